Source: an optimization exercise on an open RTL-to-GDS flow (aim: small area and a short achievable clock period). Production flows keep margins and buffers that such runs may drop.
Where RTL was checked, it was by simulation tests only, not by an equivalence proof against the original.
Runs are listed by start time; runs that overlapped did not see each other's results, and the first one shown may already differ from the original design.
Not every run is shown, and edits may drop behaviour that the tests do not exercise.
The RTL of runs 1 and 8 to 11 was laid out without a check of its function.
In runs 9 to 29 the design's own scripts or RTL, not TritonCTS, make the clock network.
The clock input has no modelled driver; a real chip could not lean on it and would need a root buffer or a full tree.

==> design/flow/design.v <==
localparam int MMIO_WORDS = 16;
localparam logic [3:0] REG_CMD           = 4'd0;
localparam logic [3:0] REG_CAM0_CMD      = 4'd1;
localparam logic [3:0] REG_CAM1_CMD      = 4'd2;
localparam logic [3:0] REG_FRAME_BYTES0  = 4'd3;
localparam logic [3:0] REG_TRIBUF_ADDR0  = 4'd4;
localparam logic [3:0] REG_FRAME_BYTES1  = 4'd5;
localparam logic [3:0] REG_TRIBUF_ADDR1  = 4'd6;
localparam logic [3:0] REG_FRAME_BYTES2  = 4'd7;
localparam logic [3:0] REG_TRIBUF_ADDR2  = 4'd8;
localparam logic [3:0] REG_CAM0_RESP     = 4'd9;
localparam logic [3:0] REG_CAM0_RESP_CNT = 4'd10;
localparam logic [3:0] REG_CAM1_RESP     = 4'd11;
localparam logic [3:0] REG_CAM1_RESP_CNT = 4'd12;
localparam logic [3:0] REG_CAM_STATUS    = 4'd13;
localparam logic [3:0] REG_IRQ_EN        = 4'd14;
localparam logic [3:0] REG_IRQ_STAT      = 4'd15;
localparam logic [1:0] RESP_OKAY   = 2'b00;
localparam logic [1:0] RESP_SLVERR = 2'b10;
`timescale 1ns/1ns
module cam_port #(
    parameter int CAM_CREDITS = 2
) (
    input  logic        fclk,
    input  logic        rst_n,
    input  logic        wready,
    input  logic        push,
    input  logic [31:0] wdata,
    input  logic [17:0] cam_resp,
    input  logic        cam_resp_valid,
    output logic [31:0] cam_cmd,
    output logic        cam_cmd_valid,
    output logic [7:0]  status,
    output logic [17:0] last_resp,
    output logic [15:0] resp_cnt
);
    logic [31:0] ring [3];
    logic [1:0]  wp, rp;            
    logic [2:0]  fill;
    logic [3:0]  credits;
    logic        overflow;
    logic        full, accept, send, hload;
    logic [2:0]  fill_d;
    logic [3:0]  credits_d;
    function automatic logic [1:0] inc3(input logic [1:0] p);
        inc3 = (p == 2'd2) ? 2'd0 : p + 2'd1;
    endfunction
    assign full   = fill[2];
    assign accept = push && !full;
    assign send   = cam_cmd_valid;
    assign hload  = send ? (fill != 3'd1 || accept) : (fill == 3'd0 && accept);
    assign fill_d    = fill + 3'(accept) - 3'(send);
    assign credits_d = credits + 4'(cam_resp_valid) - 4'(send);
    always_ff @(posedge fclk) begin
        if (wready && (!full || send)) ring[wp] <= wdata;
        if (hload) cam_cmd <= ring[rp];
    end
    always_ff @(posedge fclk) begin
        if (!rst_n) begin
            wp            <= '0;
            rp            <= '0;
            fill          <= '0;
            credits       <= 4'(CAM_CREDITS);
            overflow      <= 1'b0;
            cam_cmd_valid <= 1'b0;
        end else begin
            if (accept) wp <= inc3(wp);
            if (hload) rp <= inc3(rp);
            fill          <= fill_d;
            credits       <= credits_d;
            cam_cmd_valid <= (fill_d != 3'd0) && (credits_d != 4'd0);
            if (push && full) overflow <= 1'b1;
        end
    end
    always_ff @(posedge fclk) begin
        if (!rst_n) begin
            last_resp <= '0;
            resp_cnt  <= '0;
        end else if (cam_resp_valid) begin
            last_resp <= cam_resp;
            resp_cnt  <= resp_cnt + 16'd1;
        end
    end
    assign status = {overflow, fill, credits};
endmodule
`timescale 1ns/1ns
module mmio_top #(
    parameter logic [31:0] MMIO_BASE   = 32'h7000_0000,
    parameter int          CAM_CREDITS = 2,
    parameter int          CMD_DEPTH   = 4
) (
    input  logic        fclk,
    input  logic        rst_n,
    input  logic [31:0] araddr,
    input  logic        arvalid,
    output logic        arready,
    output logic [31:0] rdata,
    output logic [1:0]  rresp,
    output logic        rvalid,
    input  logic        rready,
    input  logic [31:0] awaddr,
    input  logic        awvalid,
    output logic        awready,
    input  logic [31:0] wdata,
    input  logic [3:0]  wstrb,
    input  logic        wvalid,
    output logic        wready,
    output logic [1:0]  bresp,
    output logic        bvalid,
    input  logic        bready,
    output logic [31:0] frame_bytes0,
    output logic [31:0] frame_bytes1,
    output logic [31:0] frame_bytes2,
    output logic [31:0] tribuf_addr0,
    output logic [31:0] tribuf_addr1,
    output logic [31:0] tribuf_addr2,
    output logic [31:0] mmio_cmd,
    output logic        mmio_cmd_valid,
    output logic [31:0] cam0_cmd,
    output logic        cam0_cmd_valid,
    input  logic [17:0] cam0_resp,
    input  logic        cam0_resp_valid,
    output logic [31:0] cam1_cmd,
    output logic        cam1_cmd_valid,
    input  logic [17:0] cam1_resp,
    input  logic        cam1_resp_valid,
    output logic        irq
);
localparam int MMIO_WORDS = 16;
localparam logic [3:0] REG_CMD           = 4'd0;
localparam logic [3:0] REG_CAM0_CMD      = 4'd1;
localparam logic [3:0] REG_CAM1_CMD      = 4'd2;
localparam logic [3:0] REG_FRAME_BYTES0  = 4'd3;
localparam logic [3:0] REG_TRIBUF_ADDR0  = 4'd4;
localparam logic [3:0] REG_FRAME_BYTES1  = 4'd5;
localparam logic [3:0] REG_TRIBUF_ADDR1  = 4'd6;
localparam logic [3:0] REG_FRAME_BYTES2  = 4'd7;
localparam logic [3:0] REG_TRIBUF_ADDR2  = 4'd8;
localparam logic [3:0] REG_CAM0_RESP     = 4'd9;
localparam logic [3:0] REG_CAM0_RESP_CNT = 4'd10;
localparam logic [3:0] REG_CAM1_RESP     = 4'd11;
localparam logic [3:0] REG_CAM1_RESP_CNT = 4'd12;
localparam logic [3:0] REG_CAM_STATUS    = 4'd13;
localparam logic [3:0] REG_IRQ_EN        = 4'd14;
localparam logic [3:0] REG_IRQ_STAT      = 4'd15;
localparam logic [1:0] RESP_OKAY   = 2'b00;
localparam logic [1:0] RESP_SLVERR = 2'b10;
    function automatic logic addr_ok(input logic [31:0] addr);
        addr_ok = (addr[31:6] == MMIO_BASE[31:6]) && (addr[1:0] == 2'b00);
    endfunction
    logic       wr_bad_q;      
    logic [3:0] wr_idx_q;
    always_ff @(posedge fclk) begin
        if (!rst_n) begin
            awready <= 1'b1;
            wready  <= 1'b0;
            bvalid  <= 1'b0;
        end else begin
            if (awready && awvalid) begin
                awready <= 1'b0;
                wready  <= 1'b1;
            end
            if (wready && wvalid) begin
                wready <= 1'b0;
                bvalid <= 1'b1;
            end
            if (bvalid && bready) begin
                bvalid  <= 1'b0;
                awready <= 1'b1;
            end
        end
    end
    always_ff @(posedge fclk) begin
        if (awready) begin
            wr_idx_q <= awaddr[5:2];
            wr_bad_q <= !addr_ok(awaddr);
        end
    end
    assign bresp = {wr_bad_q, 1'b0};
    logic        wr_en;
    logic [15:0] we;
    assign wr_en = wready && wvalid && !wr_bad_q;
    always_comb begin
        for (int k = 0; k < 16; k++) we[k] = wr_en && (wr_idx_q == 4'(k));
    end
    logic [5:0][31:0] cfg;
    logic [1:0]  irq_en;
    logic [1:0]  irq_stat;
    logic        push0, push1;
    logic [31:0] wdata_r;
    assign wdata_r = wdata & {32{rst_n}};
    for (genvar i = 0; i < 6; i++) begin : g_cfg
        logic [31:0] word;
        always_ff @(posedge fclk) begin
            for (int b = 0; b < 4; b++) begin
                if (!rst_n || (we[3+i] && wstrb[b])) word[8*b +: 8] <= wdata_r[8*b +: 8];
            end
        end
        assign cfg[i] = word;
    end
    always_ff @(posedge fclk) begin
        if (we[REG_CMD]) mmio_cmd <= wdata;
    end
    logic [1:0] irq_en_d, irq_stat_d;
    always_comb begin
        irq_en_d = irq_en;
        if (we[REG_IRQ_EN] && wstrb[0]) irq_en_d = wdata[1:0];
        irq_stat_d = (irq_stat & ~((we[REG_IRQ_STAT] && wstrb[0]) ? wdata[1:0] : 2'b00))
                   | {cam1_resp_valid, cam0_resp_valid};
    end
    always_ff @(posedge fclk) begin
        if (!rst_n) begin
            irq_en         <= '0;
            irq_stat       <= '0;
            irq            <= 1'b0;
            mmio_cmd_valid <= 1'b0;
            push0          <= 1'b0;
            push1          <= 1'b0;
        end else begin
            mmio_cmd_valid <= we[REG_CMD];
            push0          <= we[REG_CAM0_CMD];
            push1          <= we[REG_CAM1_CMD];
            irq_en         <= irq_en_d;
            irq_stat       <= irq_stat_d;
            irq            <= |(irq_stat_d & irq_en_d);
        end
    end
    assign frame_bytes0 = cfg[0];
    assign tribuf_addr0 = cfg[1];
    assign frame_bytes1 = cfg[2];
    assign tribuf_addr1 = cfg[3];
    assign frame_bytes2 = cfg[4];
    assign tribuf_addr2 = cfg[5];
    logic [7:0]  status0, status1;
    logic [17:0] resp0, resp1;
    logic [15:0] cnt0, cnt1;
    cam_port #(.CAM_CREDITS(CAM_CREDITS)) u_cam0 (
        .fclk, .rst_n, .wready, .push(push0), .wdata,
        .cam_resp(cam0_resp), .cam_resp_valid(cam0_resp_valid),
        .cam_cmd(cam0_cmd), .cam_cmd_valid(cam0_cmd_valid),
        .status(status0), .last_resp(resp0), .resp_cnt(cnt0)
    );
    cam_port #(.CAM_CREDITS(CAM_CREDITS)) u_cam1 (
        .fclk, .rst_n, .wready, .push(push1), .wdata,
        .cam_resp(cam1_resp), .cam_resp_valid(cam1_resp_valid),
        .cam_cmd(cam1_cmd), .cam_cmd_valid(cam1_cmd_valid),
        .status(status1), .last_resp(resp1), .resp_cnt(cnt1)
    );
    logic [31:0] rd_mux;
    logic        rresp_bad;
    always_comb begin
        case (araddr[5:2])
            REG_FRAME_BYTES0:  rd_mux = frame_bytes0;
            REG_TRIBUF_ADDR0:  rd_mux = tribuf_addr0;
            REG_FRAME_BYTES1:  rd_mux = frame_bytes1;
            REG_TRIBUF_ADDR1:  rd_mux = tribuf_addr1;
            REG_FRAME_BYTES2:  rd_mux = frame_bytes2;
            REG_TRIBUF_ADDR2:  rd_mux = tribuf_addr2;
            REG_CAM0_RESP:     rd_mux = {14'd0, resp0};
            REG_CAM0_RESP_CNT: rd_mux = {16'd0, cnt0};
            REG_CAM1_RESP:     rd_mux = {14'd0, resp1};
            REG_CAM1_RESP_CNT: rd_mux = {16'd0, cnt1};
            REG_CAM_STATUS:    rd_mux = {16'd0, status1, status0};
            REG_IRQ_EN:        rd_mux = {30'd0, irq_en};
            REG_IRQ_STAT:      rd_mux = {30'd0, irq_stat};
            default:           rd_mux = '0;
        endcase
    end
    always_ff @(posedge fclk) begin
        if (!rst_n) begin
            rvalid  <= 1'b0;
            arready <= 1'b1;
        end else if (!rvalid) begin
            rvalid  <= arvalid;
            arready <= !arvalid;
        end else if (rready) begin
            rvalid  <= 1'b0;
            arready <= 1'b1;
        end
    end
    always_ff @(posedge fclk) begin
        if (!rvalid) begin
            rdata     <= addr_ok(araddr) ? rd_mux : 32'd0;
            rresp_bad <= !addr_ok(araddr);
        end
    end
    assign rresp = {rresp_bad, 1'b0};
endmodule
==> design/flow/run.sh <==
#!/bin/bash
# synth_recipe.tcl (not shown) runs the flow's synth.tcl, then flattens the netlist and writes it again
# the make line also repeats each setting of config.mk as NAME=value (left out here)
make -C /OpenROAD-flow-scripts/flow DESIGN_CONFIG=/design/flow/config.mk WORK_HOME=/design/flow/orfs CLKGATE_MAP_FILE= SYNTH_SCRIPT=/design/flow/synth_recipe.tcl finish
==> design/flow/config.mk <==
export PLATFORM = sky130hd
export DESIGN_NAME = mmio_top
export DESIGN_NICKNAME = mmio_top
export VERILOG_FILES = /design/flow/design.v
export SDC_FILE = /design/flow/constraint.sdc
export NUM_CORES = 4
export LEC_CHECK = 0
export CAP_MARGIN = 20
export CORE_MARGIN = 2
export CORE_UTILIZATION = 55
export SETUP_SLACK_MARGIN = 1.7
export SLEW_MARGIN = 20
==> design/flow/constraint.sdc <==
create_clock -name core_clock -period 3.5 [get_ports {fclk}]
set_input_delay 0.7000 -clock core_clock [delete_from_list [all_inputs] [get_ports {fclk}]]
set_output_delay 0.7000 -clock core_clock [all_outputs]
set_load 0.01 [all_outputs]
==> summary.md, run 1 <==
| Metric | Value |
|---|---|
| Mux share of post-synthesis cell area | `6.24%` |
| Max incr delay on CP | `about 520 ps` |
| I/O Pins | `between 400 and 500` |
| Fillers | `2696` |
| Reg-to-reg setup timing slack | `1480 ps` |
| Syn_area_per_cell | `14.7 um^2` |
| Slew @ Worst Pin | `between 900 and 1000 ps` |
| Post-synthesis cell type count | `68` |
| Hold Crit Class | `primary input to flip-flop` |
| Fin. max-slew vios | `0` |
| Final hold vios | `0` |
| Clk buf depth | `3` |
| Worst Hold Path EP | `u_cam1.credits[1]` |
| Port Buffer Count | `approximately 480` |
| RSZ-0062 raised after global routing | `yes` |
| CTS tree | `built` |
| Buf/Inv on CP | `1` |
| DRT iter0 DRCs | `~2100` |
| HPWL Detailed | `roughly 57000 um` |
| Total area of sequential cells | `about 18000 um^2` |
| Compound-Gate Fraction of Synth Area | `approximately 8.5%` |
| CTS Sinks | `625` |
| DP Area | `roughly 30000 um^2` |
| Period minus WS final | `between 2000 and 2500 ps` |
| First-pass GRT wire length | `between 100000 and 150000 um` |
| Setup TNS | `0 ps` |
| Commonest non-fill, non-tap cell in the layout | `edfxtp_1` |
| Vias per Instance | `between 6 and 7` |
| Vias in the first global route | `roughly 18000` |
| Yosys top cell by area | `edfxtp_1` |
| Worst reg2reg path depth | `9` |
| Worst hold start | `rst_n` |
| Vias | `between 15000 and 20000` |
| Final Cycle Share | `about three fifths` |
| Fin area | `approximately 34000 um^2` |
| Final #Nets | `about 2500` |
| Fmax | `487 MHz` |
| CP Launch Type | `flip-flop` |
| Worst r2r src | `u_cam0.fill[0]` |
| Drt total wl | `about 84000 um` |
| Multi-input gate area | `roughly 7200 um^2` |
| Initial antenna violation count | `14` |
| Core area | `between 40000 and 50000 um^2` |
| Synth warnings | `2` |
| Top cell type's share of synthesized area | `63.5%` |
| Xor and xnor area share after synthesis | `1.00%` |
| Sequential share of the synthesized area | `between 70 and 80%` |
| Drt first pass iters | `8` |
| CTS Hold Bufs | `0` |
| Req. time, crit path | `roughly 2800 ps` |
| Clk slew on worst S/H paths | `60 ps` |
| Simple-Gate Fraction of Synth Area | `under 10%` |
| Fin Clk Skew | `~19 ps` |
| GRT Residual Overflow | `0` |
| Drt drc | `0` |
| Crit path max-delay family | `flip-flops` |
| Critical path, cell by cell | `buf_2` |
| Die width | `215 um` |
| Adder-cell share of the synthesized area | `under 10%` |
| H-Tree Level Count | `2` |
| Slew HR | `approximately 37%` |
| Clock latency on the worst-skew pair | `between 600 and 700 ps` |
| Worst Path Arrival | `between 1000 and 1500 ps` |
| Top FF cell, synth | `edfxtp_1` |
| Synth area leaders | `edfxtp_1 63%, dfxtp_1 8.7%, mux2i_1 5.3%` |
| Most frequent cells in the layout | `518 x edfxtp_1, 287 x buf_2, 171 x buf_4` |
| GP Congestion | `0.967` |
| Die Y | `between 200 and 250 um` |
| Site Rows | `between 70 and 80` |
| FFs w/ async S/R, synth | `0%` |
| Critical Path Sink Type | `primary output` |
| Outcome | `timing/DRC/antenna clean` |
| Number of synthesized flops with an enable pin | `518` |
| CP Max Fanout | `2` |
| CP max-delay cell | `edfxtp_1` |
| Routed WL per cell | `around 28 um` |
| Total GRT Usage | `35.1%` |
| Root Buffer | `clkbuf_16` |
| Max Cap Violations | `0` |
| Hold depth | `2` |
| Starting Density | `between 50% and 60%` |
| Largest net degree at the start of global routing | `approximately 70` |
| Post-Syn Area | `24500 um^2` |
| Endpoints failing setup | `0` |
| Area Growth Syn to Fin | `37.6%` |
| Register bit total from synthesis | `625` |
| Main combinational cell family by area after synthesis | `compound AO/OA/AOI/OAI gates` |
| Critical path class | `flip-flop to primary output` |
| Die area | `around 46000 um^2` |
| CTS Buf Count | `61` |
| Share of layout cells above drive strength 1 | `roughly 36%` |
| Detail Route Antenna Nets | `0` |
| Synth Instances | `roughly 1700` |
| R2r endpoint | `u_cam0.cam_cmd_valid` |
[state kept, by name, summed over array words and instances (netlist names), 2 cells and up]
register / cells
u_cam0.ring: 96
wr_idx_q: 4
u_cam1.rp: 2
u_cam0.wp: 2
u_cam1.fill: 3
u_cam1.resp_cnt: 16
u_cam1.credits: 4
u_cam1.ring: 96
u_cam0.last_resp: 18
irq_stat: 2
u_cam0.fill: 3
u_cam1.last_resp: 18
rdata: 32
mmio_cmd: 32
g_cfg.word: 192
irq_en: 2
u_cam1.cam_cmd: 32
u_cam1.wp: 2
u_cam0.resp_cnt: 16
u_cam0.rp: 2
u_cam0.credits: 4
u_cam0.cam_cmd: 32
[worst max path at each step]
stage                                  from                   end  slack (ps)  depth (start not counted)
after floorplan                      wvalid           mmio_cmd[0]        1240                          4
after global placement               wvalid     g_cfg[5].word[25]         410                          5
after detailed placement             wvalid      g_cfg[5].word[9]         340                          5
after CTS                 g_cfg[1].word[18]      tribuf_addr0[18]        1440                          1
after global routing         u_cam0.fill[0]  u_cam0.cam_cmd_valid        1400                          9
final                     g_cfg[1].word[18]      tribuf_addr0[18]        1450                          1
[area by class of cell]
| class | instances | area share (%) |
|---|---|---|
| Timing Repair Buffer | 707 | 17.0 |
| Clock buffer | 76 | 4.82 |
| Sequential cell | 625 | 52.6 |
| Antenna cell | 6 | 0.0445 |
| Tap cell | 592 | 2.20 |
| Inverter | 38 | 0.430 |
| Clock inverter | 40 | 1.50 |
| Multi-Input combinational cell | 908 | 21.4 |
[cells in the mapped netlist (6+ instances only)]
cell type	count
a31oi_1	15
a221oi_1	16
nand2b_1	6
o2bb2ai_1	6
nor4_1	12
a32o_1	7
o21ai_1	6
a21o_1	7
xnor2_1	15
nand4_1	15
ha_1	14
a32oi_1	11
dfxtp_1	107
mux2_2	14
a21oi_1	36
mux2i_1	129
nor2b_1	14
or3_1	11
nor3_1	18
nand3_1	18
a22o_1	41
clkbuf_1	57
nand2_1	120
nor3b_1	7
buf_4	6
buf_1	7
o21ai_0	101
xor2_1	13
edfxtp_1	518
a22oi_1	21
buf_2	26
nor2_1	87
and3_1	15
or4_1	8
nand3b_1	9
and2_1	45
inv_1	35
[worst register-to-register path: cells and delay by family, from the launching register on]
kind            cells  cell delay (ps)
buf+inv             2               70
compound gates      1              290
xor+xnor            2              270
simple gates        1              170
flops               1              360
fa+ha+maj           3              760
[kinds of logic (layout without fill, tap and decap cells)]
group                    after synthesis  in the layout
AO/OA/AOI/OAI                        304            304
XOR/XNOR                              28             28
AND/OR/NAND/NOR                      408            409
flip-flops                           625            625
other                                  1              8
adder cells (fa/ha/maj)               18             18
multiplexers                         147            147
buffers and inverters                138            861
[per-stage QoR]
step           setup slack [ps]  hold slack [ps]  utilization (%)  cells
2_1_floorplan              1240              437                -   1670
3_3_place_gp                414              448             69.0   2684
3_5_place_dp                340              461             69.0   2684
4_1_cts                    1440              394             74.4   2927
5_1_grt                    1400              426             76.4   2990
6_report                   1450              424             76.4   2992
[metal layers]
metal  up-vias  track usage (%)  share of wire (%)
li1       7714                -                  -
met1      9016             44.8                 37
met2      1175             57.2                 48
met3       221             7.86                9.7
met4        14             17.3                5.0
met5         -                0               0.16
[what timing repair did]
item | 4_1_cts | 5_1_grt
setup buffers | 121 | 56
cloned | 6 | 3
pin swaps | 47 | 33
endpoints found under the hold margin | 0 | 0
endpoints found under the setup margin | 682 | 791
gates resized for setup | 1539 | 94
Power of run 1 is not shown: the default activity estimate is doubtful for this run.
==> inputs of run 2 (changes only) <==
--- a/design/flow/design.v
+++ b/design/flow/design.v
@@ -51,4 +51,23 @@
     assign hload  = send ? (fill != 3'd1 || accept) : (fill == 3'd0 && accept);
-    assign fill_d    = fill + 3'(accept) - 3'(send);
-    assign credits_d = credits + 4'(cam_resp_valid) - 4'(send);
+    always_comb begin
+        case ({accept, send})
+            2'b10:   fill_d = fill + 3'd1;
+            2'b01:   fill_d = fill - 3'd1;
+            default: fill_d = fill;
+        endcase
+        case ({cam_resp_valid, send})
+            2'b10:   credits_d = credits + 4'd1;
+            2'b01:   credits_d = credits - 4'd1;
+            default: credits_d = credits;
+        endcase
+    end
+    logic fill_nz_d, cred_nz_d;
+    assign fill_nz_d = accept || fill[2] || fill[1] || (fill[0] && !send);
+    always_comb begin
+        case ({cam_resp_valid, send})
+            2'b10:   cred_nz_d = (credits != 4'd15);
+            2'b01:   cred_nz_d = (credits != 4'd1);
+            default: cred_nz_d = (credits != 4'd0);
+        endcase
+    end
     always_ff @(posedge fclk) begin
@@ -70,3 +89,3 @@
             credits       <= credits_d;
-            cam_cmd_valid <= (fill_d != 3'd0) && (credits_d != 4'd0);
+            cam_cmd_valid <= fill_nz_d && cred_nz_d;
             if (push && full) overflow <= 1'b1;
@@ -250,20 +269,21 @@
     logic        rresp_bad;
-    always_comb begin
-        case (araddr[5:2])
-            REG_FRAME_BYTES0:  rd_mux = frame_bytes0;
-            REG_TRIBUF_ADDR0:  rd_mux = tribuf_addr0;
-            REG_FRAME_BYTES1:  rd_mux = frame_bytes1;
-            REG_TRIBUF_ADDR1:  rd_mux = tribuf_addr1;
-            REG_FRAME_BYTES2:  rd_mux = frame_bytes2;
-            REG_TRIBUF_ADDR2:  rd_mux = tribuf_addr2;
-            REG_CAM0_RESP:     rd_mux = {14'd0, resp0};
-            REG_CAM0_RESP_CNT: rd_mux = {16'd0, cnt0};
-            REG_CAM1_RESP:     rd_mux = {14'd0, resp1};
-            REG_CAM1_RESP_CNT: rd_mux = {16'd0, cnt1};
-            REG_CAM_STATUS:    rd_mux = {16'd0, status1, status0};
-            REG_IRQ_EN:        rd_mux = {30'd0, irq_en};
-            REG_IRQ_STAT:      rd_mux = {30'd0, irq_stat};
-            default:           rd_mux = '0;
-        endcase
-    end
+    logic        ar_good;
+    logic [15:0] rsel;
+    assign ar_good = addr_ok(araddr);
+    always_comb begin
+        for (int k = 0; k < 16; k++) rsel[k] = ar_good && (araddr[5:2] == 4'(k));
+    end
+    assign rd_mux = ({32{rsel[REG_FRAME_BYTES0]}}  & frame_bytes0)
+                  | ({32{rsel[REG_TRIBUF_ADDR0]}}  & tribuf_addr0)
+                  | ({32{rsel[REG_FRAME_BYTES1]}}  & frame_bytes1)
+                  | ({32{rsel[REG_TRIBUF_ADDR1]}}  & tribuf_addr1)
+                  | ({32{rsel[REG_FRAME_BYTES2]}}  & frame_bytes2)
+                  | ({32{rsel[REG_TRIBUF_ADDR2]}}  & tribuf_addr2)
+                  | ({32{rsel[REG_CAM0_RESP]}}     & {14'd0, resp0})
+                  | ({32{rsel[REG_CAM0_RESP_CNT]}} & {16'd0, cnt0})
+                  | ({32{rsel[REG_CAM1_RESP]}}     & {14'd0, resp1})
+                  | ({32{rsel[REG_CAM1_RESP_CNT]}} & {16'd0, cnt1})
+                  | ({32{rsel[REG_CAM_STATUS]}}    & {16'd0, status1, status0})
+                  | ({32{rsel[REG_IRQ_EN]}}        & {30'd0, irq_en})
+                  | ({32{rsel[REG_IRQ_STAT]}}      & {30'd0, irq_stat});
     always_ff @(posedge fclk) begin
@@ -282,4 +302,4 @@
         if (!rvalid) begin
-            rdata     <= addr_ok(araddr) ? rd_mux : 32'd0;
-            rresp_bad <= !addr_ok(araddr);
+            rdata     <= rd_mux;
+            rresp_bad <= !ar_good;
         end
--- a/design/flow/config.mk
+++ b/design/flow/config.mk
@@ -10,3 +10,3 @@
 export CORE_UTILIZATION = 55
-export SETUP_SLACK_MARGIN = 1.7
+export SETUP_SLACK_MARGIN = 1.5
 export SLEW_MARGIN = 20
==> run 2 against run 1 <==
Area after synthesis shrank 2.1%. Routed wire length shrank 6.1%. Worst setup slack lost 21 ps. Sequential cell count is the same. Global-route usage shrank 0.80 points. First-iteration DRC count grew 5.0%. Cell count shrank 2.2%. Clock skew grew 21 ps.
==> summary.md, run 2 <==
| Metric | Value |
|---|---|
| Outcome | `timing/DRC/antenna clean (unchanged)` |
| Setup TNS | `0 ps (unchanged)` |
| Top FF cell, synth | `edfxtp_1 (unchanged)` |
| Max reg flops | `192 (unchanged)` |
| Worst Setup SP | `g_cfg[1].word[16] (was g_cfg[1].word[18])` |
| Yosys top cell by area | `edfxtp_1 (unchanged)` |
| CP Max Fanout | `2 (unchanged)` |
| Drt total wl | `78700 um (was 83800 um)` |
| FFs w/ async S/R, synth | `0% (unchanged)` |
| Root Buffer | `clkbuf_16 (unchanged)` |
| Core area | `43100 um^2 (was 44100 um^2)` |
| Share of layout cells above drive strength 1 | `31.6% (was 35.9%)` |
| Cell count along the critical path | `1 (unchanged)` |
| GRT Residual Overflow | `0 (unchanged)` |
| Worst reg2reg path depth | `4 (was 9)` |
| Synth warnings | `2 (unchanged)` |
| Worst Setup Slack, final | `1430 ps (was 1450 ps)` |
| Fmax | `482 MHz (was 487 MHz)` |
| Starting Density | `55.7% (was 55.5%)` |
| Clk buf depth | `3 (unchanged)` |
| CTS Buf Count | `60 (was 61)` |
| Largest registers | `g_cfg.word: 192 flops, u_cam0.ring: 96 flops, u_cam1.ring: 96 flops (unchanged)` |
| Site Rows | `76 (was 77)` |
| Period minus WS final | `2070 ps (was 2050 ps)` |
| Fin. max-slew vios | `0 (unchanged)` |
| H-Tree Level Count | `2 (unchanged)` |
| Buf/Inv on CP | `1 (unchanged)` |
| Req. time, crit path | `2800 ps (about the same)` |
| Max incr delay on CP | `520 ps (about the same)` |
| Top cell type's share of synthesized area | `64.8% (was 63.5%)` |
| Slew @ Worst Pin | `944 ps (was 936 ps)` |
| Largest net degree at the start of global routing | `68 (unchanged)` |
| R2r endpoint | `g_cfg[3].word[4] (was u_cam0.cam_cmd_valid)` |
| Fin area | `32600 um^2 (was 33700 um^2)` |
| Fillers | `2775 (was 2696)` |
| Vias per Instance | `5.92 (was 6.06)` |
| Register bit total from synthesis | `625 (unchanged)` |
| Total GRT Usage | `34.3% (was 35.1%)` |
| Detail Route Antenna Nets | `0 (unchanged)` |
| Fin Clk Skew | `39.9 ps (was 18.8 ps)` |
| Area Growth Syn to Fin | `36.1% (was 37.6%)` |
| Place WS | `244 ps (was 340 ps)` |
| Vias | `17300 (was 18100)` |
| I/O Pins | `478 (unchanged)` |
| Endpoints failing setup | `0 (unchanged)` |
| Routed WL per cell | `26.9 um (was 28.0 um)` |
| Critical Path Sink Type | `primary output (unchanged)` |
| Worst Path Arrival | `1370 ps (was 1350 ps)` |
| Drt first pass iters | `7 (was 8)` |
| Die area | `45300 um^2 (was 46200 um^2)` |
| DP Area | `30100 um^2 (was 30500 um^2)` |
| Top-count cell post-synth | `edfxtp_1 (unchanged)` |
| Max Cap Violations | `0 (unchanged)` |
| Syn_area_per_cell | `14.9 um^2 (was 14.7 um^2)` |
| Drt drc | `0 (unchanged)` |
| HPWL Detailed | `52500 um (was 56600 um)` |
| Top post-synthesis cells by count | `518 x edfxtp_1, 117 x mux2i_1, 107 x dfxtp_1, 107 x nor2_1, 106 x nand2_1 (was 518 x edfxtp_1, 129 x mux2i_1, 120 x nand2_1)` |
| Crit path max-delay family | `flip-flops (unchanged)` |
| Die width | `213 um (was 215 um)` |
| Post-Syn Area | `24000 um^2 (was 24500 um^2)` |
| Synth area leaders | `edfxtp_1 65%, dfxtp_1 8.9%, mux2i_1 4.9% (was edfxtp_1 63%, dfxtp_1 8.7%, mux2i_1 5.3%)` |
| CTS tree | `built (unchanged)` |
| First-pass GRT wire length | `111000 um (was 118000 um)` |
| CP Launch Type | `flip-flop (unchanged)` |
| Critical path class | `flip-flop to primary output (unchanged)` |
| Slew HR | `35.4% (was 37.3%)` |
| Vias in the first global route | `16800 (was 17800)` |
| Most flop-heavy register | `g_cfg.word (unchanged)` |
| RSZ-0062 raised after global routing | `yes (unchanged)` |
| Commonest non-fill, non-tap cell in the layout | `edfxtp_1 (unchanged)` |
| Final hold vios | `0 (unchanged)` |
| Die Y | `213 um (was 215 um)` |
| Most frequent cells in the layout | `518 x edfxtp_1, 200 x buf_2, 178 x buf_4 (was 518 x edfxtp_1, 287 x buf_2, 171 x buf_4)` |
| Hold WS | `471 ps (was 424 ps)` |
| Sequential share of the synthesized area | `73.8% (was 72.2%)` |
| Initial antenna violation count | `2 (was 14)` |
| DRT iter0 DRCs | `2244 (was 2137)` |
| Number of synthesized flops with an enable pin | `518 (unchanged)` |
| Post-synthesis cell type count | `59 (was 68)` |
| CTS Sinks | `625 (unchanged)` |
| Worst setup path end | `tribuf_addr0[16] (was tribuf_addr0[18])` |
| Final Cycle Share | `59.3% (was 58.7%)` |
| GP Congestion | `0.952 (was 0.967)` |
| Clock latency on the worst-skew pair | `650 ps (was 630 ps)` |
| Critical path, cell by cell | `buf_2 (unchanged)` |
| Hold Crit Class | `flip-flop to flip-flop (was primary input to flip-flop)` |
| Port Buffer Count | `475 (unchanged)` |
| Clk slew on worst S/H paths | `60 ps (about the same)` |
| CP max-delay cell | `edfxtp_1 (unchanged)` |
| Reg-to-reg setup timing slack | `1510 ps (was 1480 ps)` |
| Synth Instances | `1605 (was 1669)` |
| Final #Nets | `2457 (was 2504)` |
| Worst r2r src | `wr_idx_q[3] (was u_cam0.fill[0])` |
[run 2: cell types whose count changed after synthesis, moves of 12 or more]
cell,before,now
nor2_1,87,107
a222oi_1,2,18
mux2i_1,129,117
a22o_1,41,10
nand3_1,18,39
a221oi_1,16,3
a22oi_1,21,80
a31oi_1,15,0
nand2_1,120,106
[run 2: repair_timing]
item / CTS / global route
hold buffers: 0 / 0
gates resized for setup: 1178 / 175
setup endpoints to repair: 711 / 456
pin swaps: 33 / 35
setup buffers: 120 / 27
gates cloned: 13 / 1
[run 2: worst min-delay path by stage]
stage                            endpoint            start  slack (ps)  cells after the start
after floorplan           u_cam1.overflow  u_cam1.overflow         430                      2
after CTS                         arready          arready         450                      2
after detailed placement          arready          arready         440                      2
after global routing              arready          arready         490                      2
after global placement            arready          arready         430                      2
final                             arready          arready         470                      2
[run 2: worst reg2reg max path: stages (launching register included)]
cell and delay (ps):
edfxtp_1 500, nor2b_1 420, nand2_1 320, o21ai_1 210, buf_4 210
[run 2: layer usage]
metal | share of wire [%] | global-route usage (%)
met1 | 37 | 44.5
met2 | 49 | 56.3
met5 | 0 | 0
met3 | 9.1 | 6.21
met4 | 5.6 | 16.5
[run 2: area by class of cell]
type / instances / area (um^2) / area share (%)
Sequential cell: 625 / 17700 / 54.3
Multi-Input combinational cell: 869 / 6400 / 19.6
Timing Repair Buffer: 702 / 5660 / 17.3
Clock buffer: 80 / 1620 / 4.95
Tap cell: 585 / 732 / 2.24
Clock inverter: 31 / 394 / 1.21
Inverter: 32 / 120 / 0.368
Antenna cell: 1 / 2.50 / 0.00766
[run 2: metrics by stage]
stage / std cells / utilization (%)
floorplan: 1606 / -
global placement: 2652 / 69.8
detailed placement: 2652 / 69.8
CTS: 2896 / 76.0
global route: 2925 / 75.8
finish: 2925 / 75.8
[run 2: kinds of logic (layout without fill, tap and decap cells)]
family | after synthesis | after routing | synth area share (%)
buffers and inverters | 113 | 845 | 2.02
and+or+nand+nor | 418 | 419 | 9.01
other | 1 | 3 | 0.0156
AOI/OAI and AO/OA | 260 | 260 | 7.14
muxes | 131 | 131 | 5.63
xor gates and xnor gates | 35 | 35 | 1.28
DFF | 625 | 625 | 73.8
adders and majority gates | 22 | 22 | 1.15
Power of run 2 is not shown: the default activity estimate is doubtful for this run.
==> inputs of run 3 (changes only) <==
--- a/design/flow/config.mk
+++ b/design/flow/config.mk
@@ -10,2 +10,4 @@
 export CORE_UTILIZATION = 55
+export CTS_CLUSTER_DIAMETER = 60
+export CTS_CLUSTER_SIZE = 25
 export SETUP_SLACK_MARGIN = 1.5
==> run 3 against run 2 <==
Fmax up 2.5%. Global-route usage down 0.57 points. Clock-buffer cell count down 36. Design area down 0.66%. Clock skew down 18 ps. Register-to-register slack about the same. Sequential cell count unchanged. Still clean. First-iteration DRC count down 4.9%. Cell count down 1.7%.
==> summary.md, run 3 <==
| Metric | Value |
|---|---|
| Outcome | `timing/DRC/antenna clean (unchanged)` |
| Detail Route Antenna Nets | `0 (unchanged)` |
| Most flop-heavy register | `g_cfg.word (unchanged)` |
| Vias in the first global route | `16500 (was 16800)` |
| Top cell type's share of synthesized area | `64.8% (unchanged)` |
| Adder-cell share of the synthesized area | `1.15% (unchanged)` |
| Drt drc | `0 (unchanged)` |
| Endpoints failing setup | `0 (unchanged)` |
| Routed WL per cell | `27.0 um (was 26.9 um)` |
| Vias | `17100 (was 17300)` |
| Worst Setup SP | `wstrb[0] (was g_cfg[1].word[16])` |
| Req. time, crit path | `3980 ps (was 2800 ps)` |
| CP Launch Type | `primary input (was flip-flop)` |
| Register bit total from synthesis | `625 (unchanged)` |
| Number of synthesized flops with an enable pin | `518 (unchanged)` |
| DP Area | `30100 um^2 (unchanged)` |
| H-Tree Level Count | `2 (unchanged)` |
| Root Buffer | `clkbuf_16 (unchanged)` |
| Xor and xnor area share after synthesis | `1.28% (unchanged)` |
| Largest registers | `g_cfg.word: 192 flops, u_cam0.ring: 96 flops, u_cam1.ring: 96 flops (unchanged)` |
| Die Y | `213 um (unchanged)` |
| Post-synthesis cell type count | `59 (unchanged)` |
| Main combinational cell family by area after synthesis | `simple AND/OR/NAND/NOR gates (unchanged)` |
| Clk buf depth | `3 (unchanged)` |
| Fmax | `494 MHz (was 482 MHz)` |
| CTS tree | `built (unchanged)` |
| Share of layout cells above drive strength 1 | `24.4% (was 31.6%)` |
| Yosys top cell by area | `edfxtp_1 (unchanged)` |
| Clk slew on worst S/H paths | `80 ps (was 60 ps)` |
| Die width | `213 um (unchanged)` |
| FFs w/ async S/R, synth | `0% (unchanged)` |
| Post-Syn Area | `24000 um^2 (unchanged)` |
| Period minus WS final | `2020 ps (was 2070 ps)` |
| Total GRT Usage | `33.7% (was 34.3%)` |
| CTS Buf Count | `39 (was 60)` |
| Starting Density | `55.7% (unchanged)` |
| CTS Sinks | `625 (unchanged)` |
| Final #Nets | `2428 (was 2457)` |
| Fin Clk Skew | `21.9 ps (was 39.9 ps)` |
| Die area | `45300 um^2 (unchanged)` |
| Max reg flops | `192 (unchanged)` |
| CP max-delay cell | `clkdlybuf4s50_1 (was edfxtp_1)` |
| GP Congestion | `0.952 (unchanged)` |
| Largest net degree at the start of global routing | `68 (unchanged)` |
| Initial antenna violation count | `2 (unchanged)` |
| Slew @ Worst Pin | `915 ps (was 944 ps)` |
| Area Growth Syn to Fin | `35.2% (was 36.1%)` |
| Compound-Gate Fraction of Synth Area | `7.14% (unchanged)` |
| Max incr delay on CP | `590 ps (was 520 ps)` |
| Core area | `43100 um^2 (unchanged)` |
| Worst r2r src | `wr_idx_q[3] (unchanged)` |
| Hold Crit Class | `flip-flop to flip-flop (unchanged)` |
| GRT Residual Overflow | `0 (unchanged)` |
| Most frequent cells in the layout | `518 x edfxtp_1, 176 x buf_4, 116 x mux2i_1 (was 518 x edfxtp_1, 200 x buf_2, 178 x buf_4)` |
| Critical path class | `primary input to flip-flop (was flip-flop to primary output)` |
| I/O Pins | `478 (unchanged)` |
| Top FF cell, synth | `edfxtp_1 (unchanged)` |
| RSZ-0062 raised after global routing | `yes (unchanged)` |
| Simple-Gate Fraction of Synth Area | `9.01% (unchanged)` |
| Syn_area_per_cell | `14.9 um^2 (unchanged)` |
| CTS Hold Bufs | `0 (unchanged)` |
| Worst Path Arrival | `2510 ps (was 1370 ps)` |
| Mux share of post-synthesis cell area | `5.63% (unchanged)` |
| Drt first pass iters | `7 (unchanged)` |
| DRT iter0 DRCs | `2134 (was 2244)` |
| Top-count cell post-synth | `edfxtp_1 (unchanged)` |
| Crit path max-delay family | `buffers and inverters (was flip-flops)` |
| Drt total wl | `77600 um (was 78700 um)` |
| Site Rows | `76 (unchanged)` |
| Vias per Instance | `5.95 (was 5.92)` |
| Worst hold start | `arready (unchanged)` |
| Critical path, cell by cell | `clkdlybuf4s50_1, nand3_2, nor3_4, mux2i_1, nand2b_1, o32ai_4, buf_4 (was buf_2)` |
| HPWL Detailed | `52500 um (unchanged)` |
| Fin area | `32400 um^2 (was 32600 um^2)` |
| Setup TNS | `0 ps (unchanged)` |
| Synth Instances | `1605 (unchanged)` |
| Synth warnings | `2 (unchanged)` |
| First-pass GRT wire length | `109000 um (was 111000 um)` |
| Max Cap Violations | `0 (unchanged)` |
| Port Buffer Count | `475 (unchanged)` |
| Final Cycle Share | `57.8% (was 59.3%)` |
| Commonest non-fill, non-tap cell in the layout | `edfxtp_1 (unchanged)` |
| Synth area leaders | `edfxtp_1 65%, dfxtp_1 8.9%, mux2i_1 4.9% (unchanged)` |
| CP Max Fanout | `2 (unchanged)` |
| Final hold vios | `0 (unchanged)` |
| Clock latency on the worst-skew pair | `590 ps (was 650 ps)` |
| Buf/Inv on CP | `2 (was 1)` |
| Top post-synthesis cells by count | `518 x edfxtp_1, 117 x mux2i_1, 107 x dfxtp_1, 107 x nor2_1, 106 x nand2_1 (unchanged)` |
| Critical Path Sink Type | `flip-flop (was primary output)` |
| Slew HR | `37.4% (was 35.4%)` |
| Sequential share of the synthesized area | `73.8% (unchanged)` |
| Fin. max-slew vios | `0 (unchanged)` |
run 3: cell counts after synthesis:
No cell type changed its count.
run 3: logic make-up (layout without fill, tap and decap cells):
logic type,Yosys count,after routing
DFF,625,625
and+or+nand+nor,418,419
AOI/OAI and AO/OA,260,260
muxes,131,131
buffers and inverters,113,794
xor gates and xnor gates,35,35
adders and majority gates,22,22
other,1,4
run 3: timing repair:
| item | in CTS | in global routing |
|---|---|---|
| cloned | 10 | 2 |
| resized for setup | 849 | 136 |
| setup endpoints to repair | 712 | 319 |
| pin swaps | 39 | 23 |
| setup buffers | 113 | 28 |
run 3: worst register-to-register path, cell delays in order (launching register included):
cell and delay (ps):
edfxtp_1 530, nor2b_1 310, nand3_1 360, o21ai_1 270, buf_4 250
run 3: final cells by class:
class / count / area [um^2]
antenna: 2 / 5.00
clock buffer: 44 / 1040
clock inverter: 24 / 279
fill: 2783 / 10600
inverter: 32 / 120
multi-input combinational: 869 / 6370
sequential: 625 / 17700
tap: 585 / 732
timing repair buffer: 694 / 6160
run 3: metrics by stage:
step	instances	hold WS, ps	util, %	setup slack, ps
floorplan	1606	431	-	1230
global placement	2652	433	69.8	269
detailed placement	2652	444	69.8	244
CTS	2843	453	75.2	1470
global route	2874	491	75.3	1430
finish	2875	456	75.3	1480
run 3: path summary, 6_finish.rpt:
| check | endpoint | slack [ps] | cells past startpoint |
|---|---|---|---|
| worst max-delay path | irq | 1480 | 7 |
| worst min register to register | arready | 460 | 2 |
| worst min-delay path | arready | 460 | 2 |
| worst max register to register | g_cfg[2].word[28] | 1500 | 4 |
run 3: per-layer routing:
layer | vias to the layer above | part of all wire [%] | GRT usage [%]
met4 | 0 | 5.8 | 17.2
met1 | 8435 | 38 | 43.5
met3 | 236 | 8.2 | 5.56
li1 | 7439 | - | -
met2 | 983 | 48 | 55.6
met5 | - | 0 | 0
Power of run 3 is not shown: the default activity estimate is doubtful for this run.
==> inputs of run 4 (changes only) <==
--- a/design/flow/config.mk
+++ b/design/flow/config.mk
@@ -9,6 +9,6 @@
 export CORE_MARGIN = 2
-export CORE_UTILIZATION = 55
+export CORE_UTILIZATION = 65
 export CTS_CLUSTER_DIAMETER = 60
 export CTS_CLUSTER_SIZE = 25
-export SETUP_SLACK_MARGIN = 1.5
+export SETUP_SLACK_MARGIN = 1.3
 export SLEW_MARGIN = 20
==> run 4 against run 3 <==
Still clean on timing, DRC and antenna. Synthesized cell count unchanged. Cell count is 7.7% lower. Hold slack got worse by 3.4 ps. Critical endpoint is now rdata[7].
==> summary.md, run 4 <==
| Metric | Value |
|---|---|
| Routed WL per cell | `29.4 um (was 27.0 um)` |
| DRT iter0 DRCs | `2764 (was 2134)` |
| Req. time, crit path | `3930 ps (was 3980 ps)` |
| Simple-Gate Fraction of Synth Area | `9.01% (unchanged)` |
| RSZ-0062 raised after global routing | `yes (unchanged)` |
| Largest registers | `g_cfg.word: 192 flops, u_cam0.ring: 96 flops, u_cam1.ring: 96 flops (unchanged)` |
| Vias per Instance | `6.62 (was 5.95)` |
| Starting Density | `65.7% (was 55.7%)` |
| Outcome | `timing/DRC/antenna clean (unchanged)` |
| GRT Residual Overflow | `0 (unchanged)` |
| Vias | `17600 (was 17100)` |
| First-pass GRT wire length | `111000 um (was 109000 um)` |
| Final hold vios | `0 (unchanged)` |
| Main combinational cell family by area after synthesis | `simple AND/OR/NAND/NOR gates (unchanged)` |
| Number of synthesized flops with an enable pin | `518 (unchanged)` |
| GP Congestion | `0.967 (was 0.952)` |
| Area Growth Syn to Fin | `31.9% (was 35.2%)` |
| Clk buf depth | `3 (unchanged)` |
| Die width | `196 um (was 213 um)` |
| Syn_area_per_cell | `14.9 um^2 (unchanged)` |
| Die Y | `196 um (was 213 um)` |
| CTS Buf Count | `37 (was 39)` |
| Top FF cell, synth | `edfxtp_1 (unchanged)` |
| DP Area | `29700 um^2 (was 30100 um^2)` |
| H-Tree Level Count | `2 (unchanged)` |
| Clk slew on worst S/H paths | `100 ps (was 80 ps)` |
| Critical Path Sink Type | `flip-flop (unchanged)` |
| Fmax | `448 MHz (was 494 MHz)` |
| Register bit total from synthesis | `625 (unchanged)` |
| Fin. max-slew vios | `0 (unchanged)` |
| Root Buffer | `clkbuf_16 (unchanged)` |
| HPWL Detailed | `52700 um (was 52500 um)` |
| Synth area leaders | `edfxtp_1 65%, dfxtp_1 8.9%, mux2i_1 4.9% (unchanged)` |
| FFs w/ async S/R, synth | `0% (unchanged)` |
| CP Launch Type | `primary input (unchanged)` |
| CTS Sinks | `625 (unchanged)` |
| Mux share of post-synthesis cell area | `5.63% (unchanged)` |
| Total GRT Usage | `39.8% (was 33.7%)` |
| Most flop-heavy register | `g_cfg.word (unchanged)` |
| Top post-synthesis cells by count | `518 x edfxtp_1, 117 x mux2i_1, 107 x dfxtp_1, 107 x nor2_1, 106 x nand2_1 (unchanged)` |
| Period minus WS final | `2230 ps (was 2020 ps)` |
| CTS Hold Bufs | `0 (unchanged)` |
| Slew @ Worst Pin | `1050 ps (was 915 ps)` |
| Clock latency on the worst-skew pair | `570 ps (was 590 ps)` |
| Share of layout cells above drive strength 1 | `12.1% (was 24.4%)` |
| Xor and xnor area share after synthesis | `1.28% (unchanged)` |
| Reg-to-reg setup timing slack | `1300 ps (was 1500 ps)` |
| Drt total wl | `78200 um (was 77600 um)` |
| Critical path class | `primary input to flip-flop (unchanged)` |
| Worst Path Arrival | `2660 ps (was 2510 ps)` |
| Die area | `38500 um^2 (was 45300 um^2)` |
| Vias in the first global route | `17100 (was 16500)` |
| Fin Clk Skew | `29.3 ps (was 21.9 ps)` |
| Post-synthesis cell type count | `59 (unchanged)` |
| Endpoints failing setup | `0 (unchanged)` |
| Drt drc | `0 (unchanged)` |
| Adder-cell share of the synthesized area | `1.15% (unchanged)` |
| Yosys top cell by area | `edfxtp_1 (unchanged)` |
| Post-Syn Area | `24000 um^2 (unchanged)` |
| Setup TNS | `0 ps (unchanged)` |
| Site Rows | `70 (was 76)` |
| Sequential share of the synthesized area | `73.8% (unchanged)` |
| Final #Nets | `2323 (was 2428)` |
| Top cell type's share of synthesized area | `64.8% (unchanged)` |
| Core area | `36500 um^2 (was 43100 um^2)` |
| Initial antenna violation count | `6 (was 2)` |
| Synth warnings | `2 (unchanged)` |
| Most frequent cells in the layout | `518 x edfxtp_1, 232 x clkdlybuf4s50_1, 165 x dlygate4sd2_1 (was 518 x edfxtp_1, 176 x buf_4, 116 x mux2i_1)` |
| Max reg flops | `192 (unchanged)` |
| Largest net degree at the start of global routing | `68 (unchanged)` |
| I/O Pins | `478 (unchanged)` |
| Port Buffer Count | `475 (unchanged)` |
| Detail Route Antenna Nets | `0 (unchanged)` |
| Fin area | `31700 um^2 (was 32400 um^2)` |
| CTS tree | `built (unchanged)` |
| Max Cap Violations | `0 (unchanged)` |
| Final Cycle Share | `63.7% (was 57.8%)` |
| Commonest non-fill, non-tap cell in the layout | `edfxtp_1 (unchanged)` |
| Hold Crit Class | `flip-flop to flip-flop (unchanged)` |
| CP Max Fanout | `8 (was 2)` |
| Drt first pass iters | `9 (was 7)` |
| Synth Instances | `1605 (unchanged)` |
| Compound-Gate Fraction of Synth Area | `7.14% (unchanged)` |
| Slew HR | `30.0% (was 37.4%)` |
| Top-count cell post-synth | `edfxtp_1 (unchanged)` |
-- run 4: cell counts after synthesis --
Identical to the previous run, type by type.
-- run 4: layout make-up --
cell class / instances / area [um^2]
Antenna cell: 3 / 7.51
Clock buffer: 43 / 1010
Clock inverter: 24 / 309
Fill cell: 1655 / 4870
Inverter: 32 / 120
Multi-Input combinational cell: 870 / 6130
Sequential cell: 625 / 17700
Tap cell: 468 / 586
Timing Repair Buffer: 590 / 5780
-- run 4: layer usage --
metal / vias up / wire length, um / GRT usage, %
met5: - / 34 / 0
li1: 7228 / - / -
met4: 6 / 4940 / 19.9
met2: 1570 / 36600 / 64.2
met3: 319 / 9900 / 8.68
met1: 8462 / 26600 / 51.8
-- run 4: path summary, 6_finish.rpt --
path | startpoint | end | cells past startpoint
max | araddr[4] | rdata[7] | 10
max reg2reg | wr_bad_q | g_cfg[3].word[20] | 6
min | arready | arready | 2
min reg2reg | arready | arready | 2
-- run 4: cell families (layout without fill, tap and decap cells) --
group,after synthesis,after routing
flops,625,625
other cells,1,5
simple gates,418,420
compound gates,260,260
fa+ha+maj,22,22
xor+xnor,35,35
buf+inv,113,689
mux,131,131
-- run 4: worst max-delay path: stages --
cell and delay, ps:
clkdlybuf4s15_1 280, buf_6 170, nand2b_4 80, or4_4 520, nor3_4 290, buf_12 160, buf_6 110, buf_6 130
a22oi_1 100, nand3_1 110
-- run 4: timing repair --
action	4_1_cts	5_1_grt
cloned	5	3
setup endpoints to repair	280	258
resized for setup	220	123
pin swaps	18	15
setup buffers	33	7
-- run 4: metrics by stage --
step	hold slack (ps)	instances	setup slack (ps)	utilization [%]
after detailed placement	439	2537	289	81.3
after floorplan	431	1606	1220	-
after CTS	454	2642	1280	85.7
after global routing	503	2654	1250	86.7
after global placement	436	2537	233	81.3
final	453	2655	1270	86.7
Power of run 4 is not shown: the default activity estimate is doubtful for this run.
==> inputs of run 5 (changes only) <==
==> design/flow/flow/run.sh (new file) <==
#!/bin/bash
# Own flow: the standard layout (standard.sh) with two changes after synthesis:
#  - port buffers are plain sky130 buffers (buffer_ports -buffer_cell) instead of delay cells
#  - the delay cells are kept out of repair, so the resizer sizes port buffers among real buffers
# Synthesis runs first with no change, exactly as the standard flow.
set -euo pipefail
bash standard.sh synth > synth.log 2>&1
export BUFFER_PORTS_ARGS="-buffer_cell sky130_fd_sc_hd__buf_2"
export DONT_USE_CELLS="sky130_fd_sc_hd__clkdlybuf4s15_1 sky130_fd_sc_hd__clkdlybuf4s15_2 sky130_fd_sc_hd__clkdlybuf4s18_1 sky130_fd_sc_hd__clkdlybuf4s18_2 sky130_fd_sc_hd__clkdlybuf4s25_1 sky130_fd_sc_hd__clkdlybuf4s25_2 sky130_fd_sc_hd__clkdlybuf4s50_1 sky130_fd_sc_hd__clkdlybuf4s50_2 sky130_fd_sc_hd__dlygate4sd1_1 sky130_fd_sc_hd__dlygate4sd2_1 sky130_fd_sc_hd__dlygate4sd3_1 sky130_fd_sc_hd__dlymetal6s2s_1 sky130_fd_sc_hd__dlymetal6s4s_1 sky130_fd_sc_hd__dlymetal6s6s_1"
bash standard.sh > layout.log 2>&1
==> design/flow/standard.sh (new file) <==
#!/bin/bash
# synth_recipe.tcl (not shown) runs the flow's synth.tcl, then flattens the netlist and writes it again
# the make line also repeats each setting of config.mk as NAME=value (left out here)
make -C /OpenROAD-flow-scripts/flow DESIGN_CONFIG=/design/flow/config.mk WORK_HOME=/design/flow/orfs CLKGATE_MAP_FILE= SYNTH_SCRIPT=/design/flow/synth_recipe.tcl "${@:-finish}"
--- a/design/flow/config.mk
+++ b/design/flow/config.mk
@@ -9,6 +9,6 @@
 export CORE_MARGIN = 2
-export CORE_UTILIZATION = 65
+export CORE_UTILIZATION = 55
 export CTS_CLUSTER_DIAMETER = 60
 export CTS_CLUSTER_SIZE = 25
-export SETUP_SLACK_MARGIN = 1.3
+export SETUP_SLACK_MARGIN = 1.5
 export SLEW_MARGIN = 20
removed: design/flow/run.sh
==> run 5 against run 4 <==
Still clean on timing, DRC and antenna. Sequential share of layout area increased by 4.6 points. Clock skew decreased by 1.3 ps. Worst setup slack improved by 190 ps. Routed wire length decreased by 7.5%. Clock-buffer cell count increased by 7. Critical path depth decreased by 5. Cell count increased by 2.9%. Sequential cell count unchanged. Fmax increased by 9.1%. Synthesized cell count unchanged.
==> summary.md, run 5 <==
| Metric | Value |
|---|---|
| Outcome | `timing/DRC/antenna clean (unchanged)` |
| Synth area leaders | `edfxtp_1 65%, dfxtp_1 8.9%, mux2i_1 4.9% (unchanged)` |
| Hold Crit Class | `primary input to flip-flop (was flip-flop to flip-flop)` |
| Worst Path Arrival | `2370 ps (was 2660 ps)` |
| Period minus WS final | `2050 ps (was 2230 ps)` |
| Critical path class | `flip-flop to flip-flop (was primary input to flip-flop)` |
| Slew HR | `31.2% (was 30.0%)` |
| Top post-synthesis cells by count | `518 x edfxtp_1, 117 x mux2i_1, 107 x dfxtp_1, 107 x nor2_1, 106 x nand2_1 (unchanged)` |
| Sequential share of the synthesized area | `73.8% (unchanged)` |
| Number of synthesized flops with an enable pin | `518 (unchanged)` |
| CP Max Fanout | `15 (was 8)` |
| Worst Setup SP | `u_cam1.fill[0] (was araddr[4])` |
| Max Cap Violations | `0 (unchanged)` |
| Top-count cell post-synth | `edfxtp_1 (unchanged)` |
| CTS Sinks | `625 (unchanged)` |
| GRT Residual Overflow | `0 (unchanged)` |
| Routed WL per cell | `26.5 um (was 29.4 um)` |
| Top cell type's share of synthesized area | `64.8% (unchanged)` |
| Drt total wl | `72300 um (was 78200 um)` |
| Worst Setup Slack, final | `1450 ps (was 1270 ps)` |
| Synth warnings | `2 (unchanged)` |
| R2r endpoint | `u_cam1.cam_cmd[18] (was g_cfg[3].word[20])` |
| Post-synthesis cell type count | `59 (unchanged)` |
| Root Buffer | `clkbuf_16 (unchanged)` |
| Largest net degree at the start of global routing | `62 (was 68)` |
| Core area | `43100 um^2 (was 36500 um^2)` |
| Hold WS | `292 ps (was 453 ps)` |
| CTS tree | `built (unchanged)` |
| Commonest non-fill, non-tap cell in the layout | `edfxtp_1 (unchanged)` |
| CTS Buf Count | `39 (was 37)` |
| Hold depth | `1 (was 2)` |
| Core Util, Final | `67.9% (was 86.7%)` |
| Reg-to-reg setup timing slack | `1450 ps (was 1300 ps)` |
| Clk slew on worst S/H paths | `90 ps (was 100 ps)` |
| Endpoints failing setup | `0 (unchanged)` |
| Die area | `45300 um^2 (was 38500 um^2)` |
| Starting Density | `55.7% (was 65.7%)` |
| I/O Pins | `478 (unchanged)` |
| Port Buffer Count | `475 (unchanged)` |
| CP Launch Type | `flip-flop (was primary input)` |
| Fin. max-slew vios | `0 (unchanged)` |
| Detail Route Antenna Nets | `0 (unchanged)` |
| First-pass GRT wire length | `103000 um (was 111000 um)` |
| HPWL Detailed | `51600 um (was 52700 um)` |
| Register bit total from synthesis | `625 (unchanged)` |
| Vias in the first global route | `15600 (was 17100)` |
| Site Rows | `76 (was 70)` |
| Die Y | `213 um (was 196 um)` |
| Clk buf depth | `3 (unchanged)` |
| Final #Nets | `2282 (was 2323)` |
| Fillers | `3111 (was 1655)` |
| Share of layout cells above drive strength 1 | `32.9% (was 12.1%)` |
| Place WS | `668 ps (was 289 ps)` |
| Vias per Instance | `5.92 (was 6.62)` |
| Setup TNS | `0 ps (unchanged)` |
| Worst hold start | `awaddr[5] (was arready)` |
| Total GRT Usage | `31.6% (was 39.8%)` |
| Die width | `213 um (was 196 um)` |
| Drt first pass iters | `6 (was 9)` |
| Critical Path Sink Type | `flip-flop (unchanged)` |
| Initial antenna violation count | `5 (was 6)` |
| Fmax | `489 MHz (was 448 MHz)` |
| Area Growth Syn to Fin | `21.8% (was 31.9%)` |
| Final Cycle Share | `58.5% (was 63.7%)` |
| Largest registers | `g_cfg.word: 192 flops, u_cam0.ring: 96 flops, u_cam1.ring: 96 flops (unchanged)` |
| Final hold vios | `0 (unchanged)` |
| GP Congestion | `0.930 (was 0.967)` |
| Synth Instances | `1605 (unchanged)` |
| Worst r2r src | `u_cam1.fill[0] (was wr_bad_q)` |
| Most frequent cells in the layout | `518 x edfxtp_1, 472 x buf_2, 117 x mux2i_1 (was 518 x edfxtp_1, 232 x clkdlybuf4s50_1, 165 x dlygate4sd2_1)` |
| H-Tree Level Count | `2 (unchanged)` |
| Drt drc | `0 (unchanged)` |
| Worst Hold Path EP | `wr_idx_q[3] (was arready)` |
| RSZ-0062 raised after global routing | `yes (unchanged)` |
| Slew @ Worst Pin | `1010 ps (was 1050 ps)` |
| Top FF cell, synth | `edfxtp_1 (unchanged)` |
| CTS Hold Bufs | `0 (unchanged)` |
| Most flop-heavy register | `g_cfg.word (unchanged)` |
| Syn_area_per_cell | `14.9 um^2 (unchanged)` |
| Fin Clk Skew | `28.0 ps (was 29.3 ps)` |
| Req. time, crit path | `3830 ps (was 3930 ps)` |
| Max reg flops | `192 (unchanged)` |
| DRT iter0 DRCs | `1965 (was 2764)` |
| Clock latency on the worst-skew pair | `590 ps (was 570 ps)` |
| Vias | `16200 (was 17600)` |
| FFs w/ async S/R, synth | `0% (unchanged)` |
| Yosys top cell by area | `edfxtp_1 (unchanged)` |
| Worst reg2reg path depth | `5 (was 6)` |
| Post-Syn Area | `24000 um^2 (unchanged)` |
==> run 5: repair_timing <==
action,in CTS,in global routing
setup endpoints to repair,147,285
setup buffers,8,3
pin swaps,6,2
gates resized for setup,10,27
cloned,2,1
==> run 5: how the worst max path moves through the flow <==
stage	endpoint	slack, ps	cells past startpoint
6_report	u_cam1.cam_cmd[18]	1450	5
5_1_grt	u_cam1.cam_cmd[18]	1410	5
4_1_cts	u_cam0.cam_cmd[6]	1390	5
3_5_place_dp	rdata[10]	670	6
3_3_place_gp	rdata[6]	710	7
2_1_floorplan	mmio_cmd[0]	1230	4
==> run 5: cell families (layout without fill, tap and decap cells) <==
group	count (synthesis)	count (layout)	synth area share, %
flip-flops	625	625	73.8
multiplexers	131	131	5.63
buffers and inverters	113	651	2.02
AO/OA/AOI/OAI	260	260	7.14
XOR/XNOR	35	35	1.28
adder cells (fa/ha/maj)	22	22	1.15
AND/OR/NAND/NOR	418	420	9.01
other	1	4	0.0156
==> run 5: worst max-delay path, cell delays in order, from the launching register on <==
cell	delay, ps
dfxtp_1	450
inv_1	110
ha_1	210
a21oi_1	530
nor2_4	210
buf_4	270
==> run 5: per-stage QoR <==
step | cells | instance area, um^2
3_3_place_gp | 2645 | 27600
5_1_grt | 2731 | 29200
2_1_floorplan | 1606 | 24400
4_1_cts | 2727 | 29100
3_5_place_dp | 2645 | 27600
6_report | 2733 | 29200
==> run 5: cell type report <==
cell class,count,area (um^2),share of cell area [%]
Tap cell,585,732,2.50
Clock buffer,50,1100,3.77
Sequential cell,625,17700,60.6
Timing Repair Buffer,547,3040,10.4
Multi-Input combinational cell,870,6240,21.3
Inverter,32,120,0.411
Antenna cell,2,5.00,0.0171
Clock inverter,22,283,0.967
==> run 5: routing by layer <==
| layer | routed length [um] | part of all wire (%) | vias to the layer above | global-route usage (%) |
|---|---|---|---|---|
| li1 | - | - | 7145 | - |
| met1 | 28200 | 39 | 8080 | 42.0 |
| met2 | 35700 | 49 | 782 | 52.9 |
| met3 | 5250 | 7.3 | 168 | 4.79 |
| met4 | 3110 | 4.3 | 4 | 12.3 |
| met5 | 26 | 0.036 | - | 0 |
Power of run 5 is not shown: the default activity estimate is doubtful for this run.
==> inputs of run 6 (changes only) <==
==> design/flow/flow/run.sh (replaced) <==
#!/bin/bash
# Own flow: the standard layout (standard.sh), with a few ORFS variables changed after
# synthesis (see env.sh). Synthesis runs first with no change, exactly as the standard flow.
# Each tool's output goes to a log file in this folder.
set -euo pipefail
bash standard.sh synth > synth.log 2>&1
source flow/env.sh
bash standard.sh > layout.log 2>&1
==> design/flow/flow/env.sh (new file) <==
# Port buffers are plain buffers, not the delay cells buffer_ports would pick
export BUFFER_PORTS_ARGS="-buffer_cell sky130_fd_sc_hd__buf_1"
# Keep delay cells out of repair so port buffers are sized among real buffers
export DONT_USE_CELLS="sky130_fd_sc_hd__clkdlybuf4s15_1 sky130_fd_sc_hd__clkdlybuf4s15_2 sky130_fd_sc_hd__clkdlybuf4s18_1 sky130_fd_sc_hd__clkdlybuf4s18_2 sky130_fd_sc_hd__clkdlybuf4s25_1 sky130_fd_sc_hd__clkdlybuf4s25_2 sky130_fd_sc_hd__clkdlybuf4s50_1 sky130_fd_sc_hd__clkdlybuf4s50_2 sky130_fd_sc_hd__dlygate4sd1_1 sky130_fd_sc_hd__dlygate4sd2_1 sky130_fd_sc_hd__dlygate4sd3_1 sky130_fd_sc_hd__dlymetal6s2s_1 sky130_fd_sc_hd__dlymetal6s4s_1 sky130_fd_sc_hd__dlymetal6s6s_1"
# Clock tree without dummy loads
export CTS_ARGS="-sink_clustering_enable -repair_clock_nets -sink_clustering_size 25 -sink_clustering_max_diameter 60 -dont_use_dummy_load"
--- a/design/flow/config.mk
+++ b/design/flow/config.mk
@@ -9,5 +9,3 @@
 export CORE_MARGIN = 2
-export CORE_UTILIZATION = 55
-export CTS_CLUSTER_DIAMETER = 60
-export CTS_CLUSTER_SIZE = 25
+export CORE_UTILIZATION = 65
 export SETUP_SLACK_MARGIN = 1.5
==> run 6 against run 5 <==
Area after synthesis is the same. Cell count shrank 4.8%. Critical path type unchanged. Still clean. Via count grew 2.7%. Critical path depth is the same. Worst setup slack gained 45 ps.
==> summary.md, run 6 <==
| Metric | Value |
|---|---|
| Clk buf depth | `3 (unchanged)` |
| Detail Route Antenna Nets | `0 (unchanged)` |
| FFs w/ async S/R, synth | `0% (unchanged)` |
| Drt total wl | `70500 um (was 72300 um)` |
| Top FF cell, synth | `edfxtp_1 (unchanged)` |
| Critical Path Sink Type | `flip-flop (unchanged)` |
| Top post-synthesis cells by count | `518 x edfxtp_1, 117 x mux2i_1, 107 x dfxtp_1, 107 x nor2_1, 106 x nand2_1 (unchanged)` |
| Die Y | `196 um (was 213 um)` |
| Worst reg2reg path depth | `5 (unchanged)` |
| H-Tree Level Count | `2 (unchanged)` |
| Max incr delay on CP | `480 ps (was 530 ps)` |
| Drt first pass iters | `7 (was 6)` |
| Post-Syn Area | `24000 um^2 (unchanged)` |
| Share of layout cells above drive strength 1 | `11.0% (was 32.9%)` |
| Area Growth Syn to Fin | `18.0% (was 21.8%)` |
| Cell count along the critical path | `5 (unchanged)` |
| Die area | `38500 um^2 (was 45300 um^2)` |
| Initial antenna violation count | `4 (was 5)` |
| Vias per Instance | `6.39 (was 5.92)` |
| Fin Clk Skew | `32.9 ps (was 28.0 ps)` |
| Largest registers | `g_cfg.word: 192 flops, u_cam0.ring: 96 flops, u_cam1.ring: 96 flops (unchanged)` |
| RSZ-0062 raised after global routing | `yes (unchanged)` |
| CTS tree | `built (unchanged)` |
| GP Congestion | `1.06 (was 0.930)` |
| Worst hold start | `awaddr[2] (was awaddr[5])` |
| Final hold vios | `0 (unchanged)` |
| Largest net degree at the start of global routing | `68 (was 62)` |
| Port Buffer Count | `475 (unchanged)` |
| Most frequent cells in the layout | `518 x edfxtp_1, 464 x buf_1, 116 x mux2i_1 (was 518 x edfxtp_1, 472 x buf_2, 117 x mux2i_1)` |
| Most flop-heavy register | `g_cfg.word (unchanged)` |
| HPWL Detailed | `50400 um (was 51600 um)` |
| Core area | `36500 um^2 (was 43100 um^2)` |
| Clock latency on the worst-skew pair | `550 ps (was 590 ps)` |
| DRT iter0 DRCs | `2135 (was 1965)` |
| Req. time, crit path | `3720 ps (was 3830 ps)` |
| Sequential share of the synthesized area | `73.8% (unchanged)` |
| Top-count cell post-synth | `edfxtp_1 (unchanged)` |
| Routed WL per cell | `27.1 um (was 26.5 um)` |
| Final #Nets | `2299 (was 2282)` |
| Max Cap Violations | `0 (unchanged)` |
| Commonest non-fill, non-tap cell in the layout | `edfxtp_1 (unchanged)` |
| Starting Density | `65.7% (was 55.7%)` |
| Crit path max-delay family | `simple AND/OR/NAND/NOR gates (was compound AO/OA/AOI/OAI gates)` |
| Clk slew on worst S/H paths | `90 ps (about the same)` |
| Drt drc | `0 (unchanged)` |
| Final Cycle Share | `57.2% (was 58.5%)` |
| Worst setup path end | `g_cfg[3].word[11] (was u_cam1.cam_cmd[18])` |
| Max reg flops | `192 (unchanged)` |
| Worst r2r src | `wr_bad_q (was u_cam1.fill[0])` |
| Hold Crit Class | `primary input to flip-flop (unchanged)` |
| CTS Buf Count | `37 (was 39)` |
| R2r endpoint | `g_cfg[3].word[11] (was u_cam1.cam_cmd[18])` |
| Fmax | `500 MHz (was 489 MHz)` |
| Syn_area_per_cell | `14.9 um^2 (unchanged)` |
| CP Max Fanout | `8 (was 15)` |
| Top cell type's share of synthesized area | `64.8% (unchanged)` |
| Critical path class | `flip-flop to flip-flop (unchanged)` |
| Yosys top cell by area | `edfxtp_1 (unchanged)` |
| Vias | `16600 (was 16200)` |
| GRT Residual Overflow | `0 (unchanged)` |
| Site Rows | `70 (was 76)` |
| I/O Pins | `478 (unchanged)` |
| Register bit total from synthesis | `625 (unchanged)` |
| Synth area leaders | `edfxtp_1 65%, dfxtp_1 8.9%, mux2i_1 4.9% (unchanged)` |
| Synth Instances | `1605 (unchanged)` |
| Synth warnings | `2 (unchanged)` |
| Critical path, cell by cell | `nand4b_1, nor2_1, nand2_1, o21ai_1, buf_4 (was inv_1, ha_1, a21oi_1, nor2_4, buf_4)` |
| CTS Sinks | `625 (unchanged)` |
| Vias in the first global route | `15400 (was 15600)` |
| CTS Hold Bufs | `0 (unchanged)` |
| Worst Path Arrival | `2230 ps (was 2370 ps)` |
| Reg-to-reg setup timing slack | `1500 ps (was 1450 ps)` |
| CP max-delay cell | `edfxtp_1 (was a21oi_1)` |
| Root Buffer | `clkbuf_16 (unchanged)` |
| Outcome | `timing/DRC/antenna clean (unchanged)` |
| Slew HR | `37.7% (was 31.2%)` |
| Buf/Inv on CP | `1 (was 2)` |
| Slew @ Worst Pin | `934 ps (was 1010 ps)` |
| First-pass GRT wire length | `100000 um (was 103000 um)` |
| Endpoints failing setup | `0 (unchanged)` |
| Post-synthesis cell type count | `59 (unchanged)` |
| CP Launch Type | `flip-flop (unchanged)` |
| Total GRT Usage | `36.1% (was 31.6%)` |
| Fin. max-slew vios | `0 (unchanged)` |
| Number of synthesized flops with an enable pin | `518 (unchanged)` |
| Period minus WS final | `2000 ps (was 2050 ps)` |
| Setup TNS | `0 ps (unchanged)` |
| Worst Setup SP | `wr_bad_q (was u_cam1.fill[0])` |
| Die width | `196 um (was 213 um)` |
[run 6: cell count changes in the layout (fill, tap and decap cells not counted), sizes merged]
cell,previous run,this run
diode,2,3
bufinv,1,0
clkbuf,52,45
clkinvlp,3,0
clkinv,6,0
nor2,112,110
buf,545,560
inv,44,32
[run 6: routing by layer]
metal	global-route usage (%)	vias to the layer above	wire length (um)
met5	0	-	9
met4	15.7	2	3570
met3	7.41	181	8570
met1	48.9	8069	25300
li1	-	7140	-
met2	57.7	1228	33100
[run 6: layout make-up]
| type | count | area [um^2] |
|---|---|---|
| Multi-Input combinational cell | 868 | 6280 |
| Inverter | 32 | 120 |
| Antenna cell | 3 | 7.51 |
| Fill cell | 2237 | 8200 |
| Tap cell | 468 | 586 |
| Timing Repair Buffer | 568 | 2700 |
| Clock buffer | 37 | 926 |
| Sequential cell | 625 | 17700 |
[run 6: worst min path at each step]
stage / slack (ps) / end / cells past startpoint
floorplan: 430 / u_cam1.overflow / 2
global placement: 430 / arready / 2
detailed placement: 440 / arready / 2
CTS: 310 / wr_idx_q[0] / 1
global route: 300 / wr_idx_q[0] / 1
finish: 320 / wr_idx_q[0] / 1
[run 6: per-stage QoR]
stage          hold WS, ps  setup slack (ps)  std cells  area, um^2  utilization, %
2_1_floorplan          431              1230       1606       24400               -
3_3_place_gp           431               566       2526       26800            73.5
3_5_place_dp           438               465       2526       26800            73.5
4_1_cts                307              1470       2578       28000            76.7
5_1_grt                300              1380       2601       28300            77.6
6_report               317              1500       2601       28300            77.6
[run 6: logic make-up (layout without fill, tap and decap cells)]
kind of cell | count (synthesis) | after routing | synth area share (%)
other | 1 | 5 | 0.0156
XOR/XNOR | 35 | 35 | 1.28
buffers and inverters | 113 | 637 | 2.02
AND/OR/NAND/NOR | 418 | 418 | 9.01
adder cells (fa/ha/maj) | 22 | 22 | 1.15
multiplexers | 131 | 131 | 5.63
AO/OA/AOI/OAI | 260 | 260 | 7.14
flip-flops | 625 | 625 | 73.8
[run 6: repair_timing]
action | CTS | global route
setup buffers | 15 | 18
setup endpoints to repair | 178 | 267
resized for setup | 30 | 32
gates cloned | 0 | 2
pin swaps | 5 | 12
Power of run 6 is not shown: the default activity estimate is doubtful for this run.
==> inputs of run 7 (changes only) <==
--- a/design/flow/config.mk
+++ b/design/flow/config.mk
@@ -10,3 +10,3 @@
 export CORE_UTILIZATION = 65
-export SETUP_SLACK_MARGIN = 1.5
+export SETUP_SLACK_MARGIN = 1.75
 export SLEW_MARGIN = 20
==> run 7 against run 6 <==
Still clean on timing, DRC and antenna. Routed wire length up 15%. First-iteration DRC count rose by 19%. Global-route usage increased by 0.61 points. Die area stayed put. Via count up 11%. Utilization increased by 8.2 points. Critical endpoint is now rdata[30]. Highest routed layer is now met4.
==> summary.md, run 7 <==
| Metric | Value |
|---|---|
| Outcome | `timing/DRC/antenna clean (unchanged)` |
| Hold Crit Class | `primary input to flip-flop (unchanged)` |
| Vias | `18400 (was 16600)` |
| Clk slew on worst S/H paths | `80 ps (was 90 ps)` |
| Slew HR | `22.2% (was 37.7%)` |
| Multi-input gate area | `6680 um^2 (was 6280 um^2)` |
| Site Rows | `70 (unchanged)` |
| CTS Hold Bufs | `0 (unchanged)` |
| Worst path most repeated cell | `buf_6` |
| Sequential share of the synthesized area | `73.8% (unchanged)` |
| Total GRT Usage | `36.7% (was 36.1%)` |
| Die width | `196 um (unchanged)` |
| Fin. max-slew vios | `0 (unchanged)` |
| Hold depth | `1 (unchanged)` |
| CP Launch Type | `primary input (was flip-flop)` |
| Clock latency on the worst-skew pair | `570 ps (was 550 ps)` |
| Register bit total from synthesis | `625 (unchanged)` |
| Area Growth Syn to Fin | `30.5% (was 18.0%)` |
| Critical path class | `primary input to flip-flop (was flip-flop to flip-flop)` |
| Top FF cell, synth | `edfxtp_1 (unchanged)` |
| Most flop-heavy register | `g_cfg.word (unchanged)` |
| Synth Instances | `1605 (unchanged)` |
| Synth area leaders | `edfxtp_1 65%, dfxtp_1 8.9%, mux2i_1 4.9% (unchanged)` |
| Total area of sequential cells | `17700 um^2 (about the same)` |
| Most frequent cells in the layout | `518 x edfxtp_1, 234 x clkbuf_2, 214 x buf_4 (was 518 x edfxtp_1, 464 x buf_1, 116 x mux2i_1)` |
| Final hold vios | `0 (unchanged)` |
| Commonest non-fill, non-tap cell in the layout | `edfxtp_1 (unchanged)` |
| FFs w/ async S/R, synth | `0% (unchanged)` |
| Core area | `36500 um^2 (unchanged)` |
| Largest net degree at the start of global routing | `68 (unchanged)` |
| Largest registers | `g_cfg.word: 192 flops, u_cam0.ring: 96 flops, u_cam1.ring: 96 flops (unchanged)` |
| Initial antenna violation count | `1 (was 4)` |
| CTS tree | `built (unchanged)` |
| CTS Sinks | `625 (unchanged)` |
| First-pass GRT wire length | `102000 um (was 100000 um)` |
| CP max-delay cell | `or4_4 (was edfxtp_1)` |
| Buf/Inv on CP | `3 (was 1)` |
| I/O Pins | `478 (unchanged)` |
| Final #Nets | `2501 (was 2299)` |
| Fmax | `473 MHz (was 500 MHz)` |
| DRT iter0 DRCs | `2536 (was 2135)` |
| Post-Syn Area | `24000 um^2 (unchanged)` |
| Max incr delay on CP | `540 ps (was 480 ps)` |
| GP Congestion | `0.905 (was 1.06)` |
| Worst Path Arrival | `2520 ps (was 2230 ps)` |
| Top post-synthesis cells by count | `518 x edfxtp_1, 117 x mux2i_1, 107 x dfxtp_1, 107 x nor2_1, 106 x nand2_1 (unchanged)` |
| Fillers | `1714 (was 2237)` |
| Endpoints failing setup | `0 (unchanged)` |
| Yosys top cell by area | `edfxtp_1 (unchanged)` |
| Clk buf depth | `3 (unchanged)` |
| Drt total wl | `80900 um (was 70500 um)` |
| Syn_area_per_cell | `14.9 um^2 (unchanged)` |
| Vias in the first global route | `16500 (was 15400)` |
| Vias per Instance | `6.57 (was 6.39)` |
| Max Cap Violations | `0 (unchanged)` |
| Worst reg2reg path depth | `7 (was 5)` |
| Final Cycle Share | `60.3% (was 57.2%)` |
| CP Max Fanout | `10 (was 8)` |
| Req. time, crit path | `3910 ps (was 3720 ps)` |
| GRT Residual Overflow | `0 (unchanged)` |
| Synth warnings | `2 (unchanged)` |
| Routed WL per cell | `28.9 um (was 27.1 um)` |
| CTS Buf Count | `36 (was 37)` |
| RSZ-0062 raised after global routing | `yes (unchanged)` |
| Post-synthesis cell type count | `59 (unchanged)` |
| H-Tree Level Count | `2 (unchanged)` |
| Period minus WS final | `2110 ps (was 2000 ps)` |
| Crit path max-delay family | `simple AND/OR/NAND/NOR gates (unchanged)` |
| Starting Density | `65.7% (unchanged)` |
| Max reg flops | `192 (unchanged)` |
| HPWL Detailed | `48500 um (was 50400 um)` |
| Top cell type's share of synthesized area | `64.8% (unchanged)` |
| Setup TNS | `0 ps (unchanged)` |
| Drt drc | `0 (unchanged)` |
| Top-count cell post-synth | `edfxtp_1 (unchanged)` |
| Share of layout cells above drive strength 1 | `34.0% (was 11.0%)` |
| Cell count along the critical path | `8 (was 5)` |
| Drt first pass iters | `8 (was 7)` |
| Root Buffer | `clkbuf_16 (unchanged)` |
| Die area | `38500 um^2 (unchanged)` |
| Die Y | `196 um (unchanged)` |
| Port Buffer Count | `475 (unchanged)` |
| Worst Setup Slack, final | `1390 ps (was 1500 ps)` |
| Slew @ Worst Pin | `1170 ps (was 934 ps)` |
| Place WS | `475 ps (was 465 ps)` |
| Fin Clk Skew | `48.3 ps (was 32.9 ps)` |
| Critical Path Sink Type | `flip-flop (unchanged)` |
| Critical path, cell by cell | `buf_6, nand4b_1, or4_4, nor3_4, buf_6, buf_12, a22oi_1, nand3_1 (was nand4b_1, nor2_1, nand2_1, o21ai_1, buf_4)` |
| Detail Route Antenna Nets | `0 (unchanged)` |
| Number of synthesized flops with an enable pin | `518 (unchanged)` |
## run 7: metrics by stage
| step | utilization [%] | instance area, um^2 | hold slack [ps] | instances |
|---|---|---|---|---|
| 2_1_floorplan | - | 24400 | 431 | 1606 |
| 3_3_place_gp | 73.4 | 26800 | 430 | 2531 |
| 3_5_place_dp | 73.4 | 26800 | 438 | 2531 |
| 4_1_cts | 81.6 | 29800 | 322 | 2716 |
| 5_1_grt | 85.7 | 31300 | 314 | 2801 |
| 6_report | 85.7 | 31300 | 326 | 2802 |
## run 7: path summary, 6_finish.rpt
check	start	to	slack, ps
max	araddr[31]	rdata[30]	1390
min	awaddr[4]	wr_idx_q[2]	330
max reg2reg	wr_bad_q	mmio_cmd[5]	1590
min reg2reg	arready	arready	450
## run 7: metal layers
layer | vias up | GRT usage [%] | routed length [um]
met1 | 8933 | 48.6 | 26800
met3 | 393 | 6.89 | 10500
met4 | 0 | 17.0 | 5740
met2 | 1529 | 59.8 | 38000
li1 | 7557 | - | -
met5 | - | 0 | 0
## run 7: cells by family after synthesis
group	share of synthesized area, %
XOR/XNOR	1.28
buffers and inverters	2.02
AND/OR/NAND/NOR	9.01
flip-flops	73.8
multiplexers	5.63
adder cells (fa/ha/maj)	1.15
other	0.0156
AO/OA/AOI/OAI	7.14
## run 7: layout make-up
class | count | area share [%]
sequential | 625 | 56.6
multi-input combinational | 869 | 21.3
timing repair buffer | 770 | 16.8
clock buffer | 36 | 2.88
tap | 468 | 1.87
inverter | 32 | 0.408
antenna | 2 | 0.0160
## run 7: repair_timing
action | in CTS | in global routing
pin swaps | 38 | 29
setup buffers | 142 | 79
resized for setup | 283 | 356
endpoints found under the setup margin | 774 | 757
cloned | 7 | 5
hold endpoints to repair | 0 | 0
Power of run 7 is not shown: the default activity estimate is doubtful for this run.
==> inputs of run 8 (changes only) <==
--- a/design/flow/design.v
+++ b/design/flow/design.v
@@ -33,3 +33,4 @@
     output logic [7:0]  status,
-    output logic [17:0] last_resp,
+    output logic [17:0] last_resp,     
+    output logic        resp_seen,
     output logic [15:0] resp_cnt
@@ -37,3 +38,4 @@
     logic [31:0] ring [3];
-    logic [1:0]  wp, rp;            
+    logic [1:0]  wp;                
+    logic [2:0]  rp;                
     logic [2:0]  fill;
@@ -74,3 +76,4 @@
         if (wready && (!full || send)) ring[wp] <= wdata;
-        if (hload) cam_cmd <= ring[rp];
+        if (hload) cam_cmd <= ({32{rp[0]}} & ring[0]) | ({32{rp[1]}} & ring[1])
+                            | ({32{rp[2]}} & ring[2]);
     end
@@ -79,3 +82,3 @@
             wp            <= '0;
-            rp            <= '0;
+            rp            <= 3'b001;
             fill          <= '0;
@@ -86,3 +89,3 @@
             if (accept) wp <= inc3(wp);
-            if (hload) rp <= inc3(rp);
+            if (hload) rp <= {rp[1:0], rp[2]};
             fill          <= fill_d;
@@ -94,7 +97,10 @@
     always_ff @(posedge fclk) begin
+        if (cam_resp_valid) last_resp <= cam_resp;
+    end
+    always_ff @(posedge fclk) begin
         if (!rst_n) begin
-            last_resp <= '0;
+            resp_seen <= 1'b0;
             resp_cnt  <= '0;
         end else if (cam_resp_valid) begin
-            last_resp <= cam_resp;
+            resp_seen <= 1'b1;
             resp_cnt  <= resp_cnt + 16'd1;
@@ -255,2 +261,3 @@
     logic [15:0] cnt0, cnt1;
+    logic        seen0, seen1;
     cam_port #(.CAM_CREDITS(CAM_CREDITS)) u_cam0 (
@@ -259,3 +266,3 @@
         .cam_cmd(cam0_cmd), .cam_cmd_valid(cam0_cmd_valid),
-        .status(status0), .last_resp(resp0), .resp_cnt(cnt0)
+        .status(status0), .last_resp(resp0), .resp_seen(seen0), .resp_cnt(cnt0)
     );
@@ -265,3 +272,3 @@
         .cam_cmd(cam1_cmd), .cam_cmd_valid(cam1_cmd_valid),
-        .status(status1), .last_resp(resp1), .resp_cnt(cnt1)
+        .status(status1), .last_resp(resp1), .resp_seen(seen1), .resp_cnt(cnt1)
     );
@@ -281,5 +288,5 @@
                   | ({32{rsel[REG_TRIBUF_ADDR2]}}  & tribuf_addr2)
-                  | ({32{rsel[REG_CAM0_RESP]}}     & {14'd0, resp0})
+                  | ({32{rsel[REG_CAM0_RESP] && seen0}} & {14'd0, resp0})
                   | ({32{rsel[REG_CAM0_RESP_CNT]}} & {16'd0, cnt0})
-                  | ({32{rsel[REG_CAM1_RESP]}}     & {14'd0, resp1})
+                  | ({32{rsel[REG_CAM1_RESP] && seen1}} & {14'd0, resp1})
                   | ({32{rsel[REG_CAM1_RESP_CNT]}} & {16'd0, cnt1})
--- a/design/flow/config.mk
+++ b/design/flow/config.mk
@@ -10,3 +10,3 @@
 export CORE_UTILIZATION = 65
-export SETUP_SLACK_MARGIN = 1.75
+export SETUP_SLACK_MARGIN = 1.5
 export SLEW_MARGIN = 20
==> run 8 against run 7 <==
Worst setup slack gained 34 ps. Fmax grew 1.6%. Sequential cell count grew 4. Critical path depth decreased by 6. Non-clock buffer count fell by 231. Sequential share of layout area increased by 8.8 points. Utilization is 9.6 points lower.
==> summary.md, run 8 <==
| Metric | Value |
|---|---|
| Outcome | `timing/DRC/antenna clean (unchanged)` |
| Drt total wl | `66200 um (was 80900 um)` |
| Critical path class | `flip-flop to primary output (was primary input to flip-flop)` |
| Core Util, Final | `76.1% (was 85.7%)` |
| Sequential share of the synthesized area | `75.8% (was 73.8%)` |
| Synth Instances | `1470 (was 1605)` |
| Detail Route Antenna Nets | `0 (unchanged)` |
| Top post-synthesis cells by count | `554 x edfxtp_1, 88 x inv_1, 86 x a222oi_1 (was 518 x edfxtp_1, 117 x mux2i_1, 107 x dfxtp_1, 107 x nor2_1, 106 x nand2_1)` |
| RSZ-0062 raised after global routing | `yes (unchanged)` |
| GRT Residual Overflow | `0 (unchanged)` |
| First-pass GRT wire length | `94400 um (was 102000 um)` |
| Most frequent cells in the layout | `554 x edfxtp_1, 470 x buf_1, 88 x inv_1 (was 518 x edfxtp_1, 234 x clkbuf_2, 214 x buf_4)` |
| Slew @ Worst Pin | `1190 ps (was 1170 ps)` |
| Clock latency on the worst-skew pair | `590 ps (was 570 ps)` |
| Req. time, crit path | `2800 ps (was 3910 ps)` |
| GP Congestion | `0.914 (was 0.905)` |
| Clk buf depth | `3 (unchanged)` |
| FFs w/ async S/R, synth | `0% (unchanged)` |
| Slew HR | `20.8% (was 22.2%)` |
| Hold Crit Class | `primary input to flip-flop (unchanged)` |
| Share of layout cells above drive strength 1 | `9.60% (was 34.0%)` |
| Fmax | `481 MHz (was 473 MHz)` |
| Area Growth Syn to Fin | `15.9% (was 30.5%)` |
| Worst Path Arrival | `1380 ps (was 2520 ps)` |
| CP Launch Type | `flip-flop (was primary input)` |
| Commonest non-fill, non-tap cell in the layout | `edfxtp_1 (unchanged)` |
| Reg-to-reg setup timing slack | `1500 ps (was 1590 ps)` |
| Starting Density | `65.7% (about the same)` |
| Largest registers | `g_cfg.word: 192 flops, u_cam0.ring: 96 flops, u_cam1.ring: 96 flops (unchanged)` |
| Fillers | `2278 (was 1714)` |
| Drt first pass iters | `7 (was 8)` |
| CTS tree | `built (unchanged)` |
| Max reg flops | `192 (unchanged)` |
| Final #Nets | `2138 (was 2501)` |
| Die width | `196 um (about the same)` |
| Site Rows | `70 (unchanged)` |
| Initial antenna violation count | `2 (was 1)` |
| Die area | `38400 um^2 (was 38500 um^2)` |
| Routed WL per cell | `27.2 um (was 28.9 um)` |
| DRT iter0 DRCs | `1876 (was 2536)` |
| Antenna diode count | `0 (was 2)` |
| H-Tree Level Count | `2 (unchanged)` |
| Post-Syn Area | `23900 um^2 (was 24000 um^2)` |
| CP Max Fanout | `4 (was 10)` |
| Top-count cell post-synth | `edfxtp_1 (unchanged)` |
| Final Cycle Share | `59.4% (was 60.3%)` |
| Top cell type's share of synthesized area | `69.5% (was 64.8%)` |
| Critical Path Sink Type | `primary output (was flip-flop)` |
| Post-route insts no fill | `2437 (was 2802)` |
| CTS Buf Count | `39 (was 36)` |
| Setup TNS | `0 ps (unchanged)` |
| Vias per Instance | `6.39 (was 6.57)` |
| Syn_area_per_cell | `16.3 um^2 (was 14.9 um^2)` |
| Vias | `15600 (was 18400)` |
| Most flop-heavy register | `g_cfg.word (unchanged)` |
| Period minus WS final | `2080 ps (was 2110 ps)` |
| Fin. max-slew vios | `0 (unchanged)` |
| Largest net degree at the start of global routing | `58 (was 68)` |
| Yosys top cell by area | `edfxtp_1 (unchanged)` |
| Final hold vios | `0 (unchanged)` |
| Root Buffer | `clkbuf_16 (unchanged)` |
| Endpoints failing setup | `0 (unchanged)` |
| Core area | `36400 um^2 (was 36500 um^2)` |
| Clk slew on worst S/H paths | `90 ps (was 80 ps)` |
| Post-synthesis cell type count | `65 (was 59)` |
| Fin Clk Skew | `61.2 ps (was 48.3 ps)` |
| DP Cell Count | `2384 (was 2531)` |
| I/O Pins | `478 (unchanged)` |
| CTS Sinks | `629 (was 625)` |
| Drt drc | `0 (unchanged)` |
| Synth area leaders | `edfxtp_1 70%, dfxtp_1 6.3%, a222oi_1 3.6% (was edfxtp_1 65%, dfxtp_1 8.9%, mux2i_1 4.9%)` |
| Top FF cell, synth | `edfxtp_1 (unchanged)` |
| Total GRT Usage | `34.0% (was 36.7%)` |
| Number of synthesized flops with an enable pin | `554 (was 518)` |
| Register bit total from synthesis | `629 (was 625)` |
| Synth warnings | `2 (unchanged)` |
| Die Y | `196 um (about the same)` |
| Vias in the first global route | `14800 (was 16500)` |
| Port Buffer Count | `475 (unchanged)` |
| Max Cap Violations | `0 (unchanged)` |
| HPWL Detailed | `46600 um (was 48500 um)` |
==> run 8: per-layer routing <==
metal  GRT usage [%]  routed length, um  vias up
li1                -                  -     6695
met1            46.3              24700     7760
met2            55.1              32200      966
met3            6.05               6240      155
met4            14.1               2960        4
met5               0                 29        -
==> run 8: worst max-delay path, cell delays in order (launching register included) <==
cell	delay, ps
edfxtp_1	500
buf_4	190
buf_6	110
==> run 8: worst paths after layout <==
check | depth (start not counted) | from | end
min reg2reg | 2 | arready | arready
max reg2reg | 5 | wr_bad_q | g_cfg[2].word[14]
min | 1 | awaddr[4] | wr_idx_q[2]
max | 2 | wr_bad_q | bresp[1]
==> run 8: through the flow <==
stage | hold WS (ps) | setup WS [ps] | instance area [um^2]
detailed placement | 445 | 635 | 26400
finish | 272 | 1420 | 27700
CTS | 253 | 1370 | 27600
floorplan | 433 | 1220 | 24100
global route | 278 | 1390 | 27700
global placement | 433 | 653 | 26400
==> run 8: cell families after synthesis <==
kind of cell	synth area share, %
AO/OA/AOI/OAI	8.50
adder cells (fa/ha/maj)	1.15
AND/OR/NAND/NOR	7.49
multiplexers	2.52
XOR/XNOR	1.32
buffers and inverters	3.21
flip-flops	75.8
other	0.0157
==> run 8: cell type report <==
cell class	instances	area, um^2	area share, %
flip-flops and latches	629	18100	65.4
multi-input cells	673	5350	19.3
inverters	89	337	1.21
well taps	468	586	2.11
repair buffers	539	2340	8.45
clock buffers	39	976	3.52
==> run 8: what timing repair did <==
action                                  CTS  global route
hold buffers                              0             0
setup buffers                             4             8
gates cloned                              1             1
resized for setup                        33            28
pin swaps                                 3             3
endpoints found under the setup margin  244           187
Power of run 8 is not shown: the default activity estimate is doubtful for this run.
==> inputs of run 9 (changes only) <==
--- a/design/flow/design.v
+++ b/design/flow/design.v
@@ -176,3 +176,2 @@
     logic       wr_bad_q;      
-    logic [3:0] wr_idx_q;
     always_ff @(posedge fclk) begin
@@ -198,14 +197,18 @@
     always_ff @(posedge fclk) begin
-        if (awready) begin
-            wr_idx_q <= awaddr[5:2];
-            wr_bad_q <= !addr_ok(awaddr);
-        end
+        if (awready) wr_bad_q <= !addr_ok(awaddr);
     end
     assign bresp = {wr_bad_q, 1'b0};
-    logic        wr_en;
+    logic [15:0] wsel;
     logic [15:0] we;
-    assign wr_en = wready && wvalid && !wr_bad_q;
-    always_comb begin
-        for (int k = 0; k < 16; k++) we[k] = wr_en && (wr_idx_q == 4'(k));
+    always_ff @(posedge fclk) begin
+        if (!rst_n) begin
+            wsel <= '0;
+        end else if (awready) begin
+            for (int k = 0; k < 16; k++)
+                wsel[k] <= awvalid && addr_ok(awaddr) && (awaddr[5:2] == 4'(k));
+        end else if (wvalid) begin
+            wsel <= '0;
+        end
     end
+    assign we = wsel & {16{wvalid}};
     logic [5:0][31:0] cfg;
@@ -308,6 +311,4 @@
     always_ff @(posedge fclk) begin
-        if (!rvalid) begin
-            rdata     <= rd_mux;
-            rresp_bad <= !ar_good;
-        end
+        rdata     <= (rd_mux & {32{!rvalid}}) | (rdata & {32{rvalid}});
+        rresp_bad <= rvalid ? rresp_bad : !ar_good;
     end
==> design/flow/flow/cts_tree.tcl (new file) <==
# Clock tree built here instead of TritonCTS: the clock port drives NROOT root buffers, each
# root drives the leaf buffers of its region, each leaf buffer drives one compact cluster of
# flip-flops (recursive bisection of the flip-flop positions). Every flip-flop sits behind
# exactly two buffers of the same type, so the tree is balanced; it just has fewer levels.
set cts_buf sky130_fd_sc_hd__clkbuf_16
set nroot_levels 2   ;# 2**2 = 4 roots
set nleaf_levels 5   ;# 2**5 = 32 leaves
if {[info exists ::env(MCTS_ROOT_LEVELS)]} { set nroot_levels $::env(MCTS_ROOT_LEVELS) }
if {[info exists ::env(MCTS_LEAF_LEVELS)]} { set nleaf_levels $::env(MCTS_LEAF_LEVELS) }

set block [ord::get_db_block]
set clknet [$block findNet fclk]
set sinks {}
foreach it [$clknet getITerms] {
  set inst [$it getInst]
  set bb [$inst getBBox]
  set x [expr {([$bb xMin] + [$bb xMax]) / 2}]
  set y [expr {([$bb yMin] + [$bb yMax]) / 2}]
  lappend sinks [list $x $y "[$inst getName]/[[$it getMTerm] getName]"]
}
puts "mcts: [llength $sinks] sinks"

# Recursive bisection along the longer side, into 2**levels groups of equal size
proc bisect {pts levels} {
  if {$levels == 0 || [llength $pts] < 2} { return [list $pts] }
  set xs [lmap p $pts {lindex $p 0}]; set ys [lmap p $pts {lindex $p 1}]
  set dx [expr {[tcl::mathfunc::max {*}$xs] - [tcl::mathfunc::min {*}$xs]}]
  set dy [expr {[tcl::mathfunc::max {*}$ys] - [tcl::mathfunc::min {*}$ys]}]
  set k [expr {$dx >= $dy ? 0 : 1}]
  set s [lsort -integer -index $k $pts]
  set h [expr {[llength $s] / 2}]
  return [concat [bisect [lrange $s 0 [expr {$h - 1}]] [expr {$levels - 1}]] \
                 [bisect [lrange $s $h end] [expr {$levels - 1}]]]
}
proc centroid {pts} {
  set sx 0; set sy 0
  foreach p $pts { set sx [expr {$sx + [lindex $p 0]}]; set sy [expr {$sy + [lindex $p 1]}] }
  set n [llength $pts]
  return [list [expr {$sx / $n}] [expr {$sy / $n}]]
}

set dbu [$block getDbUnitsPerMicron]
set regions [bisect $sinks $nroot_levels]
set li 0
set ri 0
foreach region $regions {
  set leaves [bisect $region [expr {$nleaf_levels - $nroot_levels}]]
  set leaf_pins {}
  set leaf_pts {}
  foreach leaf $leaves {
    set c [centroid $leaf]
    set loc [list [expr {double([lindex $c 0]) / $dbu}] [expr {double([lindex $c 1]) / $dbu}]]
    set pins [lmap p $leaf {get_pins [lindex $p 2]}]
    insert_buffer -buffer_cell $cts_buf -net fclk -load_pins $pins -location $loc \
      -buffer_name mcts_leaf_$li -net_name mcts_leafnet_$li
    # insert_buffer adds a suffix to the name: find the buffer from the first sink
    set first [lindex $leaf 0 2]
    set drv ""
    foreach it [[[$block findITerm $first] getNet] getITerms] {
      if {[$it isOutputSignal]} { set drv [$it getInst] }
    }
    lappend leaf_pins [get_pins "[$drv getName]/A"]
    lappend leaf_pts [list [lindex $c 0] [lindex $c 1] x]
    incr li
  }
  set c [centroid $leaf_pts]
  set loc [list [expr {double([lindex $c 0]) / $dbu}] [expr {double([lindex $c 1]) / $dbu}]]
  insert_buffer -buffer_cell $cts_buf -net fclk -load_pins $leaf_pins -location $loc \
    -buffer_name mcts_root_$ri -net_name mcts_rootnet_$ri
  incr ri
}
foreach net [$block getNets] {
  if {[string match mcts_* [$net getName]] || [$net getName] eq "fclk"} { $net setSigType CLOCK }
}
puts "mcts: $ri roots, $li leaves"
set_propagated_clock [all_clocks]

# The tree is built; TritonCTS is not run
proc clock_tree_synthesis {args} { puts "mcts: clock_tree_synthesis skipped" }
==> design/flow/flow/env.sh (replaced) <==
# Port buffers are plain buffers, not the delay cells buffer_ports would pick
export BUFFER_PORTS_ARGS="-buffer_cell sky130_fd_sc_hd__buf_1"
# Keep delay cells out of repair so port buffers are sized among real buffers
export DONT_USE_CELLS="sky130_fd_sc_hd__clkdlybuf4s15_1 sky130_fd_sc_hd__clkdlybuf4s15_2 sky130_fd_sc_hd__clkdlybuf4s18_1 sky130_fd_sc_hd__clkdlybuf4s18_2 sky130_fd_sc_hd__clkdlybuf4s25_1 sky130_fd_sc_hd__clkdlybuf4s25_2 sky130_fd_sc_hd__clkdlybuf4s50_1 sky130_fd_sc_hd__clkdlybuf4s50_2 sky130_fd_sc_hd__dlygate4sd1_1 sky130_fd_sc_hd__dlygate4sd2_1 sky130_fd_sc_hd__dlygate4sd3_1 sky130_fd_sc_hd__dlymetal6s2s_1 sky130_fd_sc_hd__dlymetal6s4s_1 sky130_fd_sc_hd__dlymetal6s6s_1"
# Two-level balanced clock tree (flow/cts_tree.tcl) in place of TritonCTS
export PRE_CTS_TCL="$(pwd)/flow/cts_tree.tcl"
==> run 9 against run 8 <==
Still clean on timing, DRC and antenna. Cell count increased by 5.2%. Die area grew 0.70%. Fmax decreased by 12%. Sequential cell count grew 7. Utilization increased by 4.2 points. Area after synthesis is 0.71% higher. Hold slack improved by 190 ps. Worst setup slack got worse by 290 ps. Clock skew is 34 ps lower. Largest cell class unchanged. Sequential share of layout area shrank 3.2 points. Critical path depth increased by 9.
==> summary.md, run 9 <==
| Metric | Value |
|---|---|
| Outcome | `timing/DRC/antenna clean (unchanged)` |
| I/O Pins | `478 (unchanged)` |
| CP Launch Type | `primary input (was flip-flop)` |
| Vias per Instance | `6.66 (was 6.39)` |
| RSZ-0062 raised after global routing | `yes (unchanged)` |
| GRT Residual Overflow | `0 (unchanged)` |
| Max incr delay on CP | `500 ps (about the same)` |
| Top FF cell, synth | `edfxtp_1 (unchanged)` |
| Top post-synthesis cells by count | `550 x edfxtp_1, 86 x dfxtp_1, 85 x inv_1 (was 554 x edfxtp_1, 88 x inv_1, 86 x a222oi_1)` |
| Worst hold start | `arready (was awaddr[4])` |
| Vias in the first global route | `16200 (was 14800)` |
| Max Cap Violations | `0 (unchanged)` |
| Fillers | `1974 (was 2278)` |
| Slew HR | `26.1% (was 20.8%)` |
| Setup TNS | `0 ps (unchanged)` |
| Die area | `38600 um^2 (was 38400 um^2)` |
| Post-synthesis cell type count | `62 (was 65)` |
| CP Max Fanout | `6 (was 4)` |
| Commonest non-fill, non-tap cell in the layout | `edfxtp_1 (unchanged)` |
| Hold Crit Class | `flip-flop to flip-flop (was primary input to flip-flop)` |
| Total area of sequential cells | `18200 um^2 (was 18100 um^2)` |
| Hold depth | `2 (was 1)` |
| Worst reg2reg path depth | `5 (unchanged)` |
| Fin Clk Skew | `27.5 ps (was 61.2 ps)` |
| Req. time, crit path | `3600 ps (was 2800 ps)` |
| FFs w/ async S/R, synth | `0% (unchanged)` |
| Slew @ Worst Pin | `1110 ps (was 1190 ps)` |
| Fin area | `29300 um^2 (was 27700 um^2)` |
| Fmax | `423 MHz (was 481 MHz)` |
| Die width | `197 um (was 196 um)` |
| DP Area | `26700 um^2 (was 26400 um^2)` |
| Detail Route Antenna Nets | `0 (unchanged)` |
| Period minus WS final | `2360 ps (was 2080 ps)` |
| Register bit total from synthesis | `636 (was 629)` |
| Reg-to-reg setup timing slack | `1370 ps (was 1500 ps)` |
| Worst Path Arrival | `2460 ps (was 1380 ps)` |
| Syn_area_per_cell | `15.7 um^2 (was 16.3 um^2)` |
| Top-count cell post-synth | `edfxtp_1 (unchanged)` |
| Core area | `36500 um^2 (was 36400 um^2)` |
| Yosys top cell by area | `edfxtp_1 (unchanged)` |
| Number of synthesized flops with an enable pin | `550 (was 554)` |
| Critical Path Sink Type | `flip-flop (was primary output)` |
| Largest registers | `g_cfg.word: 192 flops, u_cam0.ring: 96 flops, u_cam1.ring: 96 flops (unchanged)` |
| HPWL Detailed | `48800 um (was 46600 um)` |
| Clock latency on the worst-skew pair | `380 ps (was 590 ps)` |
| Synth Instances | `1535 (was 1470)` |
| Final Cycle Share | `67.5% (was 59.4%)` |
| Top cell type's share of synthesized area | `68.5% (was 69.5%)` |
| Multi-input gate area | `5740 um^2 (was 5350 um^2)` |
| Starting Density | `66.0% (was 65.7%)` |
| Drt drc | `0 (unchanged)` |
| Clk slew on worst S/H paths | `90 ps (about the same)` |
| GP Congestion | `0.949 (was 0.914)` |
| Synth warnings | `2 (unchanged)` |
| Most frequent cells in the layout | `550 x edfxtp_1, 458 x buf_1, 86 x dfxtp_1 (was 554 x edfxtp_1, 470 x buf_1, 88 x inv_1)` |
| CTS Hold Bufs | `0 (unchanged)` |
| Worst r2r src | `u_cam0.credits[1] (was wr_bad_q)` |
| Vias | `17100 (was 15600)` |
| Area Growth Syn to Fin | `21.7% (was 15.9%)` |
| Largest net degree at the start of global routing | `36 (was 58)` |
| Critical path, cell by cell | `buf_1, nor4_4, buf_6, buf_12, nand3_1, nor4_4, buf_6, buf_12, buf_16, a222oi_1, nand3_1 (was buf_4, buf_6)` |
| Routed WL per cell | `29.7 um (was 27.2 um)` |
| Endpoints failing setup | `0 (unchanged)` |
| CP max-delay cell | `a222oi_1 (was edfxtp_1)` |
| Worst Hold Path EP | `arready (was wr_idx_q[2])` |
| Worst Setup SP | `araddr[25] (was wr_bad_q)` |
| Share of layout cells above drive strength 1 | `14.2% (was 9.60%)` |
| Port Buffer Count | `475 (unchanged)` |
| Site Rows | `70 (unchanged)` |
| Post-Syn Area | `24100 um^2 (was 23900 um^2)` |
| Final hold vios | `0 (unchanged)` |
| Total GRT Usage | `38.0% (was 34.0%)` |
| Sequential share of the synthesized area | `75.7% (was 75.8%)` |
| Final #Nets | `2259 (was 2138)` |
| Critical path class | `primary input to flip-flop (was flip-flop to primary output)` |
| Max reg flops | `192 (unchanged)` |
| Drt first pass iters | `13 (was 7)` |
| Most flop-heavy register | `g_cfg.word (unchanged)` |
| Fin. max-slew vios | `0 (unchanged)` |
| Synth area leaders | `edfxtp_1 69%, dfxtp_1 7.1%, a222oi_1 3.0% (was edfxtp_1 70%, dfxtp_1 6.3%, a222oi_1 3.6%)` |
| DRT iter0 DRCs | `2408 (was 1876)` |
| Initial antenna violation count | `5 (was 2)` |
| Die Y | `197 um (was 196 um)` |
| Drt total wl | `76300 um (was 66200 um)` |
| First-pass GRT wire length | `106000 um (was 94400 um)` |
==> run 9: cell types whose count changed after synthesis, sizes merged, moves of 12 or more <==
cell and change:
a221oi -15, a222oi -14, a22oi +62, a32oi +12
and2 -31, nand3 +32, nand4 +17, nor2 +42
nor4 +12, o21ai -17, xnor2 -14, xor2 +13
==> run 9: what timing repair did <==
action | 4_1_cts | 5_1_grt
hold endpoints to repair | 0 | 0
setup endpoints to repair | 212 | 69
gates cloned | 16 | 2
setup buffers | 54 | 7
pin swaps | 53 | 32
gates resized for setup | 114 | 48
==> run 9: how the worst max path moves through the flow <==
stage,end,slack [ps],cells past startpoint
finish,flip-flop,1140,11
global route,flip-flop,1140,11
CTS,flip-flop,1370,10
detailed placement,flip-flop,510,8
global placement,flip-flop,550,6
floorplan,flip-flop,1290,7
==> run 9: cell type report, clock buffers not listed <==
cell class | count | area share, %
Antenna cell | 6 | 0.0512
Sequential cell | 636 | 62.2
Timing Repair Buffer | 601 | 12.0
Inverter | 85 | 1.09
Multi-Input combinational cell | 732 | 19.6
Tap cell | 468 | 2.00
==> run 9: cells by family after synthesis <==
logic type                 count (synthesis)  share of synthesized area [%]
muxes                                     31                           1.39
and+or+nand+nor                          383                           8.95
DFF                                      636                           75.7
xor gates and xnor gates                  35                           1.27
AOI/OAI and AO/OA                        258                           8.55
adders and majority gates                 22                           1.14
buffers and inverters                    169                           3.00
other                                      1                         0.0156
==> run 9: through the flow <==
step	cells	utilization, %	hold WS, ps	setup slack (ps)
floorplan	1536	-	417	1290
global placement	2443	73.2	436	550
detailed placement	2443	73.2	446	507
CTS	2549	79.4	456	1370
global route	2560	80.3	483	1140
finish	2564	80.3	457	1140
==> run 9: metal layers <==
metal	routed length [um]	track usage, %	vias to the layer above
li1	-	-	7101
met1	26100	50.2	8293
met2	35800	61.4	1390
met3	9440	7.72	293
met4	4890	18.1	2
met5	12	0	-
==> run 9: worst max-delay path: cells and delay by family <==
kind / cells / cell delay (ps)
AOI/OAI and AO/OA: 1 / 500
and+or+nand+nor: 4 / 420
buffers and inverters: 6 / 840
Power of run 9 is not shown: the default activity estimate is doubtful for this run.
==> inputs of run 10 (changes only) <==
--- a/design/flow/design.v
+++ b/design/flow/design.v
@@ -176,2 +176,3 @@
     logic       wr_bad_q;      
+    logic [3:0] wr_idx_q;
     always_ff @(posedge fclk) begin
@@ -197,18 +198,14 @@
     always_ff @(posedge fclk) begin
-        if (awready) wr_bad_q <= !addr_ok(awaddr);
+        if (awready) begin
+            wr_idx_q <= awaddr[5:2];
+            wr_bad_q <= !addr_ok(awaddr);
+        end
     end
     assign bresp = {wr_bad_q, 1'b0};
-    logic [15:0] wsel;
+    logic        wr_en;
     logic [15:0] we;
-    always_ff @(posedge fclk) begin
-        if (!rst_n) begin
-            wsel <= '0;
-        end else if (awready) begin
-            for (int k = 0; k < 16; k++)
-                wsel[k] <= awvalid && addr_ok(awaddr) && (awaddr[5:2] == 4'(k));
-        end else if (wvalid) begin
-            wsel <= '0;
-        end
+    assign wr_en = wready && wvalid && !wr_bad_q;
+    always_comb begin
+        for (int k = 0; k < 16; k++) we[k] = wr_en && (wr_idx_q == 4'(k));
     end
-    assign we = wsel & {16{wvalid}};
     logic [5:0][31:0] cfg;
@@ -311,4 +308,6 @@
     always_ff @(posedge fclk) begin
-        rdata     <= (rd_mux & {32{!rvalid}}) | (rdata & {32{rvalid}});
-        rresp_bad <= rvalid ? rresp_bad : !ar_good;
+        if (!rvalid) begin
+            rdata     <= rd_mux;
+            rresp_bad <= !ar_good;
+        end
     end
==> run 10 against run 9 <==
Utilization is 3.8 points lower. Sequential cell count is 7 lower. Synthesized cell count is 4.2% lower. Fmax is 17% higher. First-iteration DRC count is 14% lower. Sequential share of layout area is 2.9 points higher. Die area is 0.69% lower. Cell count is 4.6% lower. Clock skew is 8.5 ps lower. Still clean. Register-to-register slack better by 170 ps. Critical path type unchanged. Design area is 5.0% lower.
==> summary.md, run 10 <==
| Metric | Value |
|---|---|
| Outcome | `timing/DRC/antenna clean (unchanged)` |
| Final #Nets | `2145 (was 2259)` |
| Total area of sequential cells | `18100 um^2 (was 18200 um^2)` |
| Synth Instances | `1470 (was 1535)` |
| Final Cycle Share | `57.9% (was 67.5%)` |
| Setup TNS | `0 ps (unchanged)` |
| Top sig layer | `met5 (unchanged)` |
| CTS Hold Bufs | `0 (unchanged)` |
| GRT Residual Overflow | `0 (unchanged)` |
| HPWL Detailed | `46600 um (was 48800 um)` |
| Total GRT Usage | `33.5% (was 38.0%)` |
| Clk slew on worst S/H paths | `80 ps (was 90 ps)` |
| Core area | `36400 um^2 (was 36500 um^2)` |
| Syn_area_per_cell | `16.3 um^2 (was 15.7 um^2)` |
| DRT iter0 DRCs | `2070 (was 2408)` |
| Endpoints failing setup | `0 (unchanged)` |
| Max reg flops | `192 (unchanged)` |
| Vias per Instance | `6.37 (was 6.66)` |
| Number of synthesized flops with an enable pin | `554 (was 550)` |
| DR WL met3 | `6820 um (was 9440 um)` |
| I/O Pins | `478 (unchanged)` |
| Detail Route Antenna Nets | `0 (unchanged)` |
| Most frequent cells in the layout | `554 x edfxtp_1, 469 x buf_1, 88 x inv_1 (was 550 x edfxtp_1, 458 x buf_1, 86 x dfxtp_1)` |
| Synth area leaders | `edfxtp_1 70%, dfxtp_1 6.3%, a222oi_1 3.6% (was edfxtp_1 69%, dfxtp_1 7.1%, a222oi_1 3.0%)` |
| Fillers | `2270 (was 1974)` |
| Worst Hold Path EP | `arready (unchanged)` |
| Fmax | `494 MHz (was 423 MHz)` |
| Sequential share of the synthesized area | `75.8% (was 75.7%)` |
| Top cell type's share of synthesized area | `69.5% (was 68.5%)` |
| CP Launch Type | `primary input (unchanged)` |
| Vias in the first global route | `14900 (was 16200)` |
| Site Rows | `70 (unchanged)` |
| Max Cap Violations | `0 (unchanged)` |
| Fin Clk Skew | `19.0 ps (was 27.5 ps)` |
| Post-Syn Area | `23900 um^2 (was 24100 um^2)` |
| Area Growth Syn to Fin | `16.4% (was 21.7%)` |
| Slew HR | `22.0% (was 26.1%)` |
| Reg-to-reg setup timing slack | `1540 ps (was 1370 ps)` |
| RSZ-0062 raised after global routing | `yes (unchanged)` |
| Worst Path Arrival | `2140 ps (was 2460 ps)` |
| Largest registers | `g_cfg.word: 192 flops, u_cam0.ring: 96 flops, u_cam1.ring: 96 flops (unchanged)` |
| Initial antenna violation count | `1 (was 5)` |
| Top post-synthesis cells by count | `554 x edfxtp_1, 88 x inv_1, 86 x a222oi_1 (was 550 x edfxtp_1, 86 x dfxtp_1, 85 x inv_1)` |
| FFs w/ async S/R, synth | `0% (unchanged)` |
| Routed WL per cell | `27.1 um (was 29.7 um)` |
| Period minus WS final | `2030 ps (was 2360 ps)` |
| Final hold vios | `0 (unchanged)` |
| Slew @ Worst Pin | `1170 ps (was 1110 ps)` |
| Fin. max-slew vios | `0 (unchanged)` |
| Multi-input gate area | `5420 um^2 (was 5740 um^2)` |
| Clock latency on the worst-skew pair | `370 ps (was 380 ps)` |
| CP Max Fanout | `15 (was 6)` |
| Hold Crit Class | `flip-flop to flip-flop (unchanged)` |
| First-pass GRT wire length | `94700 um (was 106000 um)` |
| Die area | `38400 um^2 (was 38600 um^2)` |
| Top FF cell, synth | `edfxtp_1 (unchanged)` |
| Share of layout cells above drive strength 1 | `10.4% (was 14.2%)` |
| Hold depth | `2 (unchanged)` |
| Synth warnings | `2 (unchanged)` |
| Critical Path Sink Type | `flip-flop (unchanged)` |
| Largest net degree at the start of global routing | `58 (was 36)` |
| Die Y | `196 um (was 197 um)` |
| Die width | `196 um (was 197 um)` |
| Worst r2r src | `wr_bad_q (was u_cam0.credits[1])` |
| Req. time, crit path | `3610 ps (was 3600 ps)` |
| Drt drc | `0 (unchanged)` |
| Met1 Routed Length | `24100 um (was 26100 um)` |
| R2r endpoint | `g_cfg[0].word[26]` |
| Most flop-heavy register | `g_cfg.word (unchanged)` |
| Top-count cell post-synth | `edfxtp_1 (unchanged)` |
| Critical path class | `primary input to flip-flop (unchanged)` |
| Worst hold start | `arready (unchanged)` |
| Drt first pass iters | `9 (was 13)` |
| Register bit total from synthesis | `629 (was 636)` |
| GP Congestion | `0.914 (was 0.949)` |
| Vias | `15600 (was 17100)` |
| Port Buffer Count | `475 (unchanged)` |
| Post-synthesis cell type count | `65 (was 62)` |
| Yosys top cell by area | `edfxtp_1 (unchanged)` |
| Starting Density | `65.7% (was 66.0%)` |
| Worst reg2reg path depth | `5 (unchanged)` |
| Drt total wl | `66400 um (was 76300 um)` |
| DR WL met2 | `32100 um (was 35800 um)` |
| Commonest non-fill, non-tap cell in the layout | `edfxtp_1 (unchanged)` |
[run 10: layout make-up, clock buffers not listed]
class,count,share of cell area [%]
repair buffers,549,8.88
well taps,468,2.10
multi-input cells,673,19.5
inverters,89,1.21
diodes,1,0.00898
flip-flops and latches,629,65.1
[run 10: layer usage]
| metal | vias to the layer above | GRT usage [%] |
|---|---|---|
| li1 | 6702 | - |
| met1 | 7663 | 45.7 |
| met2 | 1034 | 55.6 |
| met3 | 162 | 4.38 |
| met4 | 2 | 13.7 |
| met5 | - | 0 |
[run 10: worst max-delay path, stage by stage]
cell	delay, ps
clkbuf_2	120
buf_6	160
nand2b_4	180
nor2_2	50
buf_4	200
a222oi_1	340
nand3_1	160
a22o_1	220
[run 10: timing repair]
action | CTS | global route
gates cloned | 2 | 1
pin swaps | 5 | 7
setup endpoints to repair | 250 | 306
gates resized for setup | 46 | 36
setup buffers | 13 | 8
[run 10: worst max path at each step]
stage,depth (start not counted),from,to
global route,7,araddr[5],rdata[7]
detailed placement,6,araddr[2],rdata[7]
CTS,7,araddr[3],rdata[7]
finish,8,araddr[5],rdata[16]
floorplan,4,wvalid,mmio_cmd[0]
global placement,4,araddr[2],rdata[5]
[run 10: stage by stage]
stage / utilization, % / hold slack, ps / worst slack, ps / cells / area (um^2)
6_report: 76.5 / 454 / 1470 / 2445 / 27900
5_1_grt: 76.5 / 479 / 1440 / 2444 / 27900
4_1_cts: 75.8 / 457 / 1430 / 2435 / 27600
3_5_place_dp: 72.5 / 445 / 635 / 2384 / 26400
3_3_place_gp: 72.5 / 433 / 653 / 2384 / 26400
2_1_floorplan: - / 433 / 1220 / 1471 / 24100
[run 10: cells by family (layout without fill, tap and decap cells)]
kind of cell | after synthesis | in the layout | share of synthesized area [%]
adder cells (fa/ha/maj) | 22 | 22 | 1.15
XOR/XNOR | 36 | 36 | 1.32
AND/OR/NAND/NOR | 316 | 318 | 7.49
multiplexers | 47 | 47 | 2.52
flip-flops | 629 | 629 | 75.8
AO/OA/AOI/OAI | 248 | 248 | 8.50
other | 1 | 3 | 0.0157
buffers and inverters | 171 | 674 | 3.21
Power of run 10 is not shown: the default activity estimate is doubtful for this run.
==> inputs of run 11 (changes only) <==
--- a/design/flow/design.v
+++ b/design/flow/design.v
@@ -176,3 +176,2 @@
     logic       wr_bad_q;      
-    logic [3:0] wr_idx_q;
     always_ff @(posedge fclk) begin
@@ -198,14 +197,18 @@
     always_ff @(posedge fclk) begin
-        if (awready) begin
-            wr_idx_q <= awaddr[5:2];
-            wr_bad_q <= !addr_ok(awaddr);
-        end
+        if (awready) wr_bad_q <= !addr_ok(awaddr);
     end
     assign bresp = {wr_bad_q, 1'b0};
-    logic        wr_en;
+    logic [15:0] wsel;
     logic [15:0] we;
-    assign wr_en = wready && wvalid && !wr_bad_q;
-    always_comb begin
-        for (int k = 0; k < 16; k++) we[k] = wr_en && (wr_idx_q == 4'(k));
+    always_ff @(posedge fclk) begin
+        if (!rst_n) begin
+            wsel <= '0;
+        end else if (awready) begin
+            for (int k = 0; k < 16; k++)
+                wsel[k] <= awvalid && addr_ok(awaddr) && (awaddr[5:2] == 4'(k));
+        end else if (wvalid) begin
+            wsel <= '0;
+        end
     end
+    assign we = wsel & {16{wvalid}};
     logic [5:0][31:0] cfg;
--- a/design/flow/flow/cts_tree.tcl
+++ b/design/flow/flow/cts_tree.tcl
@@ -3,4 +3,7 @@
 # flip-flops (recursive bisection of the flip-flop positions). Every flip-flop sits behind
-# exactly two buffers of the same type, so the tree is balanced; it just has fewer levels.
-set cts_buf sky130_fd_sc_hd__clkbuf_16
+# exactly two buffers (a root and a leaf), so the tree is balanced; it just has fewer levels.
+set root_buf sky130_fd_sc_hd__clkbuf_16
+set leaf_buf sky130_fd_sc_hd__clkbuf_16
+if {[info exists ::env(MCTS_ROOT_BUF)]} { set root_buf $::env(MCTS_ROOT_BUF) }
+if {[info exists ::env(MCTS_LEAF_BUF)]} { set leaf_buf $::env(MCTS_LEAF_BUF) }
 set nroot_levels 2   ;# 2**2 = 4 roots
@@ -53,3 +56,3 @@
     set pins [lmap p $leaf {get_pins [lindex $p 2]}]
-    insert_buffer -buffer_cell $cts_buf -net fclk -load_pins $pins -location $loc \
+    insert_buffer -buffer_cell $leaf_buf -net fclk -load_pins $pins -location $loc \
       -buffer_name mcts_leaf_$li -net_name mcts_leafnet_$li
@@ -67,3 +70,3 @@
   set loc [list [expr {double([lindex $c 0]) / $dbu}] [expr {double([lindex $c 1]) / $dbu}]]
-  insert_buffer -buffer_cell $cts_buf -net fclk -load_pins $leaf_pins -location $loc \
+  insert_buffer -buffer_cell $root_buf -net fclk -load_pins $leaf_pins -location $loc \
     -buffer_name mcts_root_$ri -net_name mcts_rootnet_$ri
==> run 11 against run 10 <==
Die area about the same. Cell count up 0.98%. Critical path type unchanged. Via count up 3.8%. Still clean. Synthesized cell count up 3.1%. Sequential cell count up 7. Register-to-register slack about the same. Area after synthesis about the same. Highest routed layer unchanged. First-iteration DRC count up 17%. Sequential share of layout area up 0.53 points.
==> summary.md, run 11 <==
| Metric | Value |
|---|---|
| Port Buffer Count | `475 (unchanged)` |
| Slew @ Worst Pin | `1130 ps (was 1170 ps)` |
| Compound-Gate Fraction of Synth Area | `9.15% (was 8.50%)` |
| Die width | `196 um (about the same)` |
| Register bit total from synthesis | `636 (was 629)` |
| Top sig layer | `met5 (unchanged)` |
| Critical Path Sink Type | `flip-flop (unchanged)` |
| Post-synthesis cell type count | `62 (was 65)` |
| Initial antenna violation count | `6 (was 1)` |
| Final #Nets | `2166 (was 2145)` |
| Met1 Routed Length | `25700 um (was 24100 um)` |
| Post-Syn Area | `23900 um^2 (about the same)` |
| Routed WL per cell | `28.1 um (was 27.1 um)` |
| Detail Route Antenna Nets | `0 (unchanged)` |
| Mux share of post-synthesis cell area | `1.71% (was 2.52%)` |
| Endpoints failing setup | `0 (unchanged)` |
| Area Growth Syn to Fin | `16.1% (was 16.4%)` |
| Total GRT Usage | `35.2% (was 33.5%)` |
| Share of layout cells above drive strength 1 | `8.96% (was 10.4%)` |
| First-pass GRT wire length | `99000 um (was 94700 um)` |
| Synth Instances | `1515 (was 1470)` |
| Core area | `36400 um^2 (unchanged)` |
| Top FF cell, synth | `edfxtp_1 (unchanged)` |
| Drt first pass iters | `12 (was 9)` |
| Buf/Inv on CP | `4 (was 3)` |
| Yosys top cell by area | `edfxtp_1 (unchanged)` |
| Hold depth | `1 (was 2)` |
| Critical path, cell by cell | `buf_6, nor4_4, nand4_1, or3_4, buf_12, nor2b_4, buf_12, buf_16, a221o_1 (was clkbuf_2, buf_6, nand2b_4, nor2_2, buf_4, a222oi_1, nand3_1, a22o_1)` |
| Cell count along the critical path | `9 (was 8)` |
| DP Cell Count | `2413 (was 2384)` |
| Number of synthesized flops with an enable pin | `550 (was 554)` |
| Critical path class | `primary input to flip-flop (unchanged)` |
| DR WL met2 | `33300 um (was 32100 um)` |
| Post-route insts no fill | `2469 (was 2445)` |
| Fin Clk Skew | `23.0 ps (was 19.0 ps)` |
| Starting Density | `65.7% (about the same)` |
| Fin. max-slew vios | `0 (unchanged)` |
| GP Congestion | `0.964 (was 0.914)` |
| I/O Pins | `478 (unchanged)` |
| Commonest non-fill, non-tap cell in the layout | `edfxtp_1 (unchanged)` |
| Crit path max-delay family | `simple AND/OR/NAND/NOR gates (was compound AO/OA/AOI/OAI gates)` |
| Xor and xnor area share after synthesis | `1.24% (was 1.32%)` |
| CP Launch Type | `primary input (unchanged)` |
| Synth warnings | `2 (unchanged)` |
| Period minus WS final | `2330 ps (was 2030 ps)` |
| FFs w/ async S/R, synth | `0% (unchanged)` |
| Final hold vios | `0 (unchanged)` |
| CTS Hold Bufs | `0 (unchanged)` |
| RSZ-0062 raised after global routing | `yes (unchanged)` |
| Max incr delay on CP | `470 ps (was 340 ps)` |
| Largest net degree at the start of global routing | `51 (was 58)` |
| Setup TNS | `0 ps (unchanged)` |
| Main combinational cell family by area after synthesis | `compound AO/OA/AOI/OAI gates (unchanged)` |
| Simple-Gate Fraction of Synth Area | `7.34% (was 7.49%)` |
| Syn_area_per_cell | `15.8 um^2 (was 16.3 um^2)` |
| Synth area leaders | `edfxtp_1 69%, dfxtp_1 7.2%, a222oi_1 3.7% (was edfxtp_1 70%, dfxtp_1 6.3%, a222oi_1 3.6%)` |
| Clock latency on the worst-skew pair | `380 ps (was 370 ps)` |
| Largest registers | `g_cfg.word: 192 flops, u_cam0.ring: 96 flops, u_cam1.ring: 96 flops (unchanged)` |
| CP Max Fanout | `7 (was 15)` |
| Vias per Instance | `6.54 (was 6.37)` |
| Vias | `16200 (was 15600)` |
| Top-count cell post-synth | `edfxtp_1 (unchanged)` |
| Worst Path Arrival | `2570 ps (was 2140 ps)` |
| DR WL met3 | `7870 um (was 6820 um)` |
| Fin area | `27800 um^2 (was 27900 um^2)` |
| Drt drc | `0 (unchanged)` |
| Worst path most repeated cell | `buf_12` |
| Top cell type's share of synthesized area | `69.0% (was 69.5%)` |
| Reg-to-reg setup timing slack | `1550 ps (was 1540 ps)` |
| Slew HR | `24.3% (was 22.0%)` |
| Die Y | `196 um (about the same)` |
| Site Rows | `70 (unchanged)` |
| DRT iter0 DRCs | `2414 (was 2070)` |
| Drt total wl | `69400 um (was 66400 um)` |
| GRT Residual Overflow | `0 (unchanged)` |
| Die area | `38400 um^2 (about the same)` |
| Sequential share of the synthesized area | `76.2% (was 75.8%)` |
| DP Area | `26500 um^2 (was 26400 um^2)` |
| Vias in the first global route | `15200 (was 14900)` |
| Req. time, crit path | `3730 ps (was 3610 ps)` |
| Adder-cell share of the synthesized area | `1.15% (about the same)` |
| Outcome | `timing/DRC/antenna clean (unchanged)` |
| Hold WS | `477 ps (was 454 ps)` |
| Most flop-heavy register | `g_cfg.word (unchanged)` |
| Hold Crit Class | `flip-flop to flip-flop (unchanged)` |
| Final Cycle Share | `66.7% (was 57.9%)` |
| Top post-synthesis cells by count | `550 x edfxtp_1, 89 x a222oi_1, 88 x inv_1 (was 554 x edfxtp_1, 88 x inv_1, 86 x a222oi_1)` |
| Max reg flops | `192 (unchanged)` |
| CP max-delay cell | `or3_4 (was a222oi_1)` |
| Fmax | `428 MHz (was 494 MHz)` |
| Max Cap Violations | `0 (unchanged)` |
| Clk slew on worst S/H paths | `80 ps (about the same)` |
| Worst reg2reg path depth | `8 (was 5)` |
| HPWL Detailed | `48800 um (was 46600 um)` |
| Most frequent cells in the layout | `550 x edfxtp_1, 466 x buf_1, 89 x a222oi_1 (was 554 x edfxtp_1, 469 x buf_1, 88 x inv_1)` |
## run 11: cell types whose count changed after synthesis, sizes merged, moves of 12 or more
| cell | before | now |
|---|---|---|
| a21oi | 24 | 40 |
| a221o | 7 | 27 |
| and2 | 69 | 36 |
| nand2 | 69 | 84 |
| nor2 | 28 | 69 |
| or2 | 0 | 12 |
| xnor2 | 26 | 14 |
## run 11: cell type report, clock buffers not listed
cell class | instances | area [um^2]
Timing Repair Buffer | 534 | 2440
Inverter | 89 | 334
Sequential cell | 636 | 18200
Fill cell | 2275 | 8650
Antenna cell | 4 | 10.0
Tap cell | 468 | 586
Multi-Input combinational cell | 702 | 5270
## run 11: stage by stage
stage	util, %	worst slack [ps]
after floorplan	-	1350
after global placement	72.6	584
after detailed placement	72.6	514
after CTS	76.0	1240
after global routing	76.2	1100
final	76.3	1170
## run 11: repair_timing
action                                  4_1_cts  5_1_grt
cloned                                        3        0
pin swaps                                    12       11
resized for setup                            42        8
setup buffers                                11        2
endpoints found under the setup margin       58       42
## run 11: logic make-up after synthesis
logic type      after synthesis
mux                          39
other cells                   1
flops                       636
compound gates              268
fa+ha+maj                    22
buf+inv                     179
simple gates                336
xor+xnor                     34
## run 11: path summary, 6_finish.rpt
check                       from      endpoint
setup / recovery       araddr[6]     rdata[23]
hold / removal           wsel[2]         push1
setup reg to reg  u_cam1.fill[1]  u_cam1.rp[1]
hold reg to reg          wsel[2]         push1
## run 11: worst register-to-register path, cell delays in order, from the launching register on
cell	delay, ps
dfxtp_1	430
inv_1	130
ha_1	200
nand2b_1	80
a21oi_1	100
nor2_4	110
buf_4	450
mux2i_1	270
nor2_1	60
## run 11: routing by layer
| metal | up-vias | GRT usage [%] |
|---|---|---|
| met5 | - | 0 |
| met4 | 2 | 10.5 |
| met3 | 164 | 5.66 |
| met2 | 1239 | 57.8 |
| met1 | 7907 | 49.4 |
| li1 | 6847 | - |
Power of run 11 is not shown: the default activity estimate is doubtful for this run.
==> inputs of run 12 (changes only) <==
--- a/design/flow/design.v
+++ b/design/flow/design.v
@@ -283,3 +283,3 @@
     always_comb begin
-        for (int k = 0; k < 16; k++) rsel[k] = ar_good && (araddr[5:2] == 4'(k));
+        for (int k = 0; k < 16; k++) rsel[k] = (araddr[5:2] == 4'(k));
     end
@@ -312,3 +312,3 @@
         if (!rvalid) begin
-            rdata     <= rd_mux;
+            rdata     <= rd_mux & {32{ar_good}};
             rresp_bad <= !ar_good;
--- a/design/flow/config.mk
+++ b/design/flow/config.mk
@@ -10,3 +10,3 @@
 export CORE_UTILIZATION = 65
-export SETUP_SLACK_MARGIN = 1.5
+export SETUP_SLACK_MARGIN = 1.7
 export SLEW_MARGIN = 20
==> run 12 against run 11 <==
Design area grew 2.0%. Area after synthesis down 0.39%. Synthesized cell count shrank 0.86%. Sequential share of layout area is 1.2 points lower. Fmax rose by 26%.
==> summary.md, run 12 <==
| Metric | Value |
|---|---|
| Die Y | `196 um (about the same)` |
| Clock latency on the worst-skew pair | `390 ps (was 380 ps)` |
| Worst reg2reg path depth | `4 (was 8)` |
| Area Growth Syn to Fin | `18.8% (was 16.1%)` |
| Worst r2r src | `u_cam1.fill[1] (unchanged)` |
| Max Cap Violations | `0 (unchanged)` |
| Final hold vios | `0 (unchanged)` |
| First-pass GRT wire length | `104000 um (was 99000 um)` |
| DRT iter0 DRCs | `2822 (was 2414)` |
| Worst Setup Slack, final | `1650 ps (was 1170 ps)` |
| Top-count cell post-synth | `edfxtp_1 (unchanged)` |
| Die width | `196 um (about the same)` |
| Critical path, cell by cell | `buf_8, buf_6, buf_6, and4bb_4, buf_12, a222oi_1, and3_1, a31oi_1 (was buf_6, nor4_4, nand4_1, or3_4, buf_12, nor2b_4, buf_12, buf_16, a221o_1)` |
| CP Launch Type | `primary input (unchanged)` |
| Synth warnings | `2 (unchanged)` |
| Largest net degree at the start of global routing | `70 (was 51)` |
| Req. time, crit path | `3620 ps (was 3730 ps)` |
| Setup TNS | `0 ps (unchanged)` |
| GP Congestion | `0.951 (was 0.964)` |
| Post-synthesis cell type count | `62 (unchanged)` |
| Endpoints failing setup | `0 (unchanged)` |
| Reg-to-reg setup timing slack | `1700 ps (was 1550 ps)` |
| Worst path most repeated cell | `buf_6 (was buf_12)` |
| Drt total wl | `74900 um (was 69400 um)` |
| Largest registers | `g_cfg.word: 192 flops, u_cam0.ring: 96 flops, u_cam1.ring: 96 flops (unchanged)` |
| Site Rows | `70 (unchanged)` |
| Fmax | `541 MHz (was 428 MHz)` |
| HPWL Detailed | `48800 um (about the same)` |
| Drt first pass iters | `9 (was 12)` |
| Detail Route Antenna Nets | `0 (unchanged)` |
| Commonest non-fill, non-tap cell in the layout | `edfxtp_1 (unchanged)` |
| Register bit total from synthesis | `636 (unchanged)` |
| Hold depth | `2 (was 1)` |
| Initial antenna violation count | `8 (was 6)` |
| R2r endpoint | `u_cam1.cam_cmd[24] (was u_cam1.rp[1])` |
| Final Cycle Share | `52.8% (was 66.7%)` |
| Top cell type's share of synthesized area | `69.3% (was 69.0%)` |
| Period minus WS final | `1850 ps (was 2330 ps)` |
| Outcome | `timing/DRC/antenna clean (unchanged)` |
| CP max-delay cell | `a222oi_1 (was or3_4)` |
| Place WS | `648 ps (was 514 ps)` |
| Fin Clk Skew | `43.3 ps (was 23.0 ps)` |
| Clk slew on worst S/H paths | `80 ps (about the same)` |
| Top post-synthesis cells by count | `550 x edfxtp_1, 96 x a222oi_1, 89 x inv_1 (was 550 x edfxtp_1, 89 x a222oi_1, 88 x inv_1)` |
| CP Max Fanout | `14 (was 7)` |
| FFs w/ async S/R, synth | `0% (unchanged)` |
| Vias in the first global route | `15700 (was 15200)` |
| Most frequent cells in the layout | `550 x edfxtp_1, 466 x buf_1, 96 x a222oi_1 (was 550 x edfxtp_1, 466 x buf_1, 89 x a222oi_1)` |
| Max incr delay on CP | `300 ps (was 470 ps)` |
| Sequential share of the synthesized area | `76.5% (was 76.2%)` |
| Number of synthesized flops with an enable pin | `550 (unchanged)` |
| Max reg flops | `192 (unchanged)` |
| Syn_area_per_cell | `15.9 um^2 (was 15.8 um^2)` |
| Critical path class | `primary input to flip-flop (unchanged)` |
| Fin. max-slew vios | `0 (unchanged)` |
| Fin area | `28300 um^2 (was 27800 um^2)` |
| Top FF cell, synth | `edfxtp_1 (unchanged)` |
| Post-route insts no fill | `2488 (was 2469)` |
| Vias per Instance | `6.68 (was 6.54)` |
| Synth Instances | `1502 (was 1515)` |
| Worst hold start | `wsel[1] (was wsel[2])` |
| Starting Density | `65.6% (was 65.7%)` |
| Synth area leaders | `edfxtp_1 69%, dfxtp_1 7.2%, a222oi_1 4.0% (was edfxtp_1 69%, dfxtp_1 7.2%, a222oi_1 3.7%)` |
| Worst Hold Path EP | `wsel[1] (was push1)` |
| Total GRT Usage | `37.9% (was 35.2%)` |
| GRT Residual Overflow | `0 (unchanged)` |
| Post-Syn Area | `23800 um^2 (was 23900 um^2)` |
| Drt drc | `0 (unchanged)` |
| Routed WL per cell | `30.1 um (was 28.1 um)` |
| Critical Path Sink Type | `flip-flop (unchanged)` |
| Core area | `36300 um^2 (was 36400 um^2)` |
| Slew HR | `37.0% (was 24.3%)` |
| I/O Pins | `478 (unchanged)` |
| DP Cell Count | `2385 (was 2413)` |
| CTS Hold Bufs | `0 (unchanged)` |
| Port Buffer Count | `475 (unchanged)` |
| Final #Nets | `2182 (was 2166)` |
| Vias | `16600 (was 16200)` |
| DP Area | `26300 um^2 (was 26500 um^2)` |
| Yosys top cell by area | `edfxtp_1 (unchanged)` |
| Slew @ Worst Pin | `945 ps (was 1130 ps)` |
| Die area | `38200 um^2 (was 38400 um^2)` |
| Share of layout cells above drive strength 1 | `12.1% (was 8.96%)` |
| RSZ-0062 raised after global routing | `yes (unchanged)` |
| Hold Crit Class | `flip-flop to flip-flop (unchanged)` |
| Worst Path Arrival | `1970 ps (was 2570 ps)` |
| Most flop-heavy register | `g_cfg.word (unchanged)` |
-- run 12: cell type report, clock buffers not listed --
cell class              count  area (um^2)
well taps                 468          586
multi-input cells         699         5370
flip-flops and latches    636        18300
diodes                      7         17.5
repair buffers            553         2850
fillers                  2161         8010
inverters                  89          342
-- run 12: metal layers --
| layer | vias to the layer above | routed length [um] | global-route usage (%) |
|---|---|---|---|
| li1 | 6927 | - | - |
| met1 | 8185 | 25700 | 50.4 |
| met2 | 1267 | 35900 | 62.3 |
| met3 | 241 | 8420 | 5.63 |
| met4 | 4 | 4900 | 18.8 |
| met5 | - | 48 | 0 |
-- run 12: worst max-delay path: cells and delay by family --
family	cells	cell delay (ps)
AO/OA/AOI/OAI	2	370
AND/OR/NAND/NOR	2	420
buffers and inverters	4	470
-- run 12: what timing repair did --
action | in CTS | in global routing
gates resized for setup | 60 | 59
endpoints found under the setup margin | 308 | 176
pin swaps | 24 | 34
setup buffers | 23 | 20
gates cloned | 15 | 2
-- run 12: kinds of logic after synthesis --
group           share of synthesized area [%]
compound gates                           9.33
buf+inv                                  3.35
other cells                            0.0157
fa+ha+maj                                1.15
mux                                     0.724
xor+xnor                                 1.10
simple gates                             7.83
flops                                    76.5
-- run 12: worst max-delay path by stage --
stage,from,endpoint,slack [ps]
final,araddr[2],rdata[7],1650
after global routing,araddr[3],rdata[16],1610
after CTS,araddr[2],rdata[3],1630
after detailed placement,araddr[4],rdata[3],650
after global placement,araddr[4],rdata[14],760
after floorplan,araddr[5],rdata[10],1570
-- run 12: per-stage QoR --
| step | hold slack (ps) | utilization [%] |
|---|---|---|
| 2_1_floorplan | 417 | - |
| 3_3_place_gp | 428 | 72.3 |
| 3_5_place_dp | 443 | 72.3 |
| 4_1_cts | 457 | 76.6 |
| 5_1_grt | 484 | 77.9 |
| 6_report | 463 | 78.0 |
Power of run 12 is not shown: the default activity estimate is doubtful for this run.
==> inputs of run 13 (changes only) <==
--- a/design/flow/config.mk
+++ b/design/flow/config.mk
@@ -10,3 +10,3 @@
 export CORE_UTILIZATION = 65
-export SETUP_SLACK_MARGIN = 1.7
+export SETUP_SLACK_MARGIN = 1.5
 export SLEW_MARGIN = 20
==> run 13 against run 12 <==
Highest routed layer unchanged. Via count decreased by 2.4%. Register-to-register slack got worse by 150 ps. Largest cell class unchanged. Worst setup slack got worse by 180 ps. Sequential cell count stayed put. Design area shrank 3.2%. Sequential share of layout area up 2.1 points. Clock skew down 19 ps. Critical path type unchanged. Critical endpoint is now rdata[9]. Hold slack better by 1.4 ps. Global-route usage is 1.6 points lower. Fmax decreased by 9.0%.
==> summary.md, run 13 <==
| Metric | Value |
|---|---|
| FFs w/ async S/R, synth | `0% (unchanged)` |
| Compound-Gate Fraction of Synth Area | `9.33% (unchanged)` |
| Most frequent cells in the layout | `550 x edfxtp_1, 469 x buf_1, 96 x a222oi_1 (was 550 x edfxtp_1, 466 x buf_1, 96 x a222oi_1)` |
| Hold Crit Class | `flip-flop to flip-flop (unchanged)` |
| Detail Route Antenna Nets | `0 (unchanged)` |
| Share of layout cells above drive strength 1 | `7.26% (was 12.1%)` |
| Final hold vios | `0 (unchanged)` |
| Req. time, crit path | `3720 ps (was 3620 ps)` |
| Register bit total from synthesis | `636 (unchanged)` |
| Critical path, cell by cell | `clkbuf_2, buf_4, and4bb_2, a22oi_1, and3_1, a31oi_1 (was buf_8, buf_6, buf_6, and4bb_4, buf_12, a222oi_1, and3_1, a31oi_1)` |
| Clock latency on the worst-skew pair | `370 ps (was 390 ps)` |
| Area Growth Syn to Fin | `15.0% (was 18.8%)` |
| Synth area leaders | `edfxtp_1 69%, dfxtp_1 7.2%, a222oi_1 4.0% (unchanged)` |
| Fin. max-slew vios | `0 (unchanged)` |
| Core area | `36300 um^2 (unchanged)` |
| Max incr delay on CP | `700 ps (was 300 ps)` |
| Site Rows | `70 (unchanged)` |
| GRT Residual Overflow | `0 (unchanged)` |
| Top sig layer | `met5 (unchanged)` |
| Fin Clk Skew | `24.2 ps (was 43.3 ps)` |
| HPWL Detailed | `48100 um (was 48800 um)` |
| Max reg flops | `192 (unchanged)` |
| Max Cap Violations | `0 (unchanged)` |
| CP Max Fanout | `16 (was 14)` |
| Critical Path Sink Type | `flip-flop (unchanged)` |
| Fmax | `492 MHz (was 541 MHz)` |
| First-pass GRT wire length | `100000 um (was 104000 um)` |
| Die Y | `196 um (unchanged)` |
| Post-synthesis cell type count | `62 (unchanged)` |
| Critical path class | `primary input to flip-flop (unchanged)` |
| Post-Syn Area | `23800 um^2 (unchanged)` |
| Main combinational cell family by area after synthesis | `compound AO/OA/AOI/OAI gates (unchanged)` |
| Vias per Instance | `6.61 (was 6.68)` |
| Starting Density | `65.6% (unchanged)` |
| Clk slew on worst S/H paths | `80 ps (about the same)` |
| Vias | `16200 (was 16600)` |
| Simple-Gate Fraction of Synth Area | `7.83% (unchanged)` |
| Endpoints failing setup | `0 (unchanged)` |
| Largest registers | `g_cfg.word: 192 flops, u_cam0.ring: 96 flops, u_cam1.ring: 96 flops (unchanged)` |
| GP Congestion | `0.972 (was 0.951)` |
| Number of synthesized flops with an enable pin | `550 (unchanged)` |
| CTS Hold Bufs | `0 (unchanged)` |
| Period minus WS final | `2030 ps (was 1850 ps)` |
| Vias in the first global route | `15300 (was 15700)` |
| Setup TNS | `0 ps (unchanged)` |
| Sequential share of the synthesized area | `76.5% (unchanged)` |
| Worst Path Arrival | `2250 ps (was 1970 ps)` |
| Top FF cell, synth | `edfxtp_1 (unchanged)` |
| Die width | `196 um (unchanged)` |
| Outcome | `timing/DRC/antenna clean (unchanged)` |
| Final Cycle Share | `58.0% (was 52.8%)` |
| Total GRT Usage | `36.3% (was 37.9%)` |
| Die area | `38200 um^2 (unchanged)` |
| Drt drc | `0 (unchanged)` |
| CP Launch Type | `primary input (unchanged)` |
| Mux share of post-synthesis cell area | `0.724% (unchanged)` |
| CP max-delay cell | `and4bb_2 (was a222oi_1)` |
| Port Buffer Count | `475 (unchanged)` |
| Xor and xnor area share after synthesis | `1.10% (unchanged)` |
| Drt total wl | `71600 um (was 74900 um)` |
| DP Cell Count | `2393 (was 2385)` |
| Syn_area_per_cell | `15.9 um^2 (unchanged)` |
| Fillers | `2322 (was 2161)` |
| Slew @ Worst Pin | `848 ps (was 945 ps)` |
| RSZ-0062 raised after global routing | `yes (unchanged)` |
| Final #Nets | `2152 (was 2182)` |
| Synth Instances | `1502 (unchanged)` |
| Adder-cell share of the synthesized area | `1.15% (unchanged)` |
| DRT iter0 DRCs | `2507 (was 2822)` |
| Top post-synthesis cells by count | `550 x edfxtp_1, 96 x a222oi_1, 89 x inv_1 (unchanged)` |
| Top-count cell post-synth | `edfxtp_1 (unchanged)` |
| Post-route insts no fill | `2456 (was 2488)` |
| Slew HR | `43.5% (was 37.0%)` |
| Met1 Routed Length | `25300 um (was 25700 um)` |
| Initial antenna violation count | `9 (was 8)` |
| DR WL met3 | `7400 um (was 8420 um)` |
| Largest net degree at the start of global routing | `35 (was 70)` |
| Most flop-heavy register | `g_cfg.word (unchanged)` |
| Synth warnings | `2 (unchanged)` |
| Routed WL per cell | `29.1 um (was 30.1 um)` |
| Drt first pass iters | `9 (unchanged)` |
| I/O Pins | `478 (unchanged)` |
| Yosys top cell by area | `edfxtp_1 (unchanged)` |
| Top cell type's share of synthesized area | `69.3% (unchanged)` |
| Commonest non-fill, non-tap cell in the layout | `edfxtp_1 (unchanged)` |
| DR WL met2 | `34100 um (was 35900 um)` |
[run 13: layer usage]
metal,vias to the layer above,global-route usage (%)
met5,-,0
met4,2,19.4
met3,227,5.79
met2,1210,59.0
met1,7935,48.0
li1,6851,-
[run 13: worst max-delay path, delay by kind of cell]
kind / cells / cell delay [ps]
AO/OA/AOI/OAI: 2 / 320
buffers and inverters: 2 / 330
AND/OR/NAND/NOR: 2 / 880
[run 13: final timing paths]
| check | from | to | slack [ps] | cells after the start |
|---|---|---|---|---|
| setup / recovery | araddr[5] | rdata[9] | 1470 | 6 |
| hold / removal | arready | arready | 460 | 2 |
| setup reg to reg | wready | u_cam0.ring[1][19] | 1550 | 4 |
| hold reg to reg | arready | arready | 460 | 2 |
[run 13: kinds of logic after synthesis]
logic type / Yosys count
xor gates and xnor gates: 30
DFF: 636
AOI/OAI and AO/OA: 284
muxes: 17
buffers and inverters: 176
other: 1
and+or+nand+nor: 336
adders and majority gates: 22
[run 13: what timing repair did]
item,4_1_cts,5_1_grt
pin swaps,6,10
setup buffers,5,7
gates resized for setup,15,30
setup endpoints to repair,220,108
cloned,4,6
[run 13: final cells by class, clock buffers not listed]
class / instances / area [um^2] / share of cell area, %
diodes: 5 / 12.5 / 0.0456
multi-input cells: 698 / 5070 / 18.5
repair buffers: 524 / 2270 / 8.30
inverters: 89 / 334 / 1.22
flip-flops and latches: 636 / 18200 / 66.5
well taps: 468 / 586 / 2.14
[run 13: per-stage QoR]
step                setup slack (ps)  util (%)  hold slack, ps  area, um^2
finish                          1470      75.4             464       27400
global route                    1450      75.4             493       27400
CTS                             1480      74.8             457       27200
detailed placement               681      71.9             445       26100
global placement                 767      71.9             438       26100
floorplan                       1350         -             417       24000
Power of run 13 is not shown: the default activity estimate is doubtful for this run.
==> inputs of run 14 (changes only) <==
--- a/design/flow/config.mk
+++ b/design/flow/config.mk
@@ -10,3 +10,3 @@
 export CORE_UTILIZATION = 65
-export SETUP_SLACK_MARGIN = 1.5
+export SETUP_SLACK_MARGIN = 1.9
 export SLEW_MARGIN = 20
==> run 14 against run 13 <==
Register-to-register slack improved by 300 ps. Design area rose by 15%. Area after synthesis did not move. Still clean. Global-route usage rose by 3.9 points. Routed wire length rose by 18%. Critical path type unchanged. Utilization rose by 11 points. Sequential cell count did not move. First-iteration DRC count rose by 35%. Hold slack improved by 11 ps. Cell count rose by 12%. Worst setup slack got worse by 120 ps.
==> summary.md, run 14 <==
| Metric | Value |
|---|---|
| Die Y | `196 um (unchanged)` |
| Top post-synthesis cells by count | `550 x edfxtp_1, 96 x a222oi_1, 89 x inv_1 (unchanged)` |
| First-pass GRT wire length | `111000 um (was 100000 um)` |
| Final hold vios | `0 (unchanged)` |
| Routed WL per cell | `30.8 um (was 29.1 um)` |
| Max reg flops | `192 (unchanged)` |
| Vias per Instance | `6.76 (was 6.61)` |
| Slew @ Worst Pin | `678 ps (was 848 ps)` |
| Critical Path Sink Type | `flip-flop (unchanged)` |
| Synth warnings | `2 (unchanged)` |
| Drt total wl | `84400 um (was 71600 um)` |
| Setup TNS | `0 ps (unchanged)` |
| CP max-delay cell | `a22oi_1 (was and4bb_2)` |
| Total GRT Usage | `40.3% (was 36.3%)` |
| Clock latency on the worst-skew pair | `390 ps (was 370 ps)` |
| CP Max Fanout | `8 (was 16)` |
| Sequential share of the synthesized area | `76.5% (unchanged)` |
| Clk slew on worst S/H paths | `80 ps (about the same)` |
| Starting Density | `65.6% (unchanged)` |
| CTS Hold Bufs | `0 (unchanged)` |
| Die area | `38200 um^2 (unchanged)` |
| Vias | `18500 (was 16200)` |
| GRT Residual Overflow | `0 (unchanged)` |
| DP Area | `26600 um^2 (was 26100 um^2)` |
| Final Cycle Share | `61.5% (was 58.0%)` |
| DRT iter0 DRCs | `3380 (was 2507)` |
| Synth area leaders | `edfxtp_1 69%, dfxtp_1 7.2%, a222oi_1 4.0% (unchanged)` |
| Fmax | `465 MHz (was 492 MHz)` |
| Fin. max-slew vios | `0 (unchanged)` |
| GP Congestion | `0.962 (was 0.972)` |
| Initial antenna violation count | `14 (was 9)` |
| Slew HR | `54.5% (was 43.5%)` |
| Largest registers | `g_cfg.word: 192 flops, u_cam0.ring: 96 flops, u_cam1.ring: 96 flops (unchanged)` |
| FFs w/ async S/R, synth | `0% (unchanged)` |
| RSZ-0062 raised after global routing | `yes (unchanged)` |
| Top-count cell post-synth | `edfxtp_1 (unchanged)` |
| Worst Path Arrival | `2230 ps (was 2250 ps)` |
| Most flop-heavy register | `g_cfg.word (unchanged)` |
| Post-synthesis cell type count | `62 (unchanged)` |
| I/O Pins | `478 (unchanged)` |
| Top FF cell, synth | `edfxtp_1 (unchanged)` |
| Core area | `36300 um^2 (unchanged)` |
| Fin area | `31500 um^2 (was 27400 um^2)` |
| Place WS | `720 ps (was 681 ps)` |
| Worst Setup Slack, final | `1350 ps (was 1470 ps)` |
| Final #Nets | `2432 (was 2152)` |
| Commonest non-fill, non-tap cell in the layout | `edfxtp_1 (unchanged)` |
| Outcome | `timing/DRC/antenna clean (unchanged)` |
| CP Launch Type | `primary input (unchanged)` |
| Detail Route Antenna Nets | `0 (unchanged)` |
| Syn_area_per_cell | `15.9 um^2 (unchanged)` |
| Yosys top cell by area | `edfxtp_1 (unchanged)` |
| Drt drc | `0 (unchanged)` |
| Req. time, crit path | `3580 ps (was 3720 ps)` |
| Site Rows | `70 (unchanged)` |
| Top cell type's share of synthesized area | `69.3% (unchanged)` |
| Endpoints failing setup | `0 (unchanged)` |
| Vias in the first global route | `17200 (was 15300)` |
| HPWL Detailed | `49300 um (was 48100 um)` |
| Period minus WS final | `2150 ps (was 2030 ps)` |
| Die width | `196 um (unchanged)` |
| Post-Syn Area | `23800 um^2 (unchanged)` |
| Hold Crit Class | `flip-flop to flip-flop (unchanged)` |
| Port Buffer Count | `475 (unchanged)` |
| Drt first pass iters | `9 (unchanged)` |
| Max incr delay on CP | `560 ps (was 700 ps)` |
| Critical path class | `primary input to flip-flop (unchanged)` |
| Max Cap Violations | `0 (unchanged)` |
| Synth Instances | `1502 (unchanged)` |
| Largest net degree at the start of global routing | `70 (was 35)` |
| Worst reg2reg path depth | `5 (was 4)` |
| Share of layout cells above drive strength 1 | `34.8% (was 7.26%)` |
| Most frequent cells in the layout | `550 x edfxtp_1, 272 x buf_4, 230 x buf_1 (was 550 x edfxtp_1, 469 x buf_1, 96 x a222oi_1)` |
| Fin Clk Skew | `35.3 ps (was 24.2 ps)` |
| Hold depth | `2 (unchanged)` |
| Number of synthesized flops with an enable pin | `550 (unchanged)` |
| Register bit total from synthesis | `636 (unchanged)` |
| Critical path, cell by cell | `buf_12, buf_8, buf_16, and4bb_2, a22oi_1, a31oi_4 (was clkbuf_2, buf_4, and4bb_2, a22oi_1, and3_1, a31oi_1)` |
| Area Growth Syn to Fin | `31.9% (was 15.0%)` |
## run 14: cell counts after synthesis
Identical to the previous run, type by type.
## run 14: what timing repair did
| item | 4_1_cts | 5_1_grt |
|---|---|---|
| pin swaps | 47 | 33 |
| gates resized for setup | 225 | 263 |
| gates cloned | 21 | 0 |
| setup buffers | 189 | 97 |
| endpoints found under the setup margin | 640 | 534 |
## run 14: final timing paths
kind                                        start   endpoint  slack [ps]
worst max-delay path                    araddr[4]  rdata[25]        1350
worst max register to register  g_cfg[0].word[16]  rdata[16]        1850
worst min register to register            wsel[2]    wsel[2]         480
worst min-delay path                      wsel[2]    wsel[2]         480
## run 14: cells by family after synthesis
kind of cell,after synthesis,synth area share (%)
buf+inv,176,3.35
compound gates,284,9.33
mux,17,0.724
xor+xnor,30,1.10
flops,636,76.5
simple gates,336,7.83
fa+ha+maj,22,1.15
other cells,1,0.0157
## run 14: cell type report, clock buffers not listed
class / count / area, um^2
tap: 468 / 586
multi-input combinational: 701 / 5840
antenna: 13 / 32.5
timing repair buffer: 801 / 5460
fill: 1654 / 4890
sequential: 636 / 18300
inverter: 89 / 343
## run 14: routing by layer
metal	global-route usage (%)	up-vias	wire [um]
li1	-	7445	-
met1	50.3	8881	26700
met2	66.1	1746	39200
met3	6.63	465	10500
met4	26.1	2	8020
met5	0	-	23
## run 14: stage by stage
| step | std cells | hold slack, ps | util (%) |
|---|---|---|---|
| final | 2744 | 475 | 86.5 |
| after global routing | 2740 | 483 | 86.5 |
| after CTS | 2634 | 457 | 82.8 |
| after detailed placement | 2388 | 444 | 73.1 |
| after global placement | 2388 | 436 | 73.1 |
| after floorplan | 1503 | 417 | - |
## run 14: worst max-delay path: cells and delay by family
family          cells  cell delay (ps)
simple gates        1              370
compound gates      2              780
buf+inv             3              380
Power of run 14 is not shown: the default activity estimate is doubtful for this run.
==> inputs of run 15 (changes only) <==
--- a/design/flow/design.v
+++ b/design/flow/design.v
@@ -25,3 +25,2 @@
     input  logic        rst_n,
-    input  logic        wready,
     input  logic        push,
@@ -75,3 +74,3 @@
     always_ff @(posedge fclk) begin
-        if (wready && (!full || send)) ring[wp] <= wdata;
+        if (!push && (!full || send)) ring[wp] <= wdata;
         if (hload) cam_cmd <= ({32{rp[0]}} & ring[0]) | ({32{rp[1]}} & ring[1])
@@ -266,3 +265,3 @@
     cam_port #(.CAM_CREDITS(CAM_CREDITS)) u_cam0 (
-        .fclk, .rst_n, .wready, .push(push0), .wdata,
+        .fclk, .rst_n, .push(push0), .wdata,
         .cam_resp(cam0_resp), .cam_resp_valid(cam0_resp_valid),
@@ -272,3 +271,3 @@
     cam_port #(.CAM_CREDITS(CAM_CREDITS)) u_cam1 (
-        .fclk, .rst_n, .wready, .push(push1), .wdata,
+        .fclk, .rst_n, .push(push1), .wdata,
         .cam_resp(cam1_resp), .cam_resp_valid(cam1_resp_valid),
--- a/design/flow/config.mk
+++ b/design/flow/config.mk
@@ -10,3 +10,3 @@
 export CORE_UTILIZATION = 65
-export SETUP_SLACK_MARGIN = 1.9
+export SETUP_SLACK_MARGIN = 1.7
 export SLEW_MARGIN = 20
==> run 15 against run 14 <==
Fmax rose by 15%. Still clean on timing, DRC and antenna. Register-to-register slack got worse by 140 ps. First-iteration DRC count down 15%. Critical endpoint is now rdata[16]. Hold slack worse by 26 ps. Global-route usage is 1.4 points lower. Routed wire length decreased by 9.5%. Utilization fell by 8.2 points. Die area down 0.55%. Design area decreased by 11%.
==> summary.md, run 15 <==
| Metric | Value |
|---|---|
| Outcome | `timing/DRC/antenna clean (unchanged)` |
| Site Rows | `69 (was 70)` |
| Top FF cell, synth | `edfxtp_1 (unchanged)` |
| Fin. max-slew vios | `0 (unchanged)` |
| GP Congestion | `1.06 (was 0.962)` |
| DP Cell Count | `2375 (was 2388)` |
| First-pass GRT wire length | `107000 um (was 111000 um)` |
| Die area | `38000 um^2 (was 38200 um^2)` |
| Fin Clk Skew | `26.5 ps (was 35.3 ps)` |
| CP Launch Type | `primary input (unchanged)` |
| RSZ-0062 raised after global routing | `yes (unchanged)` |
| Synth Instances | `1496 (was 1502)` |
| Final hold vios | `0 (unchanged)` |
| Drt drc | `0 (unchanged)` |
| Worst Path Arrival | `2080 ps (was 2230 ps)` |
| Most flop-heavy register | `g_cfg.word (unchanged)` |
| Worst Setup SP | `araddr[2] (was araddr[4])` |
| Hold Crit Class | `flip-flop to flip-flop (unchanged)` |
| Detail Route Antenna Nets | `0 (unchanged)` |
| Synth area leaders | `edfxtp_1 70%, dfxtp_1 7.3%, a222oi_1 4.0% (was edfxtp_1 69%, dfxtp_1 7.2%, a222oi_1 4.0%)` |
| Vias in the first global route | `16000 (was 17200)` |
| Clk slew on worst S/H paths | `80 ps (about the same)` |
| Vias per Instance | `6.78 (was 6.76)` |
| Die Y | `195 um (was 196 um)` |
| Area Growth Syn to Fin | `18.1% (was 31.9%)` |
| CP Max Fanout | `21 (was 8)` |
| Critical path, cell by cell | `buf_16, buf_4, nor4b_4, buf_12, buf_12, a22o_1, a221oi_2, a31oi_1 (was buf_12, buf_8, buf_16, and4bb_2, a22oi_1, a31oi_4)` |
| Worst r2r src | `push0 (was g_cfg[0].word[16])` |
| Worst path most repeated cell | `buf_12` |
| Core area | `35700 um^2 (was 36300 um^2)` |
| Sequential share of the synthesized area | `76.9% (was 76.5%)` |
| Most frequent cells in the layout | `550 x edfxtp_1, 467 x buf_1, 95 x a222oi_1 (was 550 x edfxtp_1, 272 x buf_4, 230 x buf_1)` |
| Port Buffer Count | `475 (unchanged)` |
| Commonest non-fill, non-tap cell in the layout | `edfxtp_1 (unchanged)` |
| Register bit total from synthesis | `636 (unchanged)` |
| Post-synthesis cell type count | `60 (was 62)` |
| Vias | `16800 (was 18500)` |
| Worst reg2reg path depth | `5 (unchanged)` |
| Syn_area_per_cell | `15.8 um^2 (was 15.9 um^2)` |
| Routed WL per cell | `30.9 um (was 30.8 um)` |
| Largest net degree at the start of global routing | `38 (was 70)` |
| Slew HR | `39.4% (was 54.5%)` |
| Post-Syn Area | `23700 um^2 (was 23800 um^2)` |
| Max incr delay on CP | `350 ps (was 560 ps)` |
| Share of layout cells above drive strength 1 | `10.7% (was 34.8%)` |
| Clock latency on the worst-skew pair | `380 ps (was 390 ps)` |
| Drt first pass iters | `9 (unchanged)` |
| Core Util, Final | `78.3% (was 86.5%)` |
| CP max-delay cell | `nor4b_4 (was a22oi_1)` |
| Total GRT Usage | `38.9% (was 40.3%)` |
| Yosys top cell by area | `edfxtp_1 (unchanged)` |
| I/O Pins | `478 (unchanged)` |
| Number of synthesized flops with an enable pin | `550 (unchanged)` |
| GRT Residual Overflow | `0 (unchanged)` |
| Top-count cell post-synth | `edfxtp_1 (unchanged)` |
| Critical Path Sink Type | `flip-flop (unchanged)` |
| Initial antenna violation count | `14 (unchanged)` |
| Starting Density | `66.3% (was 65.6%)` |
| Synth warnings | `2 (unchanged)` |
| Max Cap Violations | `0 (unchanged)` |
| Worst setup path end | `rdata[16] (was rdata[25])` |
| Fmax | `536 MHz (was 465 MHz)` |
| Final #Nets | `2164 (was 2432)` |
| FFs w/ async S/R, synth | `0% (unchanged)` |
| Period minus WS final | `1870 ps (was 2150 ps)` |
| Critical path class | `primary input to flip-flop (unchanged)` |
| Hold WS | `449 ps (was 475 ps)` |
| Drt total wl | `76400 um (was 84400 um)` |
| Req. time, crit path | `3710 ps (was 3580 ps)` |
| Top post-synthesis cells by count | `550 x edfxtp_1, 95 x a222oi_1, 92 x inv_1 (was 550 x edfxtp_1, 96 x a222oi_1, 89 x inv_1)` |
| HPWL Detailed | `50500 um (was 49300 um)` |
| Top cell type's share of synthesized area | `69.7% (was 69.3%)` |
| Largest registers | `g_cfg.word: 192 flops, u_cam0.ring: 96 flops, u_cam1.ring: 96 flops (unchanged)` |
| Final Cycle Share | `53.3% (was 61.5%)` |
| Max reg flops | `192 (unchanged)` |
| Slew @ Worst Pin | `909 ps (was 678 ps)` |
| Endpoints failing setup | `0 (unchanged)` |
| Post-route insts no fill | `2471 (was 2744)` |
| DRT iter0 DRCs | `2865 (was 3380)` |
| Reg-to-reg setup timing slack | `1710 ps (was 1850 ps)` |
| Setup TNS | `0 ps (unchanged)` |
| Die width | `195 um (was 196 um)` |
| R2r endpoint | `u_cam0.fill[2] (was rdata[16])` |
| CTS Hold Bufs | `0 (unchanged)` |
## run 15: cell count changes in the layout (fill, tap and decap cells not counted), moves of 7 or more
| cell | previous run | this run |
|---|---|---|
| buf_6 | 59 | 6 |
| buf_12 | 23 | 13 |
| buf_1 | 230 | 467 |
| buf_16 | 11 | 4 |
| nand2_4 | 16 | 2 |
| buf_4 | 272 | 46 |
| nand3_4 | 11 | 1 |
| buf_2 | 22 | 1 |
| nand3_1 | 35 | 44 |
| a22oi_2 | 31 | 1 |
| a22oi_1 | 42 | 74 |
| clkbuf_2 | 175 | 2 |
## run 15: critical path, delay by kind of cell
family | cells | cell delay (ps)
buf+inv | 4 | 640
simple gates | 1 | 350
compound gates | 3 | 370
## run 15: layout make-up, clock buffers not listed
type,instances,area [um^2]
multi-input combinational,686,5180
fill,1990,7740
timing repair buffer,545,2680
antenna,15,37.5
sequential,636,18300
tap,461,577
inverter,92,355
## run 15: worst min path at each step
| stage | to | cells past startpoint | start | slack, ps |
|---|---|---|---|---|
| floorplan | wsel[1] | 2 | wsel[1] | 420 |
| CTS | wsel[2] | 2 | wsel[2] | 450 |
| detailed placement | wsel[2] | 2 | wsel[2] | 440 |
| global placement | wsel[2] | 2 | wsel[2] | 440 |
| global route | wsel[2] | 2 | wsel[2] | 470 |
| finish | wsel[2] | 2 | wsel[2] | 450 |
## run 15: kinds of logic (layout without fill, tap and decap cells)
kind of cell	Yosys count	after routing	synth area share, %
AND/OR/NAND/NOR	326	332	7.53
flip-flops	636	636	76.9
multiplexers	15	15	0.644
other	1	17	0.0158
AO/OA/AOI/OAI	282	282	9.38
buffers and inverters	181	673	3.13
XOR/XNOR	33	33	1.22
adder cells (fa/ha/maj)	22	22	1.16
## run 15: routing by layer
layer  global-route usage, %  vias up  routed length [um]
li1                        -     6881                   -
met1                    50.2     8102               24900
met2                    64.6     1476               37000
met3                    5.61      288                9180
met4                    21.3        4                5350
met5                       0        -                  27
## run 15: what timing repair did
| action | CTS | global route |
|---|---|---|
| resized for setup | 80 | 33 |
| endpoints found under the setup margin | 593 | 327 |
| setup buffers | 23 | 11 |
| cloned | 8 | 3 |
| pin swaps | 18 | 12 |
## run 15: metrics by stage
step                worst slack (ps)  instance area (um^2)
CTS                             1620                 27700
floorplan                       1480                 24100
detailed placement               651                 26200
global route                    1590                 28000
finish                          1630                 28000
global placement                 735                 26200
Power of run 15 is not shown: the default activity estimate is doubtful for this run.
==> inputs of run 16 (changes only) <==
--- a/design/flow/config.mk
+++ b/design/flow/config.mk
@@ -10,3 +10,3 @@
 export CORE_UTILIZATION = 65
-export SETUP_SLACK_MARGIN = 1.7
+export SETUP_SLACK_MARGIN = 1.8
 export SLEW_MARGIN = 20
==> run 16 against run 15 <==
Still clean. Register-to-register slack improved by 80 ps. Area after synthesis unchanged. Sequential share of layout area shrank 3.0 points. Global-route usage about the same. Utilization grew 4.0 points. Worst setup slack worse by 26 ps. Routed wire length increased by 0.50%. Fmax fell by 1.4%. Via count rose by 4.0%. Design area grew 5.1%. Critical path type unchanged. Critical endpoint is now rdata[0].
==> summary.md, run 16 <==
| Metric | Value |
|---|---|
| Largest registers | `g_cfg.word: 192 flops, u_cam0.ring: 96 flops, u_cam1.ring: 96 flops (unchanged)` |
| Final hold vios | `0 (unchanged)` |
| FFs w/ async S/R, synth | `0% (unchanged)` |
| Final Cycle Share | `54.1% (was 53.3%)` |
| Worst Setup SP | `araddr[3] (was araddr[2])` |
| Vias | `17400 (was 16800)` |
| Port Buffer Count | `475 (unchanged)` |
| Most flop-heavy register | `g_cfg.word (unchanged)` |
| Synth Instances | `1496 (unchanged)` |
| Number of synthesized flops with an enable pin | `550 (unchanged)` |
| Max reg flops | `192 (unchanged)` |
| Total GRT Usage | `38.9% (about the same)` |
| Worst r2r src | `u_cam1.resp_cnt[0] (was push0)` |
| Outcome | `timing/DRC/antenna clean (unchanged)` |
| GP Congestion | `0.943 (was 1.06)` |
| Top post-synthesis cells by count | `550 x edfxtp_1, 95 x a222oi_1, 92 x inv_1 (unchanged)` |
| Setup TNS | `0 ps (unchanged)` |
| Fin Clk Skew | `31.3 ps (was 26.5 ps)` |
| Slew HR | `42.2% (was 39.4%)` |
| Site Rows | `69 (unchanged)` |
| Post-synthesis cell type count | `60 (unchanged)` |
| Hold Crit Class | `flip-flop to flip-flop (unchanged)` |
| Yosys top cell by area | `edfxtp_1 (unchanged)` |
| Crit path max-delay family | `simple AND/OR/NAND/NOR gates (was buffers and inverters)` |
| Fin area | `29400 um^2 (was 28000 um^2)` |
| HPWL Detailed | `49800 um (was 50500 um)` |
| Most frequent cells in the layout | `550 x edfxtp_1, 429 x buf_1, 108 x buf_4 (was 550 x edfxtp_1, 467 x buf_1, 95 x a222oi_1)` |
| Top FF cell, synth | `edfxtp_1 (unchanged)` |
| Max incr delay on CP | `370 ps (was 350 ps)` |
| Place WS | `669 ps (was 651 ps)` |
| Die width | `195 um (unchanged)` |
| Detail Route Antenna Nets | `0 (unchanged)` |
| Fin. max-slew vios | `0 (unchanged)` |
| Vias in the first global route | `16000 (about the same)` |
| Clk slew on worst S/H paths | `90 ps (was 80 ps)` |
| Critical path, cell by cell | `buf_12, buf_16, buf_4, and4bb_4, a222oi_1, and3_1, a31oi_1 (was buf_16, buf_4, nor4b_4, buf_12, buf_12, a22o_1, a221oi_2, a31oi_1)` |
| Worst hold start | `arready (was wsel[2])` |
| Critical Path Sink Type | `flip-flop (unchanged)` |
| CP Max Fanout | `8 (was 21)` |
| Area Growth Syn to Fin | `24.2% (was 18.1%)` |
| Final #Nets | `2264 (was 2164)` |
| Die Y | `195 um (unchanged)` |
| GRT Residual Overflow | `0 (unchanged)` |
| Vias per Instance | `6.78 (about the same)` |
| Endpoints failing setup | `0 (unchanged)` |
| Post-Syn Area | `23700 um^2 (unchanged)` |
| Syn_area_per_cell | `15.8 um^2 (unchanged)` |
| Buf/Inv on CP | `3 (was 4)` |
| Worst Path Arrival | `2030 ps (was 2080 ps)` |
| Max Cap Violations | `0 (unchanged)` |
| Fmax | `528 MHz (was 536 MHz)` |
| CP max-delay cell | `a222oi_1 (was nor4b_4)` |
| RSZ-0062 raised after global routing | `yes (unchanged)` |
| Drt drc | `0 (unchanged)` |
| Clock latency on the worst-skew pair | `390 ps (was 380 ps)` |
| Top cell type's share of synthesized area | `69.7% (unchanged)` |
| Synth area leaders | `edfxtp_1 70%, dfxtp_1 7.3%, a222oi_1 4.0% (unchanged)` |
| Register bit total from synthesis | `636 (unchanged)` |
| Routed WL per cell | `29.9 um (was 30.9 um)` |
| Synth warnings | `2 (unchanged)` |
| Slew @ Worst Pin | `867 ps (was 909 ps)` |
| I/O Pins | `478 (unchanged)` |
| DP Area | `26200 um^2 (about the same)` |
| DP Cell Count | `2375 (unchanged)` |
| Req. time, crit path | `3630 ps (was 3710 ps)` |
| Drt total wl | `76800 um (was 76400 um)` |
| Period minus WS final | `1890 ps (was 1870 ps)` |
| Critical path class | `primary input to flip-flop (unchanged)` |
| Die area | `38000 um^2 (unchanged)` |
| Worst Setup Slack, final | `1610 ps (was 1630 ps)` |
| Core area | `35700 um^2 (unchanged)` |
| Commonest non-fill, non-tap cell in the layout | `edfxtp_1 (unchanged)` |
| First-pass GRT wire length | `107000 um (about the same)` |
| Post-route insts no fill | `2570 (was 2471)` |
| CP Launch Type | `primary input (unchanged)` |
| Fillers | `1889 (was 1990)` |
| Top-count cell post-synth | `edfxtp_1 (unchanged)` |
| Initial antenna violation count | `13 (was 14)` |
| Drt first pass iters | `9 (unchanged)` |
| Share of layout cells above drive strength 1 | `18.6% (was 10.7%)` |
| Starting Density | `66.3% (unchanged)` |
| Sequential share of the synthesized area | `76.9% (unchanged)` |
| DRT iter0 DRCs | `3234 (was 2865)` |
| Largest net degree at the start of global routing | `68 (was 38)` |
run 16: stage by stage:
step,utilization [%],hold WS [ps]
final,82.4,452
after global routing,82.3,475
after CTS,80.0,452
after detailed placement,73.4,440
after global placement,73.4,432
after floorplan,-,417
run 16: metal layers:
layer / GRT usage [%] / vias to the layer above / wire, um
met5: 0 / - / 9
met4: 21.4 / 2 / 5570
met3: 7.67 / 330 / 9940
met2: 63.4 / 1586 / 36300
met1: 49.8 / 8422 / 25000
li1: - / 7086 / -
run 16: tightest hold or removal path, cell delays in order, from the launching register on:
cell and delay, ps:
dfxtp_1 320, nand2_1 50, nand2_1 40
run 16: worst paths after layout:
| kind | endpoint | slack (ps) | cells past startpoint |
|---|---|---|---|
| worst min-delay path | arready | 450 | 2 |
| worst max register to register | u_cam1.resp_cnt[15] | 1790 | 4 |
| worst max-delay path | rdata[0] | 1610 | 7 |
| worst min register to register | arready | 450 | 2 |
run 16: repair_timing:
item / in CTS / in global routing
setup buffers: 74 / 49
resized for setup: 153 / 99
hold buffers: 0 / 0
hold endpoints to repair: 0 / 0
pin swaps: 67 / 46
setup endpoints to repair: 347 / 299
gates cloned: 17 / 5
run 16: cell type report, clock buffers not listed:
class | instances | area [um^2] | area share [%]
multi-input cells | 686 | 5410 | 18.4
diodes | 14 | 35.0 | 0.119
repair buffers | 645 | 3850 | 13.1
inverters | 92 | 360 | 1.22
flip-flops and latches | 636 | 18300 | 62.2
well taps | 461 | 577 | 1.96
run 16: logic make-up (layout without fill, tap and decap cells):
| family | after synthesis | after routing | share of synthesized area [%] |
|---|---|---|---|
| adders and majority gates | 22 | 22 | 1.16 |
| xor gates and xnor gates | 33 | 33 | 1.22 |
| AOI/OAI and AO/OA | 282 | 282 | 9.38 |
| muxes | 15 | 15 | 0.644 |
| and+or+nand+nor | 326 | 332 | 7.53 |
| buffers and inverters | 181 | 773 | 3.13 |
| other | 1 | 16 | 0.0158 |
| DFF | 636 | 636 | 76.9 |
Power of run 16 is not shown: the default activity estimate is doubtful for this run.
==> inputs of run 17 (changes only) <==
--- a/design/flow/flow/cts_tree.tcl
+++ b/design/flow/flow/cts_tree.tcl
@@ -8,6 +8,6 @@
 if {[info exists ::env(MCTS_LEAF_BUF)]} { set leaf_buf $::env(MCTS_LEAF_BUF) }
-set nroot_levels 2   ;# 2**2 = 4 roots
-set nleaf_levels 5   ;# 2**5 = 32 leaves
-if {[info exists ::env(MCTS_ROOT_LEVELS)]} { set nroot_levels $::env(MCTS_ROOT_LEVELS) }
-if {[info exists ::env(MCTS_LEAF_LEVELS)]} { set nleaf_levels $::env(MCTS_LEAF_LEVELS) }
+set nroot 4          ;# root buffers, each on its own region
+set nleaf 32         ;# leaf buffers in all
+if {[info exists ::env(MCTS_NROOT)]} { set nroot $::env(MCTS_NROOT) }
+if {[info exists ::env(MCTS_NLEAF)]} { set nleaf $::env(MCTS_NLEAF) }
 
@@ -25,5 +25,5 @@
 
-# Recursive bisection along the longer side, into 2**levels groups of equal size
-proc bisect {pts levels} {
-  if {$levels == 0 || [llength $pts] < 2} { return [list $pts] }
+# Recursive bisection along the longer side into n groups of nearly equal size
+proc bisect {pts n} {
+  if {$n <= 1 || [llength $pts] < 2} { return [list $pts] }
   set xs [lmap p $pts {lindex $p 0}]; set ys [lmap p $pts {lindex $p 1}]
@@ -33,5 +33,6 @@
   set s [lsort -integer -index $k $pts]
-  set h [expr {[llength $s] / 2}]
-  return [concat [bisect [lrange $s 0 [expr {$h - 1}]] [expr {$levels - 1}]] \
-                 [bisect [lrange $s $h end] [expr {$levels - 1}]]]
+  set n1 [expr {$n / 2}]
+  set h [expr {([llength $s] * $n1 + $n / 2) / $n}]
+  return [concat [bisect [lrange $s 0 [expr {$h - 1}]] $n1] \
+                 [bisect [lrange $s $h end] [expr {$n - $n1}]]]
 }
@@ -45,3 +46,3 @@
 set dbu [$block getDbUnitsPerMicron]
-set regions [bisect $sinks $nroot_levels]
+set regions [bisect $sinks $nroot]
 set li 0
@@ -49,3 +50,3 @@
 foreach region $regions {
-  set leaves [bisect $region [expr {$nleaf_levels - $nroot_levels}]]
+  set leaves [bisect $region [expr {$nleaf / $nroot}]]
   set leaf_pins {}
--- a/design/flow/flow/env.sh
+++ b/design/flow/flow/env.sh
@@ -6 +6,4 @@
 export PRE_CTS_TCL="$(pwd)/flow/cts_tree.tcl"
+# 24 leaf buffers (about 26 flip-flops each) under 4 clkbuf_8 roots
+export MCTS_NLEAF=24
+export MCTS_ROOT_BUF=sky130_fd_sc_hd__clkbuf_8
--- a/design/flow/config.mk
+++ b/design/flow/config.mk
@@ -10,3 +10,3 @@
 export CORE_UTILIZATION = 65
-export SETUP_SLACK_MARGIN = 1.8
+export SETUP_SLACK_MARGIN = 1.7
 export SLEW_MARGIN = 20
==> run 17 against run 16 <==
Cell count shrank 5.0%. Sequential share of layout area grew 4.4 points. Utilization fell by 5.6 points. Area after synthesis unchanged. Die area did not move. Worst setup slack better by 42 ps. Routed wire length is 3.1% lower. Critical path depth shrank 6. Critical endpoint is now tribuf_addr0[14].
==> summary.md, run 17 <==
| Metric | Value |
|---|---|
| Top post-synthesis cells by count | `550 x edfxtp_1, 95 x a222oi_1, 92 x inv_1 (unchanged)` |
| Initial antenna violation count | `13 (unchanged)` |
| Die area | `38000 um^2 (unchanged)` |
| Core area | `35700 um^2 (unchanged)` |
| Critical path, cell by cell | `clkbuf_2 (was buf_12, buf_16, buf_4, and4bb_4, a222oi_1, and3_1, a31oi_1)` |
| CTS Hold Bufs | `0 (unchanged)` |
| Slew @ Worst Pin | `824 ps (was 867 ps)` |
| Register bit total from synthesis | `636 (unchanged)` |
| Sequential share of the synthesized area | `76.9% (unchanged)` |
| Critical Path Sink Type | `primary output (was flip-flop)` |
| Max reg flops | `192 (unchanged)` |
| Clock latency on the worst-skew pair | `430 ps (was 390 ps)` |
| Most frequent cells in the layout | `550 x edfxtp_1, 465 x buf_1, 95 x a222oi_1 (was 550 x edfxtp_1, 429 x buf_1, 108 x buf_4)` |
| Max incr delay on CP | `540 ps (was 370 ps)` |
| Worst Path Arrival | `1150 ps (was 2030 ps)` |
| Fin Clk Skew | `28.3 ps (was 31.3 ps)` |
| Top-count cell post-synth | `edfxtp_1 (unchanged)` |
| Period minus WS final | `1850 ps (was 1890 ps)` |
| CP Launch Type | `flip-flop (was primary input)` |
| First-pass GRT wire length | `105000 um (was 107000 um)` |
| Commonest non-fill, non-tap cell in the layout | `edfxtp_1 (unchanged)` |
| Drt total wl | `74400 um (was 76800 um)` |
| Most flop-heavy register | `g_cfg.word (unchanged)` |
| Vias in the first global route | `15800 (was 16000)` |
| CP Max Fanout | `2 (was 8)` |
| Number of synthesized flops with an enable pin | `550 (unchanged)` |
| Clk slew on worst S/H paths | `110 ps (was 90 ps)` |
| Endpoints failing setup | `0 (unchanged)` |
| Area Growth Syn to Fin | `15.7% (was 24.2%)` |
| Share of layout cells above drive strength 1 | `9.26% (was 18.6%)` |
| Critical path class | `flip-flop to primary output (was primary input to flip-flop)` |
| Die Y | `195 um (unchanged)` |
| Drt drc | `0 (unchanged)` |
| Post-Syn Area | `23700 um^2 (unchanged)` |
| Post-synthesis cell type count | `60 (unchanged)` |
| HPWL Detailed | `50500 um (was 49800 um)` |
| Port Buffer Count | `475 (unchanged)` |
| Hold Crit Class | `primary input to flip-flop (was flip-flop to flip-flop)` |
| Setup TNS | `0 ps (unchanged)` |
| Synth Instances | `1496 (unchanged)` |
| Slew HR | `45.0% (was 42.2%)` |
| Synth warnings | `2 (unchanged)` |
| Req. time, crit path | `2800 ps (was 3630 ps)` |
| Total GRT Usage | `38.3% (was 38.9%)` |
| Starting Density | `66.3% (unchanged)` |
| Detail Route Antenna Nets | `0 (unchanged)` |
| Routed WL per cell | `30.5 um (was 29.9 um)` |
| Max Cap Violations | `0 (unchanged)` |
| Largest net degree at the start of global routing | `38 (was 68)` |
| FFs w/ async S/R, synth | `0% (unchanged)` |
| Vias | `16400 (was 17400)` |
| Outcome | `timing/DRC/antenna clean (unchanged)` |
| Final hold vios | `0 (unchanged)` |
| Crit path max-delay family | `flip-flops (was simple AND/OR/NAND/NOR gates)` |
| Final #Nets | `2135 (was 2264)` |
| Vias per Instance | `6.70 (was 6.78)` |
| GP Congestion | `1.06 (was 0.943)` |
| RSZ-0062 raised after global routing | `yes (unchanged)` |
| Top cell type's share of synthesized area | `69.7% (unchanged)` |
| Syn_area_per_cell | `15.8 um^2 (unchanged)` |
| Top FF cell, synth | `edfxtp_1 (unchanged)` |
| Synth area leaders | `edfxtp_1 70%, dfxtp_1 7.3%, a222oi_1 4.0% (unchanged)` |
| Site Rows | `69 (unchanged)` |
| Drt first pass iters | `10 (was 9)` |
| GRT Residual Overflow | `0 (unchanged)` |
| Die width | `195 um (unchanged)` |
| Largest registers | `g_cfg.word: 192 flops, u_cam0.ring: 96 flops, u_cam1.ring: 96 flops (unchanged)` |
| CP max-delay cell | `edfxtp_1 (was a222oi_1)` |
| Final Cycle Share | `52.9% (was 54.1%)` |
| Fmax | `541 MHz (was 528 MHz)` |
| DRT iter0 DRCs | `2899 (was 3234)` |
| Fin. max-slew vios | `0 (unchanged)` |
| Buf/Inv on CP | `1 (was 3)` |
| I/O Pins | `478 (unchanged)` |
| Yosys top cell by area | `edfxtp_1 (unchanged)` |
-- run 17: cell count changes in the layout (fill, tap and decap cells not counted), sizes merged --
cell	before	now
clkbuf	74	32
buf	607	522
inv	90	91
clkinv	2	1
and4bb	8	6
-- run 17: layout make-up, clock buffers not listed --
type                            count  area [um^2]
Tap cell                          461          577
Inverter                           92          355
Timing Repair Buffer              526         2380
Fill cell                        2083         8320
Antenna cell                       14         35.0
Sequential cell                   636        18300
Multi-Input combinational cell    684         5140
-- run 17: repair_timing --
action	4_1_cts	5_1_grt
setup endpoints to repair	563	198
gates cloned	5	1
gates resized for setup	64	33
pin swaps	10	8
setup buffers	11	7
-- run 17: final timing paths --
| kind | depth (start not counted) | from | slack (ps) | to |
|---|---|---|---|---|
| worst max register to register | 3 | u_cam0.fill[2] | 1740 | u_cam0.ring[2][29] |
| worst min-delay path | 1 | cam0_resp[0] | 430 | u_cam0.last_resp[0] |
| worst min register to register | 2 | wsel[2] | 450 | wsel[2] |
| worst max-delay path | 1 | g_cfg[1].word[14] | 1650 | tribuf_addr0[14] |
-- run 17: logic make-up (layout without fill, tap and decap cells) --
kind of cell    after synthesis  in the layout  share of synthesized area, %
compound gates              282            282                          9.38
flops                       636            636                          76.9
buf+inv                     181            646                          3.13
fa+ha+maj                    22             22                          1.16
mux                          15             15                         0.644
xor+xnor                     33             33                          1.22
simple gates                326            330                          7.53
other cells                   1             16                        0.0158
-- run 17: per-layer routing --
layer | GRT usage (%) | part of all wire [%] | wire length, um
met1 | 49.4 | 34 | 25100
met3 | 5.01 | 11 | 8220
met4 | 20.7 | 6.5 | 4840
met5 | 0 | 0.036 | 27
met2 | 64.0 | 49 | 36300
-- run 17: stage by stage --
stage                     util, %  hold WS (ps)  cells  area, um^2  setup WS, ps
after floorplan                 -           417   1497       24100          1480
after global placement       73.3           435   2375       26200           735
after CTS                    76.1           440   2419       27200          1690
after global routing         76.7           440   2437       27400          1630
after detailed placement     73.3           438   2375       26200           651
final                        76.7           429   2441       27400          1650
Power of run 17 is not shown: the default activity estimate is doubtful for this run.
==> inputs of run 18 (changes only) <==
--- a/design/flow/design.v
+++ b/design/flow/design.v
@@ -36,3 +36,3 @@
 );
-    logic [31:0] ring [3];
+    logic [31:0] ring [3];          
     logic [1:0]  wp;                
@@ -74,5 +74,5 @@
     always_ff @(posedge fclk) begin
-        if (!push && (!full || send)) ring[wp] <= wdata;
-        if (hload) cam_cmd <= ({32{rp[0]}} & ring[0]) | ({32{rp[1]}} & ring[1])
-                            | ({32{rp[2]}} & ring[2]);
+        if (!push && (!full || send)) ring[wp] <= ~wdata;
+        if (hload) cam_cmd <= ~(({32{rp[0]}} & ring[0]) | ({32{rp[1]}} & ring[1])
+                              | ({32{rp[2]}} & ring[2]));
     end
--- a/design/flow/config.mk
+++ b/design/flow/config.mk
@@ -9,3 +9,3 @@
 export CORE_MARGIN = 2
-export CORE_UTILIZATION = 65
+export CORE_UTILIZATION = 70
 export SETUP_SLACK_MARGIN = 1.7
==> run 18 against run 17 <==
Critical path depth rose by 3. First-iteration DRC count is 5.5% lower. Worst setup slack worse by 14 ps. Cell count decreased by 1.1%. Largest cell class unchanged. Still clean on timing, DRC and antenna. Sequential cell count stayed put. Die area shrank 7.5%. Highest routed layer is now met4. Utilization up 5.2 points. Via count is 1.1% higher. Design area fell by 0.26%. Hold slack gained 14 ps.
==> summary.md, run 18 <==
| Metric | Value |
|---|---|
| Compound-Gate Fraction of Synth Area | `9.25% (was 9.38%)` |
| Detail Route Antenna Nets | `0 (unchanged)` |
| Crit path max-delay family | `buffers and inverters (was flip-flops)` |
| CP Max Fanout | `32 (was 2)` |
| Initial antenna violation count | `5 (was 13)` |
| Top cell type's share of synthesized area | `70.0% (was 69.7%)` |
| Vias | `16500 (was 16400)` |
| CTS Hold Bufs | `0 (unchanged)` |
| Drt total wl | `70600 um (was 74400 um)` |
| Die width | `188 um (was 195 um)` |
| Worst hold start | `cam1_resp[0] (was cam0_resp[0])` |
| Fillers | `1782 (was 2083)` |
| Reg-to-reg setup timing slack | `1740 ps (about the same)` |
| Sequential share of the synthesized area | `77.3% (was 76.9%)` |
| Final Cycle Share | `53.2% (was 52.9%)` |
| First-pass GRT wire length | `99200 um (was 105000 um)` |
| Drt first pass iters | `8 (was 10)` |
| Worst Hold Path EP | `u_cam1.last_resp[0] (was u_cam0.last_resp[0])` |
| Largest registers | `g_cfg.word: 192 flops, u_cam0.ring: 96 flops, u_cam1.ring: 96 flops (unchanged)` |
| Syn_area_per_cell | `15.9 um^2 (was 15.8 um^2)` |
| Worst Setup SP | `rst_n (was g_cfg[1].word[14])` |
| Slew HR | `43.3% (was 45.0%)` |
| Die area | `35200 um^2 (was 38000 um^2)` |
| R2r endpoint | `u_cam0.ring[0][21] (was u_cam0.ring[2][29])` |
| Routed WL per cell | `29.2 um (was 30.5 um)` |
| DRT iter0 DRCs | `2739 (was 2899)` |
| Synth area leaders | `edfxtp_1 70%, dfxtp_1 7.3%, a222oi_1 4.0% (unchanged)` |
| Critical path, cell by cell | `clkbuf_2, clkinv_4, buf_4, nor2_1 (was clkbuf_2)` |
| Global-route track usage on met1 | `51.8% (was 49.4%)` |
| Critical Path Sink Type | `flip-flop (was primary output)` |
| HPWL Detailed | `46700 um (was 50500 um)` |
| Hold depth | `1 (unchanged)` |
| Main combinational cell family by area after synthesis | `compound AO/OA/AOI/OAI gates (unchanged)` |
| Critical path class | `primary input to flip-flop (was flip-flop to primary output)` |
| Clock latency on the worst-skew pair | `420 ps (was 430 ps)` |
| Share of layout cells above drive strength 1 | `9.90% (was 9.26%)` |
| Top FF cell, synth | `edfxtp_1 (unchanged)` |
| Endpoints failing setup | `0 (unchanged)` |
| Routing usage on met3 | `6.14% (was 5.01%)` |
| Xor and xnor area share after synthesis | `1.19% (was 1.22%)` |
| Die Y | `188 um (was 195 um)` |
| Global routing usage on met2 | `61.7% (was 64.0%)` |
| Yosys top cell by area | `edfxtp_1 (unchanged)` |
| CP Launch Type | `primary input (was flip-flop)` |
| Cell count along the critical path | `4 (was 1)` |
| CP max-delay cell | `nor2_1 (was edfxtp_1)` |
| Req. time, crit path | `3610 ps (was 2800 ps)` |
| Site Rows | `67 (was 69)` |
| Fin Clk Skew | `30.2 ps (was 28.3 ps)` |
| Fin. max-slew vios | `0 (unchanged)` |
| Most frequent cells in the layout | `550 x edfxtp_1, 464 x buf_1, 94 x a222oi_1 (was 550 x edfxtp_1, 465 x buf_1, 95 x a222oi_1)` |
| Largest net degree at the start of global routing | `44 (was 38)` |
| FFs w/ async S/R, synth | `0% (unchanged)` |
| I/O Pins | `478 (unchanged)` |
| GRT Max-Usage Layer | `met2 (unchanged)` |
| Period minus WS final | `1860 ps (was 1850 ps)` |
| Vias per Instance | `6.85 (was 6.70)` |
| Starting Density | `70.7% (was 66.3%)` |
| Final #Nets | `2129 (was 2135)` |
| Max Cap Violations | `0 (unchanged)` |
| Post-synthesis cell type count | `61 (was 60)` |
| Number of synthesized flops with an enable pin | `550 (unchanged)` |
| Most flop-heavy register | `g_cfg.word (unchanged)` |
| Hold Crit Class | `primary input to flip-flop (unchanged)` |
| Final hold vios | `0 (unchanged)` |
| Buf/Inv on CP | `3 (was 1)` |
| Worst reg2reg path depth | `3 (unchanged)` |
| Vias in the first global route | `15500 (was 15800)` |
| Post-Syn Area | `23600 um^2 (was 23700 um^2)` |
| Clk slew on worst S/H paths | `100 ps (was 110 ps)` |
| Simple-Gate Fraction of Synth Area | `7.49% (was 7.53%)` |
| Commonest non-fill, non-tap cell in the layout | `edfxtp_1 (unchanged)` |
| Synth warnings | `2 (unchanged)` |
| Total GRT Usage | `38.3% (about the same)` |
| Max incr delay on CP | `580 ps (was 540 ps)` |
| Worst r2r src | `u_cam0.fill[2] (unchanged)` |
| Outcome | `timing/DRC/antenna clean (unchanged)` |
| Area Growth Syn to Fin | `16.0% (was 15.7%)` |
| GRT Residual Overflow | `0 (unchanged)` |
| Synth Instances | `1484 (was 1496)` |
| Worst Path Arrival | `1980 ps (was 1150 ps)` |
| Top post-synthesis cells by count | `550 x edfxtp_1, 94 x a222oi_1, 88 x nor2_1 (was 550 x edfxtp_1, 95 x a222oi_1, 92 x inv_1)` |
| Top-count cell post-synth | `edfxtp_1 (unchanged)` |
| Setup TNS | `0 ps (unchanged)` |
| Register bit total from synthesis | `636 (unchanged)` |
| Mux share of post-synthesis cell area | `0.913% (was 0.644%)` |
| Drt drc | `0 (unchanged)` |
| Slew @ Worst Pin | `850 ps (was 824 ps)` |
| Adder-cell share of the synthesized area | `1.17% (was 1.16%)` |
| Max reg flops | `192 (unchanged)` |
| Fmax | `537 MHz (was 541 MHz)` |
| Core area | `33400 um^2 (was 35700 um^2)` |
| RSZ-0062 raised after global routing | `yes (unchanged)` |
| Port Buffer Count | `475 (unchanged)` |
| GP Congestion | `0.975 (was 1.06)` |
run 18: changes by cell type after synthesis, sizes merged, moves of 4 or more:
cell / delta
mux2i: +4
and2: -32
nand2: +6
nand3: +4
o31ai: -4
inv: -33
or3: -4
nor2: +35
xnor2: -4
nand2b: +6
run 18: final cells by class, clock buffers not listed:
cell class                 count  area (um^2)  area share, %
multi-input combinational    701         5130           18.8
tap                          448          561           2.05
inverter                      59          234          0.855
antenna                        6         15.0         0.0549
timing repair buffer         536         2490           9.10
sequential                   636        18300           66.8
run 18: worst reg2reg max path, delay by kind of cell, from the launching register on:
| kind | cells | cell delay, ps |
|---|---|---|
| buf+inv | 1 | 460 |
| simple gates | 1 | 100 |
| compound gates | 1 | 320 |
| flops | 1 | 480 |
run 18: cells by family (layout without fill, tap and decap cells):
logic type,count (synthesis),count (layout)
buffers and inverters,152,623
adder cells (fa/ha/maj),22,22
XOR/XNOR,32,32
AND/OR/NAND/NOR,343,347
AO/OA/AOI/OAI,277,277
flip-flops,636,636
other,1,8
multiplexers,21,21
run 18: worst max path at each step:
stage / to / slack, ps
after floorplan: rdata[13] / 1510
after global placement: rdata[16] / 730
after detailed placement: rdata[4] / 580
after CTS: rdata[4] / 1660
after global routing: rdata[4] / 1610
final: g_cfg[3].word[28] / 1640
run 18: metal layers:
| metal | vias up | wire, um |
|---|---|---|
| met5 | - | 0 |
| met3 | 248 | 9490 |
| met2 | 1484 | 33500 |
| li1 | 6812 | - |
| met1 | 7994 | 23100 |
| met4 | 0 | 4460 |
run 18: per-stage QoR:
step / cells / area [um^2] / setup slack (ps) / utilization [%] / hold WS [ps]
6_report: 2414 / 27400 / 1640 / 82.0 / 443
3_3_place_gp: 2349 / 26000 / 730 / 78.0 / 430
3_5_place_dp: 2349 / 26000 / 580 / 78.0 / 434
2_1_floorplan: 1485 / 24000 / 1510 / - / 411
4_1_cts: 2385 / 26900 / 1660 / 80.7 / 442
5_1_grt: 2413 / 27300 / 1610 / 82.0 / 438
run 18: repair_timing:
item,4_1_cts,5_1_grt
gates resized for setup,59,44
endpoints found under the hold margin,0,0
setup endpoints to repair,398,237
gates cloned,4,4
pin swaps,6,10
setup buffers,4,19
Power of run 18 is not shown: the default activity estimate is doubtful for this run.
==> inputs of run 19 (changes only) <==
--- a/design/flow/config.mk
+++ b/design/flow/config.mk
@@ -9,4 +9,4 @@
 export CORE_MARGIN = 2
-export CORE_UTILIZATION = 70
-export SETUP_SLACK_MARGIN = 1.7
+export CORE_UTILIZATION = 65
+export SETUP_SLACK_MARGIN = 1.8
 export SLEW_MARGIN = 20
==> run 19 against run 18 <==
Now fails the layout checks on antenna violations. Global-route usage shrank 0.68 points. Critical endpoint is now rdata[2]. Design area grew 7.7%. Utilization grew 0.64 points. Register-to-register slack gained 50 ps. Clock skew grew 2.1 ps. Synthesized cell count is the same.
==> summary.md, run 19 <==
| Metric | Value |
|---|---|
| Reg-to-reg setup timing slack | `1790 ps (was 1740 ps)` |
| Core Util, Final | `82.6% (was 82.0%)` |
| Endpoints failing setup | `0 (unchanged)` |
| Starting Density | `66.1% (was 70.7%)` |
| Total area of sequential cells | `18300 um^2 (about the same)` |
| Vias | `17300 (was 16500)` |
| Top post-synthesis cells by count | `550 x edfxtp_1, 94 x a222oi_1, 88 x nor2_1 (unchanged)` |
| Global routing usage on met2 | `61.2% (was 61.7%)` |
| Slew HR | `55.2% (was 43.3%)` |
| Register bit total from synthesis | `636 (unchanged)` |
| Initial antenna violation count | `7 (was 5)` |
| Area Growth Syn to Fin | `24.9% (was 16.0%)` |
| DP Cell Count | `2369 (was 2349)` |
| Top FF cell, synth | `edfxtp_1 (unchanged)` |
| Vias in the first global route | `16100 (was 15500)` |
| Top-count cell post-synth | `edfxtp_1 (unchanged)` |
| Sequential share of the synthesized area | `77.3% (unchanged)` |
| Drt first pass iters | `10 (was 8)` |
| Syn_area_per_cell | `15.9 um^2 (unchanged)` |
| Site Rows | `69 (was 67)` |
| Synth Instances | `1484 (unchanged)` |
| Fin area | `29500 um^2 (was 27400 um^2)` |
| Layout Check Failures | `antenna violations` |
| Core area | `35700 um^2 (was 33400 um^2)` |
| Largest registers | `g_cfg.word: 192 flops, u_cam0.ring: 96 flops, u_cam1.ring: 96 flops (unchanged)` |
| Clock latency on the worst-skew pair | `420 ps (about the same)` |
| Slew @ Worst Pin | `670 ps (was 850 ps)` |
| I/O Pins | `478 (unchanged)` |
| Largest net degree at the start of global routing | `44 (unchanged)` |
| Most flop-heavy register | `g_cfg.word (unchanged)` |
| Post-synthesis cell type count | `61 (unchanged)` |
| Die Y | `194 um (was 188 um)` |
| Vias per Instance | `6.66 (was 6.85)` |
| HPWL Detailed | `47100 um (was 46700 um)` |
| Multi-input gate area | `5410 um^2 (was 5130 um^2)` |
| Top cell type's share of synthesized area | `70.0% (unchanged)` |
| Share of layout cells above drive strength 1 | `25.8% (was 9.90%)` |
| Drt total wl | `75000 um (was 70600 um)` |
| CP Max Fanout | `12 (was 32)` |
| Outcome | `failed layout checks (was timing/DRC/antenna clean)` |
| Global-route track usage on met1 | `50.5% (was 51.8%)` |
| Setup TNS | `0 ps (unchanged)` |
| RSZ-0062 raised after global routing | `yes (unchanged)` |
| FFs w/ async S/R, synth | `0% (unchanged)` |
| Number of synthesized flops with an enable pin | `550 (unchanged)` |
| Final hold vios | `0 (unchanged)` |
| GP Congestion | `0.974 (was 0.975)` |
| Post-Syn Area | `23600 um^2 (unchanged)` |
| Most frequent cells in the layout | `550 x edfxtp_1, 323 x buf_1, 179 x buf_4 (was 550 x edfxtp_1, 464 x buf_1, 94 x a222oi_1)` |
| Detail Route Antenna Nets | `1 (was 0)` |
| Critical path class | `primary input to flip-flop (unchanged)` |
| Fin Clk Skew | `32.3 ps (was 30.2 ps)` |
| CP Launch Type | `primary input (unchanged)` |
| Critical Path Sink Type | `flip-flop (unchanged)` |
| Final #Nets | `2291 (was 2129)` |
| DRT iter0 DRCs | `2781 (was 2739)` |
| CTS Hold Bufs | `0 (unchanged)` |
| Hold Crit Class | `primary input to flip-flop (unchanged)` |
| Total GRT Usage | `37.6% (was 38.3%)` |
| DP Area | `26100 um^2 (was 26000 um^2)` |
| GRT Residual Overflow | `0 (unchanged)` |
| Synth warnings | `2 (unchanged)` |
| Routed WL per cell | `28.9 um (was 29.2 um)` |
| GRT Max-Usage Layer | `met2 (unchanged)` |
| Fillers | `1843 (was 1782)` |
| Port Buffer Count | `475 (unchanged)` |
| Die width | `194 um (was 188 um)` |
| Yosys top cell by area | `edfxtp_1 (unchanged)` |
| Max Cap Violations | `0 (unchanged)` |
| Req. time, crit path | `3660 ps (was 3610 ps)` |
| Die area | `37800 um^2 (was 35200 um^2)` |
| Post-route insts no fill | `2593 (was 2414)` |
| Commonest non-fill, non-tap cell in the layout | `edfxtp_1 (unchanged)` |
| Synth area leaders | `edfxtp_1 70%, dfxtp_1 7.3%, a222oi_1 4.0% (unchanged)` |
| Clk slew on worst S/H paths | `110 ps (was 100 ps)` |
| Drt drc | `0 (unchanged)` |
| Final Cycle Share | `54.5% (was 53.2%)` |
| First-pass GRT wire length | `104000 um (was 99200 um)` |
| Period minus WS final | `1910 ps (was 1860 ps)` |
| Fmax | `524 MHz (was 537 MHz)` |
| Worst Path Arrival | `2070 ps (was 1980 ps)` |
| Max reg flops | `192 (unchanged)` |
| Fin. max-slew vios | `0 (unchanged)` |
| Routing usage on met3 | `6.44% (was 6.14%)` |
==> run 19: cell counts after synthesis <==
No cell type changed its count.
==> run 19: final timing paths <==
| kind | to | start | cells after the start |
|---|---|---|---|
| worst max-delay path | rdata[2] | araddr[4] | 6 |
| worst min-delay path | u_cam1.last_resp[1] | cam1_resp[1] | 1 |
| worst max register to register | u_cam1.cam_cmd[21] | u_cam1.fill[0] | 6 |
| worst min register to register | arready | arready | 2 |
==> run 19: final cells by class, clock buffers not listed <==
cell class | count | area share, %
antenna | 10 | 0.0850
inverter | 59 | 0.794
multi-input combinational | 704 | 18.4
sequential | 636 | 62.1
tap | 461 | 1.96
timing repair buffer | 695 | 14.5
==> run 19: logic make-up (layout without fill, tap and decap cells) <==
group	count (synthesis)	after routing	share of synthesized area [%]
adder cells (fa/ha/maj)	22	22	1.17
flip-flops	636	636	77.3
other	1	12	0.0159
AND/OR/NAND/NOR	343	350	7.49
AO/OA/AOI/OAI	277	277	9.25
multiplexers	21	21	0.913
buffers and inverters	152	782	2.64
XOR/XNOR	32	32	1.19
==> run 19: what timing repair did <==
item                       4_1_cts  5_1_grt
setup buffers                   79       92
setup endpoints to repair      581      456
pin swaps                       37       38
gates cloned                    12        3
resized for setup              161      229
==> run 19: metal layers <==
layer	up-vias	wire [um]	share of wire, %
met5	-	13	0.017
met4	2	4550	6.1
met3	283	9540	13
met2	1477	35500	47
met1	8362	25400	34
li1	7143	-	-
==> run 19: critical path, stage by stage <==
cell and delay [ps]:
buf_12 110, buf_12 140, and4b_2 280, buf_12 190
a222oi_1 460, a31oi_1 180
==> run 19: per-stage QoR <==
stage | hold slack [ps] | setup WS [ps]
after detailed placement | 440 | 505
after CTS | 442 | 1610
after floorplan | 411 | 1510
after global routing | 436 | 1630
final | 439 | 1590
after global placement | 437 | 611
Power of run 19 is not shown: the default activity estimate is doubtful for this run.
==> inputs of run 20 (changes only) <==
--- a/design/flow/config.mk
+++ b/design/flow/config.mk
@@ -10,3 +10,3 @@
 export CORE_UTILIZATION = 65
-export SETUP_SLACK_MARGIN = 1.8
+export SETUP_SLACK_MARGIN = 1.7
 export SLEW_MARGIN = 20
==> run 20 against run 19 <==
The run now finishes clean. Clock skew down 6.3 ps. Synthesized cell count unchanged. Global-route usage down 1.4 points. Design area down 6.6%. Hold slack better by 3.4 ps. Via count down 5.8%. Fmax up 5.7%. Highest routed layer is now met4.
==> summary.md, run 20 <==
| Metric | Value |
|---|---|
| CP max-delay cell | `edfxtp_1 (was a222oi_1)` |
| Total GRT Usage | `36.2% (was 37.6%)` |
| Yosys top cell by area | `edfxtp_1 (unchanged)` |
| Routed WL per cell | `29.1 um (was 28.9 um)` |
| Drt total wl | `71000 um (was 75000 um)` |
| Max incr delay on CP | `510 ps (was 460 ps)` |
| Fillers | `2072 (was 1843)` |
| Synth area leaders | `edfxtp_1 70%, dfxtp_1 7.3%, a222oi_1 4.0% (unchanged)` |
| Top post-synthesis cells by count | `550 x edfxtp_1, 94 x a222oi_1, 88 x nor2_1 (unchanged)` |
| Final hold vios | `0 (unchanged)` |
| Final Cycle Share | `51.6% (was 54.5%)` |
| Top cell type's share of synthesized area | `70.0% (unchanged)` |
| Fin Clk Skew | `26.0 ps (was 32.3 ps)` |
| Critical Path Sink Type | `primary output (was flip-flop)` |
| Largest net degree at the start of global routing | `44 (unchanged)` |
| Most frequent cells in the layout | `550 x edfxtp_1, 463 x buf_1, 94 x a222oi_1 (was 550 x edfxtp_1, 323 x buf_1, 179 x buf_4)` |
| Register bit total from synthesis | `636 (unchanged)` |
| Detail Route Antenna Nets | `0 (was 1)` |
| Clk slew on worst S/H paths | `110 ps (about the same)` |
| Port Buffer Count | `475 (unchanged)` |
| Sequential share of the synthesized area | `77.3% (unchanged)` |
| Drt first pass iters | `9 (was 10)` |
| Share of layout cells above drive strength 1 | `10.6% (was 25.8%)` |
| GRT Residual Overflow | `0 (unchanged)` |
| DRT iter0 DRCs | `2725 (was 2781)` |
| Max Cap Violations | `0 (unchanged)` |
| CP Max Fanout | `2 (was 12)` |
| Initial antenna violation count | `6 (was 7)` |
| Syn_area_per_cell | `15.9 um^2 (unchanged)` |
| Max reg flops | `192 (unchanged)` |
| Largest registers | `g_cfg.word: 192 flops, u_cam0.ring: 96 flops, u_cam1.ring: 96 flops (unchanged)` |
| Commonest non-fill, non-tap cell in the layout | `edfxtp_1 (unchanged)` |
| Post-synthesis cell type count | `61 (unchanged)` |
| Critical path, cell by cell | `buf_1 (was buf_12, buf_12, and4b_2, buf_12, a222oi_1, a31oi_1)` |
| Top FF cell, synth | `edfxtp_1 (unchanged)` |
| Endpoints failing setup | `0 (unchanged)` |
| Fmax | `554 MHz (was 524 MHz)` |
| Area Growth Syn to Fin | `16.6% (was 24.9%)` |
| Synth warnings | `2 (unchanged)` |
| GP Congestion | `0.973 (was 0.974)` |
| Core area | `35700 um^2 (unchanged)` |
| Number of synthesized flops with an enable pin | `550 (unchanged)` |
| Most flop-heavy register | `g_cfg.word (unchanged)` |
| RSZ-0062 raised after global routing | `yes (unchanged)` |
| CTS Hold Bufs | `0 (unchanged)` |
| Die Y | `194 um (unchanged)` |
| Vias | `16300 (was 17300)` |
| HPWL Detailed | `47900 um (was 47100 um)` |
| Hold Crit Class | `primary input to flip-flop (unchanged)` |
| Slew @ Worst Pin | `960 ps (was 670 ps)` |
| FFs w/ async S/R, synth | `0% (unchanged)` |
| Worst Path Arrival | `1100 ps (was 2070 ps)` |
| Period minus WS final | `1800 ps (was 1910 ps)` |
| Buf/Inv on CP | `1 (was 3)` |
| Drt drc | `0 (unchanged)` |
| Setup TNS | `0 ps (unchanged)` |
| CP Launch Type | `flip-flop (was primary input)` |
| Die area | `37800 um^2 (unchanged)` |
| Fin. max-slew vios | `0 (unchanged)` |
| Vias per Instance | `6.67 (was 6.66)` |
| Outcome | `timing/DRC/antenna clean (was failed layout checks)` |
| Clock latency on the worst-skew pair | `410 ps (was 420 ps)` |
| Final #Nets | `2140 (was 2291)` |
| Slew HR | `36.0% (was 55.2%)` |
| I/O Pins | `478 (unchanged)` |
| Die width | `194 um (unchanged)` |
| Top-count cell post-synth | `edfxtp_1 (unchanged)` |
| Post-Syn Area | `23600 um^2 (unchanged)` |
| Starting Density | `66.1% (unchanged)` |
| First-pass GRT wire length | `101000 um (was 104000 um)` |
| Req. time, crit path | `2800 ps (was 3660 ps)` |
| Vias in the first global route | `15500 (was 16100)` |
| Synth Instances | `1484 (unchanged)` |
| Crit path max-delay family | `flip-flops (was compound AO/OA/AOI/OAI gates)` |
| Site Rows | `69 (unchanged)` |
| Critical path class | `flip-flop to primary output (was primary input to flip-flop)` |
## run 20: kinds of logic after synthesis
logic type                 after synthesis  share of synthesized area [%]
DFF                                    636                           77.3
and+or+nand+nor                        343                           7.49
buffers and inverters                  152                           2.64
muxes                                   21                          0.913
AOI/OAI and AO/OA                      277                           9.25
xor gates and xnor gates                32                           1.19
adders and majority gates               22                           1.17
other                                    1                         0.0159
## run 20: path summary, 6_finish.rpt
check                           from                   to  slack (ps)  cells after the start
setup / recovery   g_cfg[1].word[13]     tribuf_addr0[13]        1700                      1
hold / removal          cam0_resp[0]  u_cam0.last_resp[0]         440                      1
setup reg to reg  u_cam1.resp_cnt[0]  u_cam1.resp_cnt[14]        1760                      5
hold reg to reg              wsel[1]              wsel[1]         460                      2
## run 20: worst register-to-register path, delay by kind of cell (launching register included)
kind,cells,cell delay [ps]
flops,1,410
fa+ha+maj,1,170
compound gates,1,160
buf+inv,1,40
simple gates,2,900
## run 20: final cells by class, clock buffers not listed
| class | count | area (um^2) | area share, % |
|---|---|---|---|
| flip-flops and latches | 636 | 18300 | 66.4 |
| diodes | 5 | 12.5 | 0.0455 |
| multi-input cells | 700 | 5160 | 18.8 |
| well taps | 461 | 577 | 2.10 |
| repair buffers | 548 | 2600 | 9.45 |
| inverters | 59 | 234 | 0.851 |
## run 20: per-stage QoR
stage / worst slack (ps) / cell area, um^2 / util [%] / hold slack, ps / instances
after floorplan: 1510 / 24000 / - / 411 / 1485
after global placement: 668 / 26100 / 73.1 / 435 / 2364
after detailed placement: 611 / 26100 / 73.1 / 434 / 2364
after CTS: 1710 / 27200 / 76.3 / 438 / 2417
after global routing: 1640 / 27500 / 77.1 / 442 / 2437
final: 1700 / 27500 / 77.1 / 442 / 2437
## run 20: per-layer routing
metal	global-route usage (%)	routed length (um)
met1	49.0	24300
met2	61.3	34700
met3	4.81	8580
met4	12.8	3460
met5	0	0
## run 20: repair_timing
action                                  in CTS  in global routing
cloned                                       6                  1
setup buffers                               19                 14
pin swaps                                   11                 22
endpoints found under the setup margin     332                182
gates resized for setup                     63                 50
Power of run 20 is not shown: the default activity estimate is doubtful for this run.
==> inputs of run 21 (changes only) <==
--- a/design/flow/config.mk
+++ b/design/flow/config.mk
@@ -10,2 +10,3 @@
 export CORE_UTILIZATION = 65
+export PLACE_DENSITY = 0.8
 export SETUP_SLACK_MARGIN = 1.7
==> run 21 against run 20 <==
Still clean. Clock skew is 9.2 ps higher. Area after synthesis is the same. Fmax decreased by 5.7%. Critical path type is now primary input to flip-flop. Largest cell class unchanged.
==> summary.md, run 21 <==
| Metric | Value |
|---|---|
| Synth warnings | `2 (unchanged)` |
| Hold depth | `1 (unchanged)` |
| Drt total wl | `72800 um (was 71000 um)` |
| Vias per Instance | `6.79 (was 6.67)` |
| Top post-synthesis cells by count | `550 x edfxtp_1, 94 x a222oi_1, 88 x nor2_1 (unchanged)` |
| Worst r2r src | `u_cam0.fill[1] (was u_cam1.resp_cnt[0])` |
| Final hold vios | `0 (unchanged)` |
| FFs w/ async S/R, synth | `0% (unchanged)` |
| Largest net degree at the start of global routing | `44 (unchanged)` |
| Reg-to-reg setup timing slack | `1700 ps (was 1760 ps)` |
| HPWL Detailed | `48300 um (was 47900 um)` |
| Clk slew on worst S/H paths | `100 ps (was 110 ps)` |
| Worst reg2reg path depth | `7 (was 5)` |
| Post-Syn Area | `23600 um^2 (unchanged)` |
| Slew @ Worst Pin | `894 ps (was 960 ps)` |
| Period minus WS final | `1910 ps (was 1800 ps)` |
| Critical path class | `primary input to flip-flop (was flip-flop to primary output)` |
| Worst hold start | `cam1_resp[2] (was cam0_resp[0])` |
| Commonest non-fill, non-tap cell in the layout | `edfxtp_1 (unchanged)` |
| CP Max Fanout | `6 (was 2)` |
| Most flop-heavy register | `g_cfg.word (unchanged)` |
| R2r endpoint | `u_cam0.rp[1] (was u_cam1.resp_cnt[14])` |
| Final Cycle Share | `54.7% (was 51.6%)` |
| Buf/Inv on CP | `5 (was 1)` |
| Worst Hold Path EP | `u_cam1.last_resp[2] (was u_cam0.last_resp[0])` |
| Hold Crit Class | `primary input to flip-flop (unchanged)` |
| Routed WL per cell | `29.8 um (was 29.1 um)` |
| Site Rows | `69 (unchanged)` |
| Endpoints failing setup | `0 (unchanged)` |
| Max reg flops | `192 (unchanged)` |
| Fin Clk Skew | `35.2 ps (was 26.0 ps)` |
| Register bit total from synthesis | `636 (unchanged)` |
| Critical Path Sink Type | `flip-flop (was primary output)` |
| GRT Residual Overflow | `0 (unchanged)` |
| CP max-delay cell | `nor4b_4 (was edfxtp_1)` |
| Fmax | `522 MHz (was 554 MHz)` |
| Setup TNS | `0 ps (unchanged)` |
| Crit path max-delay family | `buffers and inverters (was flip-flops)` |
| Initial antenna violation count | `7 (was 6)` |
| DRT iter0 DRCs | `2762 (was 2725)` |
| Req. time, crit path | `3760 ps (was 2800 ps)` |
| Outcome | `timing/DRC/antenna clean (unchanged)` |
| Drt first pass iters | `9 (unchanged)` |
| RSZ-0062 raised after global routing | `yes (unchanged)` |
| Synth Instances | `1484 (unchanged)` |
| I/O Pins | `478 (unchanged)` |
| Fin. max-slew vios | `0 (unchanged)` |
| Largest registers | `g_cfg.word: 192 flops, u_cam0.ring: 96 flops, u_cam1.ring: 96 flops (unchanged)` |
| Final #Nets | `2145 (was 2140)` |
| Clock latency on the worst-skew pair | `420 ps (was 410 ps)` |
| Detail Route Antenna Nets | `0 (unchanged)` |
| Synth area leaders | `edfxtp_1 70%, dfxtp_1 7.3%, a222oi_1 4.0% (unchanged)` |
| Starting Density | `66.1% (unchanged)` |
| Most frequent cells in the layout | `550 x edfxtp_1, 459 x buf_1, 94 x a222oi_1 (was 550 x edfxtp_1, 463 x buf_1, 94 x a222oi_1)` |
| Sequential share of the synthesized area | `77.3% (unchanged)` |
| Total GRT Usage | `36.7% (was 36.2%)` |
| Critical path, cell by cell | `buf_12, buf_8, nor4b_4, buf_4, buf_12, buf_12, a22oi_2, and3_4, a31oi_1 (was buf_1)` |
| Fillers | `2050 (was 2072)` |
| Yosys top cell by area | `edfxtp_1 (unchanged)` |
| Max Cap Violations | `0 (unchanged)` |
| Worst path most repeated cell | `buf_12` |
| Die Y | `194 um (unchanged)` |
| Vias | `16600 (was 16300)` |
| Die width | `194 um (unchanged)` |
| Top FF cell, synth | `edfxtp_1 (unchanged)` |
| GP Congestion | `0.990 (was 0.973)` |
| Core area | `35700 um^2 (unchanged)` |
| Area Growth Syn to Fin | `17.2% (was 16.6%)` |
| CP Launch Type | `primary input (was flip-flop)` |
| Max incr delay on CP | `350 ps (was 510 ps)` |
| Worst Path Arrival | `2170 ps (was 1100 ps)` |
| Vias in the first global route | `15800 (was 15500)` |
| Port Buffer Count | `475 (unchanged)` |
| Number of synthesized flops with an enable pin | `550 (unchanged)` |
| Share of layout cells above drive strength 1 | `10.9% (was 10.6%)` |
| Die area | `37800 um^2 (unchanged)` |
| Slew HR | `40.3% (was 36.0%)` |
| Drt drc | `0 (unchanged)` |
| CTS Hold Bufs | `0 (unchanged)` |
| First-pass GRT wire length | `102000 um (was 101000 um)` |
| Syn_area_per_cell | `15.9 um^2 (unchanged)` |
| Top cell type's share of synthesized area | `70.0% (unchanged)` |
| Top-count cell post-synth | `edfxtp_1 (unchanged)` |
| Post-synthesis cell type count | `61 (unchanged)` |
## run 21: worst max path at each step
| stage | depth (start not counted) | endpoint | from |
|---|---|---|---|
| 2_1_floorplan | 6 | rdata[13] | araddr[3] |
| 3_5_place_dp | 6 | rdata[17] | araddr[4] |
| 4_1_cts | 6 | rdata[16] | araddr[5] |
| 6_report | 9 | rdata[13] | araddr[2] |
| 3_3_place_gp | 6 | rdata[17] | araddr[4] |
| 5_1_grt | 9 | rdata[13] | araddr[5] |
## run 21: per-layer routing
metal / up-vias / wire length [um] / global-route usage, %
met4: 4 / 4260 / 17.5
met2: 1415 / 34900 / 60.8
met1: 8063 / 24300 / 47.9
li1: 6850 / - / -
met5: - / 28 / 0
met3: 248 / 9360 / 6.45
## run 21: cells by family (layout without fill, tap and decap cells)
kind of cell / count (synthesis) / count (layout) / synth area share (%)
XOR/XNOR: 32 / 32 / 1.19
multiplexers: 21 / 21 / 0.913
other: 1 / 6 / 0.0159
flip-flops: 636 / 636 / 77.3
adder cells (fa/ha/maj): 22 / 22 / 1.17
buffers and inverters: 152 / 638 / 2.64
AO/OA/AOI/OAI: 277 / 277 / 9.25
AND/OR/NAND/NOR: 343 / 348 / 7.49
## run 21: worst reg2reg max path, stage by stage (launching register included)
cell,delay (ps)
dfxtp_1,430
inv_1,120
ha_1,180
nor2b_1,160
o21ai_4,360
buf_4,200
nand3_1,90
a21oi_1,180
## run 21: final cells by class, clock buffers not listed
class | count | area [um^2] | area share [%]
flip-flops and latches | 636 | 18300 | 66.1
well taps | 461 | 577 | 2.09
inverters | 59 | 230 | 0.833
multi-input cells | 702 | 5190 | 18.8
repair buffers | 551 | 2710 | 9.80
diodes | 4 | 10.0 | 0.0362
## run 21: per-stage QoR
step / utilization (%) / hold slack (ps) / cell area (um^2) / setup slack (ps) / instances
2_1_floorplan: - / 411 / 24000 / 1510 / 1485
3_3_place_gp: 73.1 / 434 / 26100 / 837 / 2364
3_5_place_dp: 73.1 / 446 / 26100 / 747 / 2364
4_1_cts: 76.4 / 439 / 27200 / 1670 / 2420
5_1_grt: 77.5 / 430 / 27600 / 1540 / 2441
6_report: 77.5 / 431 / 27600 / 1590 / 2441
## run 21: timing repair
action,in CTS,in global routing
gates resized for setup,70,53
endpoints found under the setup margin,125,242
cloned,6,4
pin swaps,7,30
setup buffers,22,13
Power of run 21 is not shown: the default activity estimate is doubtful for this run.
==> inputs of run 22 (changes only) <==
--- a/design/flow/config.mk
+++ b/design/flow/config.mk
@@ -10,4 +10,4 @@
 export CORE_UTILIZATION = 65
-export PLACE_DENSITY = 0.8
-export SETUP_SLACK_MARGIN = 1.7
+export PLACE_DENSITY = 0.72
+export SETUP_SLACK_MARGIN = 1.75
 export SLEW_MARGIN = 20
==> run 22 against run 21 <==
Via count fell by 1.3%. Fmax rose by 0.37%. Hold slack improved by 0.68 ps. Global-route usage shrank 1.0 points. Worst setup slack better by 7.0 ps. Clock skew decreased by 6.7 ps. Die area unchanged. Synthesized cell count stayed put. First-iteration DRC count fell by 6.4%.
==> summary.md, run 22 <==
| Metric | Value |
|---|---|
| Worst r2r src | `u_cam1.resp_cnt[1] (was u_cam0.fill[1])` |
| Top-count cell post-synth | `edfxtp_1 (unchanged)` |
| Most frequent cells in the layout | `550 x edfxtp_1, 441 x buf_1, 94 x a222oi_1 (was 550 x edfxtp_1, 459 x buf_1, 94 x a222oi_1)` |
| Site Rows | `69 (unchanged)` |
| Cell count along the critical path | `1 (was 9)` |
| I/O Pins | `478 (unchanged)` |
| Max reg flops | `192 (unchanged)` |
| Critical path, cell by cell | `buf_1 (was buf_12, buf_8, nor4b_4, buf_4, buf_12, buf_12, a22oi_2, and3_4, a31oi_1)` |
| Vias in the first global route | `15400 (was 15800)` |
| Port Buffer Count | `475 (unchanged)` |
| Largest net degree at the start of global routing | `57 (was 44)` |
| Hold Crit Class | `primary input to flip-flop (unchanged)` |
| Sequential share of the synthesized area | `77.3% (unchanged)` |
| Fin Clk Skew | `28.6 ps (was 35.2 ps)` |
| HPWL Detailed | `47500 um (was 48300 um)` |
| Register bit total from synthesis | `636 (unchanged)` |
| CP Launch Type | `flip-flop (was primary input)` |
| Core area | `35700 um^2 (unchanged)` |
| Die area | `37800 um^2 (unchanged)` |
| Fmax | `524 MHz (was 522 MHz)` |
| Final #Nets | `2158 (was 2145)` |
| Detail Route Antenna Nets | `0 (unchanged)` |
| Outcome | `timing/DRC/antenna clean (unchanged)` |
| Most flop-heavy register | `g_cfg.word (unchanged)` |
| Worst Setup SP | `g_cfg[5].word[14] (was araddr[2])` |
| Critical Path Sink Type | `primary output (was flip-flop)` |
| Req. time, crit path | `2800 ps (was 3760 ps)` |
| Top post-synthesis cells by count | `550 x edfxtp_1, 94 x a222oi_1, 88 x nor2_1 (unchanged)` |
| Syn_area_per_cell | `15.9 um^2 (unchanged)` |
| Top cell type's share of synthesized area | `70.0% (unchanged)` |
| Fin. max-slew vios | `0 (unchanged)` |
| Total area of sequential cells | `18300 um^2 (about the same)` |
| Slew @ Worst Pin | `639 ps (was 894 ps)` |
| Clock latency on the worst-skew pair | `420 ps (about the same)` |
| CP Max Fanout | `2 (was 6)` |
| FFs w/ async S/R, synth | `0% (unchanged)` |
| Yosys top cell by area | `edfxtp_1 (unchanged)` |
| Slew HR | `57.2% (was 40.3%)` |
| Number of synthesized flops with an enable pin | `550 (unchanged)` |
| Share of layout cells above drive strength 1 | `15.2% (was 10.9%)` |
| Worst Path Arrival | `1210 ps (was 2170 ps)` |
| Die width | `194 um (unchanged)` |
| Critical path class | `flip-flop to primary output (was primary input to flip-flop)` |
| Final Cycle Share | `54.5% (was 54.7%)` |
| RSZ-0062 raised after global routing | `yes (unchanged)` |
| First-pass GRT wire length | `99600 um (was 102000 um)` |
| Final hold vios | `0 (unchanged)` |
| Largest registers | `g_cfg.word: 192 flops, u_cam0.ring: 96 flops, u_cam1.ring: 96 flops (unchanged)` |
| CP max-delay cell | `edfxtp_1 (was nor4b_4)` |
| Die Y | `194 um (unchanged)` |
| Setup TNS | `0 ps (unchanged)` |
| Max incr delay on CP | `600 ps (was 350 ps)` |
| GP Congestion | `0.968 (was 0.990)` |
| Multi-input gate area | `5350 um^2 (was 5190 um^2)` |
| Drt total wl | `71200 um (was 72800 um)` |
| Worst reg2reg path depth | `5 (was 7)` |
| Synth Instances | `1484 (unchanged)` |
| Endpoints failing setup | `0 (unchanged)` |
| Initial antenna violation count | `10 (was 7)` |
| Top FF cell, synth | `edfxtp_1 (unchanged)` |
| R2r endpoint | `u_cam1.resp_cnt[14] (was u_cam0.rp[1])` |
| Drt drc | `0 (unchanged)` |
| Post-Syn Area | `23600 um^2 (unchanged)` |
| Total GRT Usage | `35.7% (was 36.7%)` |
| Drt first pass iters | `8 (was 9)` |
| Synth warnings | `2 (unchanged)` |
| Commonest non-fill, non-tap cell in the layout | `edfxtp_1 (unchanged)` |
| Clk slew on worst S/H paths | `110 ps (was 100 ps)` |
| Crit path max-delay family | `flip-flops (was buffers and inverters)` |
| Post-synthesis cell type count | `61 (unchanged)` |
| Max Cap Violations | `0 (unchanged)` |
| Starting Density | `66.1% (unchanged)` |
| Synth area leaders | `edfxtp_1 70%, dfxtp_1 7.3%, a222oi_1 4.0% (unchanged)` |
| Buf/Inv on CP | `1 (was 5)` |
| GRT Residual Overflow | `0 (unchanged)` |
| Vias per Instance | `6.65 (was 6.79)` |
| Routed WL per cell | `28.9 um (was 29.8 um)` |
| Worst setup path end | `tribuf_addr2[14] (was rdata[13])` |
| Reg-to-reg setup timing slack | `1770 ps (was 1700 ps)` |
| Area Growth Syn to Fin | `18.5% (was 17.2%)` |
| Period minus WS final | `1910 ps (about the same)` |
| Fillers | `2053 (was 2050)` |
| DRT iter0 DRCs | `2585 (was 2762)` |
| Vias | `16400 (was 16600)` |
## run 22: per-layer routing
| metal | part of all wire [%] | track usage, % |
|---|---|---|
| met1 | 35 | 48.3 |
| met2 | 48 | 59.1 |
| met3 | 12 | 4.88 |
| met4 | 5.3 | 15.4 |
| met5 | 0 | 0 |
## run 22: final cells by class, clock buffers not listed
class	count	area share, %
antenna	10	0.0895
inverter	59	0.851
multi-input combinational	704	19.1
sequential	636	65.4
tap	461	2.06
timing repair buffer	562	10.1
## run 22: logic make-up after synthesis
logic type | Yosys count | synth area share (%)
DFF | 636 | 77.3
and+or+nand+nor | 343 | 7.49
AOI/OAI and AO/OA | 277 | 9.25
buffers and inverters | 152 | 2.64
xor gates and xnor gates | 32 | 1.19
adders and majority gates | 22 | 1.17
muxes | 21 | 0.913
other | 1 | 0.0159
## run 22: stage by stage
| stage | hold WS [ps] | cell area, um^2 | setup slack [ps] | instances | util (%) |
|---|---|---|---|---|---|
| 2_1_floorplan | 411 | 24100 | 1510 | 1485 | - |
| 3_3_place_gp | 434 | 26200 | 669 | 2365 | 73.4 |
| 3_5_place_dp | 437 | 26200 | 553 | 2365 | 73.4 |
| 4_1_cts | 437 | 27400 | 1640 | 2419 | 76.7 |
| 5_1_grt | 444 | 27900 | 1620 | 2459 | 78.4 |
| 6_report | 432 | 27900 | 1590 | 2460 | 78.4 |
## run 22: worst min-delay path by stage
stage,start,endpoint,cells after the start
2_1_floorplan,wsel[2],wsel[2],2
3_3_place_gp,arready,arready,2
3_5_place_dp,arready,arready,2
4_1_cts,cam0_resp[1],u_cam0.last_resp[1],1
5_1_grt,cam1_resp[15],u_cam1.last_resp[15],1
6_report,cam0_resp[1],u_cam0.last_resp[1],1
## run 22: timing repair
action / CTS / global route
setup buffers: 19 / 26
resized for setup: 100 / 77
cloned: 7 / 5
endpoints found under the setup margin: 499 / 304
hold buffers: 0 / 0
pin swaps: 15 / 21
Power of run 22 is not shown: the default activity estimate is doubtful for this run.
==> inputs of run 23 (changes only) <==
--- a/design/flow/config.mk
+++ b/design/flow/config.mk
@@ -11,3 +11,4 @@
 export PLACE_DENSITY = 0.72
-export SETUP_SLACK_MARGIN = 1.75
+export SETUP_SLACK_MARGIN = 1.7
 export SLEW_MARGIN = 20
+export TNS_END_PERCENT = 50
==> run 23 against run 22 <==
Still clean on timing, DRC and antenna. Critical endpoint is now rdata[4]. Fmax rose by 2.1%. Via count up 0.80%. First-iteration DRC count shrank 3.0%.
==> summary.md, run 23 <==
| Metric | Value |
|---|---|
| Outcome | `timing/DRC/antenna clean (unchanged)` |
| Drt first pass iters | `9 (was 8)` |
| Multi-input gate area | `5090 um^2 (was 5350 um^2)` |
| Die area | `37800 um^2 (unchanged)` |
| Synth warnings | `2 (unchanged)` |
| Req. time, crit path | `3670 ps (was 2800 ps)` |
| Top cell type's share of synthesized area | `70.0% (unchanged)` |
| RSZ-0062 raised after global routing | `yes (unchanged)` |
| Worst Path Arrival | `2040 ps (was 1210 ps)` |
| Starting Density | `66.1% (unchanged)` |
| Fin. max-slew vios | `0 (unchanged)` |
| Number of synthesized flops with an enable pin | `550 (unchanged)` |
| Max incr delay on CP | `400 ps (was 600 ps)` |
| Total area of sequential cells | `18300 um^2 (about the same)` |
| GP Congestion | `0.979 (was 0.968)` |
| Post-synthesis cell type count | `61 (unchanged)` |
| Slew HR | `30.9% (was 57.2%)` |
| Initial antenna violation count | `4 (was 10)` |
| Syn_area_per_cell | `15.9 um^2 (unchanged)` |
| Worst Hold Path EP | `u_cam1.last_resp[1] (was u_cam0.last_resp[1])` |
| Top-count cell post-synth | `edfxtp_1 (unchanged)` |
| Share of layout cells above drive strength 1 | `10.6% (was 15.2%)` |
| HPWL Detailed | `47800 um (was 47500 um)` |
| Top post-synthesis cells by count | `550 x edfxtp_1, 94 x a222oi_1, 88 x nor2_1 (unchanged)` |
| Vias per Instance | `6.72 (was 6.65)` |
| Slew @ Worst Pin | `1040 ps (was 639 ps)` |
| Final hold vios | `0 (unchanged)` |
| Max Cap Violations | `0 (unchanged)` |
| Final Cycle Share | `53.4% (was 54.5%)` |
| Hold depth | `1 (unchanged)` |
| CTS Hold Bufs | `0 (unchanged)` |
| CP Max Fanout | `6 (was 2)` |
| Drt drc | `0 (unchanged)` |
| Die width | `194 um (unchanged)` |
| Reg-to-reg setup timing slack | `1700 ps (was 1770 ps)` |
| I/O Pins | `478 (unchanged)` |
| Routed WL per cell | `28.9 um (about the same)` |
| Final #Nets | `2157 (was 2158)` |
| Fillers | `2140 (was 2053)` |
| Port Buffer Count | `475 (unchanged)` |
| Register bit total from synthesis | `636 (unchanged)` |
| CP Launch Type | `primary input (was flip-flop)` |
| Critical path, cell by cell | `buf_12, buf_8, buf_6, and4bb_4, a222oi_1, and3_1, a31oi_1 (was buf_1)` |
| Vias in the first global route | `15500 (was 15400)` |
| Area Growth Syn to Fin | `17.2% (was 18.5%)` |
| Post-Syn Area | `23600 um^2 (unchanged)` |
| Worst reg2reg path depth | `3 (was 5)` |
| Period minus WS final | `1870 ps (was 1910 ps)` |
| Fmax | `535 MHz (was 524 MHz)` |
| Die Y | `194 um (unchanged)` |
| Worst hold start | `cam1_resp[1] (was cam0_resp[1])` |
| Worst r2r src | `u_cam1.fill[2] (was u_cam1.resp_cnt[1])` |
| Most frequent cells in the layout | `550 x edfxtp_1, 466 x buf_1, 94 x a222oi_1 (was 550 x edfxtp_1, 441 x buf_1, 94 x a222oi_1)` |
| Synth Instances | `1484 (unchanged)` |
| Max reg flops | `192 (unchanged)` |
| Vias | `16500 (was 16400)` |
| Setup TNS | `0 ps (unchanged)` |
| Synth area leaders | `edfxtp_1 70%, dfxtp_1 7.3%, a222oi_1 4.0% (unchanged)` |
| Critical Path Sink Type | `flip-flop (was primary output)` |
| FFs w/ async S/R, synth | `0% (unchanged)` |
| Critical path class | `primary input to flip-flop (was flip-flop to primary output)` |
| Largest net degree at the start of global routing | `44 (was 57)` |
| Hold Crit Class | `primary input to flip-flop (unchanged)` |
| First-pass GRT wire length | `100000 um (was 99600 um)` |
| Endpoints failing setup | `0 (unchanged)` |
| Fin Clk Skew | `32.2 ps (was 28.6 ps)` |
| CP max-delay cell | `a222oi_1 (was edfxtp_1)` |
| Clock latency on the worst-skew pair | `420 ps (about the same)` |
| Sequential share of the synthesized area | `77.3% (unchanged)` |
| Top FF cell, synth | `edfxtp_1 (unchanged)` |
| Total GRT Usage | `36.1% (was 35.7%)` |
| Detail Route Antenna Nets | `0 (unchanged)` |
| Drt total wl | `71000 um (was 71200 um)` |
| GRT Residual Overflow | `0 (unchanged)` |
| Most flop-heavy register | `g_cfg.word (unchanged)` |
| Yosys top cell by area | `edfxtp_1 (unchanged)` |
| Largest registers | `g_cfg.word: 192 flops, u_cam0.ring: 96 flops, u_cam1.ring: 96 flops (unchanged)` |
| Clk slew on worst S/H paths | `100 ps (was 110 ps)` |
| DRT iter0 DRCs | `2508 (was 2585)` |
| Core area | `35700 um^2 (unchanged)` |
| R2r endpoint | `u_cam1.ring[1][3] (was u_cam1.resp_cnt[14])` |
| Site Rows | `69 (unchanged)` |
| Commonest non-fill, non-tap cell in the layout | `edfxtp_1 (unchanged)` |
-- run 23: cell counts after synthesis --
Identical to the previous run, type by type.
-- run 23: cell families after synthesis --
logic type	Yosys count	synth area share [%]
adder cells (fa/ha/maj)	22	1.17
AO/OA/AOI/OAI	277	9.25
flip-flops	636	77.3
other	1	0.0159
AND/OR/NAND/NOR	343	7.49
multiplexers	21	0.913
XOR/XNOR	32	1.19
buffers and inverters	152	2.64
-- run 23: routing by layer --
metal  GRT usage [%]  part of all wire, %  wire length, um  up-vias
met5               0                    0                0        -
met4            14.9                  5.7             4080        0
met3            5.21                   12             8640      212
met2            59.7                   48            34200     1319
met1            49.0                   34            24000     8087
li1                -                    -                -     6874
-- run 23: worst max-delay path, delay by kind of cell --
| kind | cells | cell delay [ps] |
|---|---|---|
| AOI/OAI and AO/OA | 2 | 480 |
| and+or+nand+nor | 2 | 510 |
| buffers and inverters | 3 | 350 |
-- run 23: area by class of cell, clock buffers not listed --
cell class                 count  share of cell area (%)
sequential                   636                    66.1
multi-input combinational    702                    18.4
inverter                      59                   0.847
tap                          461                    2.09
antenna                        4                  0.0362
timing repair buffer         563                    10.2
-- run 23: per-stage QoR --
step / setup slack, ps / instances / hold slack, ps / cell area [um^2] / utilization, %
after global routing: 1600 / 2452 / 444 / 27600 / 77.5
after global placement: 603 / 2363 / 424 / 26000 / 73.0
after CTS: 1550 / 2426 / 446 / 27200 / 76.3
after floorplan: 1510 / 1485 / 411 / 23900 / -
final: 1630 / 2453 / 433 / 27600 / 77.5
after detailed placement: 464 / 2363 / 438 / 26000 / 73.0
-- run 23: worst max-delay path by stage --
stage | cells after the start | start | end
detailed placement | 5 | araddr[2] | rdata[26]
global route | 7 | araddr[5] | rdata[4]
floorplan | 6 | araddr[3] | rdata[13]
CTS | 3 | u_cam0.fill[2] | u_cam0.ring[1][18]
global placement | 5 | araddr[2] | rdata[26]
finish | 7 | araddr[5] | rdata[4]
-- run 23: repair_timing --
action / in CTS / in global routing
gates cloned: 6 / 4
endpoints found under the setup margin: 281 / 269
gates resized for setup: 57 / 48
pin swaps: 14 / 25
setup buffers: 29 / 19
Power of run 23 is not shown: the default activity estimate is doubtful for this run.
==> inputs of run 24 (changes only) <==
--- a/design/flow/config.mk
+++ b/design/flow/config.mk
@@ -13,2 +13,2 @@
 export SLEW_MARGIN = 20
-export TNS_END_PERCENT = 50
+export TNS_END_PERCENT = 20
==> run 24 against run 23 <==
Critical path type unchanged. Fmax shrank 2.2%. Still clean on timing, DRC and antenna. Routed wire length shrank 2.8%. Critical endpoint is now g_cfg[0].word[7]. Via count shrank 2.6%. Highest routed layer is now met5. Worst setup slack lost 43 ps. Global-route usage shrank 0.38 points. First-iteration DRC count shrank 11%. Critical path depth shrank 4.
==> summary.md, run 24 <==
| Metric | Value |
|---|---|
| Critical Path Sink Type | `flip-flop (unchanged)` |
| Clk slew on worst S/H paths | `100 ps (about the same)` |
| Routed WL per cell | `28.6 um (was 28.9 um)` |
| Worst hold start | `cam1_resp[11] (was cam1_resp[1])` |
| Clock latency on the worst-skew pair | `420 ps (about the same)` |
| GRT Max-Usage Layer | `met2 (unchanged)` |
| Worst r2r src | `u_cam1.resp_cnt[0] (was u_cam1.fill[2])` |
| Sequential share of the synthesized area | `77.3% (unchanged)` |
| Synth warnings | `2 (unchanged)` |
| Hold depth | `1 (unchanged)` |
| Synth area leaders | `edfxtp_1 70%, dfxtp_1 7.3%, a222oi_1 4.0% (unchanged)` |
| CP max-delay cell | `nand2_1 (was a222oi_1)` |
| Max Cap Violations | `0 (unchanged)` |
| Drt total wl | `69000 um (was 71000 um)` |
| Top FF cell, synth | `edfxtp_1 (unchanged)` |
| Final Cycle Share | `54.6% (was 53.4%)` |
| Routing usage on met3 | `5.57% (was 5.21%)` |
| Die area | `37800 um^2 (unchanged)` |
| Hold Crit Class | `primary input to flip-flop (unchanged)` |
| Vias per Instance | `6.66 (was 6.72)` |
| Period minus WS final | `1910 ps (was 1870 ps)` |
| Worst reg2reg path depth | `5 (was 3)` |
| GRT Residual Overflow | `0 (unchanged)` |
| Yosys top cell by area | `edfxtp_1 (unchanged)` |
| Register bit total from synthesis | `636 (unchanged)` |
| Site Rows | `69 (unchanged)` |
| Total GRT Usage | `35.7% (was 36.1%)` |
| Largest net degree at the start of global routing | `44 (unchanged)` |
| Fmax | `523 MHz (was 535 MHz)` |
| Share of layout cells above drive strength 1 | `7.97% (was 10.6%)` |
| Post-Syn Area | `23600 um^2 (unchanged)` |
| Port Buffer Count | `475 (unchanged)` |
| Global routing usage on met2 | `58.5% (was 59.7%)` |
| Setup TNS | `0 ps (unchanged)` |
| Top-count cell post-synth | `edfxtp_1 (unchanged)` |
| Critical path, cell by cell | `clkbuf_2, buf_4, nand2_1 (was buf_12, buf_8, buf_6, and4bb_4, a222oi_1, and3_1, a31oi_1)` |
| GP Congestion | `0.945 (was 0.979)` |
| Commonest non-fill, non-tap cell in the layout | `edfxtp_1 (unchanged)` |
| Core area | `35700 um^2 (unchanged)` |
| Outcome | `timing/DRC/antenna clean (unchanged)` |
| CP Launch Type | `primary input (unchanged)` |
| Die width | `194 um (unchanged)` |
| Global-route track usage on met1 | `48.6% (was 49.0%)` |
| Max incr delay on CP | `610 ps (was 400 ps)` |
| Most flop-heavy register | `g_cfg.word (unchanged)` |
| Worst Path Arrival | `1900 ps (was 2040 ps)` |
| R2r endpoint | `u_cam1.resp_cnt[12] (was u_cam1.ring[1][3])` |
| Vias in the first global route | `15200 (was 15500)` |
| Synth Instances | `1484 (unchanged)` |
| Worst Hold Path EP | `u_cam1.last_resp[11] (was u_cam1.last_resp[1])` |
| Req. time, crit path | `3490 ps (was 3670 ps)` |
| Worst Setup SP | `rst_n (was araddr[5])` |
| I/O Pins | `478 (unchanged)` |
| Number of synthesized flops with an enable pin | `550 (unchanged)` |
| Top cell type's share of synthesized area | `70.0% (unchanged)` |
| Post-route insts no fill | `2411 (was 2453)` |
| Initial antenna violation count | `7 (was 4)` |
| Drt first pass iters | `8 (was 9)` |
| Crit path max-delay family | `simple AND/OR/NAND/NOR gates (unchanged)` |
| Area Growth Syn to Fin | `14.5% (was 17.2%)` |
| CP Max Fanout | `43 (was 6)` |
| Slew HR | `38.9% (was 30.9%)` |
| Post-synthesis cell type count | `61 (unchanged)` |
| Final #Nets | `2113 (was 2157)` |
| Largest registers | `g_cfg.word: 192 flops, u_cam0.ring: 96 flops, u_cam1.ring: 96 flops (unchanged)` |
| Die Y | `194 um (unchanged)` |
| First-pass GRT wire length | `99300 um (was 100000 um)` |
| Final hold vios | `0 (unchanged)` |
| Place WS | `615 ps (was 464 ps)` |
| Buf/Inv on CP | `2 (was 3)` |
| Slew @ Worst Pin | `917 ps (was 1040 ps)` |
| FFs w/ async S/R, synth | `0% (unchanged)` |
| Most frequent cells in the layout | `550 x edfxtp_1, 467 x buf_1, 94 x a222oi_1 (was 550 x edfxtp_1, 466 x buf_1, 94 x a222oi_1)` |
| Endpoints failing setup | `0 (unchanged)` |
| Top post-synthesis cells by count | `550 x edfxtp_1, 94 x a222oi_1, 88 x nor2_1 (unchanged)` |
| DP Cell Count | `2360 (was 2363)` |
| Fin. max-slew vios | `0 (unchanged)` |
| Detail Route Antenna Nets | `0 (unchanged)` |
| Fillers | `2189 (was 2140)` |
| Starting Density | `66.1% (unchanged)` |
| Reg-to-reg setup timing slack | `1630 ps (was 1700 ps)` |
| Max reg flops | `192 (unchanged)` |
| Critical path class | `primary input to flip-flop (unchanged)` |
| Fin Clk Skew | `26.8 ps (was 32.2 ps)` |
| Worst Setup Slack, final | `1590 ps (was 1630 ps)` |
| Vias | `16100 (was 16500)` |
| DRT iter0 DRCs | `2243 (was 2508)` |
| HPWL Detailed | `47100 um (was 47800 um)` |
| Drt drc | `0 (unchanged)` |
| Syn_area_per_cell | `15.9 um^2 (unchanged)` |
| RSZ-0062 raised after global routing | `yes (unchanged)` |
-- run 24: logic make-up after synthesis --
kind of cell	share of synthesized area, %
muxes	0.913
and+or+nand+nor	7.49
buffers and inverters	2.64
adders and majority gates	1.17
DFF	77.3
other	0.0159
AOI/OAI and AO/OA	9.25
xor gates and xnor gates	1.19
-- run 24: worst register-to-register path, delay by kind of cell (launching register included) --
family / cells / cell delay [ps]
and+or+nand+nor: 2 / 870
DFF: 1 / 440
AOI/OAI and AO/OA: 1 / 140
adders and majority gates: 1 / 290
buffers and inverters: 1 / 70
-- run 24: worst max path at each step --
stage                     slack, ps  depth (start not counted)                 to
final                          1590                          3   g_cfg[0].word[7]
after global routing           1560                          7           rdata[0]
after CTS                      1570                          4  g_cfg[1].word[17]
after detailed placement        610                          5          rdata[12]
after global placement          680                          6          rdata[17]
after floorplan                1510                          6          rdata[13]
-- run 24: per-layer routing --
metal / vias to the layer above / wire [um]
li1: 6754 / -
met1: 7849 / 24300
met2: 1270 / 32900
met3: 190 / 8230
met4: 4 / 3530
met5: - / 22
-- run 24: repair_timing --
item | 4_1_cts | 5_1_grt
pin swaps | 9 | 0
gates cloned | 4 | 0
setup buffers | 13 | 0
resized for setup | 44 | 21
setup endpoints to repair | 386 | 502
hold buffers | 0 | 0
-- run 24: layout make-up, clock buffers not listed --
class | count | area, um^2 | share of cell area, %
Multi-Input combinational cell | 701 | 5060 | 18.7
Sequential cell | 636 | 18300 | 67.6
Tap cell | 461 | 577 | 2.14
Inverter | 59 | 225 | 0.834
Antenna cell | 6 | 15.0 | 0.0556
Timing Repair Buffer | 520 | 2220 | 8.22
-- run 24: per-stage QoR --
| step | hold WS (ps) | instance area, um^2 | util, % |
|---|---|---|---|
| final | 443 | 27000 | 75.7 |
| after global routing | 448 | 27000 | 75.7 |
| after CTS | 445 | 26900 | 75.6 |
| after detailed placement | 429 | 26000 | 72.8 |
| after global placement | 427 | 26000 | 72.8 |
| after floorplan | 411 | 23800 | - |
Power of run 24 is not shown: the default activity estimate is doubtful for this run.
==> inputs of run 25 (changes only) <==
--- a/design/flow/config.mk
+++ b/design/flow/config.mk
@@ -13,2 +13 @@
 export SLEW_MARGIN = 20
-export TNS_END_PERCENT = 20
==> run 25 against run 24 <==
Still clean. Global-route usage fell by 0.27 points. Via count is 0.85% higher. Area after synthesis unchanged. Sequential cell count stayed put. Clock skew is 3.7 ps higher. Highest routed layer is now met4.
==> summary.md, run 25 <==
| Metric | Value |
|---|---|
| Outcome | `timing/DRC/antenna clean (unchanged)` |
| Synth warnings | `2 (unchanged)` |
| DRT iter0 DRCs | `2201 (was 2243)` |
| Starting Density | `66.1% (unchanged)` |
| I/O Pins | `478 (unchanged)` |
| Max incr delay on CP | `510 ps (was 610 ps)` |
| Top FF cell, synth | `edfxtp_1 (unchanged)` |
| GRT Residual Overflow | `0 (unchanged)` |
| Post-synthesis cell type count | `61 (unchanged)` |
| Commonest non-fill, non-tap cell in the layout | `edfxtp_1 (unchanged)` |
| Crit path max-delay family | `flip-flops (was simple AND/OR/NAND/NOR gates)` |
| Share of layout cells above drive strength 1 | `9.50% (was 7.97%)` |
| Top-count cell post-synth | `edfxtp_1 (unchanged)` |
| Vias per Instance | `6.69 (was 6.66)` |
| Routed WL per cell | `28.5 um (was 28.6 um)` |
| Drt first pass iters | `9 (was 8)` |
| Die area | `37800 um^2 (unchanged)` |
| Port Buffer Count | `475 (unchanged)` |
| Core Util, Final | `76.4% (was 75.7%)` |
| Place WS | `509 ps (was 615 ps)` |
| Fin. max-slew vios | `0 (unchanged)` |
| RSZ-0062 raised after global routing | `yes (unchanged)` |
| CP Launch Type | `flip-flop (was primary input)` |
| Top post-synthesis cells by count | `550 x edfxtp_1, 94 x a222oi_1, 88 x nor2_1 (unchanged)` |
| Worst Setup Slack, final | `1690 ps (was 1590 ps)` |
| Worst Path Arrival | `1110 ps (was 1900 ps)` |
| GP Congestion | `0.948 (was 0.945)` |
| Critical Path Sink Type | `primary output (was flip-flop)` |
| CP max-delay cell | `edfxtp_1 (was nand2_1)` |
| Buf/Inv on CP | `1 (was 2)` |
| Register bit total from synthesis | `636 (unchanged)` |
| Area Growth Syn to Fin | `15.5% (was 14.5%)` |
| Drt drc | `0 (unchanged)` |
| Fmax | `552 MHz (was 523 MHz)` |
| Period minus WS final | `1810 ps (was 1910 ps)` |
| Endpoints failing setup | `0 (unchanged)` |
| Critical path class | `flip-flop to primary output (was primary input to flip-flop)` |
| Final Cycle Share | `51.7% (was 54.6%)` |
| Largest net degree at the start of global routing | `44 (unchanged)` |
| Synth area leaders | `edfxtp_1 70%, dfxtp_1 7.3%, a222oi_1 4.0% (unchanged)` |
| HPWL Detailed | `47500 um (was 47100 um)` |
| Core area | `35700 um^2 (unchanged)` |
| Multi-input gate area | `5100 um^2 (was 5060 um^2)` |
| Total area of sequential cells | `18300 um^2 (about the same)` |
| Post-Syn Area | `23600 um^2 (unchanged)` |
| Drt total wl | `69100 um (was 69000 um)` |
| Yosys top cell by area | `edfxtp_1 (unchanged)` |
| Number of synthesized flops with an enable pin | `550 (unchanged)` |
| Detail Route Antenna Nets | `0 (unchanged)` |
| Max reg flops | `192 (unchanged)` |
| FFs w/ async S/R, synth | `0% (unchanged)` |
| Sequential share of the synthesized area | `77.3% (unchanged)` |
| Most frequent cells in the layout | `550 x edfxtp_1, 465 x buf_1, 94 x a222oi_1 (was 550 x edfxtp_1, 467 x buf_1, 94 x a222oi_1)` |
| Most flop-heavy register | `g_cfg.word (unchanged)` |
| Clk slew on worst S/H paths | `110 ps (was 100 ps)` |
| Final #Nets | `2127 (was 2113)` |
| Site Rows | `69 (unchanged)` |
| Die width | `194 um (unchanged)` |
| Req. time, crit path | `2800 ps (was 3490 ps)` |
| Vias in the first global route | `15200 (about the same)` |
| Vias | `16200 (was 16100)` |
| Max Cap Violations | `0 (unchanged)` |
| CP Max Fanout | `2 (was 43)` |
| Final hold vios | `0 (unchanged)` |
| Largest registers | `g_cfg.word: 192 flops, u_cam0.ring: 96 flops, u_cam1.ring: 96 flops (unchanged)` |
| Critical path, cell by cell | `buf_1 (was clkbuf_2, buf_4, nand2_1)` |
| Initial antenna violation count | `2 (was 7)` |
| Fin Clk Skew | `30.5 ps (was 26.8 ps)` |
| Setup TNS | `0 ps (unchanged)` |
| Top cell type's share of synthesized area | `70.0% (unchanged)` |
| Clock latency on the worst-skew pair | `430 ps (was 420 ps)` |
| Post-route insts no fill | `2421 (was 2411)` |
| Hold Crit Class | `primary input to flip-flop (unchanged)` |
| DP Cell Count | `2363 (was 2360)` |
| Syn_area_per_cell | `15.9 um^2 (unchanged)` |
| Fillers | `2192 (was 2189)` |
| First-pass GRT wire length | `99100 um (was 99300 um)` |
| Die Y | `194 um (unchanged)` |
| Slew HR | `37.6% (was 38.9%)` |
| Synth Instances | `1484 (unchanged)` |
| Total GRT Usage | `35.5% (was 35.7%)` |
| Slew @ Worst Pin | `934 ps (was 917 ps)` |
run 25: cell count changes in the layout (fill, tap and decap cells not counted), moves of 4 or more:
cell     change
diode_2      -4
dfxtp_2     +10
o21ai_0      -5
buf_4        +6
dfxtp_1     -10
o21ai_1      +5
buf_6        +9
run 25: through the flow:
stage               cell area (um^2)  hold WS, ps
CTS                            27000          433
global route                   27200          436
finish                         27200          427
global placement               26100          430
detailed placement             26100          443
floorplan                      24000          411
run 25: worst paths after layout:
kind	from	end	slack, ps	cells past startpoint
worst max-delay path	g_cfg[4].word[10]	frame_bytes2[10]	1690	1
worst min-delay path	cam1_resp[11]	u_cam1.last_resp[11]	430	1
worst max register to register	u_cam1.resp_cnt[0]	u_cam1.resp_cnt[12]	1750	5
worst min register to register	arready	arready	450	2
run 25: final cells by class, clock buffers not listed:
type | count | area share [%]
diodes | 2 | 0.0184
inverters | 59 | 0.846
multi-input cells | 699 | 18.7
flip-flops and latches | 636 | 67.1
well taps | 461 | 2.12
repair buffers | 536 | 8.80
run 25: timing repair:
item / 4_1_cts / 5_1_grt
gates cloned: 3 / 0
hold endpoints to repair: 0 / 0
resized for setup: 43 / 41
hold buffers: 0 / 0
setup endpoints to repair: 111 / 238
pin swaps: 7 / 13
setup buffers: 14 / 11
run 25: kinds of logic (layout without fill, tap and decap cells):
kind of cell	count (synthesis)	in the layout	synth area share, %
other	1	4	0.0159
flip-flops	636	636	77.3
XOR/XNOR	32	32	1.19
buffers and inverters	152	623	2.64
adder cells (fa/ha/maj)	22	22	1.17
multiplexers	21	21	0.913
AND/OR/NAND/NOR	343	345	7.49
AO/OA/AOI/OAI	277	277	9.25
run 25: routing by layer:
layer	track usage, %	vias to the layer above	part of all wire (%)
met5	0	-	0
met4	10.6	0	4.1
met3	3.71	160	11
met2	59.2	1265	49
li1	-	6786	-
met1	50.3	7993	36
Power of run 25 is not shown: the default activity estimate is doubtful for this run.
==> inputs of run 26 (changes only) <==
--- a/design/flow/config.mk
+++ b/design/flow/config.mk
@@ -12,2 +12,2 @@
 export SETUP_SLACK_MARGIN = 1.7
-export SLEW_MARGIN = 20
+export SLEW_MARGIN = 50
==> run 26 against run 25 <==
Design area increased by 0.40%. Still clean on timing, DRC and antenna. Fmax decreased by 0.21%. Critical endpoint unchanged. Sequential share of layout area decreased by 0.25 points. Worst setup slack got worse by 3.8 ps. Routed wire length increased by 0.66%. Global-route usage decreased by 0.060 points.
==> summary.md, run 26 <==
| Metric | Value |
|---|---|
| Drt drc | `0 (unchanged)` |
| Hold Crit Class | `primary input to flip-flop (unchanged)` |
| Commonest non-fill, non-tap cell in the layout | `edfxtp_1 (unchanged)` |
| I/O Pins | `478 (unchanged)` |
| Worst Setup Slack, final | `1690 ps (about the same)` |
| Clock latency on the worst-skew pair | `420 ps (was 430 ps)` |
| Reg-to-reg setup timing slack | `1720 ps (was 1750 ps)` |
| Critical Path Sink Type | `primary output (unchanged)` |
| GRT Residual Overflow | `0 (unchanged)` |
| Setup TNS | `0 ps (unchanged)` |
| Largest registers | `g_cfg.word: 192 flops, u_cam0.ring: 96 flops, u_cam1.ring: 96 flops (unchanged)` |
| Detail Route Antenna Nets | `0 (unchanged)` |
| Place WS | `653 ps (was 509 ps)` |
| Top-count cell post-synth | `edfxtp_1 (unchanged)` |
| Core Util, Final | `76.7% (was 76.4%)` |
| Syn_area_per_cell | `15.9 um^2 (unchanged)` |
| Most flop-heavy register | `g_cfg.word (unchanged)` |
| Final hold vios | `0 (unchanged)` |
| Area Growth Syn to Fin | `15.9% (was 15.5%)` |
| Die area | `37800 um^2 (unchanged)` |
| Total GRT Usage | `35.4% (was 35.5%)` |
| RSZ-0062 raised after global routing | `yes (unchanged)` |
| Post-Syn Area | `23600 um^2 (unchanged)` |
| Sequential share of the synthesized area | `77.3% (unchanged)` |
| Vias per Instance | `6.65 (was 6.69)` |
| Routed WL per cell | `28.7 um (was 28.5 um)` |
| Register bit total from synthesis | `636 (unchanged)` |
| Final #Nets | `2131 (was 2127)` |
| Buf/Inv on CP | `1 (unchanged)` |
| DRT iter0 DRCs | `2467 (was 2201)` |
| Top post-synthesis cells by count | `550 x edfxtp_1, 94 x a222oi_1, 88 x nor2_1 (unchanged)` |
| Drt total wl | `69500 um (was 69100 um)` |
| CTS Hold Bufs | `0 (unchanged)` |
| Synth warnings | `2 (unchanged)` |
| CP max-delay cell | `edfxtp_1 (unchanged)` |
| Final Cycle Share | `51.8% (was 51.7%)` |
| Worst Path Arrival | `1110 ps (about the same)` |
| Worst reg2reg path depth | `4 (was 5)` |
| Critical path class | `flip-flop to primary output (unchanged)` |
| CP Launch Type | `flip-flop (unchanged)` |
| Critical path, cell by cell | `buf_1 (unchanged)` |
| Top cell type's share of synthesized area | `70.0% (unchanged)` |
| Worst Hold Path EP | `u_cam1.last_resp[0] (was u_cam1.last_resp[11])` |
| R2r endpoint | `u_cam1.resp_cnt[14] (was u_cam1.resp_cnt[12])` |
| Max incr delay on CP | `510 ps (about the same)` |
| Fin. max-slew vios | `0 (unchanged)` |
| Number of synthesized flops with an enable pin | `550 (unchanged)` |
| Die width | `194 um (unchanged)` |
| Drt first pass iters | `9 (unchanged)` |
| Slew @ Worst Pin | `688 ps (was 934 ps)` |
| Synth Instances | `1484 (unchanged)` |
| Worst r2r src | `u_cam1.resp_cnt[5] (was u_cam1.resp_cnt[0])` |
| Initial antenna violation count | `3 (was 2)` |
| Core area | `35700 um^2 (unchanged)` |
| Share of layout cells above drive strength 1 | `9.99% (was 9.50%)` |
| Yosys top cell by area | `edfxtp_1 (unchanged)` |
| Max reg flops | `192 (unchanged)` |
| Hold depth | `1 (unchanged)` |
| Period minus WS final | `1810 ps (about the same)` |
| Most frequent cells in the layout | `550 x edfxtp_1, 465 x buf_1, 94 x a222oi_1 (unchanged)` |
| Vias | `16100 (was 16200)` |
| Post-synthesis cell type count | `61 (unchanged)` |
| GP Congestion | `0.948 (unchanged)` |
| Worst hold start | `cam1_resp[0] (was cam1_resp[11])` |
| Top FF cell, synth | `edfxtp_1 (unchanged)` |
| Site Rows | `69 (unchanged)` |
| FFs w/ async S/R, synth | `0% (unchanged)` |
| Fmax | `551 MHz (was 552 MHz)` |
| Slew HR | `54.1% (was 37.6%)` |
| CP Max Fanout | `2 (unchanged)` |
| Starting Density | `66.1% (unchanged)` |
| Worst Setup SP | `g_cfg[4].word[10] (unchanged)` |
| Largest net degree at the start of global routing | `44 (unchanged)` |
| Synth area leaders | `edfxtp_1 70%, dfxtp_1 7.3%, a222oi_1 4.0% (unchanged)` |
| Req. time, crit path | `2800 ps (about the same)` |
| Outcome | `timing/DRC/antenna clean (unchanged)` |
| Vias in the first global route | `15300 (was 15200)` |
| Max Cap Violations | `0 (unchanged)` |
| Endpoints failing setup | `0 (unchanged)` |
| First-pass GRT wire length | `99000 um (was 99100 um)` |
| Fin Clk Skew | `37.9 ps (was 30.5 ps)` |
| Port Buffer Count | `475 (unchanged)` |
| Die Y | `194 um (unchanged)` |
| Clk slew on worst S/H paths | `110 ps (about the same)` |
| HPWL Detailed | `47400 um (was 47500 um)` |
| Crit path max-delay family | `flip-flops (unchanged)` |
run 26: worst max-delay path by stage:
stage	end	slack, ps	cells past startpoint
2_1_floorplan	rdata[13]	1510	6
3_3_place_gp	rdata[22]	630	5
3_5_place_dp	rdata[25]	650	5
4_1_cts	rdata[16]	1660	6
5_1_grt	u_cam0.fill[2]	1640	5
6_report	frame_bytes2[10]	1690	1
run 26: what timing repair did:
item                       in CTS  in global routing
pin swaps                       7                 10
gates resized for setup        39                 51
gates cloned                    2                  3
setup buffers                  15                 12
setup endpoints to repair     104                252
run 26: kinds of logic after synthesis:
family,Yosys count,synth area share [%]
simple gates,343,7.49
flops,636,77.3
xor+xnor,32,1.19
compound gates,277,9.25
other cells,1,0.0159
buf+inv,152,2.64
mux,21,0.913
fa+ha+maj,22,1.17
run 26: cell type report, clock buffers not listed:
type                    count  area, um^2
diodes                      3        7.51
fillers                  2131        8320
well taps                 461         577
inverters                  59         233
repair buffers            539        2460
flip-flops and latches    636       18300
multi-input cells         700        5130
run 26: per-layer routing:
layer  wire length [um]  up-vias  GRT usage, %  part of all wire, %
met1              24500     7899          49.0                   35
met2              33600     1269          58.2                   48
li1                   -     6809             -                    -
met5                  0        -             0                    0
met4               3130        0          12.9                  4.5
met3               8300      162          5.22                   12
run 26: through the flow:
step | area, um^2 | std cells | hold WS, ps
floorplan | 24000 | 1485 | 411
global placement | 26100 | 2363 | 430
detailed placement | 26100 | 2363 | 440
CTS | 27000 | 2408 | 430
global route | 27300 | 2426 | 438
finish | 27300 | 2426 | 431
Power of run 26 is not shown: the default activity estimate is doubtful for this run.
==> inputs of run 27 (changes only) <==
--- a/design/flow/config.mk
+++ b/design/flow/config.mk
@@ -12,2 +12,2 @@
 export SETUP_SLACK_MARGIN = 1.7
-export SLEW_MARGIN = 50
+export SLEW_MARGIN = 85
==> run 27 against run 26 <==
Sequential share of layout area shrank 7.4 points. Synthesized cell count is the same. Critical endpoint is now rdata[16]. Clock skew shrank 6.7 ps.
==> summary.md, run 27 <==
| Metric | Value |
|---|---|
| Outcome | `timing/DRC/antenna clean (unchanged)` |
| Fmax | `524 MHz (was 551 MHz)` |
| Largest registers | `g_cfg.word: 192 flops, u_cam0.ring: 96 flops, u_cam1.ring: 96 flops (unchanged)` |
| Syn_area_per_cell | `15.9 um^2 (unchanged)` |
| Final Cycle Share | `54.6% (was 51.8%)` |
| Die Y | `194 um (unchanged)` |
| GRT Residual Overflow | `0 (unchanged)` |
| DP Area | `28300 um^2 (was 26100 um^2)` |
| Port Buffer Count | `475 (unchanged)` |
| CP max-delay cell | `a222oi_1 (was edfxtp_1)` |
| Drt total wl | `80200 um (was 69500 um)` |
| Yosys top cell by area | `edfxtp_1 (unchanged)` |
| DP Cell Count | `2470 (was 2363)` |
| Hold depth | `1 (unchanged)` |
| First-pass GRT wire length | `106000 um (was 99000 um)` |
| Fin Clk Skew | `31.1 ps (was 37.9 ps)` |
| Max reg flops | `192 (unchanged)` |
| Critical path, cell by cell | `buf_8, buf_8, buf_6, and4_4, buf_8, a222oi_1, buf_2, buf_6, a31oi_4 (was buf_1)` |
| Post-Syn Area | `23600 um^2 (unchanged)` |
| CP Max Fanout | `8 (was 2)` |
| Worst hold start | `cam0_resp[1] (was cam1_resp[0])` |
| Endpoints failing setup | `0 (unchanged)` |
| Hold Crit Class | `primary input to flip-flop (unchanged)` |
| Req. time, crit path | `3650 ps (was 2800 ps)` |
| Number of synthesized flops with an enable pin | `550 (unchanged)` |
| Worst path most repeated cell | `buf_8` |
| Top-count cell post-synth | `edfxtp_1 (unchanged)` |
| Drt drc | `0 (unchanged)` |
| Synth area leaders | `edfxtp_1 70%, dfxtp_1 7.3%, a222oi_1 4.0% (unchanged)` |
| Worst r2r src | `u_cam1.resp_cnt[0] (was u_cam1.resp_cnt[5])` |
| Total GRT Usage | `37.9% (was 35.4%)` |
| Detail Route Antenna Nets | `0 (unchanged)` |
| GP Congestion | `0.948 (unchanged)` |
| Vias per Instance | `6.83 (was 6.65)` |
| Initial antenna violation count | `5 (was 3)` |
| RSZ-0062 raised after global routing | `yes (unchanged)` |
| CP Launch Type | `primary input (was flip-flop)` |
| Synth warnings | `2 (unchanged)` |
| Worst reg2reg path depth | `5 (was 4)` |
| Die width | `194 um (unchanged)` |
| Clock latency on the worst-skew pair | `430 ps (was 420 ps)` |
| Vias in the first global route | `16500 (was 15300)` |
| Drt first pass iters | `8 (was 9)` |
| Fin. max-slew vios | `0 (unchanged)` |
| Clk slew on worst S/H paths | `100 ps (was 110 ps)` |
| Register bit total from synthesis | `636 (unchanged)` |
| Synth Instances | `1484 (unchanged)` |
| Starting Density | `66.1% (unchanged)` |
| I/O Pins | `478 (unchanged)` |
| Core Util, Final | `86.8% (was 76.7%)` |
| Reg-to-reg setup timing slack | `1660 ps (was 1720 ps)` |
| Vias | `18000 (was 16100)` |
| HPWL Detailed | `52300 um (was 47400 um)` |
| FFs w/ async S/R, synth | `0% (unchanged)` |
| R2r endpoint | `u_cam1.resp_cnt[14] (unchanged)` |
| Final hold vios | `0 (unchanged)` |
| CTS Hold Bufs | `0 (unchanged)` |
| Core area | `35700 um^2 (unchanged)` |
| Area Growth Syn to Fin | `31.2% (was 15.9%)` |
| Post-synthesis cell type count | `61 (unchanged)` |
| Top cell type's share of synthesized area | `70.0% (unchanged)` |
| Post-route insts no fill | `2632 (was 2426)` |
| Die area | `37800 um^2 (unchanged)` |
| Max incr delay on CP | `290 ps (was 510 ps)` |
| Site Rows | `69 (unchanged)` |
| Worst Path Arrival | `2060 ps (was 1110 ps)` |
| Crit path max-delay family | `buffers and inverters (was flip-flops)` |
| Share of layout cells above drive strength 1 | `27.8% (was 9.99%)` |
| Sequential share of the synthesized area | `77.3% (unchanged)` |
| Setup TNS | `0 ps (unchanged)` |
| Max Cap Violations | `0 (unchanged)` |
| DRT iter0 DRCs | `3092 (was 2467)` |
| Top post-synthesis cells by count | `550 x edfxtp_1, 94 x a222oi_1, 88 x nor2_1 (unchanged)` |
| Most frequent cells in the layout | `550 x edfxtp_1, 419 x buf_1, 94 x a222oi_1 (was 550 x edfxtp_1, 465 x buf_1, 94 x a222oi_1)` |
| Final #Nets | `2334 (was 2131)` |
| Fillers | `1536 (was 2131)` |
| Largest net degree at the start of global routing | `35 (was 44)` |
| Most flop-heavy register | `g_cfg.word (unchanged)` |
| Fin area | `30900 um^2 (was 27300 um^2)` |
| Top FF cell, synth | `edfxtp_1 (unchanged)` |
| Period minus WS final | `1910 ps (was 1810 ps)` |
| Commonest non-fill, non-tap cell in the layout | `edfxtp_1 (unchanged)` |
| Critical Path Sink Type | `flip-flop (was primary output)` |
| Critical path class | `primary input to flip-flop (was flip-flop to primary output)` |
| Buf/Inv on CP | `6 (was 1)` |
| Worst Hold Path EP | `u_cam0.last_resp[1] (was u_cam1.last_resp[0])` |
| Routed WL per cell | `30.5 um (was 28.7 um)` |
## run 27: cell counts after synthesis
Identical to the previous run, type by type.
## run 27: metrics by stage
step	worst slack [ps]	hold WS (ps)
floorplan	1510	411
global placement	628	430
detailed placement	-1080	447
CTS	1660	442
global route	1580	445
finish	1590	435
## run 27: metal layers
metal	up-vias	wire length, um	global-route usage [%]
met5	-	0	0
met4	0	5500	17.3
met3	339	10100	5.31
met2	1708	38400	62.4
met1	8714	26200	50.9
li1	7222	-	-
## run 27: how the worst max path moves through the flow
stage | start | endpoint | slack (ps) | cells past startpoint
finish | araddr[2] | rdata[16] | 1590 | 9
global route | araddr[2] | rdata[16] | 1580 | 9
CTS | u_cam1.cam_cmd_valid | cam1_cmd_valid | 1660 | 2
detailed placement | cam1_resp_valid | u_cam1.resp_cnt[15] | -1080 | 11
global placement | araddr[2] | rdata[22] | 630 | 5
floorplan | araddr[3] | rdata[13] | 1510 | 6
## run 27: cell families after synthesis
group,count (synthesis),share of synthesized area (%)
xor+xnor,32,1.19
fa+ha+maj,22,1.17
flops,636,77.3
compound gates,277,9.25
mux,21,0.913
simple gates,343,7.49
buf+inv,152,2.64
other cells,1,0.0159
## run 27: timing repair
action | 4_1_cts | 5_1_grt
setup endpoints to repair | 118 | 133
gates resized for setup | 149 | 163
pin swaps | 24 | 72
setup buffers | 32 | 45
gates cloned | 2 | 3
## run 27: final cells by class, clock buffers not listed
| cell class | count | area, um^2 | share of cell area (%) |
|---|---|---|---|
| flip-flops and latches | 636 | 18400 | 59.4 |
| multi-input cells | 697 | 6120 | 19.8 |
| repair buffers | 745 | 4940 | 16.0 |
| well taps | 461 | 577 | 1.86 |
| inverters | 59 | 255 | 0.825 |
| diodes | 6 | 15.0 | 0.0485 |
Power of run 27 is not shown: the default activity estimate is doubtful for this run.
==> inputs of run 28 (changes only) <==
--- a/design/flow/config.mk
+++ b/design/flow/config.mk
@@ -7,3 +7,3 @@
 export LEC_CHECK = 0
-export CAP_MARGIN = 20
+export CAP_MARGIN = 50
 export CORE_MARGIN = 2
@@ -12,2 +12,2 @@
 export SETUP_SLACK_MARGIN = 1.7
-export SLEW_MARGIN = 85
+export SLEW_MARGIN = 70
==> run 28 against run 27 <==
Still clean on timing, DRC and antenna. Hold slack improved by 2.9 ps. Sequential share of layout area rose by 7.2 points. Via count fell by 9.8%. Routed wire length fell by 14%. Die area did not move. Critical path type is now flip-flop to primary output. Highest routed layer unchanged.
==> summary.md, run 28 <==
| Metric | Value |
|---|---|
| Fin Clk Skew | `37.0 ps (was 31.1 ps)` |
| Post-Syn Area | `23600 um^2 (unchanged)` |
| Most flop-heavy register | `g_cfg.word (unchanged)` |
| CTS Hold Bufs | `0 (unchanged)` |
| Clk slew on worst S/H paths | `100 ps (about the same)` |
| Share of layout cells above drive strength 1 | `12.2% (was 27.8%)` |
| Drt first pass iters | `11 (was 8)` |
| Critical path class | `flip-flop to primary output (was primary input to flip-flop)` |
| Final hold vios | `0 (unchanged)` |
| Fmax | `554 MHz (was 524 MHz)` |
| Core Util, Final | `77.0% (was 86.8%)` |
| Yosys top cell by area | `edfxtp_1 (unchanged)` |
| Vias | `16200 (was 18000)` |
| Largest net degree at the start of global routing | `44 (was 35)` |
| CP Max Fanout | `2 (was 8)` |
| Area Growth Syn to Fin | `16.4% (was 31.2%)` |
| Top cell type's share of synthesized area | `70.0% (unchanged)` |
| Outcome | `timing/DRC/antenna clean (unchanged)` |
| Max Cap Violations | `0 (unchanged)` |
| Synth warnings | `2 (unchanged)` |
| Die area | `37800 um^2 (unchanged)` |
| Most frequent cells in the layout | `550 x edfxtp_1, 464 x buf_1, 94 x a222oi_1 (was 550 x edfxtp_1, 419 x buf_1, 94 x a222oi_1)` |
| Clock latency on the worst-skew pair | `420 ps (was 430 ps)` |
| Register bit total from synthesis | `636 (unchanged)` |
| First-pass GRT wire length | `98300 um (was 106000 um)` |
| DP Cell Count | `2367 (was 2470)` |
| DRT iter0 DRCs | `2567 (was 3092)` |
| Core area | `35700 um^2 (unchanged)` |
| Synth area leaders | `edfxtp_1 70%, dfxtp_1 7.3%, a222oi_1 4.0% (unchanged)` |
| Crit path max-delay family | `flip-flops (was buffers and inverters)` |
| Period minus WS final | `1800 ps (was 1910 ps)` |
| Max reg flops | `192 (unchanged)` |
| GP Congestion | `0.948 (unchanged)` |
| FFs w/ async S/R, synth | `0% (unchanged)` |
| Top FF cell, synth | `edfxtp_1 (unchanged)` |
| Port Buffer Count | `475 (unchanged)` |
| RSZ-0062 raised after global routing | `yes (unchanged)` |
| Endpoints failing setup | `0 (unchanged)` |
| Critical path, cell by cell | `buf_1 (was buf_8, buf_8, buf_6, and4_4, buf_8, a222oi_1, buf_2, buf_6, a31oi_4)` |
| Die width | `194 um (unchanged)` |
| GRT Residual Overflow | `0 (unchanged)` |
| HPWL Detailed | `47800 um (was 52300 um)` |
| Commonest non-fill, non-tap cell in the layout | `edfxtp_1 (unchanged)` |
| Initial antenna violation count | `4 (was 5)` |
| Starting Density | `66.1% (unchanged)` |
| Largest registers | `g_cfg.word: 192 flops, u_cam0.ring: 96 flops, u_cam1.ring: 96 flops (unchanged)` |
| Top-count cell post-synth | `edfxtp_1 (unchanged)` |
| Vias in the first global route | `15100 (was 16500)` |
| Critical Path Sink Type | `primary output (was flip-flop)` |
| Detail Route Antenna Nets | `0 (unchanged)` |
| Total GRT Usage | `35.2% (was 37.9%)` |
| CP Launch Type | `flip-flop (was primary input)` |
| Die Y | `194 um (unchanged)` |
| Hold Crit Class | `primary input to flip-flop (unchanged)` |
| Max incr delay on CP | `500 ps (was 290 ps)` |
| Routed WL per cell | `28.4 um (was 30.5 um)` |
| Top post-synthesis cells by count | `550 x edfxtp_1, 94 x a222oi_1, 88 x nor2_1 (unchanged)` |
| Buf/Inv on CP | `1 (was 6)` |
| Synth Instances | `1484 (unchanged)` |
| Sequential share of the synthesized area | `77.3% (unchanged)` |
| Post-synthesis cell type count | `61 (unchanged)` |
| Hold WS | `438 ps (was 435 ps)` |
| Final Cycle Share | `51.6% (was 54.6%)` |
| Post-route insts no fill | `2427 (was 2632)` |
| Req. time, crit path | `2800 ps (was 3650 ps)` |
| CP max-delay cell | `edfxtp_1 (was a222oi_1)` |
| I/O Pins | `478 (unchanged)` |
| Drt total wl | `69000 um (was 80200 um)` |
| Setup TNS | `0 ps (unchanged)` |
| Site Rows | `69 (unchanged)` |
| Final #Nets | `2131 (was 2334)` |
| Number of synthesized flops with an enable pin | `550 (unchanged)` |
| Worst Path Arrival | `1100 ps (was 2060 ps)` |
| Drt drc | `0 (unchanged)` |
| Vias per Instance | `6.68 (was 6.83)` |
| Syn_area_per_cell | `15.9 um^2 (unchanged)` |
| Fin. max-slew vios | `0 (unchanged)` |
run 28: area by class of cell, clock buffers not listed:
cell class | instances | area, um^2
inverters | 59 | 235
well taps | 461 | 577
multi-input cells | 699 | 5250
repair buffers | 540 | 2440
flip-flops and latches | 636 | 18300
diodes | 4 | 10.0
fillers | 2118 | 8210
run 28: logic make-up after synthesis:
group           after synthesis  synth area share, %
buf+inv                     152                 2.64
other cells                   1               0.0159
fa+ha+maj                    22                 1.17
flops                       636                 77.3
xor+xnor                     32                 1.19
compound gates              277                 9.25
mux                          21                0.913
simple gates                343                 7.49
run 28: what timing repair did:
item / CTS / global route
setup endpoints to repair: 103 / 92
endpoints found under the hold margin: 0 / 0
setup buffers: 19 / 6
pin swaps: 10 / 13
cloned: 1 / 2
resized for setup: 26 / 32
run 28: routing by layer:
metal	wire length [um]	global-route usage [%]	vias up
li1	-	-	6802
met1	24800	50.2	8031
met2	33100	57.3	1210
met3	7730	3.61	176
met4	3420	13.2	0
met5	0	0	-
run 28: final timing paths:
check / end / from / slack, ps / cells after the start
max: frame_bytes2[10] / g_cfg[4].word[10] / 1700 / 1
min reg2reg: wsel[1] / wsel[1] / 470 / 2
min: u_cam0.last_resp[1] / cam0_resp[1] / 440 / 1
max reg2reg: u_cam1.resp_cnt[12] / u_cam1.resp_cnt[3] / 1750 / 4
run 28: per-stage QoR:
| stage | setup slack (ps) | cell area (um^2) |
|---|---|---|
| global route | 1670 | 27400 |
| detailed placement | 856 | 26300 |
| finish | 1700 | 27400 |
| global placement | 628 | 26100 |
| floorplan | 1510 | 24000 |
| CTS | 1700 | 27200 |
Power of run 28 is not shown: the default activity estimate is doubtful for this run.
==> inputs of run 29 (changes only) <==
--- a/design/flow/config.mk
+++ b/design/flow/config.mk
@@ -7,3 +7,3 @@
 export LEC_CHECK = 0
-export CAP_MARGIN = 50
+export CAP_MARGIN = 20
 export CORE_MARGIN = 2
==> run 29 against run 28 <==
Still clean on timing, DRC and antenna. Clock skew did not move. Routed wire length did not move. Sequential share of layout area did not move. Area after synthesis did not move. Hold slack did not move. Worst setup slack did not move. Die area did not move. Cell count did not move. Synthesized cell count did not move. Design area did not move. Utilization did not move. Critical path type unchanged. Critical endpoint unchanged. Highest routed layer unchanged.
==> summary.md, run 29 <==
| Metric | Value |
|---|---|
| Total GRT Usage | `35.2% (unchanged)` |
| Post-Syn Area | `23600 um^2 (unchanged)` |
| Crit path max-delay family | `flip-flops (unchanged)` |
| Most flop-heavy register | `g_cfg.word (unchanged)` |
| Worst hold start | `cam0_resp[1] (unchanged)` |
| Top FF cell, synth | `edfxtp_1 (unchanged)` |
| Commonest non-fill, non-tap cell in the layout | `edfxtp_1 (unchanged)` |
| CTS Hold Bufs | `0 (unchanged)` |
| Die Y | `194 um (unchanged)` |
| FFs w/ async S/R, synth | `0% (unchanged)` |
| Synth warnings | `2 (unchanged)` |
| Most frequent cells in the layout | `550 x edfxtp_1, 464 x buf_1, 94 x a222oi_1 (unchanged)` |
| Max reg flops | `192 (unchanged)` |
| Fin. max-slew vios | `0 (unchanged)` |
| Port Buffer Count | `475 (unchanged)` |
| Endpoints failing setup | `0 (unchanged)` |
| Syn_area_per_cell | `15.9 um^2 (unchanged)` |
| Detail Route Antenna Nets | `0 (unchanged)` |
| GP Congestion | `0.948 (unchanged)` |
| GRT Residual Overflow | `0 (unchanged)` |
| Critical path class | `flip-flop to primary output (unchanged)` |
| Synth area leaders | `edfxtp_1 70%, dfxtp_1 7.3%, a222oi_1 4.0% (unchanged)` |
| Final Cycle Share | `51.6% (unchanged)` |
| Sequential share of the synthesized area | `77.3% (unchanged)` |
| Die width | `194 um (unchanged)` |
| Drt drc | `0 (unchanged)` |
| Worst Path Arrival | `1100 ps (about the same)` |
| Clk slew on worst S/H paths | `100 ps (about the same)` |
| Routed WL per cell | `28.4 um (unchanged)` |
| Reg-to-reg setup timing slack | `1750 ps (about the same)` |
| Top post-synthesis cells by count | `550 x edfxtp_1, 94 x a222oi_1, 88 x nor2_1 (unchanged)` |
| Largest registers | `g_cfg.word: 192 flops, u_cam0.ring: 96 flops, u_cam1.ring: 96 flops (unchanged)` |
| Yosys top cell by area | `edfxtp_1 (unchanged)` |
| Site Rows | `69 (unchanged)` |
| Post-synthesis cell type count | `61 (unchanged)` |
| Vias per Instance | `6.68 (unchanged)` |
| Outcome | `timing/DRC/antenna clean (unchanged)` |
| Period minus WS final | `1800 ps (unchanged)` |
| Final hold vios | `0 (unchanged)` |
| Worst reg2reg path depth | `4 (unchanged)` |
| Req. time, crit path | `2800 ps (about the same)` |
| Initial antenna violation count | `4 (unchanged)` |
| First-pass GRT wire length | `98300 um (unchanged)` |
| R2r endpoint | `u_cam1.resp_cnt[12] (unchanged)` |
| Top cell type's share of synthesized area | `70.0% (unchanged)` |
| Core Util, Final | `77.0% (unchanged)` |
| Fmax | `554 MHz (unchanged)` |
| Max Cap Violations | `0 (unchanged)` |
| CP max-delay cell | `edfxtp_1 (unchanged)` |
| Clock latency on the worst-skew pair | `420 ps (about the same)` |
| Setup TNS | `0 ps (unchanged)` |
| Vias in the first global route | `15100 (unchanged)` |
| HPWL Detailed | `47800 um (unchanged)` |
| Drt first pass iters | `11 (unchanged)` |
| Drt total wl | `69000 um (unchanged)` |
| Hold depth | `1 (unchanged)` |
| Register bit total from synthesis | `636 (unchanged)` |
| RSZ-0062 raised after global routing | `yes (unchanged)` |
| Top-count cell post-synth | `edfxtp_1 (unchanged)` |
| Worst r2r src | `u_cam1.resp_cnt[3] (unchanged)` |
| Die area | `37800 um^2 (unchanged)` |
| Area Growth Syn to Fin | `16.4% (unchanged)` |
| Critical path, cell by cell | `buf_1 (unchanged)` |
| Share of layout cells above drive strength 1 | `12.2% (unchanged)` |
| Starting Density | `66.1% (unchanged)` |
| Core area | `35700 um^2 (unchanged)` |
| Synth Instances | `1484 (unchanged)` |
| Max incr delay on CP | `500 ps (about the same)` |
| CP Max Fanout | `2 (unchanged)` |
| Largest net degree at the start of global routing | `44 (unchanged)` |
| CP Launch Type | `flip-flop (unchanged)` |
| I/O Pins | `478 (unchanged)` |
| Fin Clk Skew | `37.0 ps (unchanged)` |
| Vias | `16200 (unchanged)` |
| Critical Path Sink Type | `primary output (unchanged)` |
| Hold Crit Class | `primary input to flip-flop (unchanged)` |
| Buf/Inv on CP | `1 (unchanged)` |
| Final #Nets | `2131 (unchanged)` |
| Number of synthesized flops with an enable pin | `550 (unchanged)` |
| Worst Hold Path EP | `u_cam0.last_resp[1] (unchanged)` |
| DRT iter0 DRCs | `2567 (unchanged)` |
| Fillers | `2118 (unchanged)` |
[run 29: worst max-delay path by stage]
stage	start	endpoint	slack, ps	depth (start not counted)
after floorplan	araddr[3]	rdata[13]	1510	6
after global placement	araddr[2]	rdata[22]	630	5
after detailed placement	araddr[4]	rdata[17]	860	7
after CTS	awaddr[20]	wsel[2]	1700	5
after global routing	u_cam0.fill[0]	u_cam0.cam_cmd[30]	1670	5
final	g_cfg[4].word[10]	frame_bytes2[10]	1700	1
[run 29: logic make-up after synthesis]
group                      after synthesis  share of synthesized area [%]
DFF                                    636                           77.3
and+or+nand+nor                        343                           7.49
AOI/OAI and AO/OA                      277                           9.25
buffers and inverters                  152                           2.64
xor gates and xnor gates                32                           1.19
adders and majority gates               22                           1.17
muxes                                   21                          0.913
other                                    1                         0.0159
[run 29: stage by stage]
step	hold WS [ps]	worst slack, ps	cell area, um^2	std cells
2_1_floorplan	411	1510	24000	1485
3_3_place_gp	430	628	26100	2363
3_5_place_dp	452	856	26300	2367
4_1_cts	439	1700	27200	2415
5_1_grt	447	1670	27400	2427
6_report	438	1700	27400	2427
[run 29: layout make-up, clock buffers not listed]
class | count | area, um^2 | area share (%)
Timing Repair Buffer | 540 | 2440 | 8.88
Antenna cell | 4 | 10.0 | 0.0365
Inverter | 59 | 235 | 0.857
Multi-Input combinational cell | 699 | 5250 | 19.1
Tap cell | 461 | 577 | 2.10
Sequential cell | 636 | 18300 | 66.6
[run 29: per-layer routing]
layer,global-route usage [%],routed length [um],vias to the layer above
li1,-,-,6802
met5,0,0,-
met4,13.2,3420,0
met3,3.61,7730,176
met2,57.3,33100,1210
met1,50.2,24800,8031
[run 29: timing repair]
action                     in CTS  in global routing
gates resized for setup        26                 32
setup buffers                  19                  6
pin swaps                      10                 13
gates cloned                    1                  2
setup endpoints to repair     103                 92
Power of run 29 is not shown: the default activity estimate is doubtful for this run.

static timing again, ports no longer ideal:
No port has a modelled driver above. Below, the same layouts with a new extraction and two added sets of constraints. Step 1, drivers: a clkbuf_16 drives fclk and a buf_2 each remaining input, both assumed. Step 2 times the ports against the registers' clock, not the clock port: input delays grow and output delays shrink by t, the midpoint of the rising clock arrivals with the driver on. a / b / c = no drivers / after step 1 / after step 2; a / b = the first two.
| run | shift t [ns] | slack for setup (ns) | worst setup path at the end | slew at the worst register clock pin (ns) |
|---|---|---|---|---|
| run 1 | 0.682 | 1.447 / 1.386 / 0.836 | input to register | 0.07 / 0.07 |
| run 2 | 0.691 | 1.426 / 1.365 / 0.810 | input to register | 0.07 / 0.07 |
| run 3 | 0.644 | 1.476 / 1.422 / 0.830 | input to register | 0.10 / 0.10 |
| run 4 | 0.609 | 1.269 / 1.232 / 0.661 | input to register | 0.10 / 0.10 |
| run 5 | 0.636 | 1.454 / 1.436 / 0.932 | input to register | 0.10 / 0.10 |
| run 6 | 0.585 | 1.499 / 1.476 / 0.962 | input to register | 0.09 / 0.09 |
| run 7 | 0.605 | 1.388 / 1.406 / 0.800 | input to register | 0.10 / 0.10 |
| run 8 | 0.612 | 1.422 / 1.368 / 0.961 | input to register | 0.09 / 0.09 |
| run 9 | 0.489 | 1.136 / 1.217 / 0.728 | input to register | 0.10 / 0.10 |
| run 10 | 0.476 | 1.474 / 1.498 / 1.089 | input to register | 0.09 / 0.09 |
| run 11 | 0.487 | 1.166 / 1.252 / 0.765 | input to register | 0.09 / 0.09 |
| run 12 | 0.500 | 1.651 / 1.585 / 1.217 | input to register | 0.09 / 0.09 |
| run 13 | 0.487 | 1.469 / 1.396 / 1.082 | input to register | 0.08 / 0.08 |
| run 14 | 0.502 | 1.347 / 1.424 / 0.922 | input to register | 0.09 / 0.09 |
| run 15 | 0.498 | 1.634 / 1.555 / 1.157 | input to register | 0.09 / 0.09 |
| run 16 | 0.504 | 1.608 / 1.561 / 1.141 | input to register | 0.09 / 0.09 |
| run 17 | 0.528 | 1.650 / 1.534 / 1.191 | input to register | 0.11 / 0.11 |
| run 18 | 0.510 | 1.636 / 1.606 / 1.163 | input to register | 0.11 / 0.11 |
| run 19 | 0.519 | 1.593 / 1.553 / 1.140 | input to register | 0.11 / 0.11 |
| run 20 | 0.516 | 1.695 / 1.584 / 1.254 | input to register | 0.11 / 0.11 |
| run 21 | 0.520 | 1.586 / 1.561 / 1.109 | input to register | 0.10 / 0.10 |
| run 22 | 0.516 | 1.593 / 1.487 / 1.181 | input to register | 0.11 / 0.11 |
| run 23 | 0.520 | 1.632 / 1.525 / 1.139 | input to register | 0.10 / 0.10 |
| run 24 | 0.506 | 1.589 / 1.568 / 1.150 | input to register | 0.10 / 0.10 |
| run 25 | 0.522 | 1.689 / 1.580 / 1.270 | input to register | 0.11 / 0.11 |
| run 26 | 0.516 | 1.685 / 1.575 / 1.201 | input to register | 0.11 / 0.11 |
| run 27 | 0.522 | 1.590 / 1.548 / 1.117 | input to register | 0.11 / 0.11 |
| run 28 | 0.510 | 1.696 / 1.588 / 1.289 | input to register | 0.10 / 0.10 |
| run 29 | 0.510 | 1.696 / 1.588 / 1.289 | input to register | 0.10 / 0.10 |
The setup slack of run 3, which loses most, moves by -0.054 ns with the drivers and by -0.646 ns with both steps.
